What follows belongs to an exercise in optimizing a design on an open flow for small area, a short achievable clock period and few clock cycles; a production flow would make more cautious choices. RTL that was checked went through simulation tests only; none was proved equivalent to the original. Runs are listed by start time; runs that overlapped did not see each other's results, and the first one shown may already differ from the original design. The series may have gaps, and a smaller design here may also do less where the tests do not look. Function not checked in runs 2 to 5, 7, 8 and 12: the RTL went through the layout flow alone. Power is estimated from default activity; no workload was simulated.

## flow/design.v

```verilog
module itp_ram (
  input  logic       clk_i,
  input  logic       wea_i,
  input  logic [5:0] waa_i,
  input  logic [7:0] wda_i,
  input  logic       web_i,
  input  logic [5:0] wab_i,
  input  logic [7:0] wdb_i,
  input  logic [5:0] raa_i,
  output logic [7:0] rda_o,
  input  logic [5:0] rab_i,
  output logic [7:0] rdb_o
);
  logic [7:0] mem_q [64];
  always_ff @(posedge clk_i) begin
    for (int i = 0; i < 64; i++) begin
      if (wea_i && (waa_i == 6'(i)))      mem_q[i] <= wda_i;
      else if (web_i && (wab_i == 6'(i))) mem_q[i] <= wdb_i;
    end
  end
  assign rda_o = mem_q[raa_i];
  assign rdb_o = mem_q[rab_i];
endmodule
module itp_prec_unit (
  input  logic [7:0] c_i,
  output logic       operand_o,
  output logic       open_o,
  output logic       close_o,
  output logic [1:0] rank_o
);
  assign operand_o = ((c_i >= 8'h61) && (c_i <= 8'h7A)) ||
                     ((c_i >= 8'h41) && (c_i <= 8'h5A)) ||
                     ((c_i >= 8'h30) && (c_i <= 8'h39));
  assign open_o    = (c_i == 8'h28);
  assign close_o   = (c_i == 8'h29);
  always_comb begin
    if (c_i == 8'h5E)                            rank_o = 2'd3;
    else if ((c_i == 8'h2A) || (c_i == 8'h2F))   rank_o = 2'd2;
    else if ((c_i == 8'h2B) || (c_i == 8'h2D))   rank_o = 2'd1;
    else                                         rank_o = 2'd0;
  end
endmodule
module infix_to_prefix_converter_unit (
  input  logic       clk_i,
  input  logic       rst_ni,
  input  logic       s_axis_tvalid,
  output logic       s_axis_tready,
  input  logic [7:0] s_axis_tdata,    
  input  logic       s_axis_tlast,
  output logic       m_axis_tvalid,
  input  logic       m_axis_tready,
  output logic [7:0] m_axis_tdata,    
  output logic       m_axis_tlast,
  output logic [1:0] m_axis_tuser     
);
  localparam logic [7:0] CH_OPEN  = 8'h28;
  localparam logic [7:0] CH_CLOSE = 8'h29;
  localparam logic [1:0] STAT_OK       = 2'd0;
  localparam logic [1:0] STAT_OVERFLOW = 2'd1;
  localparam logic [1:0] STAT_UNBAL    = 2'd2;
  localparam int SD = 65;   
  logic [6:0] wa_q;        
  logic [6:0] abase_q;     
  logic [6:0] acnt_q;      
  logic       aovf_q;      
  logic [1:0] qa_cnt_q;
  logic [6:0] qa_b_q [2];
  logic [6:0] qa_n_q [2];
  logic       qa_o_q [2];
  logic       b_run_q;
  logic [5:0] rp_q;        
  logic [6:0] rem_q;       
  logic       finp_q;      
  logic [5:0] wp_q;        
  logic [6:0] mcnt_q;      
  logic [6:0] bend_q;      
  logic       f0_v_q, f1_v_q;
  logic [7:0] f0_d_q, f1_d_q;
  logic       f0_opd_q, f1_opd_q;    
  logic       f0_opn_q, f1_opn_q;    
  logic       f0_cls_q, f1_cls_q;    
  logic [1:0] f0_rk_q, f1_rk_q;      
  logic       f0_fin_q, f1_fin_q;    
  logic [7:0] s_q [SD];
  logic [6:0] sd_q;
  logic       s0_opn_q, s1_opn_q;
  logic [1:0] s0_rk_q, s1_rk_q;
  logic [1:0] qc_cnt_q;
  logic       qc_s_q  [2];
  logic [1:0] qc_st_q [2];
  logic [6:0] qc_lo_q [2];
  logic [6:0] qc_hi_q [2];
  logic       c_run_q;
  logic [6:0] cp_q;        
  logic [6:0] cend_q;
  logic       ov_q;
  logic [7:0] od_q;
  logic       ol_q;
  logic [1:0] ou_q;
  logic       ram_wea, ram_web;
  logic [7:0] ram_wdb;
  logic [7:0] ram_rda, ram_rdb;
  itp_ram u_ram (
    .clk_i (clk_i),
    .wea_i (ram_wea),
    .waa_i (wa_q[5:0]),
    .wda_i (s_axis_tdata),
    .web_i (ram_web),
    .wab_i (wp_q),
    .wdb_i (ram_wdb),
    .raa_i (rp_q),
    .rda_o (ram_rda),
    .rab_i (cp_q[5:0]),
    .rdb_o (ram_rdb)
  );
  logic [6:0] used;
  logic       a_full;
  logic       s_fire;
  logic       qa_push, qa_pop;
  logic [6:0] qa_push_n;
  logic       qa_push_o;
  assign used          = wa_q - cp_q;
  assign a_full        = aovf_q || acnt_q[6];
  assign s_axis_tready = (qa_cnt_q != 2'd2) && (a_full || !used[6]);
  assign s_fire        = s_axis_tvalid && s_axis_tready;
  assign ram_wea       = s_fire && !a_full;
  assign qa_push       = s_fire && s_axis_tlast;
  assign qa_push_o     = a_full;
  assign qa_push_n     = acnt_q + 7'd1;
  always_ff @(posedge clk_i or negedge rst_ni) begin
    if (!rst_ni) begin
      wa_q    <= '0;
      abase_q <= '0;
      acnt_q  <= '0;
      aovf_q  <= 1'b0;
    end else if (s_fire) begin
      if (s_axis_tlast) begin
        acnt_q <= '0;
        aovf_q <= 1'b0;
        if (a_full) begin
          wa_q <= abase_q;           
        end else begin
          wa_q    <= wa_q + 7'd1;
          abase_q <= wa_q + 7'd1;
        end
      end else if (a_full) begin
        aovf_q <= 1'b1;
      end else begin
        wa_q   <= wa_q + 7'd1;
        acnt_q <= acnt_q + 7'd1;
      end
    end
  end
  always_ff @(posedge clk_i or negedge rst_ni) begin
    if (!rst_ni) begin
      qa_cnt_q <= '0;
    end else begin
      qa_cnt_q <= qa_cnt_q + {1'b0, qa_push} - {1'b0, qa_pop};
    end
  end
  always_ff @(posedge clk_i) begin
    if (qa_pop) begin
      qa_b_q[0] <= qa_b_q[1];
      qa_n_q[0] <= qa_n_q[1];
      qa_o_q[0] <= qa_o_q[1];
    end
    if (qa_push) begin
      if ((qa_cnt_q == 2'd0) || ((qa_cnt_q == 2'd1) && qa_pop)) begin
        qa_b_q[0] <= abase_q;
        qa_n_q[0] <= qa_push_n;
        qa_o_q[0] <= qa_push_o;
      end else begin
        qa_b_q[1] <= abase_q;
        qa_n_q[1] <= qa_push_n;
        qa_o_q[1] <= qa_push_o;
      end
    end
  end
  logic [7:0] fs_d;
  logic       fs_opd, fs_opn, fs_cls, fs_fin;
  logic [1:0] fs_rk;
  logic       f_avail;
  always_comb begin
    if (rem_q != '0) begin
      if (ram_rda == CH_OPEN)       fs_d = CH_CLOSE;
      else if (ram_rda == CH_CLOSE) fs_d = CH_OPEN;
      else                          fs_d = ram_rda;
    end else begin
      fs_d = CH_CLOSE;
    end
  end
  assign fs_fin  = (rem_q == '0);
  assign f_avail = b_run_q && ((rem_q != '0) || finp_q);
  itp_prec_unit u_fcls (
    .c_i       (fs_d),
    .operand_o (fs_opd),
    .open_o    (fs_opn),
    .close_o   (fs_cls),
    .rank_o    (fs_rk)
  );
  logic       s2_opd_unused, s2_opn, s2_cls_unused;
  logic [1:0] s2_rk;
  itp_prec_unit u_scls (
    .c_i       (s_q[2]),
    .operand_o (s2_opd_unused),
    .open_o    (s2_opn),
    .close_o   (s2_cls_unused),
    .rank_o    (s2_rk)
  );
  logic       step;
  logic       adv;          
  logic       emit;         
  logic       emit_s;       
  logic       s_push, s_pop, s_repl;
  logic       fin;
  logic [1:0] fin_st;
  logic       sd0, sd1;
  logic       f0_caret;
  logic       pop0, pop1;
  logic       b_start;
  logic       qc_push, qc_pop;
  logic       qc_push_s;
  logic [1:0] qc_push_st;
  logic [6:0] qc_push_lo, qc_push_hi;
  assign step     = b_run_q && f0_v_q && (qc_cnt_q != 2'd2);
  assign sd0      = (sd_q == '0);
  assign sd1      = (sd_q == 7'd1);
  assign f0_caret = (f0_rk_q == 2'd3);
  assign pop0     = f0_caret ? (s0_rk_q == 2'd3) : (f0_rk_q < s0_rk_q);
  assign pop1     = f0_caret ? (s1_rk_q == 2'd3) : (f0_rk_q < s1_rk_q);
  always_comb begin
    adv    = 1'b0;
    emit   = 1'b0;
    emit_s = 1'b0;
    s_push = 1'b0;
    s_pop  = 1'b0;
    s_repl = 1'b0;
    fin    = 1'b0;
    fin_st = STAT_OK;
    if (step) begin
      if (f0_opd_q) begin
        emit = 1'b1;
        adv  = 1'b1;
      end else if (f0_opn_q) begin
        s_push = 1'b1;
        adv    = 1'b1;
      end else if (sd0) begin
        fin    = 1'b1;
        fin_st = STAT_UNBAL;
      end else if (f0_cls_q) begin
        if (s0_opn_q) begin
          s_pop = 1'b1;
          adv   = 1'b1;
          if (f0_fin_q) begin
            fin    = 1'b1;
            fin_st = sd1 ? STAT_OK : STAT_UNBAL;
          end
        end else begin
          emit   = 1'b1;
          emit_s = 1'b1;
          s_pop  = 1'b1;
        end
      end else if (pop0) begin
        emit   = 1'b1;
        emit_s = 1'b1;
        if (sd1 || !pop1) begin
          s_repl = 1'b1;
          adv    = 1'b1;
        end else begin
          s_pop = 1'b1;
        end
      end else begin
        s_push = 1'b1;
        adv    = 1'b1;
      end
    end
  end
  assign ram_web = emit;
  assign ram_wdb = emit_s ? s_q[0] : f0_d_q;
  assign b_start    = !b_run_q && (qa_cnt_q != 2'd0) && (qc_cnt_q != 2'd2);
  assign qa_pop     = b_start;
  assign qc_push    = fin || (b_start && qa_o_q[0]);
  assign qc_push_s  = b_start || (fin_st != STAT_OK) || (mcnt_q == '0);
  assign qc_push_st = b_start ? STAT_OVERFLOW : fin_st;
  assign qc_push_lo = bend_q - mcnt_q;
  assign qc_push_hi = b_start ? qa_b_q[0] : bend_q;
  logic       enq;
  logic       a0_v, a1_v;
  logic [7:0] a0_d, a1_d;
  logic       a0_opd, a0_opn, a0_cls, a0_fin, a1_opd, a1_opn, a1_cls, a1_fin;
  logic [1:0] a0_rk, a1_rk;
  always_comb begin
    if (adv) begin
      a0_v = f1_v_q; a0_d = f1_d_q; a0_opd = f1_opd_q; a0_opn = f1_opn_q;
      a0_cls = f1_cls_q; a0_rk = f1_rk_q; a0_fin = f1_fin_q;
      a1_v = 1'b0;
    end else begin
      a0_v = f0_v_q; a0_d = f0_d_q; a0_opd = f0_opd_q; a0_opn = f0_opn_q;
      a0_cls = f0_cls_q; a0_rk = f0_rk_q; a0_fin = f0_fin_q;
      a1_v = f1_v_q;
    end
    a1_d = f1_d_q; a1_opd = f1_opd_q; a1_opn = f1_opn_q;
    a1_cls = f1_cls_q; a1_rk = f1_rk_q; a1_fin = f1_fin_q;
    enq = f_avail && !a1_v;
    if (enq) begin
      if (!a0_v) begin
        a0_v = 1'b1; a0_d = fs_d; a0_opd = fs_opd; a0_opn = fs_opn;
        a0_cls = fs_cls; a0_rk = fs_rk; a0_fin = fs_fin;
      end else begin
        a1_v = 1'b1; a1_d = fs_d; a1_opd = fs_opd; a1_opn = fs_opn;
        a1_cls = fs_cls; a1_rk = fs_rk; a1_fin = fs_fin;
      end
    end
  end
  always_ff @(posedge clk_i or negedge rst_ni) begin
    if (!rst_ni) begin
      b_run_q <= 1'b0;
      rem_q   <= '0;
      finp_q  <= 1'b0;
      f0_v_q  <= 1'b0;
      f1_v_q  <= 1'b0;
      sd_q    <= '0;
      mcnt_q  <= '0;
    end else if (b_start) begin
      b_run_q <= !qa_o_q[0];
      rem_q   <= qa_n_q[0];
      finp_q  <= 1'b1;
      f0_v_q  <= 1'b0;
      f1_v_q  <= 1'b0;
      sd_q    <= 7'd1;
      mcnt_q  <= '0;
    end else begin
      if (fin) b_run_q <= 1'b0;
      if (enq) begin
        if (rem_q != '0) rem_q <= rem_q - 7'd1;
        else             finp_q <= 1'b0;
      end
      f0_v_q <= a0_v && !fin;
      f1_v_q <= a1_v && !fin;
      if (s_push)     sd_q <= sd_q + 7'd1;
      else if (s_pop) sd_q <= sd_q - 7'd1;
      if (emit) mcnt_q <= mcnt_q + 7'd1;
    end
  end
  always_ff @(posedge clk_i) begin
    if (b_start) begin
      rp_q   <= 6'(qa_b_q[0] + qa_n_q[0] - 7'd1);
      wp_q   <= 6'(qa_b_q[0] + qa_n_q[0] - 7'd1);
      bend_q <= qa_b_q[0] + qa_n_q[0];
    end else begin
      if (enq && (rem_q != '0)) rp_q <= rp_q - 6'd1;
      if (emit) wp_q <= wp_q - 6'd1;
    end
    f0_d_q <= a0_d; f0_opd_q <= a0_opd; f0_opn_q <= a0_opn;
    f0_cls_q <= a0_cls; f0_rk_q <= a0_rk; f0_fin_q <= a0_fin;
    f1_d_q <= a1_d; f1_opd_q <= a1_opd; f1_opn_q <= a1_opn;
    f1_cls_q <= a1_cls; f1_rk_q <= a1_rk; f1_fin_q <= a1_fin;
  end
  always_ff @(posedge clk_i) begin
    if (b_start) begin
      s_q[0]   <= CH_OPEN;
      s0_opn_q <= 1'b1;
      s0_rk_q  <= 2'd0;
    end else if (s_push) begin
      for (int i = SD - 1; i > 0; i--) s_q[i] <= s_q[i-1];
      s_q[0]   <= f0_d_q;
      s0_opn_q <= f0_opn_q;
      s0_rk_q  <= f0_opd_q ? 2'd0 : f0_rk_q;
      s1_opn_q <= s0_opn_q;
      s1_rk_q  <= s0_rk_q;
    end else if (s_pop) begin
      for (int i = 0; i < SD - 1; i++) s_q[i] <= s_q[i+1];
      s0_opn_q <= s1_opn_q;
      s0_rk_q  <= s1_rk_q;
      s1_opn_q <= s2_opn;
      s1_rk_q  <= s2_rk;
    end else if (s_repl) begin
      s_q[0]   <= f0_d_q;
      s0_opn_q <= 1'b0;
      s0_rk_q  <= f0_rk_q;
    end
  end
  always_ff @(posedge clk_i or negedge rst_ni) begin
    if (!rst_ni) begin
      qc_cnt_q <= '0;
    end else begin
      qc_cnt_q <= qc_cnt_q + {1'b0, qc_push} - {1'b0, qc_pop};
    end
  end
  always_ff @(posedge clk_i) begin
    if (qc_pop) begin
      qc_s_q[0]  <= qc_s_q[1];
      qc_st_q[0] <= qc_st_q[1];
      qc_lo_q[0] <= qc_lo_q[1];
      qc_hi_q[0] <= qc_hi_q[1];
    end
    if (qc_push) begin
      if ((qc_cnt_q == 2'd0) || ((qc_cnt_q == 2'd1) && qc_pop)) begin
        qc_s_q[0]  <= qc_push_s;
        qc_st_q[0] <= qc_push_st;
        qc_lo_q[0] <= qc_push_lo;
        qc_hi_q[0] <= qc_push_hi;
      end else begin
        qc_s_q[1]  <= qc_push_s;
        qc_st_q[1] <= qc_push_st;
        qc_lo_q[1] <= qc_push_lo;
        qc_hi_q[1] <= qc_push_hi;
      end
    end
  end
  logic       out_free;
  logic       load_out;
  logic [7:0] lo_d;
  logic       lo_l;
  logic [1:0] lo_u;
  logic       c_last;
  assign out_free = !ov_q || m_axis_tready;
  assign c_last   = ((cp_q + 7'd1) == cend_q);
  assign qc_pop   = !c_run_q && (qc_cnt_q != 2'd0) && (!qc_s_q[0] || out_free);
  assign load_out = out_free && (c_run_q || (!c_run_q && (qc_cnt_q != 2'd0) && qc_s_q[0]));
  assign lo_d     = c_run_q ? ram_rdb : 8'h00;
  assign lo_l     = c_run_q ? c_last : 1'b1;
  assign lo_u     = c_run_q ? STAT_OK : qc_st_q[0];
  always_ff @(posedge clk_i or negedge rst_ni) begin
    if (!rst_ni) begin
      c_run_q <= 1'b0;
      cp_q    <= '0;
      ov_q    <= 1'b0;
    end else begin
      if (c_run_q) begin
        if (out_free) begin
          cp_q <= cp_q + 7'd1;
          if (c_last) c_run_q <= 1'b0;
        end
      end else if (qc_pop) begin
        if (qc_s_q[0]) begin
          cp_q <= qc_hi_q[0];
        end else begin
          cp_q    <= qc_lo_q[0];
          c_run_q <= 1'b1;
        end
      end
      if (load_out)           ov_q <= 1'b1;
      else if (m_axis_tready) ov_q <= 1'b0;
    end
  end
  always_ff @(posedge clk_i) begin
    if (qc_pop && !qc_s_q[0]) cend_q <= qc_hi_q[0];
    if (load_out) begin
      od_q <= lo_d;
      ol_q <= lo_l;
      ou_q <= lo_u;
    end
  end
  assign m_axis_tvalid = ov_q;
  assign m_axis_tdata  = od_q;
  assign m_axis_tlast  = ol_q;
  assign m_axis_tuser  = ou_q;
endmodule
```

## flow/run.sh

```bash
#!/bin/bash
# synth_recipe.tcl (not shown) runs the flow's synth.tcl, then flattens the netlist and writes it again
# the make line also repeats each setting of config.mk as NAME=value (left out here)
make -C /OpenROAD-flow-scripts/flow DESIGN_CONFIG=/design/flow/config.mk WORK_HOME=/design/flow/orfs CLKGATE_MAP_FILE= SYNTH_SCRIPT=/design/flow/synth_recipe.tcl finish
```

## flow/config.mk

```make
export PLATFORM = sky130hd
export DESIGN_NAME = infix_to_prefix_converter_unit
export DESIGN_NICKNAME = infix_to_prefix_converter_unit
export VERILOG_FILES = /design/flow/design.v
export SDC_FILE = /design/flow/constraint.sdc
export NUM_CORES = 4
export LEC_CHECK = 0
export CAP_MARGIN = 20
export CORE_MARGIN = 2
export CORE_UTILIZATION = 40
export SLEW_MARGIN = 20
```

## flow/constraint.sdc

```tcl
create_clock -name core_clock -period 6.0 [get_ports {clk_i}]
set_input_delay 1.2000 -clock core_clock [delete_from_list [all_inputs] [get_ports {clk_i}]]
set_output_delay 1.2000 -clock core_clock [all_outputs]
set_load 0.01 [all_outputs]
```

==> results of run 1 <==
==> how the worst max path moves through the flow <==
stage,startpoint,end,slack [ps],cells past startpoint
floorplan,s1_rk_q[1],sd_q[5],-4960,10
global placement,s_axis_tvalid,u_ram.mem_q[40][5],880,7
detailed placement,s_axis_tvalid,u_ram.mem_q[40][5],920,7
CTS,cp_q[2],s_axis_tready,510,9
global route,cp_q[2],s_axis_tready,410,9
finish,cp_q[2],s_axis_tready,530,9
==> cell type report <==
cell class | count | area, sq um | area share [%]
Tap cell | 2058 | 2570 | 3.58
Multi-Input combinational cell | 4250 | 25200 | 35.0
Timing Repair Buffer | 362 | 3020 | 4.20
Inverter | 68 | 263 | 0.365
Sequential cell | 1227 | 36000 | 50.0
Clock inverter | 84 | 1040 | 1.44
Clock buffer | 176 | 3740 | 5.20
Antenna cell | 63 | 158 | 0.219
==> worst max-delay path: stages, from the launching register on <==
cell             delay [ps]
dfrtp_1                 740
inv_1                   270
ha_1                    360
a21o_1                  160
a21o_1                  170
a21o_1                  180
a21oi_2                 220
xnor2_1                 240
a21oi_1                 490
clkdlybuf4s50_1         640
==> cell usage in the layout (no fill, tap or decap), drive strengths merged, types with 68 or more instances in the layout <==
master and count:
nand2 1719, a22oi 236, mux2 340, a22o 71, nand4 95, mux2i 71, nor2 355, nand3 161
edfxtp 1110, buf 346, a21oi 272, o21ai 157, inv 68, clkbuf 176
==> per-layer routing <==
metal / wire (microns) / vias up / GRT usage [%]
met1: 139000 / 28800 / 55.8
met4: 45000 / 37 / 44.0
met2: 153000 / 4880 / 64.5
met3: 50900 / 1674 / 23.6
li1: - / 22000 / -
met5: 414 / - / 2.18
==> state kept, by name (all words and copies together) (netlist names), 7 cells and up <==
register / flops
acnt_q: 7
u_ram.mem_q: 512
mcnt_q: 7
cend_q: 7
rem_q: 7
cp_q: 7
abase_q: 7
bend_q: 7
qc_hi_q: 14
f1_d_q: 8
sd_q: 7
qa_n_q: 14
qa_b_q: 14
s_q: 520
qc_lo_q: 14
wa_q: 7
f0_d_q: 8
od_q: 8
==> logic make-up after synthesis <==
family,synth area share [%]
AO/OA/AOI/OAI,12.0
XOR/XNOR,0.991
adder cells (fa/ha/maj),1.04
buffers and inverters,3.23
flip-flops,57.4
multiplexers,7.25
AND/OR/NAND/NOR,18.1
==> stage by stage <==
stage / setup WS (ps) / hold WS [ps] / std cells
2_1_floorplan: -4960 / 424 / 5992
3_3_place_gp: 882 / 438 / 7953
3_5_place_dp: 921 / 442 / 7960
4_1_cts: 511 / 453 / 8220
5_1_grt: 413 / 465 / 8233
6_report: 530 / 451 / 8288
==> power by group <==
| group | total [W] | leakage, nW | internal [W] | switching [W] |
|---|---|---|---|---|
| clock network | 0.00906 | 2.29 | 0.00508 | 0.00398 |
| registers | 0.0159 | 11.3 | 0.0140 | 0.00187 |
| logic | 0.0201 | 13.0 | 0.00590 | 0.0142 |
==> flow_summary.toml, run 1 <==
[clocking]
cts_buffer_depth = 3
cts.sinks = 1227
cts_tree = "built"
root_buffer = "clkbuf_16"
cts_buffers = 142
ctsHoldBuffers = 0
cts_resized = 0
clk_latency_ps = 840
cts.clk_slew.worst_paths_ps = 60
post-cts-setup-buffer-count = 0
h-tree-depth = 4

[finish]
drive_gt1_share_pct = 17.0
fin_util_pct = 46.2
nets = 6115
syn_to_final_growth_pct = 14.9
fillers = 14300
stdcell_area_sq_um = 72000

[timing]
final-max-slew-violation-count = 0
rsz0062_at_grt = "false"
min_period_ps = 5470
finalCritPeriodShare_pct = 91.2
hold_viol = 0
fin_skew_ps = 60.0
finalSetupTns_ps = 0
setup-violations-final = 0
maxSlewHeadroom_pct = 11.3
worst_slew_pin_slew_ps = 1330
max_freq_mhz = 183

[grt]
grt_max_degree = 211
antenna_found_initial = 84
grt_pass1_wl_microns = 502000
grt_pass1_vias = 51000
gr-total-overflow = 0
track_usage_pct = 48.2

[worst_setup_path]
critical_path_class = "reg -> out"
start_kind = "flip-flop"
reg2regPathDepth = 14
crit_required_ps = 4800
reg2reg_setup_slack_ps = 650
r2r_start = "rp_q[3]"
cp_max_fo = 19
end_kind = "output port"
rr_endpoint = "f0_opd_q"
crit_arrival_ps = 4270

[logic_synthesis]
ys.flop_type = "edfxtp_1"
ys_ff_latch = 1227
yosys.area.top_type = "edfxtp_1"
synth.avg_cell_area_sq_um = 10.5
synth_fp_nets = 6056
synth.distinct_cells = 93
synth_top_area_share_pct = 53.2
synth-warning-count = 20
synthMostInstantiatedCell = "nand2_1"
syn_inst = 5992
synth_edf_count = 1110
async_flop_share_pct = 4.89
ys_seq_area_share_pct = 57.4
syn-cell-area_sq_um = 62600
post_synth_main_area_contributors = "edfxtp_1 (53%), nand2_1 (10%), mux2_2 (6.1%), a22oi_1 (2.8%), dfrtp_1 (2.4%)"
synth_common_cells = "nand2_1 (1718), edfxtp_1 (1110), clkbuf_1 (373)"

[min_path]
hold_path.class = "reg -> reg"
hold-path-cell-count = 0
hp-start = "s_q[63][2]"
min_to = "s_q[64][2]"

[drt]
viasPerCell = 6.93
vias = 57400
drtAntennaViolNets = 0
routed_wl_microns = 388000
drt-pass1-iter-count = 9
wl_per_cell_microns = 46.9
route.detailed.drc = 0
first_iter_violations = 10100

[pwr]
p_leak_nw = 26.6
p_total_w = 0.0450
p_per_area_nw_per_um2 = 625
ir_worst_vdd_v = 0.000491

[die]
die_h_microns = 400
initial_core_util_pct = 40.2
core_area_sq_um = 156000
die_x_microns = 400
pin_count = 26
dieArea_sq_um = 160000
row_count = 145

[outcome]
status = "timing/DRC/antenna clean"

[place]
portBuffers = 25
place.gp.congestion = 1.19
hpwl_microns = 280000
place_area_sq_um = 66900

[job]
drv_cap = 0
Testbench counts, summed over its fixed seeds: cycles 8,853.
==> run 2: changes to the inputs <==
==> flow/design.v (replaced) <==
module itp_ram (
  input  logic        clk_i,
  input  logic        wea_i,
  input  logic [5:0]  waa_i,
  input  logic [7:0]  wda_i,
  input  logic        web_i,
  input  logic [5:0]  wab_i,
  input  logic [7:0]  wdb_i,
  input  logic [63:0] rsa_i,
  output logic [7:0]  rda_o,
  input  logic [63:0] rsb_i,
  output logic [7:0]  rdb_o
);
  logic [7:0] mem_q [64];
  always_ff @(posedge clk_i) begin
    for (int i = 0; i < 64; i++) begin
      if (wea_i && (waa_i == 6'(i)))      mem_q[i] <= wda_i;
      else if (web_i && (wab_i == 6'(i))) mem_q[i] <= wdb_i;
    end
  end
  always_comb begin
    rda_o = '0;
    rdb_o = '0;
    for (int i = 0; i < 64; i++) begin
      rda_o = rda_o | (mem_q[i] & {8{rsa_i[i]}});
      rdb_o = rdb_o | (mem_q[i] & {8{rsb_i[i]}});
    end
  end
endmodule
module itp_prec_unit (
  input  logic [7:0] c_i,
  output logic       operand_o,
  output logic       open_o,      
  output logic       close_o,     
  output logic       op_o,        
  output logic [2:0] ge_o
);
  assign operand_o = ((c_i >= 8'h61) && (c_i <= 8'h7A)) ||
                     ((c_i >= 8'h41) && (c_i <= 8'h5A)) ||
                     ((c_i >= 8'h30) && (c_i <= 8'h39));
  assign open_o    = (c_i == 8'h29);
  assign close_o   = (c_i == 8'h28);
  assign op_o      = !operand_o && !open_o && !close_o;
  assign ge_o[2] = (c_i == 8'h5E);
  assign ge_o[1] = ge_o[2] || (c_i == 8'h2A) || (c_i == 8'h2F);
  assign ge_o[0] = ge_o[1] || (c_i == 8'h2B) || (c_i == 8'h2D);
endmodule
module infix_to_prefix_converter_unit (
  input  logic       clk_i,
  input  logic       rst_ni,
  input  logic       s_axis_tvalid,
  output logic       s_axis_tready,
  input  logic [7:0] s_axis_tdata,    
  input  logic       s_axis_tlast,
  output logic       m_axis_tvalid,
  input  logic       m_axis_tready,
  output logic [7:0] m_axis_tdata,    
  output logic       m_axis_tlast,
  output logic [1:0] m_axis_tuser     
);
  localparam logic [7:0] CH_CLOSE = 8'h29;
  localparam logic [1:0] STAT_OK       = 2'd0;
  localparam logic [1:0] STAT_OVERFLOW = 2'd1;
  localparam logic [1:0] STAT_UNBAL    = 2'd2;
  localparam int SD = 65;   
  localparam int SW = 17;
  localparam int Y_OPD = 8, Y_OPN = 7, Y_CLS = 6, Y_OP = 5, Y_G3 = 4, Y_G2 = 3, Y_G1 = 2;
  localparam int Y_FIN = 1, Y_OVF = 0;
  function automatic logic [63:0] onehot(input logic [5:0] a);
    onehot = 64'd1 << a;
  endfunction
  logic [6:0] wa_q;        
  logic [6:0] abase_q;     
  logic [6:0] acnt_q;      
  logic       aovf_q;      
  logic [7:0] aprev_q;     
  logic [6:0] used_q;      
  logic [1:0] qa_cnt_q;
  logic [6:0] qa_b_q [2];
  logic [6:0] qa_n_q [2];
  logic       qa_o_q [2];
  logic [7:0] qa_c_q [2];
  logic [7:0] qa_p_q [2];
  logic        b_run_q;
  logic [63:0] rp_q;       
  logic [6:0]  rem_q;      
  logic        finp_q;     
  logic [5:0]  wp_q;       
  logic [6:0]  mcnt_q;     
  logic [6:0]  bend_q;     
  logic          r_v_q;
  logic [7:0]    r_d_q;
  logic          r_fin_q;
  logic          f0_v_q, f1_v_q;
  logic [SW-1:0] f0_q, f1_q;
  logic [7:0] s0_q, s1_q;
  logic [7:0] sdp_q [SD-2];
  logic       pk_push_q, pk_pop_q;
  logic [7:0] pk_d_q;
  logic [6:0] sd_q;
  logic       sd0_q, sd1_q, sd2_q;   
  logic       dd_q;
  logic       s0_opn_q, s1_opn_q;
  logic [2:0] s0_ge_q, s1_ge_q;
  logic [1:0] qc_cnt_q;
  logic       qc_s_q  [2];
  logic [1:0] qc_st_q [2];
  logic [6:0] qc_lo_q [2];
  logic [6:0] qc_hi_q [2];
  logic        c_run_q;
  logic [6:0]  cp_q;       
  logic [63:0] cpo_q;      
  logic [6:0]  cend_q;
  logic       wqa_v_q, wqb_v_q;
  logic [5:0] wqa_a_q, wqb_a_q;
  logic [7:0] wqa_d_q, wqb_d_q;
  logic       ov_q;
  logic [7:0] od_q;
  logic       ol_q;
  logic [1:0] ou_q;
  logic       ram_wea, ram_web;
  logic [7:0] ram_wdb;
  logic [6:0] used_d;
  logic [7:0] ram_rda, ram_rdb;
  itp_ram u_ram (
    .clk_i (clk_i),
    .wea_i (wqa_v_q),
    .waa_i (wqa_a_q),
    .wda_i (wqa_d_q),
    .web_i (wqb_v_q),
    .wab_i (wqb_a_q),
    .wdb_i (wqb_d_q),
    .rsa_i (rp_q),
    .rda_o (ram_rda),
    .rsb_i (cpo_q),
    .rdb_o (ram_rdb)
  );
  logic       a_full;
  logic       s_fire;
  logic       a_rel;
  logic       qa_push, qa_pop;
  logic [6:0] qa_push_n;
  logic [6:0] c_free;
  assign a_full        = aovf_q || acnt_q[6];
  assign s_axis_tready = (qa_cnt_q != 2'd2) && (a_full || !used_q[6]);
  assign s_fire        = s_axis_tvalid && s_axis_tready;
  assign ram_wea       = s_fire && !a_full;
  assign a_rel         = s_fire && s_axis_tlast && a_full;
  assign qa_push       = s_fire && s_axis_tlast;
  assign qa_push_n     = acnt_q + 7'd1;
  always_ff @(posedge clk_i or negedge rst_ni) begin
    if (!rst_ni) begin
      wa_q    <= '0;
      abase_q <= '0;
      acnt_q  <= '0;
      aovf_q  <= 1'b0;
    end else if (s_fire) begin
      if (s_axis_tlast) begin
        acnt_q <= '0;
        aovf_q <= 1'b0;
        if (a_full) begin
          wa_q <= abase_q;           
        end else begin
          wa_q    <= wa_q + 7'd1;
          abase_q <= wa_q + 7'd1;
        end
      end else if (a_full) begin
        aovf_q <= 1'b1;
      end else begin
        wa_q   <= wa_q + 7'd1;
        acnt_q <= acnt_q + 7'd1;
      end
    end
  end
  always_ff @(posedge clk_i) begin
    if (s_fire) aprev_q <= s_axis_tdata;
  end
  always_ff @(posedge clk_i or negedge rst_ni) begin
    if (!rst_ni) begin
      wqa_v_q <= 1'b0;
      wqb_v_q <= 1'b0;
    end else begin
      wqa_v_q <= ram_wea;
      wqb_v_q <= ram_web;
    end
  end
  always_ff @(posedge clk_i) begin
    wqa_a_q <= wa_q[5:0];
    wqa_d_q <= s_axis_tdata;
    wqb_a_q <= wp_q;
    wqb_d_q <= ram_wdb;
  end
  always_ff @(posedge clk_i or negedge rst_ni) begin
    if (!rst_ni) begin
      used_q   <= '0;
      qa_cnt_q <= '0;
    end else begin
      used_q   <= used_d;
      qa_cnt_q <= qa_cnt_q + {1'b0, qa_push} - {1'b0, qa_pop};
    end
  end
  always_ff @(posedge clk_i) begin
    if (qa_pop) begin
      qa_b_q[0] <= qa_b_q[1];
      qa_n_q[0] <= qa_n_q[1];
      qa_o_q[0] <= qa_o_q[1];
      qa_c_q[0] <= qa_c_q[1];
      qa_p_q[0] <= qa_p_q[1];
    end
    if (qa_push) begin
      if ((qa_cnt_q == 2'd0) || ((qa_cnt_q == 2'd1) && qa_pop)) begin
        qa_b_q[0] <= abase_q;
        qa_n_q[0] <= qa_push_n;
        qa_o_q[0] <= a_full;
        qa_c_q[0] <= s_axis_tdata;
        qa_p_q[0] <= aprev_q;
      end else begin
        qa_b_q[1] <= abase_q;
        qa_n_q[1] <= qa_push_n;
        qa_o_q[1] <= a_full;
        qa_c_q[1] <= s_axis_tdata;
        qa_p_q[1] <= aprev_q;
      end
    end
  end
  logic       rc_opd, rc_opn, rc_cls, rc_op;
  logic [2:0] rc_ge;
  logic       lc_opd, lc_opn, lc_cls, lc_op;
  logic [2:0] lc_ge;
  logic       pc_opd, pc_opn, pc_cls, pc_op;
  logic [2:0] pc_ge;
  logic       s2_opd_unused, s2_opn, s2_cls_unused, s2_op_unused;
  logic [2:0] s2_ge;
  itp_prec_unit u_rcls (
    .c_i (r_d_q), .operand_o (rc_opd), .open_o (rc_opn), .close_o (rc_cls), .op_o (rc_op),
    .ge_o (rc_ge)
  );
  itp_prec_unit u_lcls (
    .c_i (qa_c_q[0]), .operand_o (lc_opd), .open_o (lc_opn), .close_o (lc_cls), .op_o (lc_op),
    .ge_o (lc_ge)
  );
  itp_prec_unit u_pcls (
    .c_i (qa_p_q[0]), .operand_o (pc_opd), .open_o (pc_opn), .close_o (pc_cls), .op_o (pc_op),
    .ge_o (pc_ge)
  );
  logic [7:0] s2_d;
  assign s2_d = pk_pop_q ? sdp_q[1] : (pk_push_q ? pk_d_q : sdp_q[0]);
  itp_prec_unit u_scls (
    .c_i (s2_d), .operand_o (s2_opd_unused), .open_o (s2_opn), .close_o (s2_cls_unused),
    .op_o (s2_op_unused), .ge_o (s2_ge)
  );
  logic [SW-1:0] r_sym, lc_sym, pc_sym, fin_sym, ovf_sym;
  assign r_sym   = r_fin_q ? fin_sym
                           : {r_d_q, rc_opd, rc_opn, rc_cls, rc_op, rc_ge, 1'b0, 1'b0};
  assign lc_sym  = {qa_c_q[0], lc_opd, lc_opn, lc_cls, lc_op, lc_ge, 1'b0, 1'b0};
  assign pc_sym  = {qa_p_q[0], pc_opd, pc_opn, pc_cls, pc_op, pc_ge, 1'b0, 1'b0};
  assign fin_sym = {8'h00, 1'b0, 1'b0, 1'b1, 1'b0, 3'b000, 1'b1, 1'b0};
  assign ovf_sym = {8'h00, 1'b0, 1'b0, 1'b0, 1'b0, 3'b000, 1'b0, 1'b1};
  logic       step;
  logic       adv;          
  logic       emit;         
  logic       emit_s;       
  logic       s_push, s_pop, s_repl;
  logic       dd_set, dd_clr;
  logic       fin;
  logic [1:0] fin_st;
  logic       pop0, pop1;
  logic       b_start;
  logic       qc_push, qc_pop;
  logic       qc_push_s;
  logic [1:0] qc_push_st;
  logic [6:0] qc_push_lo, qc_push_hi;
  function automatic logic popc(input logic [2:0] c, input logic [2:0] t);
    popc = c[2] ? t[2] : (t[2] || (t[1] && !c[1]) || (t[0] && !c[0]));
  endfunction
  assign step = b_run_q && f0_v_q && (qc_cnt_q != 2'd2);
  assign pop0 = popc(f0_q[Y_G3:Y_G1], s0_ge_q);
  assign pop1 = popc(f0_q[Y_G3:Y_G1], s1_ge_q);
  always_comb begin
    adv    = 1'b0;
    emit   = 1'b0;
    emit_s = 1'b0;
    s_push = 1'b0;
    s_pop  = 1'b0;
    s_repl = 1'b0;
    dd_set = 1'b0;
    dd_clr = 1'b0;
    fin    = 1'b0;
    fin_st = STAT_OK;
    if (step) begin
      if (f0_q[Y_OVF]) begin
        fin    = 1'b1;
        fin_st = STAT_OVERFLOW;
      end else if (f0_q[Y_OPD]) begin
        emit = 1'b1;
        adv  = 1'b1;
      end else if (f0_q[Y_OPN]) begin
        if (dd_q) begin
          s_repl = 1'b1;
          dd_clr = 1'b1;
        end else begin
          s_push = 1'b1;
        end
        adv = 1'b1;
      end else if (dd_q) begin
        if (f0_q[Y_OP] && !sd1_q && !pop1) begin
          s_repl = 1'b1;
          adv    = 1'b1;
        end else begin
          s_pop = 1'b1;
        end
        dd_clr = 1'b1;
      end else if (sd0_q) begin
        fin    = 1'b1;
        fin_st = STAT_UNBAL;
      end else if (f0_q[Y_CLS]) begin
        if (s0_opn_q) begin
          s_pop = 1'b1;
          adv   = 1'b1;
          if (f0_q[Y_FIN]) begin
            fin    = 1'b1;
            fin_st = sd1_q ? STAT_OK : STAT_UNBAL;
          end
        end else if (s1_opn_q && !sd1_q) begin
          emit   = 1'b1;
          emit_s = 1'b1;
          if (f0_q[Y_FIN]) begin
            fin    = 1'b1;
            fin_st = sd2_q ? STAT_OK : STAT_UNBAL;
          end else begin
            s_pop  = 1'b1;
            adv    = 1'b1;
            dd_set = 1'b1;
          end
        end else begin
          emit   = 1'b1;
          emit_s = 1'b1;
          s_pop  = 1'b1;
        end
      end else if (pop0) begin
        emit   = 1'b1;
        emit_s = 1'b1;
        if (sd1_q || !pop1) begin
          s_repl = 1'b1;
          adv    = 1'b1;
        end else begin
          s_pop = 1'b1;
        end
      end else begin
        s_push = 1'b1;
        adv    = 1'b1;
      end
    end
  end
  assign ram_web = emit;
  assign ram_wdb = emit_s ? s0_q : f0_q[SW-1:SW-8];
  assign b_start    = (!b_run_q || fin) && (qa_cnt_q != 2'd0);
  assign qa_pop     = b_start;
  assign qc_push    = fin;
  assign qc_push_s  = (fin_st != STAT_OK) || ((mcnt_q == '0) && !emit);
  assign qc_push_st = fin_st;
  assign qc_push_lo = bend_q - mcnt_q - {6'd0, emit};
  assign qc_push_hi = bend_q;
  logic          a0_v, a1_v;
  logic [SW-1:0] a0, a1;
  logic          mv;        
  logic          fetch;     
  always_comb begin
    if (adv) begin
      a0_v = f1_v_q;
      a0   = f1_q;
      a1_v = 1'b0;
    end else begin
      a0_v = f0_v_q;
      a0   = f0_q;
      a1_v = f1_v_q;
    end
    a1 = f1_q;
    mv = r_v_q && !a1_v;
    if (mv) begin
      if (!a0_v) begin
        a0_v = 1'b1;
        a0   = r_sym;
      end else begin
        a1_v = 1'b1;
        a1   = r_sym;
      end
    end
    fetch = b_run_q && ((rem_q != '0) || finp_q) && (!r_v_q || mv);
  end
  always_ff @(posedge clk_i or negedge rst_ni) begin
    if (!rst_ni) begin
      b_run_q <= 1'b0;
      rem_q   <= '0;
      finp_q  <= 1'b0;
      r_v_q   <= 1'b0;
      f0_v_q  <= 1'b0;
      f1_v_q  <= 1'b0;
      sd_q    <= '0;
      sd0_q   <= 1'b1;
      sd1_q   <= 1'b0;
      sd2_q   <= 1'b0;
      dd_q    <= 1'b0;
      mcnt_q  <= '0;
    end else if (b_start) begin
      b_run_q <= 1'b1;
      rem_q   <= (qa_o_q[0] || (qa_n_q[0] == 7'd1)) ? 7'd0 : (qa_n_q[0] - 7'd2);
      finp_q  <= !qa_o_q[0] && (qa_n_q[0] != 7'd1);
      r_v_q   <= 1'b0;
      f0_v_q  <= 1'b1;
      f1_v_q  <= !qa_o_q[0];
      sd_q    <= 7'd1;
      sd0_q   <= 1'b0;
      sd1_q   <= 1'b1;
      sd2_q   <= 1'b0;
      dd_q    <= 1'b0;
      mcnt_q  <= '0;
    end else begin
      if (fin) b_run_q <= 1'b0;
      if (fetch) begin
        if (rem_q != '0) rem_q  <= rem_q - 7'd1;
        else             finp_q <= 1'b0;
      end
      r_v_q  <= (fetch || (r_v_q && !mv)) && !fin;
      f0_v_q <= a0_v && !fin;
      f1_v_q <= a1_v && !fin;
      if (s_push) begin
        sd_q  <= sd_q + 7'd1;
        sd0_q <= 1'b0;
        sd1_q <= sd0_q;
        sd2_q <= sd1_q;
      end else if (s_pop) begin
        sd_q  <= sd_q - 7'd1;
        sd0_q <= sd1_q;
        sd1_q <= sd2_q;
        sd2_q <= (sd_q == 7'd3);
      end
      if (dd_set)      dd_q <= 1'b1;
      else if (dd_clr) dd_q <= 1'b0;
      if (emit) mcnt_q <= mcnt_q + 7'd1;
    end
  end
  always_ff @(posedge clk_i) begin
    if (b_start) begin
      rp_q   <= onehot(6'(qa_b_q[0] + qa_n_q[0] - 7'd3));
      wp_q   <= 6'(qa_b_q[0] + qa_n_q[0] - 7'd1);
      bend_q <= qa_o_q[0] ? qa_b_q[0] : (qa_b_q[0] + qa_n_q[0]);
      f0_q   <= qa_o_q[0] ? ovf_sym : lc_sym;
      f1_q   <= (qa_n_q[0] == 7'd1) ? fin_sym : pc_sym;
    end else begin
      if (fetch && (rem_q != '0)) rp_q <= {rp_q[0], rp_q[63:1]};
      if (emit) wp_q <= wp_q - 6'd1;
      f0_q <= a0;
      f1_q <= a1;
    end
    if (fetch) begin
      r_d_q   <= ram_rda;
      r_fin_q <= (rem_q == '0);
    end
  end
  always_ff @(posedge clk_i) begin
    if (b_start) begin
      s0_q     <= CH_CLOSE;
      s0_opn_q <= 1'b1;
      s0_ge_q  <= 3'b000;
    end else if (s_push) begin
      s0_q     <= f0_q[SW-1:SW-8];
      s0_opn_q <= f0_q[Y_OPN];
      s0_ge_q  <= f0_q[Y_G3:Y_G1];
      s1_q     <= s0_q;
      s1_opn_q <= s0_opn_q;
      s1_ge_q  <= s0_ge_q;
    end else if (s_pop) begin
      s0_q     <= s1_q;
      s0_opn_q <= s1_opn_q;
      s0_ge_q  <= s1_ge_q;
      s1_q     <= s2_d;
      s1_opn_q <= s2_opn;
      s1_ge_q  <= s2_ge;
    end else if (s_repl) begin
      s0_q     <= f0_q[SW-1:SW-8];
      s0_opn_q <= f0_q[Y_OPN];
      s0_ge_q  <= f0_q[Y_G3:Y_G1];
    end
    pk_d_q <= s1_q;
    if (pk_push_q) begin
      for (int i = SD - 3; i > 0; i--) sdp_q[i] <= sdp_q[i-1];
      sdp_q[0] <= pk_d_q;
    end else if (pk_pop_q) begin
      for (int i = 0; i < SD - 3; i++) sdp_q[i] <= sdp_q[i+1];
    end
  end
  always_ff @(posedge clk_i or negedge rst_ni) begin
    if (!rst_ni) begin
      pk_push_q <= 1'b0;
      pk_pop_q  <= 1'b0;
    end else begin
      pk_push_q <= s_push && !b_start;
      pk_pop_q  <= s_pop && !b_start;
    end
  end
  always_ff @(posedge clk_i or negedge rst_ni) begin
    if (!rst_ni) begin
      qc_cnt_q <= '0;
    end else begin
      qc_cnt_q <= qc_cnt_q + {1'b0, qc_push} - {1'b0, qc_pop};
    end
  end
  always_ff @(posedge clk_i) begin
    if (qc_pop) begin
      qc_s_q[0]  <= qc_s_q[1];
      qc_st_q[0] <= qc_st_q[1];
      qc_lo_q[0] <= qc_lo_q[1];
      qc_hi_q[0] <= qc_hi_q[1];
    end
    if (qc_push) begin
      if ((qc_cnt_q == 2'd0) || ((qc_cnt_q == 2'd1) && qc_pop)) begin
        qc_s_q[0]  <= qc_push_s;
        qc_st_q[0] <= qc_push_st;
        qc_lo_q[0] <= qc_push_lo;
        qc_hi_q[0] <= qc_push_hi;
      end else begin
        qc_s_q[1]  <= qc_push_s;
        qc_st_q[1] <= qc_push_st;
        qc_lo_q[1] <= qc_push_lo;
        qc_hi_q[1] <= qc_push_hi;
      end
    end
  end
  logic       out_free;
  logic       load_out;
  logic [7:0] lo_d;
  logic       lo_l;
  logic [1:0] lo_u;
  logic       c_last;
  assign out_free = !ov_q || m_axis_tready;
  assign c_last   = ((cp_q + 7'd1) == cend_q);
  assign qc_pop   = !c_run_q && (qc_cnt_q != 2'd0) && (!qc_s_q[0] || out_free);
  assign load_out = out_free && (c_run_q || (!c_run_q && (qc_cnt_q != 2'd0) && qc_s_q[0]));
  assign lo_d     = c_run_q ? ram_rdb : 8'h00;
  assign lo_l     = c_run_q ? c_last : 1'b1;
  assign lo_u     = c_run_q ? STAT_OK : qc_st_q[0];
  always_comb begin
    if (c_run_q)     c_free = {6'd0, out_free};
    else if (qc_pop) c_free = (qc_s_q[0] ? qc_hi_q[0] : qc_lo_q[0]) - cp_q;
    else             c_free = '0;
  end
  logic [6:0] cf0, cf1, u0, u1;
  assign cf0 = c_run_q ? 7'd0 :
               (((qc_cnt_q != 2'd0) && !qc_s_q[0]) ? (qc_lo_q[0] - cp_q) : 7'd0);
  assign cf1 = c_run_q ? 7'd1 :
               ((qc_cnt_q != 2'd0) ? ((qc_s_q[0] ? qc_hi_q[0] : qc_lo_q[0]) - cp_q) : 7'd0);
  always_comb begin
    u0 = ram_wea ? (used_q - cf0 + 7'd1) : (used_q - cf0);
    u1 = ram_wea ? (used_q - cf1 + 7'd1) : (used_q - cf1);
    used_d = out_free ? u1 : u0;
    if (a_rel) used_d[6] = !used_d[6];
  end
  always_ff @(posedge clk_i or negedge rst_ni) begin
    if (!rst_ni) begin
      c_run_q <= 1'b0;
      cp_q    <= '0;
      ov_q    <= 1'b0;
    end else begin
      if (c_run_q) begin
        if (out_free) begin
          cp_q <= cp_q + 7'd1;
          if (c_last) c_run_q <= 1'b0;
        end
      end else if (qc_pop) begin
        if (qc_s_q[0]) begin
          cp_q <= qc_hi_q[0];
        end else begin
          cp_q    <= qc_lo_q[0];
          c_run_q <= 1'b1;
        end
      end
      if (load_out)           ov_q <= 1'b1;
      else if (m_axis_tready) ov_q <= 1'b0;
    end
  end
  always_ff @(posedge clk_i) begin
    if (c_run_q) begin
      if (out_free) cpo_q <= {cpo_q[62:0], cpo_q[63]};
    end else if (qc_pop) begin
      cpo_q <= onehot(qc_lo_q[0][5:0]);
    end
    if (qc_pop && !qc_s_q[0]) cend_q <= qc_hi_q[0];
    if (load_out) begin
      od_q <= lo_d;
      ol_q <= lo_l;
      ou_q <= lo_u;
    end
  end
  assign m_axis_tvalid = ov_q;
  assign m_axis_tdata  = od_q;
  assign m_axis_tlast  = ol_q;
  assign m_axis_tuser  = ou_q;
endmodule
--- a/flow/config.mk
+++ b/flow/config.mk
@@ -8,4 +8,6 @@
 export CAP_MARGIN = 20
 export CORE_MARGIN = 2
-export CORE_UTILIZATION = 40
+export CORE_UTILIZATION = 30
+export SETUP_SLACK_MARGIN = 3.0
 export SLEW_MARGIN = 20
+export TNS_END_PERCENT = 10
==> run 2 against run 1 <==
Largest power group unchanged. Setup slack improved by 1600 ps. Maximum frequency increased by 42%. Core utilization decreased by 11 points. Critical endpoint is now used_q[6]. Sequential share of layout area increased by 1.7 points. First-iteration DRC count decreased by 30%. Area after synthesis increased by 12%. Sequential cell count increased by 230. Still clean on timing, DRC and antenna. Sequential power increased by 3%. Total power decreased by 1.4%.
==> flow_summary.toml, run 2 <==
[outcome]
status = "timing/DRC/antenna clean"

[timing]
hold_viol = 0
rsz0062_at_grt = "true"
setup-violations-final = 0
worst_slew_pin_slew_ps = 1310
final-max-slew-violation-count = 0
max_freq_mhz = 260
maxSlewHeadroom_pct = 12.8
fin_skew_ps = 64.9
finalSetupTns_ps = 0
finalCritPeriodShare_pct = 64.0
min_period_ps = 3840

[clocking]
cts_tree = "built"
cts_buffers = 169
cts.clk_slew.worst_paths_ps = 60
h-tree-depth = 4
cts.sinks = 1457
ctsHoldBuffers = 0
clk_latency_ps = 870
root_buffer = "clkbuf_16"
cts_buffer_depth = 3

[grt]
antenna_found_initial = 52
gr-total-overflow = 0
grt_pass1_wl_microns = 461000
grt_pass1_vias = 48600
grt_max_degree = 196
track_usage_pct = 29.0

[logic_synthesis]
synthMostInstantiatedCell = "edfxtp_1"
syn_inst = 5103
async_flop_share_pct = 5.22
yosys.area.top_type = "edfxtp_1"
post_synth_main_area_contributors = "edfxtp_1 (54%), mux2_2 (17%), a22o_1 (3.4%), dfxtp_1 (3.2%), dfrtp_1 (2.7%)"
synth-warning-count = 23
synth_top_area_share_pct = 54.2
synth_common_cells = "edfxtp_1 (1268), mux2_2 (1030), clkbuf_1 (351)"
synth.avg_cell_area_sq_um = 13.8
syn-cell-area_sq_um = 70200
ys_ff_latch = 1457
synth_edf_count = 1268
ys_seq_area_share_pct = 60.1
ys.flop_type = "edfxtp_1"
synth.distinct_cells = 99
synth_fp_nets = 5182

[drt]
wl_per_cell_microns = 41.5
route.detailed.drc = 0
vias = 51300
drt-pass1-iter-count = 6
drtAntennaViolNets = 0
routed_wl_microns = 352000
first_iter_violations = 7059
viasPerCell = 6.05

[worst_setup_path]
start_kind = "flip-flop"
crit_required_ps = 6680
rr_endpoint = "used_q[6]"
crit_arrival_ps = 4520
cp_max_fo = 5
reg2regPathDepth = 14
r2r_start = "qc_s_q[0]"
reg2reg_setup_slack_ps = 2160
critical_path_class = "reg -> reg"
end_kind = "flip-flop"

[die]
core_area_sq_um = 233000
die_x_microns = 488
die_h_microns = 488
initial_core_util_pct = 30.2
pin_count = 26
row_count = 177
dieArea_sq_um = 238000

[min_path]
hold_path.class = "in -> async"

[finish]
nets = 5251
drive_gt1_share_pct = 33.8
reg_top3 = "u_ram.mem_q (512), sdp_q (504)"
final_cell_mix = "edfxtp_1 (1268), mux2_2 (1028), nand2_1 (302)"
final_common_cell = "edfxtp_1"
largest_reg_flops = 512
largest-register = "u_ram.mem_q"
syn_to_final_growth_pct = 16.5
stdcell_area_sq_um = 81800

[place]
portBuffers = 25
place_area_sq_um = 74900
hpwl_microns = 253000
place.gp.congestion = 1.09

[pwr]
p_leak_nw = 25.3
ir_worst_vdd_v = 0.000416
p_per_area_nw_per_um2 = 542

[job]
drv_cap = 0
[run 2: changes by cell type after synthesis, sizes merged, moves of 155 or more]
| cell | change |
|---|---|
| a21oi | -178 |
| a221oi | +155 |
| a22o | +205 |
| edfxtp | +158 |
| mux2 | +690 |
| nand2 | -1415 |
| nor2 | -222 |
[run 2: critical path, stage by stage, from the launching register on]
cell and delay, ps:
dfxtp_4 400, mux2i_2 260, ha_2 210, inv_2 50, fa_2 520, nand2_1 90, fa_2 410, a211oi_2 300
o21bai_1 160, a311oi_4 390, and4_4 290, buf_6 100, nor4_2 50, a2111oi_4 310, nand4_1 130
[run 2: what timing repair did]
action,in CTS,in global routing
pin swaps,26,21
resized for setup,126,26
cloned,4,0
endpoints found under the setup margin,796,868
setup buffers,40,10
[run 2: cell type report]
type / count / area, sq um
Inverter: 77 / 323
Tap cell: 3132 / 3920
Timing Repair Buffer: 307 / 2560
Clock inverter: 100 / 1160
Clock buffer: 213 / 4540
Sequential cell: 1457 / 42300
Antenna cell: 33 / 82.6
Multi-Input combinational cell: 3158 / 26900
Timing Repair inverter: 2 / 13.8
Fill cell: 22400 / 151000
[run 2: worst max-delay path by stage]
| stage | startpoint | slack, ps | cells after the start | endpoint |
|---|---|---|---|---|
| finish | qc_s_q[0] | 2160 | 14 | used_q[6] |
| global route | qc_s_q[0] | 1930 | 18 | used_q[6] |
| CTS | qc_s_q[0] | 2110 | 16 | used_q[6] |
| detailed placement | qc_lo_q[0][1] | 1280 | 16 | used_q[6] |
| global placement | qc_lo_q[0][1] | 1130 | 16 | used_q[6] |
| floorplan | pk_push_q | 860 | 5 | sdp_q[0][0] |
[run 2: cells by family (layout without fill, tap and decap cells)]
logic type                 Yosys count  after routing  synth area share (%)
xor gates and xnor gates            82             82                  1.02
DFF                               1457           1457                  60.1
AOI/OAI and AO/OA                 1087           1087                  11.4
adders and majority gates           66             66                  1.26
muxes                             1117           1117                  17.8
and+or+nand+nor                    806            806                  5.66
other                                0             33                     0
buffers and inverters              488            699                  2.75
[run 2: metal layers]
metal | track usage [%] | up-vias | share of wire (%)
li1 | - | 20300 | -
met1 | 35.8 | 26600 | 39
met2 | 41.4 | 3384 | 41
met3 | 10.7 | 1003 | 11
met4 | 20.9 | 20 | 8.6
met5 | 0.204 | - | 0.063
[run 2: per-stage QoR]
| stage | setup slack [ps] | power (W) | instances | hold WS (ps) | utilization (%) |
|---|---|---|---|---|---|
| after CTS | 2110 | 0.0437 | 8433 | 280 | 35.0 |
| after global routing | 1930 | 0.0457 | 8448 | 321 | 35.1 |
| after detailed placement | 1280 | 0.0322 | 8076 | 357 | 32.2 |
| after global placement | 1130 | 0.0321 | 8071 | 355 | 32.2 |
| after floorplan | 856 | 0.0253 | 5103 | 343 | - |
| final | 2160 | 0.0444 | 8479 | 314 | 35.2 |
[run 2: where the power goes]
part           total, W  internal, W  switching [W]  leakage (nW)
clock            0.0107      0.00607        0.00464          2.73
combinational    0.0172      0.00604         0.0112          10.2
sequential       0.0164       0.0142        0.00224          12.3
==> run 3: changes to the inputs <==
--- a/flow/design.v
+++ b/flow/design.v
@@ -89,4 +89,6 @@
   logic [6:0]  mcnt_q;     
   logic [6:0]  bend_q;     
+  logic [6:0]  blen_q;     
+  logic [6:0]  gap_q;      
   logic          r_v_q;
   logic [7:0]    r_d_q;
@@ -108,4 +110,5 @@
   logic [6:0] qc_lo_q [2];
   logic [6:0] qc_hi_q [2];
+  logic [6:0] qc_fr_q [2];    
   logic        c_run_q;
   logic [6:0]  cp_q;       
@@ -141,5 +144,4 @@
   logic       qa_push, qa_pop;
   logic [6:0] qa_push_n;
-  logic [6:0] c_free;
   assign a_full        = aovf_q || acnt_q[6];
   assign s_axis_tready = (qa_cnt_q != 2'd2) && (a_full || !used_q[6]);
@@ -270,9 +272,10 @@
   logic       qc_push_s;
   logic [1:0] qc_push_st;
-  logic [6:0] qc_push_lo, qc_push_hi;
+  logic [6:0] qc_push_lo, qc_push_hi, qc_push_fr;
+  logic [6:0] bend_m1, gap_m1;
   function automatic logic popc(input logic [2:0] c, input logic [2:0] t);
     popc = c[2] ? t[2] : (t[2] || (t[1] && !c[1]) || (t[0] && !c[0]));
   endfunction
-  assign step = b_run_q && f0_v_q && (qc_cnt_q != 2'd2);
+  assign step = f0_v_q && !qc_cnt_q[1];    
   assign pop0 = popc(f0_q[Y_G3:Y_G1], s0_ge_q);
   assign pop1 = popc(f0_q[Y_G3:Y_G1], s1_ge_q);
@@ -360,6 +363,9 @@
   assign qc_push_s  = (fin_st != STAT_OK) || ((mcnt_q == '0) && !emit);
   assign qc_push_st = fin_st;
-  assign qc_push_lo = bend_q - mcnt_q - {6'd0, emit};
+  assign bend_m1    = bend_q - mcnt_q - 7'd1;
+  assign gap_m1     = gap_q - 7'd1;
+  assign qc_push_lo = emit ? bend_m1 : (bend_q - mcnt_q);
   assign qc_push_hi = bend_q;
+  assign qc_push_fr = qc_push_s ? blen_q : (emit ? gap_m1 : gap_q);
   logic          a0_v, a1_v;
   logic [SW-1:0] a0, a1;
@@ -444,4 +450,6 @@
     if (b_start) begin
       rp_q   <= onehot(6'(qa_b_q[0] + qa_n_q[0] - 7'd3));
+      blen_q <= qa_o_q[0] ? 7'd0 : qa_n_q[0];
+      gap_q  <= qa_n_q[0];
       wp_q   <= 6'(qa_b_q[0] + qa_n_q[0] - 7'd1);
       bend_q <= qa_o_q[0] ? qa_b_q[0] : (qa_b_q[0] + qa_n_q[0]);
@@ -451,4 +459,5 @@
       if (fetch && (rem_q != '0)) rp_q <= {rp_q[0], rp_q[63:1]};
       if (emit) wp_q <= wp_q - 6'd1;
+      if (emit) gap_q <= gap_m1;
       f0_q <= a0;
       f1_q <= a1;
@@ -513,4 +522,5 @@
       qc_lo_q[0] <= qc_lo_q[1];
       qc_hi_q[0] <= qc_hi_q[1];
+      qc_fr_q[0] <= qc_fr_q[1];
     end
     if (qc_push) begin
@@ -520,4 +530,5 @@
         qc_lo_q[0] <= qc_push_lo;
         qc_hi_q[0] <= qc_push_hi;
+        qc_fr_q[0] <= qc_push_fr;
       end else begin
         qc_s_q[1]  <= qc_push_s;
@@ -525,4 +536,5 @@
         qc_lo_q[1] <= qc_push_lo;
         qc_hi_q[1] <= qc_push_hi;
+        qc_fr_q[1] <= qc_push_fr;
       end
     end
@@ -541,18 +553,14 @@
   assign lo_l     = c_run_q ? c_last : 1'b1;
   assign lo_u     = c_run_q ? STAT_OK : qc_st_q[0];
+  logic [6:0] cf0, cf1, u0, u1, u0p, u1p;
+  assign cf0 = (!c_run_q && (qc_cnt_q != 2'd0) && !qc_s_q[0]) ? qc_fr_q[0] : 7'd0;
+  assign cf1 = c_run_q ? 7'd1 : ((qc_cnt_q != 2'd0) ? qc_fr_q[0] : 7'd0);
+  assign u0  = used_q - cf0;
+  assign u1  = used_q - cf1;
+  assign u0p = used_q - cf0 + 7'd1;
+  assign u1p = used_q - cf1 + 7'd1;
   always_comb begin
-    if (c_run_q)     c_free = {6'd0, out_free};
-    else if (qc_pop) c_free = (qc_s_q[0] ? qc_hi_q[0] : qc_lo_q[0]) - cp_q;
-    else             c_free = '0;
-  end
-  logic [6:0] cf0, cf1, u0, u1;
-  assign cf0 = c_run_q ? 7'd0 :
-               (((qc_cnt_q != 2'd0) && !qc_s_q[0]) ? (qc_lo_q[0] - cp_q) : 7'd0);
-  assign cf1 = c_run_q ? 7'd1 :
-               ((qc_cnt_q != 2'd0) ? ((qc_s_q[0] ? qc_hi_q[0] : qc_lo_q[0]) - cp_q) : 7'd0);
-  always_comb begin
-    u0 = ram_wea ? (used_q - cf0 + 7'd1) : (used_q - cf0);
-    u1 = ram_wea ? (used_q - cf1 + 7'd1) : (used_q - cf1);
-    used_d = out_free ? u1 : u0;
+    if (out_free) used_d = ram_wea ? u1p : u1;
+    else          used_d = ram_wea ? u0p : u0;
     if (a_rel) used_d[6] = !used_d[6];
   end
==> run 3 against run 2 <==
Still clean on timing, DRC and antenna. Core utilization fell by 0.40 points. Maximum frequency rose by 5.5%. Wire length fell by 2.0%. Worst hold slack improved by 41 ps. Setup slack improved by 200 ps. Clock power barely moved. Critical endpoint is now r_d_q[0]. Highest routed layer unchanged.
==> flow_summary.toml, run 3 <==
[outcome]
status = "timing/DRC/antenna clean"

[clocking]
cts.sinks = 1485
cts_buffers = 170
cts.clk_slew.worst_paths_ps = 60
cts_buffer_depth = 3
clk_latency_ps = 880
ctsHoldBuffers = 0
root_buffer = "clkbuf_16"
h-tree-depth = 4
cts_tree = "built"

[logic_synthesis]
ys.flop_type = "edfxtp_1"
post_synth_main_area_contributors = "edfxtp_1 (54%), mux2_2 (16%), a22o_1 (3.9%), dfxtp_1 (3.6%), a221oi_1 (2.7%)"
async_flop_share_pct = 5.12
synth_top_area_share_pct = 54.3
synth.avg_cell_area_sq_um = 13.7
synth_fp_nets = 5223
muxShareOfSynthArea_pct = 17.6
synthMostInstantiatedCell = "edfxtp_1"
synth_compound_area_share_pct = 11.4
ys_seq_area_share_pct = 60.6
synth.distinct_cells = 82
syn_inst = 5159
synth-warning-count = 25
synth_edf_count = 1282
synthAdderAreaFrac_pct = 0.953
syn-cell-area_sq_um = 70900
yosys.area_share.xor_xnor_pct = 1.12
synth_common_cells = "edfxtp_1 (1282), mux2_2 (1030), clkbuf_1 (377)"
ys_ff_latch = 1485
yosys.area.top_type = "edfxtp_1"
synth_comb_area_leader = "multiplexers"
synth-simple-area-share_pct = 5.78

[pwr]
p_switching_w = 0.0183
p_comb_share_pct = 37.1
swShare_pct = 41.0
p_per_area_nw_per_um2 = 546
pwr-share-seq_pct = 38.6
p_clk_share_pct = 24.2
ir_worst_vdd_v = 0.000496
p_int_w = 0.0263
p_leak_nw = 24.9

[die]
die_h_microns = 490
die_x_microns = 490
dieArea_sq_um = 240000
pin_count = 26
row_count = 178
core_area_sq_um = 235000
initial_core_util_pct = 30.2

[place]
hpwl_microns = 249000
place.gp.congestion = 1.09
portBuffers = 25
dp_cells = 8120

[finish]
reg_top3 = "u_ram.mem_q (512), sdp_q (504)"
final_cell_mix = "edfxtp_1 (1282), mux2_2 (1030), a22o_1 (317)"
nets = 5225
final_common_cell = "edfxtp_1"
largest-register = "u_ram.mem_q"
drive_gt1_share_pct = 31.2
fin_cells = 8471
largest_reg_flops = 512
syn_to_final_growth_pct = 15.2

[timing]
finalCritPeriodShare_pct = 60.7
max_freq_mhz = 274
setup-violations-final = 0
rsz0062_at_grt = "true"
finalSetupTns_ps = 0
worst_slew_pin_slew_ps = 1330
final-max-slew-violation-count = 0
min_period_ps = 3640
hold_viol = 0
maxSlewHeadroom_pct = 11.5
fin_skew_ps = 59.2

[worst_setup_path]
crit_arrival_ps = 4150
start_kind = "flip-flop"
critical_path_class = "reg -> reg"
crit_required_ps = 6510
end_kind = "flip-flop"
cp_max_fo = 5

[min_path]
hold_path.class = "in -> async"

[job]
drv_cap = 0

[drt]
drtAntennaViolNets = 0
route.detailed.drc = 0
drt-pass1-iter-count = 8
viasPerCell = 6.07
routed_wl_microns = 345000
vias = 51400
wl_per_cell_microns = 40.7
first_iter_violations = 7853

[grt]
grt_max_degree = 186
grt_pass1_vias = 48200
grt_pass1_wl_microns = 454000
antenna_found_initial = 52
gr-total-overflow = 0
track_usage_pct = 27.9
-- run 3: cell types whose count changed in the layout (fill, tap and decap cells not counted), sizes merged, moves of 21 or more --
cell	before	now
o21ai	246	193
buf	282	226
nor3	62	41
nor2	133	176
a22o	276	317
a22oi	115	81
-- run 3: cell families after synthesis --
logic type	after synthesis
XOR/XNOR	91
AND/OR/NAND/NOR	851
flip-flops	1485
AO/OA/AOI/OAI	1076
multiplexers	1113
adder cells (fa/ha/maj)	51
buffers and inverters	492
-- run 3: worst max-delay path, stage by stage, from the launching register on --
cell and delay [ps]:
edfxtp_1 770, a22o_1 510, a221oi_1 830, nand4_1 300
or4_1 860
-- run 3: power by group through the flow --
| stage | Clock (W) | Sequential (W) | Combinational (W) |
|---|---|---|---|
| floorplan | 0 | 0.0156 | 0.0103 |
| global placement | 0 | 0.0173 | 0.0154 |
| detailed placement | 0 | 0.0173 | 0.0156 |
| CTS | 0.0110 | 0.0171 | 0.0159 |
| global route | 0.0114 | 0.0173 | 0.0172 |
| finish | 0.0108 | 0.0172 | 0.0166 |
-- run 3: path summary, 6_finish.rpt --
| path | startpoint | end | slack, ps | depth (start not counted) |
|---|---|---|---|---|
| setup / recovery | rp_q[17] | r_d_q[0] | 2360 | 4 |
| setup reg to reg | rp_q[17] | r_d_q[0] | 2360 | 4 |
| max in group asynchronous | rst_ni | pk_push_q | 4640 | 2 |
| min in group core_clock | wp_q[5] | wqb_a_q[5] | 380 | 0 |
| hold reg to reg | wp_q[5] | wqb_a_q[5] | 380 | 0 |
| hold / removal | rst_ni | aovf_q | 360 | 1 |
-- run 3: area by class of cell --
| class | count | area, sq um |
|---|---|---|
| antenna | 20 | 50.0 |
| clock buffer | 218 | 4530 |
| clock inverter | 94 | 1230 |
| fill | 22700 | 153000 |
| inverter | 70 | 269 |
| multi-input combinational | 3183 | 26600 |
| sequential | 1485 | 43000 |
| tap | 3150 | 3940 |
| timing repair buffer | 250 | 2050 |
| timing repair inverter | 1 | 5.00 |
-- run 3: per-stage QoR --
| step | setup WS (ps) | hold slack [ps] | instance area [sq um] | util, % | power, W |
|---|---|---|---|---|---|
| global placement | 1330 | 363 | 75300 | 32.0 | 0.0327 |
| global route | 2500 | 358 | 81600 | 34.7 | 0.0458 |
| floorplan | 832 | 343 | 70900 | - | 0.0259 |
| detailed placement | 1670 | 365 | 75400 | 32.1 | 0.0329 |
| finish | 2360 | 356 | 81700 | 34.8 | 0.0446 |
| CTS | 2550 | 302 | 81400 | 34.7 | 0.0440 |
-- run 3: per-layer routing --
metal	part of all wire, %	vias up	wire (microns)	global-route usage (%)
met2	40	3664	139000	38.7
met1	40	26400	138000	36.0
met3	12	991	40100	10.4
met4	8.0	26	27600	18.3
li1	-	20300	-	-
met5	0.057	-	195	0
-- run 3: what timing repair did --
item / in CTS / in global routing
cloned: 2 / 0
setup endpoints to repair: 563 / 581
pin swaps: 5 / 9
resized for setup: 46 / 24
setup buffers: 9 / 5
==> run 4: changes to the inputs <==
--- a/flow/design.v
+++ b/flow/design.v
@@ -76,10 +76,12 @@
   logic [7:0] aprev_q;     
   logic [6:0] used_q;      
-  logic [1:0] qa_cnt_q;
-  logic [6:0] qa_b_q [2];
-  logic [6:0] qa_n_q [2];
-  logic       qa_o_q [2];
-  logic [7:0] qa_c_q [2];
-  logic [7:0] qa_p_q [2];
+  localparam int QA = 2;
+  logic [2:0] qa_cnt_q;
+  logic [$clog2(QA)-1:0] qa_h_q, qa_t_q;    
+  logic [6:0] qa_b_q [QA];       
+  logic [6:0] qa_n_q [QA];
+  logic       qa_o_q [QA];
+  logic [7:0] qa_c_q [QA];
+  logic [7:0] qa_p_q [QA];
   logic        b_run_q;
   logic [63:0] rp_q;       
@@ -144,11 +146,29 @@
   logic       qa_push, qa_pop;
   logic [6:0] qa_push_n;
+  logic       tready_q;    
+  logic       aovf_d;
+  logic [6:0] acnt_d;
+  logic [2:0] qa_cnt_d;
   assign a_full        = aovf_q || acnt_q[6];
-  assign s_axis_tready = (qa_cnt_q != 2'd2) && (a_full || !used_q[6]);
-  assign s_fire        = s_axis_tvalid && s_axis_tready;
+  assign s_axis_tready = tready_q;
+  assign s_fire        = s_axis_tvalid && tready_q;
   assign ram_wea       = s_fire && !a_full;
   assign a_rel         = s_fire && s_axis_tlast && a_full;
   assign qa_push       = s_fire && s_axis_tlast;
   assign qa_push_n     = acnt_q + 7'd1;
+  always_comb begin
+    acnt_d = acnt_q;
+    aovf_d = aovf_q;
+    if (s_fire) begin
+      if (s_axis_tlast) begin
+        acnt_d = '0;
+        aovf_d = 1'b0;
+      end else if (a_full) begin
+        aovf_d = 1'b1;
+      end else begin
+        acnt_d = acnt_q + 7'd1;
+      end
+    end
+  end
   always_ff @(posedge clk_i or negedge rst_ni) begin
     if (!rst_ni) begin
@@ -157,22 +177,25 @@
       acnt_q  <= '0;
       aovf_q  <= 1'b0;
-    end else if (s_fire) begin
-      if (s_axis_tlast) begin
-        acnt_q <= '0;
-        aovf_q <= 1'b0;
-        if (a_full) begin
+    end else begin
+      acnt_q <= acnt_d;
+      aovf_q <= aovf_d;
+      if (s_fire) begin
+        if (s_axis_tlast && a_full) begin
           wa_q <= abase_q;           
-        end else begin
-          wa_q    <= wa_q + 7'd1;
-          abase_q <= wa_q + 7'd1;
+        end else if (!a_full) begin
+          wa_q <= wa_q + 7'd1;
+          if (s_axis_tlast) abase_q <= wa_q + 7'd1;
         end
-      end else if (a_full) begin
-        aovf_q <= 1'b1;
-      end else begin
-        wa_q   <= wa_q + 7'd1;
-        acnt_q <= acnt_q + 7'd1;
       end
     end
   end
+  assign qa_cnt_d = qa_cnt_q + {2'b0, qa_push} - {2'b0, qa_pop};
+  always_ff @(posedge clk_i or negedge rst_ni) begin
+    if (!rst_ni) begin
+      tready_q <= 1'b1;
+    end else begin
+      tready_q <= (qa_cnt_d != 3'(QA)) && (aovf_d || acnt_d[6] || !used_d[6]);
+    end
+  end
   always_ff @(posedge clk_i) begin
     if (s_fire) aprev_q <= s_axis_tdata;
@@ -197,33 +220,33 @@
       used_q   <= '0;
       qa_cnt_q <= '0;
+      qa_h_q   <= '0;
+      qa_t_q   <= '0;
     end else begin
       used_q   <= used_d;
-      qa_cnt_q <= qa_cnt_q + {1'b0, qa_push} - {1'b0, qa_pop};
+      qa_cnt_q <= qa_cnt_d;
+      qa_h_q   <= qa_h_q + $bits(qa_h_q)'(qa_pop);
+      qa_t_q   <= qa_t_q + $bits(qa_t_q)'(qa_push);
     end
   end
   always_ff @(posedge clk_i) begin
-    if (qa_pop) begin
-      qa_b_q[0] <= qa_b_q[1];
-      qa_n_q[0] <= qa_n_q[1];
-      qa_o_q[0] <= qa_o_q[1];
-      qa_c_q[0] <= qa_c_q[1];
-      qa_p_q[0] <= qa_p_q[1];
-    end
-    if (qa_push) begin
-      if ((qa_cnt_q == 2'd0) || ((qa_cnt_q == 2'd1) && qa_pop)) begin
-        qa_b_q[0] <= abase_q;
-        qa_n_q[0] <= qa_push_n;
-        qa_o_q[0] <= a_full;
-        qa_c_q[0] <= s_axis_tdata;
-        qa_p_q[0] <= aprev_q;
-      end else begin
-        qa_b_q[1] <= abase_q;
-        qa_n_q[1] <= qa_push_n;
-        qa_o_q[1] <= a_full;
-        qa_c_q[1] <= s_axis_tdata;
-        qa_p_q[1] <= aprev_q;
-      end
-    end
-  end
+    if (qa_cnt_q != 3'(QA)) begin
+      qa_b_q[qa_t_q] <= a_full ? abase_q : (wa_q + 7'd1);
+      qa_n_q[qa_t_q] <= qa_push_n;
+      qa_o_q[qa_t_q] <= a_full;
+      qa_c_q[qa_t_q] <= s_axis_tdata;
+      qa_p_q[qa_t_q] <= aprev_q;
+    end
+  end
+  logic [6:0] hq_b, hq_n;
+  logic       hq_o;
+  logic [7:0] hq_c, hq_p;
+  assign hq_b = qa_b_q[qa_h_q];
+  logic [63:0] hq_oh, hq_ro;
+  assign hq_oh = onehot(hq_b[5:0]);
+  assign hq_ro = {hq_oh[2:0], hq_oh[63:3]};
+  assign hq_n = qa_n_q[qa_h_q];
+  assign hq_o = qa_o_q[qa_h_q];
+  assign hq_c = qa_c_q[qa_h_q];
+  assign hq_p = qa_p_q[qa_h_q];
   logic       rc_opd, rc_opn, rc_cls, rc_op;
   logic [2:0] rc_ge;
@@ -239,9 +262,9 @@
   );
   itp_prec_unit u_lcls (
-    .c_i (qa_c_q[0]), .operand_o (lc_opd), .open_o (lc_opn), .close_o (lc_cls), .op_o (lc_op),
+    .c_i (hq_c), .operand_o (lc_opd), .open_o (lc_opn), .close_o (lc_cls), .op_o (lc_op),
     .ge_o (lc_ge)
   );
   itp_prec_unit u_pcls (
-    .c_i (qa_p_q[0]), .operand_o (pc_opd), .open_o (pc_opn), .close_o (pc_cls), .op_o (pc_op),
+    .c_i (hq_p), .operand_o (pc_opd), .open_o (pc_opn), .close_o (pc_cls), .op_o (pc_op),
     .ge_o (pc_ge)
   );
@@ -255,6 +278,6 @@
   assign r_sym   = r_fin_q ? fin_sym
                            : {r_d_q, rc_opd, rc_opn, rc_cls, rc_op, rc_ge, 1'b0, 1'b0};
-  assign lc_sym  = {qa_c_q[0], lc_opd, lc_opn, lc_cls, lc_op, lc_ge, 1'b0, 1'b0};
-  assign pc_sym  = {qa_p_q[0], pc_opd, pc_opn, pc_cls, pc_op, pc_ge, 1'b0, 1'b0};
+  assign lc_sym  = {hq_c, lc_opd, lc_opn, lc_cls, lc_op, lc_ge, 1'b0, 1'b0};
+  assign pc_sym  = {hq_p, pc_opd, pc_opn, pc_cls, pc_op, pc_ge, 1'b0, 1'b0};
   assign fin_sym = {8'h00, 1'b0, 1'b0, 1'b1, 1'b0, 3'b000, 1'b1, 1'b0};
   assign ovf_sym = {8'h00, 1'b0, 1'b0, 1'b0, 1'b0, 3'b000, 1'b0, 1'b1};
@@ -358,5 +381,5 @@
   assign ram_web = emit;
   assign ram_wdb = emit_s ? s0_q : f0_q[SW-1:SW-8];
-  assign b_start    = (!b_run_q || fin) && (qa_cnt_q != 2'd0);
+  assign b_start    = (!b_run_q || fin) && (qa_cnt_q != 3'd0);
   assign qa_pop     = b_start;
   assign qc_push    = fin;
@@ -411,9 +434,9 @@
     end else if (b_start) begin
       b_run_q <= 1'b1;
-      rem_q   <= (qa_o_q[0] || (qa_n_q[0] == 7'd1)) ? 7'd0 : (qa_n_q[0] - 7'd2);
-      finp_q  <= !qa_o_q[0] && (qa_n_q[0] != 7'd1);
+      rem_q   <= (hq_o || (hq_n == 7'd1)) ? 7'd0 : (hq_n - 7'd2);
+      finp_q  <= !hq_o && (hq_n != 7'd1);
       r_v_q   <= 1'b0;
       f0_v_q  <= 1'b1;
-      f1_v_q  <= !qa_o_q[0];
+      f1_v_q  <= !hq_o;
       sd_q    <= 7'd1;
       sd0_q   <= 1'b0;
@@ -449,11 +472,11 @@
   always_ff @(posedge clk_i) begin
     if (b_start) begin
-      rp_q   <= onehot(6'(qa_b_q[0] + qa_n_q[0] - 7'd3));
-      blen_q <= qa_o_q[0] ? 7'd0 : qa_n_q[0];
-      gap_q  <= qa_n_q[0];
-      wp_q   <= 6'(qa_b_q[0] + qa_n_q[0] - 7'd1);
-      bend_q <= qa_o_q[0] ? qa_b_q[0] : (qa_b_q[0] + qa_n_q[0]);
-      f0_q   <= qa_o_q[0] ? ovf_sym : lc_sym;
-      f1_q   <= (qa_n_q[0] == 7'd1) ? fin_sym : pc_sym;
+      rp_q   <= hq_ro;
+      blen_q <= hq_o ? 7'd0 : hq_n;
+      gap_q  <= hq_n;
+      wp_q   <= hq_b[5:0] - 6'd1;
+      bend_q <= hq_b;
+      f0_q   <= hq_o ? ovf_sym : lc_sym;
+      f1_q   <= (hq_n == 7'd1) ? fin_sym : pc_sym;
     end else begin
       if (fetch && (rem_q != '0)) rp_q <= {rp_q[0], rp_q[63:1]};
@@ -540,27 +563,29 @@
     end
   end
-  logic       out_free;
-  logic       load_out;
+  logic       e1v_q;
+  logic [7:0] e1d_q;
+  logic       e1l_q;
+  logic [1:0] e1u_q;
+  logic       c_room;
+  logic       o_pop;
+  logic       c_add;
   logic [7:0] lo_d;
   logic       lo_l;
   logic [1:0] lo_u;
   logic       c_last;
-  assign out_free = !ov_q || m_axis_tready;
+  logic [6:0] cf;
+  assign c_room   = !(ov_q && e1v_q);
+  assign o_pop    = ov_q && m_axis_tready;
   assign c_last   = ((cp_q + 7'd1) == cend_q);
-  assign qc_pop   = !c_run_q && (qc_cnt_q != 2'd0) && (!qc_s_q[0] || out_free);
-  assign load_out = out_free && (c_run_q || (!c_run_q && (qc_cnt_q != 2'd0) && qc_s_q[0]));
+  assign qc_pop   = !c_run_q && (qc_cnt_q != 2'd0) && (!qc_s_q[0] || c_room);
+  assign c_add    = c_room && (c_run_q || (qc_pop && qc_s_q[0]));
   assign lo_d     = c_run_q ? ram_rdb : 8'h00;
   assign lo_l     = c_run_q ? c_last : 1'b1;
   assign lo_u     = c_run_q ? STAT_OK : qc_st_q[0];
-  logic [6:0] cf0, cf1, u0, u1, u0p, u1p;
-  assign cf0 = (!c_run_q && (qc_cnt_q != 2'd0) && !qc_s_q[0]) ? qc_fr_q[0] : 7'd0;
-  assign cf1 = c_run_q ? 7'd1 : ((qc_cnt_q != 2'd0) ? qc_fr_q[0] : 7'd0);
-  assign u0  = used_q - cf0;
-  assign u1  = used_q - cf1;
-  assign u0p = used_q - cf0 + 7'd1;
-  assign u1p = used_q - cf1 + 7'd1;
+  logic [6:0] used_p1;
+  assign cf      = c_run_q ? {6'd0, c_room} : (qc_pop ? qc_fr_q[0] : 7'd0);
+  assign used_p1 = used_q + 7'd1;
   always_comb begin
-    if (out_free) used_d = ram_wea ? u1p : u1;
-    else          used_d = ram_wea ? u0p : u0;
+    used_d = ram_wea ? (used_p1 - cf) : (used_q - cf);
     if (a_rel) used_d[6] = !used_d[6];
   end
@@ -570,7 +595,8 @@
       cp_q    <= '0;
       ov_q    <= 1'b0;
+      e1v_q   <= 1'b0;
     end else begin
       if (c_run_q) begin
-        if (out_free) begin
+        if (c_room) begin
           cp_q <= cp_q + 7'd1;
           if (c_last) c_run_q <= 1'b0;
@@ -584,16 +610,36 @@
         end
       end
-      if (load_out)           ov_q <= 1'b1;
-      else if (m_axis_tready) ov_q <= 1'b0;
+      if (ov_q && !o_pop) begin
+        if (!e1v_q) e1v_q <= c_add;
+      end else if (e1v_q) begin
+        ov_q  <= 1'b1;
+        e1v_q <= c_add;
+      end else begin
+        ov_q  <= c_add;
+        e1v_q <= 1'b0;
+      end
     end
   end
   always_ff @(posedge clk_i) begin
     if (c_run_q) begin
-      if (out_free) cpo_q <= {cpo_q[62:0], cpo_q[63]};
+      if (c_room) cpo_q <= {cpo_q[62:0], cpo_q[63]};
     end else if (qc_pop) begin
       cpo_q <= onehot(qc_lo_q[0][5:0]);
     end
     if (qc_pop && !qc_s_q[0]) cend_q <= qc_hi_q[0];
-    if (load_out) begin
+    if (ov_q && !o_pop) begin
+      if (!e1v_q) begin
+        e1d_q <= lo_d;
+        e1l_q <= lo_l;
+        e1u_q <= lo_u;
+      end
+    end else if (e1v_q) begin
+      od_q  <= e1d_q;
+      ol_q  <= e1l_q;
+      ou_q  <= e1u_q;
+      e1d_q <= lo_d;
+      e1l_q <= lo_l;
+      e1u_q <= lo_u;
+    end else begin
       od_q <= lo_d;
       ol_q <= lo_l;
==> run 4 against run 3 <==
Largest power group unchanged. Critical path depth grew 1. Clock skew rose by 24 ps. Final cell count is 1.2% higher. Sequential power barely moved. Sequential cell count increased by 16. Setup slack improved by 140 ps. Combinational power down 3%. Critical endpoint is now u_ram.mem_q[56][2]. Maximum frequency rose by 4.0%. Sequential share of layout area shrank 0.24 points. Die area rose by 0.86%. Highest routed layer unchanged. Global-route usage increased by 2.7 points.
==> flow_summary.toml, run 4 <==
[outcome]
status = "timing/DRC/antenna clean"

[grt]
grt_pass1_wl_microns = 490000
grt_pass1_vias = 48600
use_met3_pct = 12.9
grt_max_degree = 174
met2_usage_pct = 42.8
antenna_found_initial = 67
top_usage_layer = "met2"
gr-total-overflow = 0
track_usage_pct = 30.6
met1_usage_pct = 38.2

[worst_setup_path]
reg2regPathDepth = 5
reg2reg_setup_slack_ps = 2500
crit_required_ps = 6570
rr_endpoint = "u_ram.mem_q[56][2]"
critical_path_class = "reg -> reg"
crit_arrival_ps = 4080
r2r_start = "wqa_a_q[3]"
cp_max_fo = 9
start_kind = "flip-flop"
end_kind = "flip-flop"

[min_path]
hold-path-cell-count = 0
min_to = "wqb_a_q[4]"
hold_path.class = "reg -> reg"
hp-start = "wp_q[4]"

[clocking]
cts.clk_slew.worst_paths_ps = 70
cts.sinks = 1501
root_buffer = "clkbuf_16"
cts_tree = "built"
clk_latency_ps = 900
h-tree-depth = 4
cts_buffer_depth = 3
cts_buffers = 173

[place]
place.gp.congestion = 1.12
portBuffers = 25
place_area_sq_um = 76500
hpwl_microns = 268000

[finish]
ff_latch_area_sq_um = 43800
largest-register = "u_ram.mem_q"
drive_gt1_share_pct = 33.9
final_common_cell = "edfxtp_1"
stdcell_area_sq_um = 83500
reg_top3 = "u_ram.mem_q (512), sdp_q (504)"
largest_reg_flops = 512
syn_to_final_growth_pct = 16.8
nets = 5287
fin_util_pct = 35.2
multi_input_area_sq_um = 26800
fillers = 23000
final_cell_mix = "edfxtp_1 (1324), mux2_2 (1033), nand2_1 (335)"

[logic_synthesis]
ys_seq_area_share_pct = 61.1
synthMostInstantiatedCell = "edfxtp_1"
synth_fp_nets = 5209
post_synth_main_area_contributors = "edfxtp_1 (56%), mux2_2 (16%), a22o_1 (2.9%), dfrtp_1 (2.8%), dfxtp_1 (2.7%)"
ys.flop_type = "edfxtp_1"
synth-warning-count = 9
syn-cell-area_sq_um = 71500
yosys.area.top_type = "edfxtp_1"
synth_edf_count = 1324
syn_inst = 5149
async_flop_share_pct = 5.40
synth.avg_cell_area_sq_um = 13.9
synth.distinct_cells = 88
synth_top_area_share_pct = 55.6
ys_ff_latch = 1501
synth_common_cells = "edfxtp_1 (1324), mux2_2 (1033), nand2_1 (349)"

[timing]
hold_viol = 0
finalSetupTns_ps = 0
final-max-slew-violation-count = 0
worst_slew_pin_slew_ps = 1350
setup-violations-final = 0
min_period_ps = 3500
fin_skew_ps = 83.1
maxSlewHeadroom_pct = 9.96
max_freq_mhz = 286
finalCritPeriodShare_pct = 58.4
rsz0062_at_grt = "true"

[die]
core_area_sq_um = 237000
row_count = 179
initial_core_util_pct = 30.1
dieArea_sq_um = 242000
die_x_microns = 492
die_h_microns = 492
pin_count = 26

[drt]
drt-pass1-iter-count = 8
drtAntennaViolNets = 0
first_iter_violations = 8014
route.detailed.drc = 0
wl_per_cell_microns = 44.5
vias = 52500
routed_wl_microns = 381000
viasPerCell = 6.12

[pwr]
pwr-share-seq_pct = 38.6
p_switching_w = 0.0179
ir_worst_vdd_v = 0.000370
p_int_w = 0.0263
p_clk_share_pct = 25.0
p_per_area_nw_per_um2 = 528
p_comb_share_pct = 36.4
p_leak_nw = 25.8
swShare_pct = 40.5

[job]
drv_cap = 0
==> run 4: cell count changes in the layout (fill, tap and decap cells not counted), sizes merged, moves of 34 or more <==
| cell | change |
|---|---|
| o31ai | +66 |
| edfxtp | +42 |
| a22oi | +50 |
| buf | +65 |
| nand2 | +34 |
| a22o | -78 |
==> run 4: worst max-delay path by stage <==
stage	startpoint	end	slack, ps	cells after the start
finish	wqa_a_q[3]	u_ram.mem_q[56][2]	2500	5
global route	cpo_q[44]	od_q[4]	2660	7
CTS	cpo_q[52]	od_q[0]	2620	7
detailed placement	s_axis_tvalid	abase_q[1]	1550	7
global placement	s_axis_tvalid	tready_q	1570	11
floorplan	pk_push_q	sdp_q[0][0]	860	5
==> run 4: timing repair <==
action | in CTS | in global routing
pin swaps | 2 | 20
gates cloned | 1 | 1
hold endpoints to repair | 0 | 0
hold buffers | 0 | 0
setup buffers | 12 | 19
endpoints found under the setup margin | 997 | 898
gates resized for setup | 52 | 85
==> run 4: worst max-delay path, stage by stage (launching register included) <==
cell and delay [ps]:
dfxtp_1 750, nand2b_1 240, nor3_1 720, nand2_2 600, o21ai_2 550, buf_4 340
==> run 4: cells by family after synthesis <==
logic type / share of synthesized area [%]
muxes: 17.6
DFF: 61.1
AOI/OAI and AO/OA: 11.2
and+or+nand+nor: 5.47
buffers and inverters: 2.70
xor gates and xnor gates: 0.956
adders and majority gates: 0.907
==> run 4: power groups by stage <==
stage / clock network (W) / registers, W / logic (W)
after floorplan: 0 / 0.0158 / 0.00949
after global placement: 0 / 0.0172 / 0.0150
after detailed placement: 0 / 0.0172 / 0.0150
after CTS: 0.0112 / 0.0170 / 0.0152
after global routing: 0.0116 / 0.0171 / 0.0166
final: 0.0110 / 0.0170 / 0.0161
==> run 4: final cells by class <==
cell class / instances / area share, %
well taps: 3167 / 4.74
inverters: 76 / 0.387
flip-flops and latches: 1501 / 52.4
diodes: 33 / 0.0989
clock buffers: 210 / 5.47
repair buffers: 318 / 3.24
clock inverters: 112 / 1.55
repair inverters: 1 / 0.0105
multi-input cells: 3156 / 32.1
==> run 4: stage by stage <==
step / worst slack [ps] / hold WS, ps / std cells / power, W
floorplan: 856 / 342 / 5149 / 0.0252
global placement: 1570 / 386 / 8177 / 0.0321
detailed placement: 1550 / 375 / 8179 / 0.0322
CTS: 2620 / 374 / 8514 / 0.0434
global route: 2660 / 411 / 8541 / 0.0453
finish: 2500 / 397 / 8574 / 0.0441
==> run 4: metal layers <==
layer,up-vias,wire length (microns)
met5,-,677
met3,1115,46800
met4,54,31600
met1,27200,148000
li1,20400,-
met2,3663,155000
==> run 5: changes to the inputs <==
--- a/flow/config.mk
+++ b/flow/config.mk
@@ -9,5 +9,5 @@
 export CORE_MARGIN = 2
 export CORE_UTILIZATION = 30
-export SETUP_SLACK_MARGIN = 3.0
+export SETUP_SLACK_MARGIN = 3.5
 export SLEW_MARGIN = 20
-export TNS_END_PERCENT = 10
+export TNS_END_PERCENT = 30
==> run 5 against run 4 <==
Still clean on timing, DRC and antenna. Clock skew decreased by 2.5 ps. Non-clock buffer count grew 211. Synthesized cell count did not move. First-iteration DRC count shrank 2.0%. Maximum frequency up 18%. Global-route usage rose by 0.59 points. Core utilization is 1.9 points higher. Critical path type unchanged. Highest routed layer unchanged.
==> flow_summary.toml, run 5 <==
[timing]
hold_viol = 0
finalCritPeriodShare_pct = 49.5
fin_hold_ws_ps = 397
max_freq_mhz = 336
setup-violations-final = 0
finalSetupTns_ps = 0
worst_slew_pin_slew_ps = 1250
maxSlewHeadroom_pct = 16.8
rsz0062_at_grt = "true"
min_period_ps = 2970
final-max-slew-violation-count = 0
fin_skew_ps = 80.7

[clocking]
cts_buffer_depth = 3
ctsHoldBuffers = 0
cts.clk_slew.worst_paths_ps = 60
cts.sinks = 1501
root_buffer = "clkbuf_16"
h-tree-depth = 4
cts_tree = "built"
cts_buffers = 173
clk_latency_ps = 900

[logic_synthesis]
synthAdderAreaFrac_pct = 0.907
synth_top_area_share_pct = 55.6
synthMostInstantiatedCell = "edfxtp_1"
synth-warning-count = 9
syn_inst = 5149
synth_fp_nets = 5209
ys_ff_latch = 1501
synth.avg_cell_area_sq_um = 13.9
post_synth_main_area_contributors = "edfxtp_1 (56%), mux2_2 (16%), a22o_1 (2.9%), dfrtp_1 (2.8%), dfxtp_1 (2.7%)"
muxShareOfSynthArea_pct = 17.6
synth_compound_area_share_pct = 11.2
synth_common_cells = "edfxtp_1 (1324), mux2_2 (1033), nand2_1 (349)"
yosys.area.top_type = "edfxtp_1"
synth_edf_count = 1324
async_flop_share_pct = 5.40
ys.flop_type = "edfxtp_1"
syn-cell-area_sq_um = 71500
ys_seq_area_share_pct = 61.1
synth.distinct_cells = 88
synth_comb_area_leader = "multiplexers"
synth-simple-area-share_pct = 5.47
yosys.area_share.xor_xnor_pct = 0.956

[worst_setup_path]
cp_max_fo = 4
reg2regPathDepth = 7
r2r_start = "cpo_q[9]"
start_kind = "flip-flop"
end_kind = "flip-flop"
rr_endpoint = "e1d_q[4]"
reg2reg_setup_slack_ps = 3030
critical_path_class = "reg -> reg"
crit_required_ps = 6630
crit_arrival_ps = 3600

[finish]
drive_gt1_share_pct = 41.2
nets = 5502
final_cell_mix = "edfxtp_1 (1324), mux2_2 (1030), buf_4 (380)"
final_common_cell = "edfxtp_1"
reg_top3 = "u_ram.mem_q (512), sdp_q (504)"
syn_to_final_growth_pct = 23.2
largest_reg_flops = 512
stdcell_area_sq_um = 88100
largest-register = "u_ram.mem_q"

[die]
dieArea_sq_um = 242000
row_count = 179
die_h_microns = 492
core_area_sq_um = 237000
pin_count = 26
initial_core_util_pct = 30.1
die_x_microns = 492

[place]
portBuffers = 25
place.gp.congestion = 1.12
hpwl_microns = 268000
place_area_sq_um = 76500

[drt]
drtAntennaViolNets = 0
wl_per_cell_microns = 44.3
viasPerCell = 6.08
first_iter_violations = 7854
vias = 53500
route.detailed.drc = 0
routed_wl_microns = 389000
drt-pass1-iter-count = 8

[min_path]
hold_path.class = "in -> async"

[grt]
grt_pass1_wl_microns = 499000
track_usage_pct = 31.2
gr-total-overflow = 0
grt_pass1_vias = 50100
grt_max_degree = 174
antenna_found_initial = 48

[outcome]
status = "timing/DRC/antenna clean"

[job]
drv_cap = 0

[pwr]
p_leak_nw = 27.8
p_per_area_nw_per_um2 = 530
ir_worst_vdd_v = 0.000408
[run 5: changes by cell type in the layout (fill, tap and decap cells not counted), moves of 13 or more]
cell / change
a221oi_1: -59
a221oi_2: +39
a221oi_4: +20
a22o_1: -13
a22o_4: +14
buf_12: +43
buf_4: +118
buf_6: +39
clkdlybuf4s50_1: -13
nand2_1: -24
nand2_4: +15
nor2_1: -13
nor2_4: +14
o21ai_4: +15
[run 5: worst max-delay path by stage]
| stage | startpoint | endpoint | depth (start not counted) |
|---|---|---|---|
| after floorplan | pk_push_q | sdp_q[0][0] | 5 |
| after global placement | s_axis_tvalid | tready_q | 11 |
| after detailed placement | s_axis_tvalid | abase_q[1] | 7 |
| after CTS | cpo_q[52] | e1d_q[4] | 8 |
| after global routing | cpo_q[33] | e1d_q[4] | 7 |
| final | cpo_q[9] | e1d_q[4] | 7 |
[run 5: through the flow]
stage                     std cells  setup WS [ps]  total power [W]  util (%)
after floorplan                5149            856           0.0252         -
after global placement         8177           1570           0.0321      32.2
after detailed placement       8179           1550           0.0322      32.2
after CTS                      8666           3150           0.0451      36.2
after global routing           8760           3060           0.0478      37.1
final                          8786           3030           0.0467      37.1
[run 5: layer usage]
layer / track usage, % / routed length (microns) / up-vias
met4: 21.1 / 32100 / 32
met3: 12.8 / 47300 / 1119
met2: 43.8 / 159000 / 3655
met5: 1.04 / 844 / -
li1: - / - / 20900
met1: 38.8 / 150000 / 27700
[run 5: timing repair]
action                      CTS  global route
gates resized for setup     453           257
setup buffers               152            86
setup endpoints to repair  2076           867
cloned                       13             1
pin swaps                    97            87
[run 5: cells by family after synthesis]
family / after synthesis
and+or+nand+nor: 845
xor gates and xnor gates: 78
buffers and inverters: 492
muxes: 1126
adders and majority gates: 47
DFF: 1501
AOI/OAI and AO/OA: 1060
[run 5: area by class of cell]
| class | count | area [sq um] |
|---|---|---|
| Fill cell | 22600 | 149000 |
| Sequential cell | 1501 | 43800 |
| Multi-Input combinational cell | 3160 | 28800 |
| Timing Repair Buffer | 529 | 5230 |
| Clock buffer | 210 | 4570 |
| Tap cell | 3167 | 3960 |
| Clock inverter | 112 | 1290 |
| Inverter | 76 | 344 |
| Antenna cell | 30 | 75.1 |
| Timing Repair inverter | 1 | 6.26 |
[run 5: worst max-delay path, cell delays in order, from the launching register on]
cell      delay (ps)
edfxtp_1         540
buf_8            230
a22oi_2          420
nand3_1          310
or4_4            570
o41ai_2          350
buf_4            190
o21ai_1           60
[run 5: power by group]
group	switching [W]	internal [W]	total (W)
combinational	0.0122	0.00686	0.0190
sequential	0.00192	0.0147	0.0167
clock	0.00480	0.00623	0.0110
total	0.0189	0.0278	0.0467
==> run 6: changes to the inputs <==
--- a/flow/design.v
+++ b/flow/design.v
@@ -76,12 +76,10 @@
   logic [7:0] aprev_q;     
   logic [6:0] used_q;      
-  localparam int QA = 2;
-  logic [2:0] qa_cnt_q;
-  logic [$clog2(QA)-1:0] qa_h_q, qa_t_q;    
-  logic [6:0] qa_b_q [QA];       
-  logic [6:0] qa_n_q [QA];
-  logic       qa_o_q [QA];
-  logic [7:0] qa_c_q [QA];
-  logic [7:0] qa_p_q [QA];
+  logic [1:0] qa_cnt_q;
+  logic [6:0] qa_b_q [2];
+  logic [6:0] qa_n_q [2];
+  logic       qa_o_q [2];
+  logic [7:0] qa_c_q [2];
+  logic [7:0] qa_p_q [2];
   logic        b_run_q;
   logic [63:0] rp_q;       
@@ -91,6 +89,4 @@
   logic [6:0]  mcnt_q;     
   logic [6:0]  bend_q;     
-  logic [6:0]  blen_q;     
-  logic [6:0]  gap_q;      
   logic          r_v_q;
   logic [7:0]    r_d_q;
@@ -98,8 +94,5 @@
   logic          f0_v_q, f1_v_q;
   logic [SW-1:0] f0_q, f1_q;
-  logic [7:0] s0_q, s1_q;
-  logic [7:0] sdp_q [SD-2];
-  logic       pk_push_q, pk_pop_q;
-  logic [7:0] pk_d_q;
+  logic [7:0] s_q [SD];
   logic [6:0] sd_q;
   logic       sd0_q, sd1_q, sd2_q;   
@@ -112,12 +105,8 @@
   logic [6:0] qc_lo_q [2];
   logic [6:0] qc_hi_q [2];
-  logic [6:0] qc_fr_q [2];    
   logic        c_run_q;
   logic [6:0]  cp_q;       
   logic [63:0] cpo_q;      
   logic [6:0]  cend_q;
-  logic       wqa_v_q, wqb_v_q;
-  logic [5:0] wqa_a_q, wqb_a_q;
-  logic [7:0] wqa_d_q, wqb_d_q;
   logic       ov_q;
   logic [7:0] od_q;
@@ -126,14 +115,13 @@
   logic       ram_wea, ram_web;
   logic [7:0] ram_wdb;
-  logic [6:0] used_d;
   logic [7:0] ram_rda, ram_rdb;
   itp_ram u_ram (
     .clk_i (clk_i),
-    .wea_i (wqa_v_q),
-    .waa_i (wqa_a_q),
-    .wda_i (wqa_d_q),
-    .web_i (wqb_v_q),
-    .wab_i (wqb_a_q),
-    .wdb_i (wqb_d_q),
+    .wea_i (ram_wea),
+    .waa_i (wa_q[5:0]),
+    .wda_i (s_axis_tdata),
+    .web_i (ram_web),
+    .wab_i (wp_q),
+    .wdb_i (ram_wdb),
     .rsa_i (rp_q),
     .rda_o (ram_rda),
@@ -146,29 +134,12 @@
   logic       qa_push, qa_pop;
   logic [6:0] qa_push_n;
-  logic       tready_q;    
-  logic       aovf_d;
-  logic [6:0] acnt_d;
-  logic [2:0] qa_cnt_d;
+  logic [6:0] c_free;
   assign a_full        = aovf_q || acnt_q[6];
-  assign s_axis_tready = tready_q;
-  assign s_fire        = s_axis_tvalid && tready_q;
+  assign s_axis_tready = (qa_cnt_q != 2'd2) && (a_full || !used_q[6]);
+  assign s_fire        = s_axis_tvalid && s_axis_tready;
   assign ram_wea       = s_fire && !a_full;
   assign a_rel         = s_fire && s_axis_tlast && a_full;
   assign qa_push       = s_fire && s_axis_tlast;
   assign qa_push_n     = acnt_q + 7'd1;
-  always_comb begin
-    acnt_d = acnt_q;
-    aovf_d = aovf_q;
-    if (s_fire) begin
-      if (s_axis_tlast) begin
-        acnt_d = '0;
-        aovf_d = 1'b0;
-      end else if (a_full) begin
-        aovf_d = 1'b1;
-      end else begin
-        acnt_d = acnt_q + 7'd1;
-      end
-    end
-  end
   always_ff @(posedge clk_i or negedge rst_ni) begin
     if (!rst_ni) begin
@@ -177,25 +148,22 @@
       acnt_q  <= '0;
       aovf_q  <= 1'b0;
-    end else begin
-      acnt_q <= acnt_d;
-      aovf_q <= aovf_d;
-      if (s_fire) begin
-        if (s_axis_tlast && a_full) begin
+    end else if (s_fire) begin
+      if (s_axis_tlast) begin
+        acnt_q <= '0;
+        aovf_q <= 1'b0;
+        if (a_full) begin
           wa_q <= abase_q;           
-        end else if (!a_full) begin
-          wa_q <= wa_q + 7'd1;
-          if (s_axis_tlast) abase_q <= wa_q + 7'd1;
+        end else begin
+          wa_q    <= wa_q + 7'd1;
+          abase_q <= wa_q + 7'd1;
         end
+      end else if (a_full) begin
+        aovf_q <= 1'b1;
+      end else begin
+        wa_q   <= wa_q + 7'd1;
+        acnt_q <= acnt_q + 7'd1;
       end
     end
   end
-  assign qa_cnt_d = qa_cnt_q + {2'b0, qa_push} - {2'b0, qa_pop};
-  always_ff @(posedge clk_i or negedge rst_ni) begin
-    if (!rst_ni) begin
-      tready_q <= 1'b1;
-    end else begin
-      tready_q <= (qa_cnt_d != 3'(QA)) && (aovf_d || acnt_d[6] || !used_d[6]);
-    end
-  end
   always_ff @(posedge clk_i) begin
     if (s_fire) aprev_q <= s_axis_tdata;
@@ -203,50 +171,35 @@
   always_ff @(posedge clk_i or negedge rst_ni) begin
     if (!rst_ni) begin
-      wqa_v_q <= 1'b0;
-      wqb_v_q <= 1'b0;
-    end else begin
-      wqa_v_q <= ram_wea;
-      wqb_v_q <= ram_web;
-    end
-  end
-  always_ff @(posedge clk_i) begin
-    wqa_a_q <= wa_q[5:0];
-    wqa_d_q <= s_axis_tdata;
-    wqb_a_q <= wp_q;
-    wqb_d_q <= ram_wdb;
-  end
-  always_ff @(posedge clk_i or negedge rst_ni) begin
-    if (!rst_ni) begin
       used_q   <= '0;
       qa_cnt_q <= '0;
-      qa_h_q   <= '0;
-      qa_t_q   <= '0;
     end else begin
-      used_q   <= used_d;
-      qa_cnt_q <= qa_cnt_d;
-      qa_h_q   <= qa_h_q + $bits(qa_h_q)'(qa_pop);
-      qa_t_q   <= qa_t_q + $bits(qa_t_q)'(qa_push);
+      used_q   <= used_q + {6'd0, ram_wea} - (a_rel ? 7'd64 : 7'd0) - c_free;
+      qa_cnt_q <= qa_cnt_q + {1'b0, qa_push} - {1'b0, qa_pop};
     end
   end
   always_ff @(posedge clk_i) begin
-    if (qa_cnt_q != 3'(QA)) begin
-      qa_b_q[qa_t_q] <= a_full ? abase_q : (wa_q + 7'd1);
-      qa_n_q[qa_t_q] <= qa_push_n;
-      qa_o_q[qa_t_q] <= a_full;
-      qa_c_q[qa_t_q] <= s_axis_tdata;
-      qa_p_q[qa_t_q] <= aprev_q;
-    end
-  end
-  logic [6:0] hq_b, hq_n;
-  logic       hq_o;
-  logic [7:0] hq_c, hq_p;
-  assign hq_b = qa_b_q[qa_h_q];
-  logic [63:0] hq_oh, hq_ro;
-  assign hq_oh = onehot(hq_b[5:0]);
-  assign hq_ro = {hq_oh[2:0], hq_oh[63:3]};
-  assign hq_n = qa_n_q[qa_h_q];
-  assign hq_o = qa_o_q[qa_h_q];
-  assign hq_c = qa_c_q[qa_h_q];
-  assign hq_p = qa_p_q[qa_h_q];
+    if (qa_pop) begin
+      qa_b_q[0] <= qa_b_q[1];
+      qa_n_q[0] <= qa_n_q[1];
+      qa_o_q[0] <= qa_o_q[1];
+      qa_c_q[0] <= qa_c_q[1];
+      qa_p_q[0] <= qa_p_q[1];
+    end
+    if (qa_push) begin
+      if ((qa_cnt_q == 2'd0) || ((qa_cnt_q == 2'd1) && qa_pop)) begin
+        qa_b_q[0] <= abase_q;
+        qa_n_q[0] <= qa_push_n;
+        qa_o_q[0] <= a_full;
+        qa_c_q[0] <= s_axis_tdata;
+        qa_p_q[0] <= aprev_q;
+      end else begin
+        qa_b_q[1] <= abase_q;
+        qa_n_q[1] <= qa_push_n;
+        qa_o_q[1] <= a_full;
+        qa_c_q[1] <= s_axis_tdata;
+        qa_p_q[1] <= aprev_q;
+      end
+    end
+  end
   logic       rc_opd, rc_opn, rc_cls, rc_op;
   logic [2:0] rc_ge;
@@ -262,15 +215,13 @@
   );
   itp_prec_unit u_lcls (
-    .c_i (hq_c), .operand_o (lc_opd), .open_o (lc_opn), .close_o (lc_cls), .op_o (lc_op),
+    .c_i (qa_c_q[0]), .operand_o (lc_opd), .open_o (lc_opn), .close_o (lc_cls), .op_o (lc_op),
     .ge_o (lc_ge)
   );
   itp_prec_unit u_pcls (
-    .c_i (hq_p), .operand_o (pc_opd), .open_o (pc_opn), .close_o (pc_cls), .op_o (pc_op),
+    .c_i (qa_p_q[0]), .operand_o (pc_opd), .open_o (pc_opn), .close_o (pc_cls), .op_o (pc_op),
     .ge_o (pc_ge)
   );
-  logic [7:0] s2_d;
-  assign s2_d = pk_pop_q ? sdp_q[1] : (pk_push_q ? pk_d_q : sdp_q[0]);
   itp_prec_unit u_scls (
-    .c_i (s2_d), .operand_o (s2_opd_unused), .open_o (s2_opn), .close_o (s2_cls_unused),
+    .c_i (s_q[2]), .operand_o (s2_opd_unused), .open_o (s2_opn), .close_o (s2_cls_unused),
     .op_o (s2_op_unused), .ge_o (s2_ge)
   );
@@ -278,6 +229,6 @@
   assign r_sym   = r_fin_q ? fin_sym
                            : {r_d_q, rc_opd, rc_opn, rc_cls, rc_op, rc_ge, 1'b0, 1'b0};
-  assign lc_sym  = {hq_c, lc_opd, lc_opn, lc_cls, lc_op, lc_ge, 1'b0, 1'b0};
-  assign pc_sym  = {hq_p, pc_opd, pc_opn, pc_cls, pc_op, pc_ge, 1'b0, 1'b0};
+  assign lc_sym  = {qa_c_q[0], lc_opd, lc_opn, lc_cls, lc_op, lc_ge, 1'b0, 1'b0};
+  assign pc_sym  = {qa_p_q[0], pc_opd, pc_opn, pc_cls, pc_op, pc_ge, 1'b0, 1'b0};
   assign fin_sym = {8'h00, 1'b0, 1'b0, 1'b1, 1'b0, 3'b000, 1'b1, 1'b0};
   assign ovf_sym = {8'h00, 1'b0, 1'b0, 1'b0, 1'b0, 3'b000, 1'b0, 1'b1};
@@ -295,10 +246,9 @@
   logic       qc_push_s;
   logic [1:0] qc_push_st;
-  logic [6:0] qc_push_lo, qc_push_hi, qc_push_fr;
-  logic [6:0] bend_m1, gap_m1;
+  logic [6:0] qc_push_lo, qc_push_hi;
   function automatic logic popc(input logic [2:0] c, input logic [2:0] t);
     popc = c[2] ? t[2] : (t[2] || (t[1] && !c[1]) || (t[0] && !c[0]));
   endfunction
-  assign step = f0_v_q && !qc_cnt_q[1];    
+  assign step = b_run_q && f0_v_q && (qc_cnt_q != 2'd2);
   assign pop0 = popc(f0_q[Y_G3:Y_G1], s0_ge_q);
   assign pop1 = popc(f0_q[Y_G3:Y_G1], s1_ge_q);
@@ -380,15 +330,12 @@
   end
   assign ram_web = emit;
-  assign ram_wdb = emit_s ? s0_q : f0_q[SW-1:SW-8];
-  assign b_start    = (!b_run_q || fin) && (qa_cnt_q != 3'd0);
+  assign ram_wdb = emit_s ? s_q[0] : f0_q[SW-1:SW-8];
+  assign b_start    = (!b_run_q || fin) && (qa_cnt_q != 2'd0);
   assign qa_pop     = b_start;
   assign qc_push    = fin;
   assign qc_push_s  = (fin_st != STAT_OK) || ((mcnt_q == '0) && !emit);
   assign qc_push_st = fin_st;
-  assign bend_m1    = bend_q - mcnt_q - 7'd1;
-  assign gap_m1     = gap_q - 7'd1;
-  assign qc_push_lo = emit ? bend_m1 : (bend_q - mcnt_q);
+  assign qc_push_lo = bend_q - mcnt_q - {6'd0, emit};
   assign qc_push_hi = bend_q;
-  assign qc_push_fr = qc_push_s ? blen_q : (emit ? gap_m1 : gap_q);
   logic          a0_v, a1_v;
   logic [SW-1:0] a0, a1;
@@ -434,9 +381,9 @@
     end else if (b_start) begin
       b_run_q <= 1'b1;
-      rem_q   <= (hq_o || (hq_n == 7'd1)) ? 7'd0 : (hq_n - 7'd2);
-      finp_q  <= !hq_o && (hq_n != 7'd1);
+      rem_q   <= (qa_o_q[0] || (qa_n_q[0] == 7'd1)) ? 7'd0 : (qa_n_q[0] - 7'd2);
+      finp_q  <= !qa_o_q[0] && (qa_n_q[0] != 7'd1);
       r_v_q   <= 1'b0;
       f0_v_q  <= 1'b1;
-      f1_v_q  <= !hq_o;
+      f1_v_q  <= !qa_o_q[0];
       sd_q    <= 7'd1;
       sd0_q   <= 1'b0;
@@ -472,15 +419,12 @@
   always_ff @(posedge clk_i) begin
     if (b_start) begin
-      rp_q   <= hq_ro;
-      blen_q <= hq_o ? 7'd0 : hq_n;
-      gap_q  <= hq_n;
-      wp_q   <= hq_b[5:0] - 6'd1;
-      bend_q <= hq_b;
-      f0_q   <= hq_o ? ovf_sym : lc_sym;
-      f1_q   <= (hq_n == 7'd1) ? fin_sym : pc_sym;
+      rp_q   <= onehot(6'(qa_b_q[0] + qa_n_q[0] - 7'd3));
+      wp_q   <= 6'(qa_b_q[0] + qa_n_q[0] - 7'd1);
+      bend_q <= qa_o_q[0] ? qa_b_q[0] : (qa_b_q[0] + qa_n_q[0]);
+      f0_q   <= qa_o_q[0] ? ovf_sym : lc_sym;
+      f1_q   <= (qa_n_q[0] == 7'd1) ? fin_sym : pc_sym;
     end else begin
       if (fetch && (rem_q != '0)) rp_q <= {rp_q[0], rp_q[63:1]};
       if (emit) wp_q <= wp_q - 6'd1;
-      if (emit) gap_q <= gap_m1;
       f0_q <= a0;
       f1_q <= a1;
@@ -493,42 +437,25 @@
   always_ff @(posedge clk_i) begin
     if (b_start) begin
-      s0_q     <= CH_CLOSE;
+      s_q[0]   <= CH_CLOSE;
       s0_opn_q <= 1'b1;
       s0_ge_q  <= 3'b000;
     end else if (s_push) begin
-      s0_q     <= f0_q[SW-1:SW-8];
+      for (int i = SD - 1; i > 0; i--) s_q[i] <= s_q[i-1];
+      s_q[0]   <= f0_q[SW-1:SW-8];
       s0_opn_q <= f0_q[Y_OPN];
       s0_ge_q  <= f0_q[Y_G3:Y_G1];
-      s1_q     <= s0_q;
       s1_opn_q <= s0_opn_q;
       s1_ge_q  <= s0_ge_q;
     end else if (s_pop) begin
-      s0_q     <= s1_q;
+      for (int i = 0; i < SD - 1; i++) s_q[i] <= s_q[i+1];
       s0_opn_q <= s1_opn_q;
       s0_ge_q  <= s1_ge_q;
-      s1_q     <= s2_d;
       s1_opn_q <= s2_opn;
       s1_ge_q  <= s2_ge;
     end else if (s_repl) begin
-      s0_q     <= f0_q[SW-1:SW-8];
+      s_q[0]   <= f0_q[SW-1:SW-8];
       s0_opn_q <= f0_q[Y_OPN];
       s0_ge_q  <= f0_q[Y_G3:Y_G1];
     end
-    pk_d_q <= s1_q;
-    if (pk_push_q) begin
-      for (int i = SD - 3; i > 0; i--) sdp_q[i] <= sdp_q[i-1];
-      sdp_q[0] <= pk_d_q;
-    end else if (pk_pop_q) begin
-      for (int i = 0; i < SD - 3; i++) sdp_q[i] <= sdp_q[i+1];
-    end
-  end
-  always_ff @(posedge clk_i or negedge rst_ni) begin
-    if (!rst_ni) begin
-      pk_push_q <= 1'b0;
-      pk_pop_q  <= 1'b0;
-    end else begin
-      pk_push_q <= s_push && !b_start;
-      pk_pop_q  <= s_pop && !b_start;
-    end
   end
   always_ff @(posedge clk_i or negedge rst_ni) begin
@@ -545,5 +472,4 @@
       qc_lo_q[0] <= qc_lo_q[1];
       qc_hi_q[0] <= qc_hi_q[1];
-      qc_fr_q[0] <= qc_fr_q[1];
     end
     if (qc_push) begin
@@ -553,5 +479,4 @@
         qc_lo_q[0] <= qc_push_lo;
         qc_hi_q[0] <= qc_push_hi;
-        qc_fr_q[0] <= qc_push_fr;
       end else begin
         qc_s_q[1]  <= qc_push_s;
@@ -559,34 +484,24 @@
         qc_lo_q[1] <= qc_push_lo;
         qc_hi_q[1] <= qc_push_hi;
-        qc_fr_q[1] <= qc_push_fr;
       end
     end
   end
-  logic       e1v_q;
-  logic [7:0] e1d_q;
-  logic       e1l_q;
-  logic [1:0] e1u_q;
-  logic       c_room;
-  logic       o_pop;
-  logic       c_add;
+  logic       out_free;
+  logic       load_out;
   logic [7:0] lo_d;
   logic       lo_l;
   logic [1:0] lo_u;
   logic       c_last;
-  logic [6:0] cf;
-  assign c_room   = !(ov_q && e1v_q);
-  assign o_pop    = ov_q && m_axis_tready;
+  assign out_free = !ov_q || m_axis_tready;
   assign c_last   = ((cp_q + 7'd1) == cend_q);
-  assign qc_pop   = !c_run_q && (qc_cnt_q != 2'd0) && (!qc_s_q[0] || c_room);
-  assign c_add    = c_room && (c_run_q || (qc_pop && qc_s_q[0]));
+  assign qc_pop   = !c_run_q && (qc_cnt_q != 2'd0) && (!qc_s_q[0] || out_free);
+  assign load_out = out_free && (c_run_q || (!c_run_q && (qc_cnt_q != 2'd0) && qc_s_q[0]));
   assign lo_d     = c_run_q ? ram_rdb : 8'h00;
   assign lo_l     = c_run_q ? c_last : 1'b1;
   assign lo_u     = c_run_q ? STAT_OK : qc_st_q[0];
-  logic [6:0] used_p1;
-  assign cf      = c_run_q ? {6'd0, c_room} : (qc_pop ? qc_fr_q[0] : 7'd0);
-  assign used_p1 = used_q + 7'd1;
   always_comb begin
-    used_d = ram_wea ? (used_p1 - cf) : (used_q - cf);
-    if (a_rel) used_d[6] = !used_d[6];
+    if (c_run_q)     c_free = {6'd0, out_free};
+    else if (qc_pop) c_free = (qc_s_q[0] ? qc_hi_q[0] : qc_lo_q[0]) - cp_q;
+    else             c_free = '0;
   end
   always_ff @(posedge clk_i or negedge rst_ni) begin
@@ -595,8 +510,7 @@
       cp_q    <= '0;
       ov_q    <= 1'b0;
-      e1v_q   <= 1'b0;
     end else begin
       if (c_run_q) begin
-        if (c_room) begin
+        if (out_free) begin
           cp_q <= cp_q + 7'd1;
           if (c_last) c_run_q <= 1'b0;
@@ -610,36 +524,16 @@
         end
       end
-      if (ov_q && !o_pop) begin
-        if (!e1v_q) e1v_q <= c_add;
-      end else if (e1v_q) begin
-        ov_q  <= 1'b1;
-        e1v_q <= c_add;
-      end else begin
-        ov_q  <= c_add;
-        e1v_q <= 1'b0;
-      end
+      if (load_out)           ov_q <= 1'b1;
+      else if (m_axis_tready) ov_q <= 1'b0;
     end
   end
   always_ff @(posedge clk_i) begin
     if (c_run_q) begin
-      if (c_room) cpo_q <= {cpo_q[62:0], cpo_q[63]};
+      if (out_free) cpo_q <= {cpo_q[62:0], cpo_q[63]};
     end else if (qc_pop) begin
       cpo_q <= onehot(qc_lo_q[0][5:0]);
     end
     if (qc_pop && !qc_s_q[0]) cend_q <= qc_hi_q[0];
-    if (ov_q && !o_pop) begin
-      if (!e1v_q) begin
-        e1d_q <= lo_d;
-        e1l_q <= lo_l;
-        e1u_q <= lo_u;
-      end
-    end else if (e1v_q) begin
-      od_q  <= e1d_q;
-      ol_q  <= e1l_q;
-      ou_q  <= e1u_q;
-      e1d_q <= lo_d;
-      e1l_q <= lo_l;
-      e1u_q <= lo_u;
-    end else begin
+    if (load_out) begin
       od_q <= lo_d;
       ol_q <= lo_l;
--- a/flow/config.mk
+++ b/flow/config.mk
@@ -9,5 +9,5 @@
 export CORE_MARGIN = 2
 export CORE_UTILIZATION = 30
-export SETUP_SLACK_MARGIN = 3.5
+export SETUP_SLACK_MARGIN = 3.0
 export SLEW_MARGIN = 20
-export TNS_END_PERCENT = 30
+export TNS_END_PERCENT = 10
==> run 6 against run 5 <==
Still clean on timing, DRC and antenna. Register-to-register slack lost 540 ps. Combinational power grew 32%. Setup slack lost 540 ps. Global-route usage shrank 0.58 points. Maximum frequency shrank 15%. First-iteration DRC count grew 2.9%. Die area shrank 2.5%. Non-clock buffer count shrank 183.
==> flow_summary.toml, run 6 <==
[drt]
viasPerCell = 6.00
vias = 57100
first_iter_violations = 8082
routed_wl_microns = 371000
wl_per_cell_microns = 39.0
drt-pass1-iter-count = 9
route.detailed.drc = 0
drtAntennaViolNets = 0

[pwr]
pwr-share-seq_pct = 35.6
p_leak_nw = 29.9
p_total_w = 0.0549
ir_worst_vdd_v = 0.000678
swShare_pct = 43.7
p_clk_share_pct = 19.0
p_int_w = 0.0310
p_per_area_nw_per_um2 = 676
p_comb_share_pct = 45.4
p_switching_w = 0.0240

[worst_setup_path]
critical_path_class = "reg -> reg"
startpoint = "u_ram.mem_q[33][3]"
reg2reg_setup_slack_ps = 2480
reg2regPathDepth = 5
start_kind = "flip-flop"
end_kind = "flip-flop"
r2r_start = "u_ram.mem_q[33][3]"
crit_required_ps = 6470
crit_arrival_ps = 3990
cp_max_fo = 2
rr_endpoint = "od_q[3]"

[finish]
fin_util_pct = 35.3
nets = 6402
final_common_cell = "nand2_1"
reg_top3 = "s_q (520), u_ram.mem_q (512)"
largest_reg_flops = 520
final_cell_mix = "nand2_1 (1728), edfxtp_1 (1268), a21oi_1 (323)"
fillers = 22600
largest-register = "s_q"
syn_to_final_growth_pct = 16.7
drive_gt1_share_pct = 17.3

[job]
drv_cap = 0

[logic_synthesis]
ys_ff_latch = 1417
yosys.area.top_type = "edfxtp_1"
synth_edf_count = 1268
post_synth_main_area_contributors = "edfxtp_1 (55%), nand2_1 (9.3%), mux2_2 (4.4%), a22o_1 (3.2%), a221oi_1 (2.6%)"
syn-cell-area_sq_um = 69700
synth.avg_cell_area_sq_um = 11.0
synth.distinct_cells = 99
async_flop_share_pct = 5.08
synth_top_area_share_pct = 54.6
synth-warning-count = 23
synth_common_cells = "nand2_1 (1734), edfxtp_1 (1268), clkbuf_1 (376)"
syn_inst = 6322
ys.flop_type = "edfxtp_1"
synthMostInstantiatedCell = "nand2_1"
ys_seq_area_share_pct = 59.4
synth_fp_nets = 6407

[clocking]
cts.sinks = 1417
cts.clk_slew.worst_paths_ps = 60
root_buffer = "clkbuf_16"
clk_latency_ps = 870
cts_tree = "built"
h-tree-depth = 4
cts_buffer_depth = 3
ctsHoldBuffers = 0
cts_buffers = 163

[die]
die_h_microns = 486
core_area_sq_um = 231000
initial_core_util_pct = 30.2
row_count = 176
die_x_microns = 486
pin_count = 26
dieArea_sq_um = 236000

[timing]
min_period_ps = 3520
setup-violations-final = 0
worst_slew_pin_slew_ps = 1400
fin_skew_ps = 66.7
max_freq_mhz = 284
rsz0062_at_grt = "true"
final-max-slew-violation-count = 0
finalCritPeriodShare_pct = 58.6
maxSlewHeadroom_pct = 6.85
fin_hold_ws_ps = 172
hold_viol = 0
finalSetupTns_ps = 0

[outcome]
status = "timing/DRC/antenna clean"

[grt]
grt_pass1_wl_microns = 487000
grt_max_degree = 263
grt_pass1_vias = 52900
track_usage_pct = 30.6
gr-total-overflow = 0
antenna_found_initial = 72

[place]
portBuffers = 25
place.gp.congestion = 1.11
hpwl_microns = 271000

[min_path]
hold_path.class = "in -> async"
run 6: changes by cell type in the layout (fill, tap and decap cells not counted), sizes merged, moves of 26 or more:
cell	delta
nand2	+1386
ha	+26
mux2	-763
buf	-182
a32o	+66
o21ai	-31
a21oi	+254
o31ai	-61
nor3	+76
inv	+30
nor2	+134
edfxtp	-56
run 6: cells by family after synthesis:
kind of cell / Yosys count / synth area share [%]
buffers and inverters: 623 / 3.73
DFF: 1417 / 59.4
AOI/OAI and AO/OA: 1311 / 13.6
xor gates and xnor gates: 70 / 0.900
muxes: 342 / 5.41
adders and majority gates: 72 / 1.37
and+or+nand+nor: 2487 / 15.6
run 6: layout make-up:
| type | instances | area (sq um) | area share (%) |
|---|---|---|---|
| multi-input cells | 4285 | 26800 | 33.0 |
| well taps | 3026 | 3790 | 4.66 |
| clock buffers | 207 | 4330 | 5.32 |
| repair buffers | 346 | 3220 | 3.97 |
| clock inverters | 91 | 1180 | 1.45 |
| flip-flops and latches | 1417 | 41500 | 51.0 |
| diodes | 33 | 82.6 | 0.102 |
| inverters | 104 | 445 | 0.548 |
run 6: how the worst max path moves through the flow:
stage	cells past startpoint	to	slack, ps
after floorplan	9	s1_ge_q[0]	-4430
after global placement	14	used_q[6]	1380
after detailed placement	7	u_ram.mem_q[49][0]	1490
after CTS	13	used_q[5]	2660
after global routing	7	f0_q[11]	2670
final	5	od_q[3]	2480
run 6: critical path: stages, from the launching register on:
cell and delay [ps]:
edfxtp_1 600, a22o_1 280, a221oi_1 580, nand4_1 340, nor3_1 990, a21oi_1 320
run 6: power groups by stage:
stage	sequential (W)	clock (W)	combinational [W]
after CTS	0.0195	0.0106	0.0238
after detailed placement	0.0197	0	0.0227
after floorplan	0.0173	0	0.0133
after global routing	0.0199	0.0109	0.0263
after global placement	0.0196	0	0.0222
final	0.0196	0.0104	0.0250
run 6: metal layers:
layer / vias to the layer above / track usage [%] / part of all wire (%)
met2: 3620 / 44.0 / 42
met5: - / 0 / 0.081
li1: 23300 / - / -
met3: 1021 / 9.96 / 11
met4: 26 / 22.0 / 8.4
met1: 29100 / 38.5 / 39
run 6: through the flow:
stage	setup WS [ps]	area, sq um	cells
after detailed placement	1490	73800	9109
after global routing	2670	81200	9479
after CTS	2660	80500	9457
final	2480	81300	9509
after floorplan	-4430	69700	6322
after global placement	1380	73700	9100
run 6: what timing repair did:
item	in CTS	in global routing
setup endpoints to repair	2245	1776
pin swaps	20	23
cloned	9	2
setup buffers	41	15
gates resized for setup	131	111
Testbench counts for the RTL of run 6, summed over its fixed seeds: cycles 8,142.
==> run 7: changes to the inputs <==
==> flow/design.v: back to that of run 4 <==
--- a/flow/config.mk
+++ b/flow/config.mk
@@ -8,6 +8,6 @@
 export CAP_MARGIN = 20
 export CORE_MARGIN = 2
-export CORE_UTILIZATION = 30
-export SETUP_SLACK_MARGIN = 3.0
+export CORE_UTILIZATION = 40
+export SETUP_SLACK_MARGIN = 3.5
 export SLEW_MARGIN = 20
-export TNS_END_PERCENT = 10
+export TNS_END_PERCENT = 30
==> run 7 against run 6 <==
Combinational power down 26%. Sequential power shrank 13%. Worst hold slack improved by 160 ps. Design area grew 6.0%. Non-clock buffer count increased by 140. Critical endpoint is now r_d_q[5].
==> flow_summary.toml, run 7 <==
[worst_setup_path]
cp_num_buf_inv = 1
cp_slowest_stage_delay_ps = 810
crit_required_ps = 6580
start_kind = "flip-flop"
end_kind = "flip-flop"
cp_top_family = "simple AND/OR/NAND/NOR gates"
cp_max_fo = 9
path_cells = "buf_12 > a22o_4 > a221oi_4 > nand4_1 > or4_1"
crit_arrival_ps = 3710
cp_slowest_cell = "nand4_1"
critical_path_class = "reg -> reg"

[timing]
finalCritPeriodShare_pct = 52.2
min_period_ps = 3130
max_freq_mhz = 319
finalSetupTns_ps = 0
maxSlewHeadroom_pct = 18.0
setup-violations-final = 0
hold_viol = 0
fin_skew_ps = 47.1
worst_slew_pin_slew_ps = 1230
final-max-slew-violation-count = 0
postLayoutSetupSlackWorst_ps = 2870
rsz0062_at_grt = "true"

[place]
post-place-ws_ps = 1680
place_area_sq_um = 75500
place.gp.congestion = 1.14
portBuffers = 25
hpwl_microns = 266000

[die]
pin_count = 26
die_h_microns = 427
initial_core_util_pct = 40.2
core_area_sq_um = 178000
row_count = 155
dieArea_sq_um = 182000
die_x_microns = 427

[grt]
track_usage_pct = 41.5
antenna_found_initial = 42
grt_pass1_wl_microns = 494000
grt_max_degree = 219
grt_pass1_vias = 50200
gr-total-overflow = 0

[drt]
vias = 54000
routed_wl_microns = 384000
route.detailed.drc = 0
wl_met2_microns = 154000
met3_length_microns = 51400
drt-pass1-iter-count = 6
drtAntennaViolNets = 0
first_iter_violations = 8697
maxUsedRoutingLayer = "met5"
wl_met1_microns = 146000
wl_per_cell_microns = 48.5
viasPerCell = 6.82

[outcome]
status = "timing/DRC/antenna clean"

[clocking]
cts.sinks = 1501
ctsHoldBuffers = 0
root_buffer = "clkbuf_16"
cts.clk_slew.worst_paths_ps = 60
cts_buffers = 173
cts_tree = "built"
cts_buffer_depth = 3
clk_latency_ps = 870
h-tree-depth = 4

[finish]
final_common_cell = "edfxtp_1"
final_cell_mix = "edfxtp_1 (1324), mux2_2 (1032), buf_4 (337)"
syn_to_final_growth_pct = 20.5
stdcell_area_sq_um = 86200
drive_gt1_share_pct = 39.8
largest-register = "u_ram.mem_q"
fillers = 15500
nets = 5458
reg_top3 = "u_ram.mem_q (512), sdp_q (504)"
largest_reg_flops = 512

[logic_synthesis]
ys_seq_area_share_pct = 61.1
synth-warning-count = 9
syn-cell-area_sq_um = 71500
synth.avg_cell_area_sq_um = 13.9
yosys.area.top_type = "edfxtp_1"
ys_ff_latch = 1501
synth_common_cells = "edfxtp_1 (1324), mux2_2 (1033), nand2_1 (349)"
synthMostInstantiatedCell = "edfxtp_1"
async_flop_share_pct = 5.40
syn_inst = 5149
post_synth_main_area_contributors = "edfxtp_1 (56%), mux2_2 (16%), a22o_1 (2.9%), dfrtp_1 (2.8%), dfxtp_1 (2.7%)"
synth.distinct_cells = 88
synth_fp_nets = 5209
synth_top_area_share_pct = 55.6
ys.flop_type = "edfxtp_1"
synth_edf_count = 1324

[job]
drv_cap = 0

[pwr]
p_leak_nw = 27.5
p_per_area_nw_per_um2 = 538
ir_worst_vdd_v = 0.000378
p_total_w = 0.0463

[min_path]
hold_path.class = "in -> async"
==> run 7: cell types whose count changed after synthesis, moves of 61 or more <==
cell     previous run  this run
nor3_1            116        40
o31ai_1             9        70
a32o_1             66         0
nand2_1          1734       349
nor2_1            272       172
a21oi_1           332        79
mux2_2            275      1033
==> run 7: kinds of logic (layout without fill, tap and decap cells) <==
logic type | after synthesis | after routing | share of synthesized area, %
AOI/OAI and AO/OA | 1060 | 1061 | 11.2
xor gates and xnor gates | 78 | 78 | 0.956
adders and majority gates | 47 | 47 | 0.907
buffers and inverters | 492 | 880 | 2.70
DFF | 1501 | 1501 | 61.1
muxes | 1126 | 1126 | 17.6
other | 0 | 28 | 0
and+or+nand+nor | 845 | 846 | 5.47
==> run 7: worst paths after layout <==
path                       startpoint  slack, ps  cells after the start   endpoint
setup reg to reg             rp_q[29]       2870                      5   r_d_q[5]
hold reg to reg               s1_q[5]        370                      0  pk_d_q[5]
min in group core_clock       s1_q[5]        370                      0  pk_d_q[5]
setup / recovery             rp_q[29]       2870                      5   r_d_q[5]
max in group asynchronous      rst_ni       4450                      2     qa_h_q
hold / removal                 rst_ni        330                      1    sd_q[6]
==> run 7: timing repair <==
item                                    in CTS  in global routing
endpoints found under the setup margin    1829               1444
pin swaps                                   97                 45
setup buffers                              166                 43
cloned                                      11                  4
gates resized for setup                    488                138
==> run 7: area by class of cell <==
type                       count  area, sq um  area share, %
tap                         2355         2950           3.42
antenna                       28         70.1         0.0813
multi-input combinational   3158        28400           33.0
sequential                  1501        43800           50.8
inverter                      76          334          0.388
timing repair inverter         2         12.5         0.0145
clock buffer                 228         4740           5.51
clock inverter                88          905           1.05
timing repair buffer         486         4950           5.74
==> run 7: power breakdown <==
group          internal (W)  switching [W]
Combinational       0.00667         0.0118
Sequential           0.0147        0.00235
Clock               0.00622        0.00459
Total                0.0276         0.0187
==> run 7: routing by layer <==
layer / up-vias / GRT usage, %
met4: 22 / 28.2
met2: 4103 / 56.7
met3: 1187 / 18.9
li1: 20800 / -
met1: 27800 / 52.0
met5: - / 1.22
==> run 7: through the flow <==
stage | instances | utilization, % | hold slack, ps
after CTS | 7845 | 47.7 | 324
after floorplan | 5149 | - | 342
after detailed placement | 7352 | 42.4 | 366
final | 7922 | 48.4 | 331
after global placement | 7349 | 42.3 | 369
after global routing | 7901 | 48.4 | 335
==> run 8: changes to the inputs <==
--- a/flow/design.v
+++ b/flow/design.v
@@ -1,28 +1,39 @@
 module itp_ram (
-  input  logic        clk_i,
-  input  logic        wea_i,
-  input  logic [5:0]  waa_i,
-  input  logic [7:0]  wda_i,
-  input  logic        web_i,
-  input  logic [5:0]  wab_i,
-  input  logic [7:0]  wdb_i,
-  input  logic [63:0] rsa_i,
-  output logic [7:0]  rda_o,
-  input  logic [63:0] rsb_i,
-  output logic [7:0]  rdb_o
+  input  logic       clk_i,
+  input  logic       wea_i,
+  input  logic [7:0] wah_i,
+  input  logic [7:0] wal_i,
+  input  logic [7:0] wda_i,
+  input  logic       web_i,
+  input  logic [7:0] wbh_i,
+  input  logic [7:0] wbl_i,
+  input  logic [7:0] wdb_i,
+  input  logic [7:0] rah_i,
+  input  logic [7:0] ral_i,
+  output logic [7:0] rda_o,
+  input  logic [7:0] rbh_i,
+  input  logic [7:0] rbl_i,
+  output logic [7:0] rdb_o
 );
   logic [7:0] mem_q [64];
   always_ff @(posedge clk_i) begin
     for (int i = 0; i < 64; i++) begin
-      if (wea_i && (waa_i == 6'(i)))      mem_q[i] <= wda_i;
-      else if (web_i && (wab_i == 6'(i))) mem_q[i] <= wdb_i;
+      if (wea_i && wah_i[i / 8] && wal_i[i % 8])      mem_q[i] <= wda_i;
+      else if (web_i && wbh_i[i / 8] && wbl_i[i % 8]) mem_q[i] <= wdb_i;
     end
   end
   always_comb begin
+    logic [7:0] ga, gb;
     rda_o = '0;
     rdb_o = '0;
-    for (int i = 0; i < 64; i++) begin
-      rda_o = rda_o | (mem_q[i] & {8{rsa_i[i]}});
-      rdb_o = rdb_o | (mem_q[i] & {8{rsb_i[i]}});
+    for (int g = 0; g < 8; g++) begin
+      ga = '0;
+      gb = '0;
+      for (int j = 0; j < 8; j++) begin
+        ga = ga | (mem_q[8 * g + j] & {8{ral_i[j]}});
+        gb = gb | (mem_q[8 * g + j] & {8{rbl_i[j]}});
+      end
+      rda_o = rda_o | (ga & {8{rah_i[g]}});
+      rdb_o = rdb_o | (gb & {8{rbh_i[g]}});
     end
   end
@@ -67,6 +78,6 @@
   localparam int Y_OPD = 8, Y_OPN = 7, Y_CLS = 6, Y_OP = 5, Y_G3 = 4, Y_G2 = 3, Y_G1 = 2;
   localparam int Y_FIN = 1, Y_OVF = 0;
-  function automatic logic [63:0] onehot(input logic [5:0] a);
-    onehot = 64'd1 << a;
+  function automatic logic [7:0] oh8(input logic [2:0] a);
+    oh8 = 8'd1 << a;
   endfunction
   logic [6:0] wa_q;        
@@ -76,5 +87,5 @@
   logic [7:0] aprev_q;     
   logic [6:0] used_q;      
-  localparam int QA = 2;
+  localparam int QA = 4;
   logic [2:0] qa_cnt_q;
   logic [$clog2(QA)-1:0] qa_h_q, qa_t_q;    
@@ -85,5 +96,5 @@
   logic [7:0] qa_p_q [QA];
   logic        b_run_q;
-  logic [63:0] rp_q;       
+  logic [7:0]  rph_q, rpl_q;    
   logic [6:0]  rem_q;      
   logic        finp_q;     
@@ -115,8 +126,8 @@
   logic        c_run_q;
   logic [6:0]  cp_q;       
-  logic [63:0] cpo_q;      
+  logic [7:0]  cph_q, cpl_q;    
   logic [6:0]  cend_q;
   logic       wqa_v_q, wqb_v_q;
-  logic [5:0] wqa_a_q, wqb_a_q;
+  logic [7:0] wqa_h_q, wqa_l_q, wqb_h_q, wqb_l_q;
   logic [7:0] wqa_d_q, wqb_d_q;
   logic       ov_q;
@@ -131,12 +142,16 @@
     .clk_i (clk_i),
     .wea_i (wqa_v_q),
-    .waa_i (wqa_a_q),
+    .wah_i (wqa_h_q),
+    .wal_i (wqa_l_q),
     .wda_i (wqa_d_q),
     .web_i (wqb_v_q),
-    .wab_i (wqb_a_q),
+    .wbh_i (wqb_h_q),
+    .wbl_i (wqb_l_q),
     .wdb_i (wqb_d_q),
-    .rsa_i (rp_q),
+    .rah_i (rph_q),
+    .ral_i (rpl_q),
     .rda_o (ram_rda),
-    .rsb_i (cpo_q),
+    .rbh_i (cph_q),
+    .rbl_i (cpl_q),
     .rdb_o (ram_rdb)
   );
@@ -211,7 +226,9 @@
   end
   always_ff @(posedge clk_i) begin
-    wqa_a_q <= wa_q[5:0];
+    wqa_h_q <= oh8(wa_q[5:3]);
+    wqa_l_q <= oh8(wa_q[2:0]);
     wqa_d_q <= s_axis_tdata;
-    wqb_a_q <= wp_q;
+    wqb_h_q <= oh8(wp_q[5:3]);
+    wqb_l_q <= oh8(wp_q[2:0]);
     wqb_d_q <= ram_wdb;
   end
@@ -242,7 +259,6 @@
   logic [7:0] hq_c, hq_p;
   assign hq_b = qa_b_q[qa_h_q];
-  logic [63:0] hq_oh, hq_ro;
-  assign hq_oh = onehot(hq_b[5:0]);
-  assign hq_ro = {hq_oh[2:0], hq_oh[63:3]};
+  logic [5:0] hq_r;
+  assign hq_r = hq_b[5:0] - 6'd3;
   assign hq_n = qa_n_q[qa_h_q];
   assign hq_o = qa_o_q[qa_h_q];
@@ -472,5 +488,6 @@
   always_ff @(posedge clk_i) begin
     if (b_start) begin
-      rp_q   <= hq_ro;
+      rph_q  <= oh8(hq_r[5:3]);
+      rpl_q  <= oh8(hq_r[2:0]);
       blen_q <= hq_o ? 7'd0 : hq_n;
       gap_q  <= hq_n;
@@ -480,5 +497,8 @@
       f1_q   <= (hq_n == 7'd1) ? fin_sym : pc_sym;
     end else begin
-      if (fetch && (rem_q != '0)) rp_q <= {rp_q[0], rp_q[63:1]};
+      if (fetch && (rem_q != '0)) begin
+        rpl_q <= {rpl_q[0], rpl_q[7:1]};
+        if (rpl_q[0]) rph_q <= {rph_q[0], rph_q[7:1]};
+      end
       if (emit) wp_q <= wp_q - 6'd1;
       if (emit) gap_q <= gap_m1;
@@ -567,6 +587,11 @@
   logic       e1l_q;
   logic [1:0] e1u_q;
+  logic       cx_v_q;
+  logic [7:0] cx_d_q;
+  logic       cx_l_q;
   logic       c_room;
   logic       o_pop;
+  logic       c_take;
+  logic       c_rd;
   logic       c_add;
   logic [7:0] lo_d;
@@ -575,14 +600,18 @@
   logic       c_last;
   logic [6:0] cf;
-  assign c_room   = !(ov_q && e1v_q);
-  assign o_pop    = ov_q && m_axis_tready;
-  assign c_last   = ((cp_q + 7'd1) == cend_q);
-  assign qc_pop   = !c_run_q && (qc_cnt_q != 2'd0) && (!qc_s_q[0] || c_room);
-  assign c_add    = c_room && (c_run_q || (qc_pop && qc_s_q[0]));
-  assign lo_d     = c_run_q ? ram_rdb : 8'h00;
-  assign lo_l     = c_run_q ? c_last : 1'b1;
-  assign lo_u     = c_run_q ? STAT_OK : qc_st_q[0];
+  logic [5:0] qc_lo6;
+  assign c_room = !(ov_q && e1v_q);
+  assign o_pop  = ov_q && m_axis_tready;
+  assign c_take = c_room && cx_v_q;
+  assign c_rd   = c_run_q && (!cx_v_q || c_take);
+  assign c_last = ((cp_q + 7'd1) == cend_q);
+  assign qc_pop = !c_run_q && (qc_cnt_q != 2'd0) && (!qc_s_q[0] || (c_room && !cx_v_q));
+  assign c_add  = c_take || (qc_pop && qc_s_q[0]);
+  assign lo_d   = cx_v_q ? cx_d_q : 8'h00;
+  assign lo_l   = cx_v_q ? cx_l_q : 1'b1;
+  assign lo_u   = cx_v_q ? STAT_OK : qc_st_q[0];
+  assign qc_lo6 = qc_lo_q[0][5:0];
   logic [6:0] used_p1;
-  assign cf      = c_run_q ? {6'd0, c_room} : (qc_pop ? qc_fr_q[0] : 7'd0);
+  assign cf      = c_rd ? 7'd1 : (qc_pop ? qc_fr_q[0] : 7'd0);
   assign used_p1 = used_q + 7'd1;
   always_comb begin
@@ -594,9 +623,10 @@
       c_run_q <= 1'b0;
       cp_q    <= '0;
+      cx_v_q  <= 1'b0;
       ov_q    <= 1'b0;
       e1v_q   <= 1'b0;
     end else begin
       if (c_run_q) begin
-        if (c_room) begin
+        if (c_rd) begin
           cp_q <= cp_q + 7'd1;
           if (c_last) c_run_q <= 1'b0;
@@ -610,4 +640,6 @@
         end
       end
+      if (c_rd)        cx_v_q <= 1'b1;
+      else if (c_take) cx_v_q <= 1'b0;
       if (ov_q && !o_pop) begin
         if (!e1v_q) e1v_q <= c_add;
@@ -622,8 +654,12 @@
   end
   always_ff @(posedge clk_i) begin
-    if (c_run_q) begin
-      if (c_room) cpo_q <= {cpo_q[62:0], cpo_q[63]};
-    end else if (qc_pop) begin
-      cpo_q <= onehot(qc_lo_q[0][5:0]);
+    if (c_rd) begin
+      cx_d_q <= ram_rdb;
+      cx_l_q <= c_last;
+      cpl_q  <= {cpl_q[6:0], cpl_q[7]};
+      if (cpl_q[7]) cph_q <= {cph_q[6:0], cph_q[7]};
+    end else if (!c_run_q && qc_pop) begin
+      cph_q <= oh8(qc_lo6[5:3]);
+      cpl_q <= oh8(qc_lo6[2:0]);
     end
     if (qc_pop && !qc_s_q[0]) cend_q <= qc_hi_q[0];
--- a/flow/config.mk
+++ b/flow/config.mk
@@ -8,5 +8,5 @@
 export CAP_MARGIN = 20
 export CORE_MARGIN = 2
-export CORE_UTILIZATION = 40
+export CORE_UTILIZATION = 30
 export SETUP_SLACK_MARGIN = 3.5
 export SLEW_MARGIN = 20
==> run 8 against run 7 <==
Still clean. Via count fell by 15%. Critical path depth up 9. Clock skew down 17 ps. Total power fell by 6.5%. Clock power decreased by 9%. Worst hold slack improved by 38 ps. Design area is 5.1% lower. Area after synthesis is 1.1% lower. Combinational power shrank 8%. Largest power group unchanged. Core utilization down 14 points. Final cell count is 5.5% higher.
==> flow_summary.toml, run 8 <==
[grt]
gr-total-overflow = 0
grt_pass1_vias = 45700
track_usage_pct = 16.6
grt_pass1_wl_microns = 302000
antenna_found_initial = 7
grt_max_degree = 148

[timing]
worst_slew_pin_slew_ps = 1210
min_period_ps = 3040
finalSetupTns_ps = 0
finalCritPeriodShare_pct = 50.7
final-max-slew-violation-count = 0
rsz0062_at_grt = "true"
fin_skew_ps = 29.8
max_freq_mhz = 329
hold_viol = 0
maxSlewHeadroom_pct = 19.1
setup-violations-final = 0
postLayoutSetupSlackWorst_ps = 2960
fin_hold_ws_ps = 369

[worst_setup_path]
crit_arrival_ps = 3760
end_kind = "flip-flop"
cp_slowest_cell = "dfrtp_4"
start_kind = "flip-flop"
cp_top_family = "compound AO/OA/AOI/OAI gates"
crit_required_ps = 6720
cp_num_buf_inv = 1
cp_slowest_stage_delay_ps = 490
cp_max_fo = 5
path_cells = "nand2_4 > nand2b_4 > a21o_4 > clkinv_8 > nand2_4 > ha_4 > fa_2 > nor2b_4 > a221o_1 > a21oi_2 > xor2_1 > a21oi_2 > xnor2_2 > a32oi_1"
reg2reg_setup_slack_ps = 2960
critical_path_class = "reg -> reg"

[drt]
routed_wl_microns = 206000
route.detailed.drc = 0
viasPerCell = 5.52
vias = 46100
wl_per_cell_microns = 24.7
first_iter_violations = 6148
drt-pass1-iter-count = 9
drtAntennaViolNets = 0

[clocking]
cts_tree = "built"
cts_buffers = 162
clk_latency_ps = 810
cts_buffer_depth = 3
root_buffer = "clkbuf_16"
cts.sinks = 1499
h-tree-depth = 4
cts.clk_slew.worst_paths_ps = 60

[finish]
final_cell_mix = "edfxtp_1 (1299), mux2_2 (1030), a22oi_1 (563)"
multi_input_area_sq_um = 26400
reg_top3 = "u_ram.mem_q (512), sdp_q (504)"
ff_latch_area_sq_um = 43500
largest-register = "u_ram.mem_q"
final_common_cell = "edfxtp_1"
largest_reg_flops = 512
fillers = 22600
syn_to_final_growth_pct = 15.7
nets = 5136
drive_gt1_share_pct = 33.5

[logic_synthesis]
syn_inst = 5095
ys_seq_area_share_pct = 61.4
yosys.area.top_type = "edfxtp_1"
synth.avg_cell_area_sq_um = 13.9
synth_edf_count = 1299
synth_fp_nets = 5159
synth_common_cells = "edfxtp_1 (1299), mux2_2 (1032), a22oi_1 (579)"
synth_top_area_share_pct = 55.2
syn-cell-area_sq_um = 70700
synth.distinct_cells = 82
ys_ff_latch = 1499
async_flop_share_pct = 5.60
post_synth_main_area_contributors = "edfxtp_1 (55%), mux2_2 (16%), a22oi_1 (6.1%), dfxtp_1 (3.3%), dfrtp_1 (2.9%)"
synth-warning-count = 9
synthMostInstantiatedCell = "edfxtp_1"
ys.flop_type = "edfxtp_1"

[pwr]
p_int_w = 0.0269
p_clk_share_pct = 22.6
p_switching_w = 0.0164
ir_worst_vdd_v = 0.000459
p_comb_share_pct = 39.0
pwr-share-seq_pct = 38.4
p_per_area_nw_per_um2 = 530
p_leak_nw = 25.4
swShare_pct = 37.8

[die]
row_count = 178
die_x_microns = 489
initial_core_util_pct = 30.1
dieArea_sq_um = 240000
die_h_microns = 489
pin_count = 26
core_area_sq_um = 235000

[place]
portBuffers = 25
post-place-ws_ps = 1700
place.gp.congestion = 0.892
hpwl_microns = 119000

[outcome]
status = "timing/DRC/antenna clean"

[min_path]
hold_path.class = "reg -> reg"

[job]
drv_cap = 0
[run 8: final timing paths]
| kind | cells after the start | start | endpoint |
|---|---|---|---|
| setup / recovery | 14 | e1v_q | tready_q |
| hold / removal | 0 | s1_q[4] | pk_d_q[4] |
| setup reg to reg | 14 | e1v_q | tready_q |
| hold reg to reg | 0 | s1_q[4] | pk_d_q[4] |
| max in group asynchronous | 2 | rst_ni | pk_pop_q |
| min in group asynchronous | 1 | rst_ni | wa_q[3] |
[run 8: power groups by stage]
stage | combinational, W | clock (W) | sequential [W]
2_1_floorplan | 0.0105 | 0 | 0.0158
3_3_place_gp | 0.0140 | 0 | 0.0168
3_5_place_dp | 0.0143 | 0 | 0.0168
4_1_cts | 0.0160 | 0.00997 | 0.0165
5_1_grt | 0.0179 | 0.0104 | 0.0167
6_report | 0.0169 | 0.00979 | 0.0166
[run 8: final cells by class]
type / count / area share [%]
repair inverters: 1 / 0.0138
clock inverters: 81 / 0.884
inverters: 74 / 0.405
repair buffers: 230 / 2.95
well taps: 3150 / 4.82
multi-input cells: 3104 / 32.3
diodes: 5 / 0.0153
clock buffers: 211 / 5.42
flip-flops and latches: 1499 / 53.2
[run 8: through the flow]
stage | total power, W | cells | instance area, sq um | util [%]
2_1_floorplan | 0.0263 | 5095 | 70700 | -
3_3_place_gp | 0.0307 | 7924 | 74000 | 31.5
3_5_place_dp | 0.0311 | 7925 | 74000 | 31.5
4_1_cts | 0.0425 | 8321 | 81100 | 34.6
5_1_grt | 0.0451 | 8350 | 81800 | 34.8
6_report | 0.0433 | 8355 | 81800 | 34.8
[run 8: per-layer routing]
metal | vias up | routed length [microns] | share of wire [%] | global-route usage [%]
met5 | - | 71 | 0.034 | 0
met4 | 10 | 9680 | 4.7 | 7.93
met3 | 598 | 21200 | 10 | 3.97
met2 | 2633 | 91300 | 44 | 25.2
met1 | 23100 | 84100 | 41 | 22.3
li1 | 19800 | - | - | -
[run 8: logic make-up (layout without fill, tap and decap cells)]
family / count (synthesis) / count (layout) / synth area share (%)
DFF: 1499 / 1499 / 61.4
muxes: 1129 / 1129 / 18.4
AOI/OAI and AO/OA: 946 / 946 / 9.43
and+or+nand+nor: 897 / 901 / 6.14
buffers and inverters: 496 / 597 / 2.71
xor gates and xnor gates: 77 / 77 / 0.954
adders and majority gates: 51 / 51 / 0.987
other: 0 / 5 / 0
[run 8: repair_timing]
item,CTS,global route
setup buffers,94,26
cloned,10,3
endpoints found under the setup margin,1029,859
hold buffers,0,0
resized for setup,299,91
pin swaps,55,46
==> run 9: changes to the inputs <==
--- a/flow/design.v
+++ b/flow/design.v
@@ -1,39 +1,28 @@
 module itp_ram (
-  input  logic       clk_i,
-  input  logic       wea_i,
-  input  logic [7:0] wah_i,
-  input  logic [7:0] wal_i,
-  input  logic [7:0] wda_i,
-  input  logic       web_i,
-  input  logic [7:0] wbh_i,
-  input  logic [7:0] wbl_i,
-  input  logic [7:0] wdb_i,
-  input  logic [7:0] rah_i,
-  input  logic [7:0] ral_i,
-  output logic [7:0] rda_o,
-  input  logic [7:0] rbh_i,
-  input  logic [7:0] rbl_i,
-  output logic [7:0] rdb_o
+  input  logic        clk_i,
+  input  logic        wea_i,
+  input  logic [5:0]  waa_i,
+  input  logic [7:0]  wda_i,
+  input  logic        web_i,
+  input  logic [5:0]  wab_i,
+  input  logic [7:0]  wdb_i,
+  input  logic [63:0] rsa_i,
+  output logic [7:0]  rda_o,
+  input  logic [63:0] rsb_i,
+  output logic [7:0]  rdb_o
 );
   logic [7:0] mem_q [64];
   always_ff @(posedge clk_i) begin
     for (int i = 0; i < 64; i++) begin
-      if (wea_i && wah_i[i / 8] && wal_i[i % 8])      mem_q[i] <= wda_i;
-      else if (web_i && wbh_i[i / 8] && wbl_i[i % 8]) mem_q[i] <= wdb_i;
+      if (wea_i && (waa_i == 6'(i)))      mem_q[i] <= wda_i;
+      else if (web_i && (wab_i == 6'(i))) mem_q[i] <= wdb_i;
     end
   end
   always_comb begin
-    logic [7:0] ga, gb;
     rda_o = '0;
     rdb_o = '0;
-    for (int g = 0; g < 8; g++) begin
-      ga = '0;
-      gb = '0;
-      for (int j = 0; j < 8; j++) begin
-        ga = ga | (mem_q[8 * g + j] & {8{ral_i[j]}});
-        gb = gb | (mem_q[8 * g + j] & {8{rbl_i[j]}});
-      end
-      rda_o = rda_o | (ga & {8{rah_i[g]}});
-      rdb_o = rdb_o | (gb & {8{rbh_i[g]}});
+    for (int i = 0; i < 64; i++) begin
+      rda_o = rda_o | (mem_q[i] & {8{rsa_i[i]}});
+      rdb_o = rdb_o | (mem_q[i] & {8{rsb_i[i]}});
     end
   end
@@ -78,6 +67,6 @@
   localparam int Y_OPD = 8, Y_OPN = 7, Y_CLS = 6, Y_OP = 5, Y_G3 = 4, Y_G2 = 3, Y_G1 = 2;
   localparam int Y_FIN = 1, Y_OVF = 0;
-  function automatic logic [7:0] oh8(input logic [2:0] a);
-    oh8 = 8'd1 << a;
+  function automatic logic [63:0] onehot(input logic [5:0] a);
+    onehot = 64'd1 << a;
   endfunction
   logic [6:0] wa_q;        
@@ -87,5 +76,5 @@
   logic [7:0] aprev_q;     
   logic [6:0] used_q;      
-  localparam int QA = 4;
+  localparam int QA = 2;
   logic [2:0] qa_cnt_q;
   logic [$clog2(QA)-1:0] qa_h_q, qa_t_q;    
@@ -96,5 +85,5 @@
   logic [7:0] qa_p_q [QA];
   logic        b_run_q;
-  logic [7:0]  rph_q, rpl_q;    
+  logic [63:0] rp_q;       
   logic [6:0]  rem_q;      
   logic        finp_q;     
@@ -126,8 +115,8 @@
   logic        c_run_q;
   logic [6:0]  cp_q;       
-  logic [7:0]  cph_q, cpl_q;    
+  logic [63:0] cpo_q;      
   logic [6:0]  cend_q;
   logic       wqa_v_q, wqb_v_q;
-  logic [7:0] wqa_h_q, wqa_l_q, wqb_h_q, wqb_l_q;
+  logic [5:0] wqa_a_q, wqb_a_q;
   logic [7:0] wqa_d_q, wqb_d_q;
   logic       ov_q;
@@ -142,16 +131,12 @@
     .clk_i (clk_i),
     .wea_i (wqa_v_q),
-    .wah_i (wqa_h_q),
-    .wal_i (wqa_l_q),
+    .waa_i (wqa_a_q),
     .wda_i (wqa_d_q),
     .web_i (wqb_v_q),
-    .wbh_i (wqb_h_q),
-    .wbl_i (wqb_l_q),
+    .wab_i (wqb_a_q),
     .wdb_i (wqb_d_q),
-    .rah_i (rph_q),
-    .ral_i (rpl_q),
+    .rsa_i (rp_q),
     .rda_o (ram_rda),
-    .rbh_i (cph_q),
-    .rbl_i (cpl_q),
+    .rsb_i (cpo_q),
     .rdb_o (ram_rdb)
   );
@@ -226,9 +211,7 @@
   end
   always_ff @(posedge clk_i) begin
-    wqa_h_q <= oh8(wa_q[5:3]);
-    wqa_l_q <= oh8(wa_q[2:0]);
+    wqa_a_q <= wa_q[5:0];
     wqa_d_q <= s_axis_tdata;
-    wqb_h_q <= oh8(wp_q[5:3]);
-    wqb_l_q <= oh8(wp_q[2:0]);
+    wqb_a_q <= wp_q;
     wqb_d_q <= ram_wdb;
   end
@@ -242,6 +225,6 @@
       used_q   <= used_d;
       qa_cnt_q <= qa_cnt_d;
-      qa_h_q   <= qa_h_q + $bits(qa_h_q)'(qa_pop);
-      qa_t_q   <= qa_t_q + $bits(qa_t_q)'(qa_push);
+      if (qa_pop)  qa_h_q <= qa_h_q + 1'b1;
+      if (qa_push) qa_t_q <= qa_t_q + 1'b1;
     end
   end
@@ -259,6 +242,7 @@
   logic [7:0] hq_c, hq_p;
   assign hq_b = qa_b_q[qa_h_q];
-  logic [5:0] hq_r;
-  assign hq_r = hq_b[5:0] - 6'd3;
+  logic [63:0] hq_oh, hq_ro;
+  assign hq_oh = onehot(hq_b[5:0]);
+  assign hq_ro = {hq_oh[2:0], hq_oh[63:3]};
   assign hq_n = qa_n_q[qa_h_q];
   assign hq_o = qa_o_q[qa_h_q];
@@ -488,6 +472,5 @@
   always_ff @(posedge clk_i) begin
     if (b_start) begin
-      rph_q  <= oh8(hq_r[5:3]);
-      rpl_q  <= oh8(hq_r[2:0]);
+      rp_q   <= hq_ro;
       blen_q <= hq_o ? 7'd0 : hq_n;
       gap_q  <= hq_n;
@@ -497,8 +480,5 @@
       f1_q   <= (hq_n == 7'd1) ? fin_sym : pc_sym;
     end else begin
-      if (fetch && (rem_q != '0)) begin
-        rpl_q <= {rpl_q[0], rpl_q[7:1]};
-        if (rpl_q[0]) rph_q <= {rph_q[0], rph_q[7:1]};
-      end
+      if (fetch && (rem_q != '0)) rp_q <= {rp_q[0], rp_q[63:1]};
       if (emit) wp_q <= wp_q - 6'd1;
       if (emit) gap_q <= gap_m1;
@@ -587,11 +567,6 @@
   logic       e1l_q;
   logic [1:0] e1u_q;
-  logic       cx_v_q;
-  logic [7:0] cx_d_q;
-  logic       cx_l_q;
   logic       c_room;
   logic       o_pop;
-  logic       c_take;
-  logic       c_rd;
   logic       c_add;
   logic [7:0] lo_d;
@@ -600,18 +575,14 @@
   logic       c_last;
   logic [6:0] cf;
-  logic [5:0] qc_lo6;
-  assign c_room = !(ov_q && e1v_q);
-  assign o_pop  = ov_q && m_axis_tready;
-  assign c_take = c_room && cx_v_q;
-  assign c_rd   = c_run_q && (!cx_v_q || c_take);
-  assign c_last = ((cp_q + 7'd1) == cend_q);
-  assign qc_pop = !c_run_q && (qc_cnt_q != 2'd0) && (!qc_s_q[0] || (c_room && !cx_v_q));
-  assign c_add  = c_take || (qc_pop && qc_s_q[0]);
-  assign lo_d   = cx_v_q ? cx_d_q : 8'h00;
-  assign lo_l   = cx_v_q ? cx_l_q : 1'b1;
-  assign lo_u   = cx_v_q ? STAT_OK : qc_st_q[0];
-  assign qc_lo6 = qc_lo_q[0][5:0];
+  assign c_room   = !(ov_q && e1v_q);
+  assign o_pop    = ov_q && m_axis_tready;
+  assign c_last   = ((cp_q + 7'd1) == cend_q);
+  assign qc_pop   = !c_run_q && (qc_cnt_q != 2'd0) && (!qc_s_q[0] || c_room);
+  assign c_add    = c_room && (c_run_q || (qc_pop && qc_s_q[0]));
+  assign lo_d     = c_run_q ? ram_rdb : 8'h00;
+  assign lo_l     = c_run_q ? c_last : 1'b1;
+  assign lo_u     = c_run_q ? STAT_OK : qc_st_q[0];
   logic [6:0] used_p1;
-  assign cf      = c_rd ? 7'd1 : (qc_pop ? qc_fr_q[0] : 7'd0);
+  assign cf      = c_run_q ? {6'd0, c_room} : (qc_pop ? qc_fr_q[0] : 7'd0);
   assign used_p1 = used_q + 7'd1;
   always_comb begin
@@ -623,10 +594,9 @@
       c_run_q <= 1'b0;
       cp_q    <= '0;
-      cx_v_q  <= 1'b0;
       ov_q    <= 1'b0;
       e1v_q   <= 1'b0;
     end else begin
       if (c_run_q) begin
-        if (c_rd) begin
+        if (c_room) begin
           cp_q <= cp_q + 7'd1;
           if (c_last) c_run_q <= 1'b0;
@@ -640,6 +610,4 @@
         end
       end
-      if (c_rd)        cx_v_q <= 1'b1;
-      else if (c_take) cx_v_q <= 1'b0;
       if (ov_q && !o_pop) begin
         if (!e1v_q) e1v_q <= c_add;
@@ -654,12 +622,8 @@
   end
   always_ff @(posedge clk_i) begin
-    if (c_rd) begin
-      cx_d_q <= ram_rdb;
-      cx_l_q <= c_last;
-      cpl_q  <= {cpl_q[6:0], cpl_q[7]};
-      if (cpl_q[7]) cph_q <= {cph_q[6:0], cph_q[7]};
-    end else if (!c_run_q && qc_pop) begin
-      cph_q <= oh8(qc_lo6[5:3]);
-      cpl_q <= oh8(qc_lo6[2:0]);
+    if (c_run_q) begin
+      if (c_room) cpo_q <= {cpo_q[62:0], cpo_q[63]};
+    end else if (qc_pop) begin
+      cpo_q <= onehot(qc_lo_q[0][5:0]);
     end
     if (qc_pop && !qc_s_q[0]) cend_q <= qc_hi_q[0];
==> run 9 against run 8 <==
Combinational power grew 38%. Clock skew grew 17 ps. Sequential cell count grew 2. Design area grew 6.9%. Global-route usage grew 13 points. Total power grew 19%. Synthesized cell count grew 0.45%. Largest power group unchanged. Area after synthesis grew 0.85%. Critical path depth shrank 9. Clock-buffer cell count grew 15. Non-clock buffer count grew 254. Die area grew 0.85%.
==> flow_summary.toml, run 9 <==
[grt]
grt_pass1_vias = 50100
grt_pass1_wl_microns = 475000
grt_max_degree = 191
track_usage_pct = 29.2
antenna_found_initial = 39
gr-total-overflow = 0

[place]
place.gp.congestion = 1.13
place_area_sq_um = 76000
hpwl_microns = 256000
portBuffers = 25
dp_cells = 8103

[finish]
largest_reg_flops = 512
final_cell_mix = "edfxtp_1 (1324), mux2_2 (1036), buf_4 (331)"
largest-register = "u_ram.mem_q"
drive_gt1_share_pct = 40.1
stdcell_area_sq_um = 87400
fin_cells = 8698
fillers = 22200
final_common_cell = "edfxtp_1"
reg_top3 = "u_ram.mem_q (512), sdp_q (504)"
syn_to_final_growth_pct = 22.5
nets = 5437

[timing]
hold_viol = 0
fin_skew_ps = 46.6
rsz0062_at_grt = "true"
worst_slew_pin_slew_ps = 1250
min_period_ps = 3000
finalSetupTns_ps = 0
final-max-slew-violation-count = 0
max_freq_mhz = 334
setup-violations-final = 0
maxSlewHeadroom_pct = 17.0
finalCritPeriodShare_pct = 49.9

[logic_synthesis]
syn_inst = 5118
ys_seq_area_share_pct = 61.3
synth-simple-area-share_pct = 5.46
synthAdderAreaFrac_pct = 0.909
synth.avg_cell_area_sq_um = 13.9
synth_common_cells = "edfxtp_1 (1324), mux2_2 (1040), clkbuf_1 (354)"
ys_ff_latch = 1501
synth_edf_count = 1324
ys.flop_type = "edfxtp_1"
synth-warning-count = 9
synth_fp_nets = 5178
yosys.area_share.xor_xnor_pct = 0.933
synth_comb_area_leader = "multiplexers"
synthMostInstantiatedCell = "edfxtp_1"
async_flop_share_pct = 5.40
synth_top_area_share_pct = 55.8
synth_compound_area_share_pct = 11.1
synth.distinct_cells = 87
post_synth_main_area_contributors = "edfxtp_1 (56%), mux2_2 (16%), a22o_1 (2.9%), dfrtp_1 (2.8%), dfxtp_1 (2.7%)"
muxShareOfSynthArea_pct = 17.6
yosys.area.top_type = "edfxtp_1"
syn-cell-area_sq_um = 71300

[pwr]
p_switching_w = 0.0219
ir_worst_vdd_v = 0.000387
p_comb_share_pct = 45.3
swShare_pct = 42.5
pwr-share-seq_pct = 33.0
p_per_area_nw_per_um2 = 589
p_clk_share_pct = 21.6
p_int_w = 0.0296
p_leak_nw = 27.4

[die]
initial_core_util_pct = 30.2
die_x_microns = 492
pin_count = 26
dieArea_sq_um = 242000
row_count = 178
die_h_microns = 492
core_area_sq_um = 236000

[worst_setup_path]
cp_slowest_cell = "nand2_1"
critical_path_class = "reg -> reg"
crit_arrival_ps = 3510
cp_slowest_stage_delay_ps = 740
start_kind = "flip-flop"
end_kind = "flip-flop"
reg2reg_setup_slack_ps = 3000
path_cells = "nand2b_1 > nor2_1 > nand2_1 > o21ai_1 > buf_4"
crit_required_ps = 6520
cp_num_buf_inv = 1
cp_top_family = "simple AND/OR/NAND/NOR gates"
cp_max_fo = 9

[drt]
drt-pass1-iter-count = 9
route.detailed.drc = 0
vias = 53100
first_iter_violations = 8107
routed_wl_microns = 364000
wl_per_cell_microns = 41.9
viasPerCell = 6.10
drtAntennaViolNets = 0

[job]
drv_cap = 0

[clocking]
cts_buffers = 174
cts_tree = "built"
cts.sinks = 1501
cts_buffer_depth = 3
h-tree-depth = 4
cts.clk_slew.worst_paths_ps = 60
clk_latency_ps = 870
root_buffer = "clkbuf_16"
ctsHoldBuffers = 0

[outcome]
status = "timing/DRC/antenna clean"

[min_path]
hold_path.class = "in -> async"
-- run 9: cell types whose count changed after synthesis, sizes merged, moves of 21 or more --
cell	delta
a22oi	-447
a22o	+227
a221oi	+191
o21ai	+86
nand2	-83
nand4	-82
buf	-59
nand3	+52
nor2	+45
clkbuf	+43
mux4	-31
and2	-25
edfxtp	+25
mux2i	+21
-- run 9: layer usage --
layer | GRT usage (%) | share of wire [%] | wire [microns] | vias up
met5 | 1.21 | 0.14 | 517 | -
met4 | 20.4 | 8.6 | 31300 | 16
met3 | 11.9 | 12 | 43400 | 1098
met2 | 41.0 | 41 | 149000 | 3739
met1 | 36.2 | 39 | 140000 | 27500
li1 | - | - | - | 20700
-- run 9: kinds of logic after synthesis --
logic type,count (synthesis)
flip-flops,1501
multiplexers,1127
AO/OA/AOI/OAI,1058
AND/OR/NAND/NOR,821
buffers and inverters,488
XOR/XNOR,76
adder cells (fa/ha/maj),47
-- run 9: timing repair --
action / CTS / global route
gates resized for setup: 522 / 136
endpoints found under the setup margin: 1765 / 1491
cloned: 11 / 6
setup buffers: 195 / 34
pin swaps: 98 / 61
-- run 9: final cells by class --
| cell class | count | area (sq um) | share of cell area, % |
|---|---|---|---|
| diodes | 22 | 55.1 | 0.0630 |
| clock buffers | 226 | 4760 | 5.45 |
| clock inverters | 99 | 1170 | 1.33 |
| inverters | 82 | 347 | 0.397 |
| multi-input cells | 3132 | 28400 | 32.5 |
| flip-flops and latches | 1501 | 43800 | 50.1 |
| well taps | 3150 | 3940 | 4.51 |
| repair buffers | 484 | 4950 | 5.66 |
| repair inverters | 2 | 11.3 | 0.0129 |
-- run 9: path summary, 6_finish.rpt --
| path | to | cells after the start | startpoint |
|---|---|---|---|
| worst min-delay path | sd_q[0] | 1 | rst_ni |
| worst min register to register | pk_d_q[2] | 0 | s1_q[2] |
| max in group asynchronous | c_run_q | 2 | rst_ni |
| worst max-delay path | u_ram.mem_q[5][3] | 5 | wqa_a_q[2] |
| min in group core_clock | pk_d_q[2] | 0 | s1_q[2] |
| worst max register to register | u_ram.mem_q[5][3] | 5 | wqa_a_q[2] |
-- run 9: through the flow --
stage | utilization [%] | hold WS (ps) | setup WS, ps | power, W
floorplan | - | 342 | 856 | 0.0267
CTS | 36.6 | 369 | 3040 | 0.0499
global route | 37.0 | 400 | 3080 | 0.0525
global placement | 32.1 | 387 | 1630 | 0.0355
detailed placement | 32.2 | 383 | 1650 | 0.0356
finish | 37.1 | 381 | 3000 | 0.0515
-- run 9: power groups by stage --
stage,combinational [W],sequential [W],clock [W]
after floorplan,0.0106,0.0161,0
after global placement,0.0178,0.0176,0
after detailed placement,0.0181,0.0175,0
after CTS,0.0217,0.0169,0.0113
after global routing,0.0236,0.0171,0.0117
final,0.0233,0.0170,0.0111
Testbench counts for the RTL of run 9, summed over its fixed seeds: cycles 8,142.
==> run 10: changes to the inputs <==
--- a/flow/design.v
+++ b/flow/design.v
@@ -1,28 +1,39 @@
 module itp_ram (
-  input  logic        clk_i,
-  input  logic        wea_i,
-  input  logic [5:0]  waa_i,
-  input  logic [7:0]  wda_i,
-  input  logic        web_i,
-  input  logic [5:0]  wab_i,
-  input  logic [7:0]  wdb_i,
-  input  logic [63:0] rsa_i,
-  output logic [7:0]  rda_o,
-  input  logic [63:0] rsb_i,
-  output logic [7:0]  rdb_o
+  input  logic       clk_i,
+  input  logic       wea_i,
+  input  logic [7:0] wah_i,
+  input  logic [7:0] wal_i,
+  input  logic [7:0] wda_i,
+  input  logic       web_i,
+  input  logic [7:0] wbh_i,
+  input  logic [7:0] wbl_i,
+  input  logic [7:0] wdb_i,
+  input  logic [7:0] rah_i,
+  input  logic [7:0] ral_i,
+  output logic [7:0] rda_o,
+  input  logic [7:0] rbh_i,
+  input  logic [7:0] rbl_i,
+  output logic [7:0] rdb_o
 );
   logic [7:0] mem_q [64];
   always_ff @(posedge clk_i) begin
     for (int i = 0; i < 64; i++) begin
-      if (wea_i && (waa_i == 6'(i)))      mem_q[i] <= wda_i;
-      else if (web_i && (wab_i == 6'(i))) mem_q[i] <= wdb_i;
+      if (wea_i && wah_i[i / 8] && wal_i[i % 8])      mem_q[i] <= wda_i;
+      else if (web_i && wbh_i[i / 8] && wbl_i[i % 8]) mem_q[i] <= wdb_i;
     end
   end
   always_comb begin
+    logic [7:0] ga, gb;
     rda_o = '0;
     rdb_o = '0;
-    for (int i = 0; i < 64; i++) begin
-      rda_o = rda_o | (mem_q[i] & {8{rsa_i[i]}});
-      rdb_o = rdb_o | (mem_q[i] & {8{rsb_i[i]}});
+    for (int g = 0; g < 8; g++) begin
+      ga = '0;
+      gb = '0;
+      for (int j = 0; j < 8; j++) begin
+        ga = ga | (mem_q[8 * g + j] & {8{ral_i[j]}});
+        gb = gb | (mem_q[8 * g + j] & {8{rbl_i[j]}});
+      end
+      rda_o = rda_o | (ga & {8{rah_i[g]}});
+      rdb_o = rdb_o | (gb & {8{rbh_i[g]}});
     end
   end
@@ -67,6 +78,6 @@
   localparam int Y_OPD = 8, Y_OPN = 7, Y_CLS = 6, Y_OP = 5, Y_G3 = 4, Y_G2 = 3, Y_G1 = 2;
   localparam int Y_FIN = 1, Y_OVF = 0;
-  function automatic logic [63:0] onehot(input logic [5:0] a);
-    onehot = 64'd1 << a;
+  function automatic logic [7:0] oh8(input logic [2:0] a);
+    oh8 = 8'd1 << a;
   endfunction
   logic [6:0] wa_q;        
@@ -76,5 +87,5 @@
   logic [7:0] aprev_q;     
   logic [6:0] used_q;      
-  localparam int QA = 2;
+  localparam int QA = 4;
   logic [2:0] qa_cnt_q;
   logic [$clog2(QA)-1:0] qa_h_q, qa_t_q;    
@@ -85,5 +96,5 @@
   logic [7:0] qa_p_q [QA];
   logic        b_run_q;
-  logic [63:0] rp_q;       
+  logic [7:0]  rph_q, rpl_q;    
   logic [6:0]  rem_q;      
   logic        finp_q;     
@@ -115,8 +126,8 @@
   logic        c_run_q;
   logic [6:0]  cp_q;       
-  logic [63:0] cpo_q;      
+  logic [7:0]  cph_q, cpl_q;    
   logic [6:0]  cend_q;
   logic       wqa_v_q, wqb_v_q;
-  logic [5:0] wqa_a_q, wqb_a_q;
+  logic [7:0] wqa_h_q, wqa_l_q, wqb_h_q, wqb_l_q;
   logic [7:0] wqa_d_q, wqb_d_q;
   logic       ov_q;
@@ -131,12 +142,16 @@
     .clk_i (clk_i),
     .wea_i (wqa_v_q),
-    .waa_i (wqa_a_q),
+    .wah_i (wqa_h_q),
+    .wal_i (wqa_l_q),
     .wda_i (wqa_d_q),
     .web_i (wqb_v_q),
-    .wab_i (wqb_a_q),
+    .wbh_i (wqb_h_q),
+    .wbl_i (wqb_l_q),
     .wdb_i (wqb_d_q),
-    .rsa_i (rp_q),
+    .rah_i (rph_q),
+    .ral_i (rpl_q),
     .rda_o (ram_rda),
-    .rsb_i (cpo_q),
+    .rbh_i (cph_q),
+    .rbl_i (cpl_q),
     .rdb_o (ram_rdb)
   );
@@ -211,7 +226,9 @@
   end
   always_ff @(posedge clk_i) begin
-    wqa_a_q <= wa_q[5:0];
+    wqa_h_q <= oh8(wa_q[5:3]);
+    wqa_l_q <= oh8(wa_q[2:0]);
     wqa_d_q <= s_axis_tdata;
-    wqb_a_q <= wp_q;
+    wqb_h_q <= oh8(wp_q[5:3]);
+    wqb_l_q <= oh8(wp_q[2:0]);
     wqb_d_q <= ram_wdb;
   end
@@ -242,7 +259,6 @@
   logic [7:0] hq_c, hq_p;
   assign hq_b = qa_b_q[qa_h_q];
-  logic [63:0] hq_oh, hq_ro;
-  assign hq_oh = onehot(hq_b[5:0]);
-  assign hq_ro = {hq_oh[2:0], hq_oh[63:3]};
+  logic [5:0] hq_r;
+  assign hq_r = hq_b[5:0] - 6'd3;
   assign hq_n = qa_n_q[qa_h_q];
   assign hq_o = qa_o_q[qa_h_q];
@@ -472,5 +488,6 @@
   always_ff @(posedge clk_i) begin
     if (b_start) begin
-      rp_q   <= hq_ro;
+      rph_q  <= oh8(hq_r[5:3]);
+      rpl_q  <= oh8(hq_r[2:0]);
       blen_q <= hq_o ? 7'd0 : hq_n;
       gap_q  <= hq_n;
@@ -480,5 +497,8 @@
       f1_q   <= (hq_n == 7'd1) ? fin_sym : pc_sym;
     end else begin
-      if (fetch && (rem_q != '0)) rp_q <= {rp_q[0], rp_q[63:1]};
+      if (fetch && (rem_q != '0)) begin
+        rpl_q <= {rpl_q[0], rpl_q[7:1]};
+        if (rpl_q[0]) rph_q <= {rph_q[0], rph_q[7:1]};
+      end
       if (emit) wp_q <= wp_q - 6'd1;
       if (emit) gap_q <= gap_m1;
@@ -567,6 +587,11 @@
   logic       e1l_q;
   logic [1:0] e1u_q;
+  logic       cx_v_q;
+  logic [7:0] cx_d_q;
+  logic       cx_l_q;
   logic       c_room;
   logic       o_pop;
+  logic       c_take;
+  logic       c_rd;
   logic       c_add;
   logic [7:0] lo_d;
@@ -574,18 +599,24 @@
   logic [1:0] lo_u;
   logic       c_last;
-  logic [6:0] cf;
-  assign c_room   = !(ov_q && e1v_q);
-  assign o_pop    = ov_q && m_axis_tready;
-  assign c_last   = ((cp_q + 7'd1) == cend_q);
-  assign qc_pop   = !c_run_q && (qc_cnt_q != 2'd0) && (!qc_s_q[0] || c_room);
-  assign c_add    = c_room && (c_run_q || (qc_pop && qc_s_q[0]));
-  assign lo_d     = c_run_q ? ram_rdb : 8'h00;
-  assign lo_l     = c_run_q ? c_last : 1'b1;
-  assign lo_u     = c_run_q ? STAT_OK : qc_st_q[0];
-  logic [6:0] used_p1;
-  assign cf      = c_run_q ? {6'd0, c_room} : (qc_pop ? qc_fr_q[0] : 7'd0);
+  logic [5:0] qc_lo6;
+  assign c_room = !(ov_q && e1v_q);
+  assign o_pop  = ov_q && m_axis_tready;
+  assign c_take = c_room && cx_v_q;
+  assign c_rd   = c_run_q && (!cx_v_q || c_take);
+  assign c_last = ((cp_q + 7'd1) == cend_q);
+  assign qc_pop = !c_run_q && (qc_cnt_q != 2'd0) && (!qc_s_q[0] || (c_room && !cx_v_q));
+  assign c_add  = c_take || (qc_pop && qc_s_q[0]);
+  assign lo_d   = cx_v_q ? cx_d_q : 8'h00;
+  assign lo_l   = cx_v_q ? cx_l_q : 1'b1;
+  assign lo_u   = cx_v_q ? STAT_OK : qc_st_q[0];
+  assign qc_lo6 = qc_lo_q[0][5:0];
+  logic [6:0] used_p1, used_m1, used_f, used_pf;
   assign used_p1 = used_q + 7'd1;
+  assign used_m1 = used_q - 7'd1;
+  assign used_f  = used_q - qc_fr_q[0];
+  assign used_pf = used_p1 - qc_fr_q[0];
   always_comb begin
-    used_d = ram_wea ? (used_p1 - cf) : (used_q - cf);
+    if (ram_wea) used_d = c_rd ? used_q : (qc_pop ? used_pf : used_p1);
+    else         used_d = c_rd ? used_m1 : (qc_pop ? used_f : used_q);
     if (a_rel) used_d[6] = !used_d[6];
   end
@@ -594,9 +625,10 @@
       c_run_q <= 1'b0;
       cp_q    <= '0;
+      cx_v_q  <= 1'b0;
       ov_q    <= 1'b0;
       e1v_q   <= 1'b0;
     end else begin
       if (c_run_q) begin
-        if (c_room) begin
+        if (c_rd) begin
           cp_q <= cp_q + 7'd1;
           if (c_last) c_run_q <= 1'b0;
@@ -610,4 +642,6 @@
         end
       end
+      if (c_rd)        cx_v_q <= 1'b1;
+      else if (c_take) cx_v_q <= 1'b0;
       if (ov_q && !o_pop) begin
         if (!e1v_q) e1v_q <= c_add;
@@ -622,8 +656,12 @@
   end
   always_ff @(posedge clk_i) begin
-    if (c_run_q) begin
-      if (c_room) cpo_q <= {cpo_q[62:0], cpo_q[63]};
-    end else if (qc_pop) begin
-      cpo_q <= onehot(qc_lo_q[0][5:0]);
+    if (c_rd) begin
+      cx_d_q <= ram_rdb;
+      cx_l_q <= c_last;
+      cpl_q  <= {cpl_q[6:0], cpl_q[7]};
+      if (cpl_q[7]) cph_q <= {cph_q[6:0], cph_q[7]};
+    end else if (!c_run_q && qc_pop) begin
+      cph_q <= oh8(qc_lo6[5:3]);
+      cpl_q <= oh8(qc_lo6[2:0]);
     end
     if (qc_pop && !qc_s_q[0]) cend_q <= qc_hi_q[0];
==> run 10 against run 9 <==
First-iteration DRC count down 19%. Global-route usage down 13 points. Worst hold slack worse by 11 ps. Die area down 0.32%. Sequential power down 4%. Clock skew down 20 ps. Register-to-register slack better by 220 ps. Largest power group unchanged. Synthesized cell count up 1.2%. Critical path depth down 3. Design area down 5.9%.
==> flow_summary.toml, run 10 <==
[finish]
reg_top3 = "u_ram.mem_q (512), sdp_q (504)"
largest-register = "u_ram.mem_q"
drive_gt1_share_pct = 33.3
nets = 5220
final_common_cell = "edfxtp_1"
syn_to_final_growth_pct = 15.8
largest_reg_flops = 512
final_cell_mix = "edfxtp_1 (1299), mux2_2 (1034), a22oi_1 (554)"

[clocking]
cts.sinks = 1499
cts_tree = "built"
cts.clk_slew.worst_paths_ps = 60
cts_buffers = 157
cts_buffer_depth = 3
h-tree-depth = 4
ctsHoldBuffers = 0
clk_latency_ps = 820
root_buffer = "clkbuf_16"

[drt]
drtAntennaViolNets = 0
drt-pass1-iter-count = 8
routed_wl_microns = 209000
route.detailed.drc = 0
viasPerCell = 5.51
first_iter_violations = 6601
vias = 46500
wl_per_cell_microns = 24.7

[logic_synthesis]
ys.flop_type = "edfxtp_1"
synth.avg_cell_area_sq_um = 13.7
yosys.area.top_type = "edfxtp_1"
muxShareOfSynthArea_pct = 18.1
synth_compound_area_share_pct = 9.74
synth_common_cells = "edfxtp_1 (1299), mux2_2 (1038), a22oi_1 (590)"
yosys.area_share.xor_xnor_pct = 0.986
synth_top_area_share_pct = 54.9
ys_ff_latch = 1499
synth.distinct_cells = 88
synthAdderAreaFrac_pct = 0.968
syn-cell-area_sq_um = 71100
syn_inst = 5181
synth_edf_count = 1299
synth-warning-count = 9
synth-simple-area-share_pct = 6.43
synthMostInstantiatedCell = "edfxtp_1"
post_synth_main_area_contributors = "edfxtp_1 (55%), mux2_2 (16%), a22oi_1 (6.2%), dfxtp_1 (3.3%), dfrtp_1 (2.9%)"
synth_comb_area_leader = "multiplexers"
async_flop_share_pct = 5.60
ys_seq_area_share_pct = 61.1
synth_fp_nets = 5246

[pwr]
ir_worst_vdd_v = 0.000416
p_per_area_nw_per_um2 = 527
p_leak_nw = 25.6

[worst_setup_path]
cp_slowest_cell = "dfxtp_1"
startpoint = "wqa_l_q[5]"
reg2reg_setup_slack_ps = 3230
crit_cells = 2
cp_top_family = "simple AND/OR/NAND/NOR gates"
cp_slowest_stage_delay_ps = 1020
crit_arrival_ps = 3210
cp_max_fo = 9
end_kind = "flip-flop"
crit_required_ps = 6440
path_cells = "nand2_1 > nand2_1"
r2r_start = "wqa_l_q[5]"
crit_path_frequent_cell = "nand2_1"
start_kind = "flip-flop"
rr_endpoint = "u_ram.mem_q[21][5]"
crit_end = "u_ram.mem_q[21][5]"
reg2regPathDepth = 2
critical_path_class = "reg -> reg"
cp_num_buf_inv = 0

[die]
initial_core_util_pct = 30.2
row_count = 178
die_h_microns = 491
dieArea_sq_um = 241000
die_x_microns = 491
core_area_sq_um = 235000
pin_count = 26

[timing]
fin_skew_ps = 26.9
hold_viol = 0
setup-violations-final = 0
maxSlewHeadroom_pct = 26.7
fin_hold_ws_ps = 369
max_freq_mhz = 361
finalCritPeriodShare_pct = 46.2
final-max-slew-violation-count = 0
rsz0062_at_grt = "true"
finalSetupTns_ps = 0
worst_slew_pin_slew_ps = 1100
min_period_ps = 2770

[min_path]
hold_path.class = "reg -> reg"

[grt]
use_met3_pct = 4.28
antenna_found_initial = 5
track_usage_pct = 16.4
met2_usage_pct = 25.3
gr-total-overflow = 0
met1_usage_pct = 21.3
grt_pass1_wl_microns = 301000
top_usage_layer = "met2"
grt_pass1_vias = 45700
grt_max_degree = 200

[place]
place.gp.congestion = 0.898
hpwl_microns = 121000
portBuffers = 25

[outcome]
status = "timing/DRC/antenna clean"

[job]
drv_cap = 0
-- run 10: cell count changes after synthesis, sizes merged, moves of 40 or more --
| cell | before | now |
|---|---|---|
| a22o | 240 | 13 |
| a221oi | 196 | 2 |
| buf | 52 | 95 |
| nand2 | 322 | 442 |
| a22oi | 133 | 590 |
| o21ai | 215 | 120 |
| nand4 | 73 | 148 |
| mux2i | 87 | 47 |
-- run 10: where the power goes --
group	internal (W)	switching, W
clock	0.00574	0.00422
combinational	0.00685	0.0103
sequential	0.0144	0.00191
total	0.0270	0.0164
-- run 10: what timing repair did --
action,in CTS,in global routing
setup buffers,65,64
endpoints found under the setup margin,909,733
pin swaps,49,55
resized for setup,240,157
gates cloned,11,5
-- run 10: kinds of logic after synthesis --
kind of cell    count (synthesis)
xor+xnor                       80
buf+inv                       506
fa+ha+maj                      52
flops                        1499
mux                          1115
simple gates                  955
compound gates                974
-- run 10: layer usage --
layer	vias to the layer above	share of wire [%]
met1	23300	39
met5	-	0.0048
met4	2	5.5
li1	20100	-
met2	2508	45
met3	664	10
-- run 10: worst min-delay path by stage --
stage | start | depth (start not counted) | slack, ps | endpoint
floorplan | s1_q[0] | 0 | 340 | pk_d_q[0]
global placement | s1_q[6] | 0 | 370 | pk_d_q[6]
detailed placement | s1_q[3] | 0 | 360 | pk_d_q[3]
CTS | s1_q[3] | 0 | 370 | pk_d_q[3]
global route | s1_q[3] | 0 | 390 | pk_d_q[3]
finish | s1_q[3] | 0 | 370 | pk_d_q[3]
-- run 10: final cells by class --
| cell class | count | area (sq um) |
|---|---|---|
| clock inverter | 82 | 917 |
| tap | 3150 | 3940 |
| fill | 22500 | 153000 |
| clock buffer | 209 | 4290 |
| timing repair inverter | 2 | 11.3 |
| antenna | 3 | 7.51 |
| multi-input combinational | 3177 | 26600 |
| inverter | 78 | 337 |
| timing repair buffer | 240 | 2650 |
| sequential | 1499 | 43500 |
-- run 10: per-stage QoR --
stage	setup slack [ps]	std cells	power, W	instance area, sq um	util, %
floorplan	832	5181	0.0258	71100	-
global placement	1960	8000	0.0305	74400	31.6
detailed placement	1970	8000	0.0309	74400	31.6
CTS	3210	8367	0.0421	81000	34.4
global route	3190	8438	0.0450	82300	34.9
finish	3230	8440	0.0434	82300	35.0
Testbench counts for the RTL of run 10, summed over its fixed seeds: cycles 7,804.
==> run 11: changes to the inputs <==
--- a/flow/config.mk
+++ b/flow/config.mk
@@ -8,5 +8,5 @@
 export CAP_MARGIN = 20
 export CORE_MARGIN = 2
-export CORE_UTILIZATION = 30
+export CORE_UTILIZATION = 45
 export SETUP_SLACK_MARGIN = 3.5
 export SLEW_MARGIN = 20
==> run 11 against run 10 <==
Still clean on timing, DRC and antenna. Area after synthesis is the same. Non-clock buffer count grew 19. Setup slack lost 15 ps. Critical endpoint is now u_ram.mem_q[23][5]. Sequential cell count is the same. Wire length grew 0.66%. Largest cell class unchanged. Die area shrank 33%. Maximum frequency shrank 0.54%.
==> flow_summary.toml, run 11 <==
[die]
die_x_microns = 401
initial_core_util_pct = 45.4
dieArea_sq_um = 161000
row_count = 145
die_h_microns = 401
pin_count = 26
core_area_sq_um = 157000

[min_path]
hp-start = "s1_q[6]"
hold_path.class = "reg -> reg"

[finish]
fin_cells = 7382
drive_gt1_share_pct = 33.5
largest-register = "u_ram.mem_q"
largest_reg_flops = 512
final_common_cell = "edfxtp_1"
syn_to_final_growth_pct = 14.6
nets = 5245
final_cell_mix = "edfxtp_1 (1299), mux2_2 (1037), a22oi_1 (547)"
reg_top3 = "u_ram.mem_q (512), sdp_q (504)"
fin_util_pct = 52.0

[timing]
worst_slew_pin_slew_ps = 1070
fin_hold_ws_ps = 406
fin_skew_ps = 31.6
maxSlewHeadroom_pct = 28.6
hold_viol = 0
rsz0062_at_grt = "true"
max_freq_mhz = 359
finalSetupTns_ps = 0
setup-violations-final = 0
final-max-slew-violation-count = 0
finalCritPeriodShare_pct = 46.4
min_period_ps = 2790

[drt]
vias = 46700
route.detailed.drc = 0
drtAntennaViolNets = 0
routed_wl_microns = 210000
wl_per_cell_microns = 28.5
first_iter_violations = 6145
drt-pass1-iter-count = 6
viasPerCell = 6.33

[logic_synthesis]
async_flop_share_pct = 5.60
synth.distinct_cells = 88
synth_edf_count = 1299
synth_top_area_share_pct = 54.9
synth-warning-count = 9
synth.avg_cell_area_sq_um = 13.7
ys_seq_area_share_pct = 61.1
ys_ff_latch = 1499
synthMostInstantiatedCell = "edfxtp_1"
syn_inst = 5181
synth_fp_nets = 5246
syn-cell-area_sq_um = 71100
synth_common_cells = "edfxtp_1 (1299), mux2_2 (1038), a22oi_1 (590)"
yosys.area.top_type = "edfxtp_1"
ys.flop_type = "edfxtp_1"
post_synth_main_area_contributors = "edfxtp_1 (55%), mux2_2 (16%), a22oi_1 (6.2%), dfxtp_1 (3.3%), dfrtp_1 (2.9%)"

[worst_setup_path]
r2r_start = "wqa_l_q[7]"
start_kind = "flip-flop"
cp_top_family = "simple AND/OR/NAND/NOR gates"
startpoint = "wqa_l_q[7]"
end_kind = "flip-flop"
crit_path_frequent_cell = "nand2_1"
crit_arrival_ps = 3210
cp_slowest_cell = "dfxtp_1"
cp_slowest_stage_delay_ps = 1030
cp_num_buf_inv = 0
crit_required_ps = 6430
reg2reg_setup_slack_ps = 3210
critical_path_class = "reg -> reg"
path_cells = "nand2_1 > nand2_1"
cp_max_fo = 9

[clocking]
clk_latency_ps = 800
root_buffer = "clkbuf_16"
cts_tree = "built"
cts.clk_slew.worst_paths_ps = 60
cts_buffer_depth = 3
cts_buffers = 164
cts.sinks = 1499
h-tree-depth = 4

[grt]
grt_pass1_wl_microns = 299000
track_usage_pct = 24.7
grt_max_degree = 174
gr-total-overflow = 0
antenna_found_initial = 7
grt_pass1_vias = 45100

[pwr]
p_per_area_nw_per_um2 = 540
p_leak_nw = 25.8
ir_worst_vdd_v = 0.000369

[job]
drv_cap = 0

[place]
portBuffers = 25
hpwl_microns = 117000
dp_cells = 6912
place.gp.congestion = 0.943

[outcome]
status = "timing/DRC/antenna clean"
-- run 11: cell counts after synthesis --
Identical to the previous run, type by type.
-- run 11: per-layer routing --
| metal | up-vias | wire length, microns | track usage, % |
|---|---|---|---|
| met2 | 2540 | 93500 | 37.7 |
| met3 | 624 | 21300 | 5.92 |
| met4 | 4 | 11200 | 11.5 |
| li1 | 20200 | - | - |
| met1 | 23400 | 84100 | 33.3 |
| met5 | - | 27 | 0 |
-- run 11: cell families after synthesis --
family / Yosys count / share of synthesized area, %
mux: 1115 / 18.1
flops: 1499 / 61.1
simple gates: 955 / 6.43
fa+ha+maj: 52 / 0.968
compound gates: 974 / 9.74
buf+inv: 506 / 2.71
xor+xnor: 80 / 0.986
-- run 11: timing repair --
action | 4_1_cts | 5_1_grt
gates resized for setup | 198 | 165
setup buffers | 72 | 60
gates cloned | 9 | 19
hold buffers | 0 | 0
pin swaps | 40 | 63
endpoints found under the setup margin | 1111 | 410
-- run 11: cell type report --
| cell class | instances | area, sq um |
|---|---|---|
| Antenna cell | 3 | 7.51 |
| Clock buffer | 224 | 4580 |
| Clock inverter | 83 | 846 |
| Fill cell | 13200 | 75100 |
| Inverter | 78 | 327 |
| Multi-Input combinational cell | 3178 | 26700 |
| Sequential cell | 1499 | 43500 |
| Tap cell | 2058 | 2570 |
| Timing Repair Buffer | 259 | 2950 |
-- run 11: final timing paths --
path                                       to  depth (start not counted)
min in group asynchronous           acnt_q[0]                          1
hold / removal                      pk_d_q[6]                          0
max in group asynchronous               e1v_q                          2
setup / recovery           u_ram.mem_q[23][5]                          2
hold reg to reg                     pk_d_q[6]                          0
setup reg to reg           u_ram.mem_q[23][5]                          2
-- run 11: worst reg2reg max path, cell delays in order, from the launching register on --
cell,delay (ps)
dfxtp_1,1030
nand2_1,730
nand2_1,670
-- run 11: through the flow --
stage | setup WS [ps] | total power (W) | area, sq um
2_1_floorplan | 832 | 0.0258 | 71100
3_3_place_gp | 1850 | 0.0305 | 73100
3_5_place_dp | 1820 | 0.0308 | 73100
4_1_cts | 3200 | 0.0422 | 79900
5_1_grt | 3200 | 0.0456 | 81400
6_report | 3210 | 0.0440 | 81400
-- run 11: power breakdown --
part / total (W) / internal, W / switching, W
Sequential: 0.0163 / 0.0144 / 0.00190
Combinational: 0.0174 / 0.00704 / 0.0104
Clock: 0.0102 / 0.00597 / 0.00427
Total: 0.0440 / 0.0274 / 0.0166
==> run 12: changes to the inputs <==
--- a/flow/design.v
+++ b/flow/design.v
@@ -208,5 +208,5 @@
   always_ff @(posedge clk_i or negedge rst_ni) begin
     if (!rst_ni) begin
-      tready_q <= 1'b1;
+      tready_q <= 1'b0;
     end else begin
       tready_q <= (qa_cnt_d != 3'(QA)) && (aovf_d || acnt_d[6] || !used_d[6]);
--- a/flow/config.mk
+++ b/flow/config.mk
@@ -8,5 +8,5 @@
 export CAP_MARGIN = 20
 export CORE_MARGIN = 2
-export CORE_UTILIZATION = 45
+export CORE_UTILIZATION = 30
 export SETUP_SLACK_MARGIN = 3.5
 export SLEW_MARGIN = 20
==> run 12 against run 11 <==
Total power increased by 1.2%. Largest power group unchanged. Critical path type unchanged. Via count increased by 2.0%. Area after synthesis about the same.
==> flow_summary.toml, run 12 <==
[clocking]
cts_tree = "built"
ctsHoldBuffers = 0
h-tree-depth = 4
cts.clk_slew.worst_paths_ps = 60
cts.sinks = 1499
root_buffer = "clkbuf_16"
cts_buffer_depth = 3
clk_latency_ps = 820
cts_buffers = 154

[worst_setup_path]
r2r_start = "wqa_l_q[5]"
reg2reg_setup_slack_ps = 3160
cp_num_buf_inv = 0
crit_required_ps = 6420
crit_arrival_ps = 3260
rr_endpoint = "u_ram.mem_q[53][2]"
cp_slowest_cell = "dfxtp_1"
reg2regPathDepth = 2
cp_max_fo = 9
crit_cells = 2
critical_path_class = "reg -> reg"
crit_end = "u_ram.mem_q[53][2]"
cp_top_family = "simple AND/OR/NAND/NOR gates"
end_kind = "flip-flop"
start_kind = "flip-flop"
crit_path_frequent_cell = "nand2_1"
path_cells = "nand2_1 > nand2_1"
startpoint = "wqa_l_q[5]"
cp_slowest_stage_delay_ps = 1070

[die]
dieArea_sq_um = 241000
pin_count = 26
core_area_sq_um = 235000
initial_core_util_pct = 30.2
row_count = 178
die_h_microns = 491
die_x_microns = 491

[timing]
finalCritPeriodShare_pct = 47.4
rsz0062_at_grt = "true"
hold_viol = 0
min_period_ps = 2840
setup-violations-final = 0
worst_slew_pin_slew_ps = 1130
final-max-slew-violation-count = 0
max_freq_mhz = 352
maxSlewHeadroom_pct = 24.5
finalSetupTns_ps = 0
postLayoutSetupSlackWorst_ps = 3160
fin_skew_ps = 46.1

[outcome]
status = "timing/DRC/antenna clean"

[logic_synthesis]
muxShareOfSynthArea_pct = 18.1
synth_fp_nets = 5246
yosys.area.top_type = "edfxtp_1"
syn_inst = 5181
async_flop_share_pct = 5.60
ys_ff_latch = 1499
syn-cell-area_sq_um = 71100
ys_seq_area_share_pct = 61.1
synthAdderAreaFrac_pct = 0.968
synth_compound_area_share_pct = 9.74
synth_comb_area_leader = "multiplexers"
synth_edf_count = 1299
synth_common_cells = "edfxtp_1 (1299), mux2_2 (1038), a22oi_1 (590)"
synth.avg_cell_area_sq_um = 13.7
yosys.area_share.xor_xnor_pct = 0.986
synth-simple-area-share_pct = 6.43
synth_top_area_share_pct = 54.9
synth.distinct_cells = 88
synth-warning-count = 9
ys.flop_type = "edfxtp_1"
post_synth_main_area_contributors = "edfxtp_1 (55%), mux2_2 (16%), a22oi_1 (6.2%), dfxtp_1 (3.3%), dfrtp_1 (2.9%)"
synthMostInstantiatedCell = "edfxtp_1"

[drt]
viasPerCell = 5.60
routed_wl_microns = 218000
route.detailed.drc = 0
drt-pass1-iter-count = 7
drtAntennaViolNets = 0
vias = 47600
wl_per_cell_microns = 25.6
first_iter_violations = 6300

[finish]
drive_gt1_share_pct = 34.0
final_cell_mix = "edfxtp_1 (1299), mux2_2 (1038), a22oi_1 (543)"
ff_latch_area_sq_um = 43500
largest_reg_flops = 512
syn_to_final_growth_pct = 17.2
fillers = 22500
reg_top3 = "u_ram.mem_q (512), sdp_q (504)"
largest-register = "u_ram.mem_q"
nets = 5291
multi_input_area_sq_um = 26700
final_common_cell = "edfxtp_1"

[place]
hpwl_microns = 120000
place.gp.congestion = 0.893
portBuffers = 25
post-place-ws_ps = 1900

[grt]
grt_pass1_wl_microns = 305000
grt_pass1_vias = 46200
gr-total-overflow = 0
track_usage_pct = 16.7
antenna_found_initial = 18
grt_max_degree = 167

[pwr]
p_comb_share_pct = 41.3
p_switching_w = 0.0171
p_per_area_nw_per_um2 = 534
swShare_pct = 38.5
pwr-share-seq_pct = 36.6
p_leak_nw = 26.1
ir_worst_vdd_v = 0.000424
p_int_w = 0.0274
p_total_w = 0.0445
p_clk_share_pct = 22.1

[min_path]
hold_path.class = "in -> async"

[job]
drv_cap = 0
-- run 12: cell count changes in the layout (fill, tap and decap cells not counted), sizes merged --
cell / previous run / this run
bufbuf: 5 / 9
clkinvlp: 6 / 8
clkbuf: 240 / 216
dlymetal6s2s: 0 / 1
dfrtp: 82 / 83
o21ai: 120 / 121
clkinv: 60 / 70
dlygate4sd2: 2 / 1
bufinv: 14 / 12
inv: 81 / 76
dfstp: 2 / 1
diode: 3 / 6
buf: 227 / 275
-- run 12: area by class of cell --
class                      instances  area share (%)
sequential                      1499            52.2
multi-input combinational       3179            32.0
clock buffer                     199            4.99
tap                             3150            4.73
timing repair buffer             312            4.38
clock inverter                    86            1.21
inverter                          78           0.403
antenna                            6          0.0180
timing repair inverter             2          0.0135
-- run 12: cells by family after synthesis --
family          after synthesis
mux                        1115
buf+inv                     506
flops                      1499
simple gates                955
fa+ha+maj                    52
xor+xnor                     80
compound gates              974
-- run 12: how the worst min path moves through the flow --
stage,depth (start not counted),startpoint,end,slack (ps)
6_report,1,rst_ni,abase_q[5],360
3_3_place_gp,0,s1_q[3],pk_d_q[3],370
2_1_floorplan,0,s1_q[0],pk_d_q[0],340
5_1_grt,1,rst_ni,abase_q[5],350
3_5_place_dp,0,s1_q[3],pk_d_q[3],360
4_1_cts,1,rst_ni,abase_q[5],300
-- run 12: power groups by stage --
stage	logic [W]	registers [W]	clock network, W
finish	0.0184	0.0163	0.00984
floorplan	0.0105	0.0153	0
global placement	0.0141	0.0164	0
detailed placement	0.0144	0.0164	0
CTS	0.0161	0.0161	0.0100
global route	0.0193	0.0164	0.0104
-- run 12: metal layers --
metal	part of all wire, %	vias up	wire [microns]	track usage [%]
met5	0.046	-	100	0.159
met4	6.2	8	13600	8.85
met3	12	707	26100	5.39
met2	43	2892	94500	25.2
met1	38	23800	83600	21.2
li1	-	20300	-	-
-- run 12: per-stage QoR --
step	std cells	hold WS, ps	instance area, sq um	util, %
floorplan	5181	344	71100	-
global placement	8007	366	74400	31.6
detailed placement	8007	364	74400	31.6
CTS	8374	305	81300	34.5
global route	8509	345	83300	35.4
finish	8511	359	83300	35.4
-- run 12: what timing repair did --
item,CTS,global route
pin swaps,44,76
setup buffers,69,106
gates cloned,13,25
setup endpoints to repair,996,810
gates resized for setup,276,162
==> run 13: changes to the inputs <==
--- a/flow/design.v
+++ b/flow/design.v
@@ -208,5 +208,5 @@
   always_ff @(posedge clk_i or negedge rst_ni) begin
     if (!rst_ni) begin
-      tready_q <= 1'b0;
+      tready_q <= 1'b1;
     end else begin
       tready_q <= (qa_cnt_d != 3'(QA)) && (aovf_d || acnt_d[6] || !used_d[6]);
--- a/flow/config.mk
+++ b/flow/config.mk
@@ -6,4 +6,5 @@
 export NUM_CORES = 4
 export LEC_CHECK = 0
+export ABC_AREA = 1
 export CAP_MARGIN = 20
 export CORE_MARGIN = 2
==> run 13 against run 12 <==
Largest power group unchanged. Largest cell class unchanged. Via count up 19%. Combinational power down 4%. Global-route usage up 1.2 points. Highest routed layer unchanged.
==> flow_summary.toml, run 13 <==
[timing]
rsz0062_at_grt = "true"
worst_slew_pin_slew_ps = 1230
max_freq_mhz = 368
finalCritPeriodShare_pct = 45.3
final-max-slew-violation-count = 0
min_period_ps = 2720
finalSetupTns_ps = 0
setup-violations-final = 0
hold_viol = 0
fin_hold_ws_ps = 377
postLayoutSetupSlackWorst_ps = 3280
fin_skew_ps = 61.1
maxSlewHeadroom_pct = 17.6

[outcome]
status = "timing/DRC/antenna clean"

[finish]
reg_top3 = "u_ram.mem_q (512), sdp_q (504)"
drive_gt1_share_pct = 9.70
largest-register = "u_ram.mem_q"
ff_latch_area_sq_um = 43500
nets = 7515
multi_input_area_sq_um = 24300
final_common_cell = "nand2_1"
syn_to_final_growth_pct = 14.7
fillers = 23700
largest_reg_flops = 512
final_cell_mix = "nand2_1 (2110), edfxtp_1 (1299), o21ai_0 (1067)"
fin_cells = 10800

[logic_synthesis]
synth.distinct_cells = 75
ys_seq_area_share_pct = 60.8
yosys.area.top_type = "edfxtp_1"
syn_inst = 7524
post_synth_main_area_contributors = "edfxtp_1 (55%), nand2_1 (11%), o21ai_0 (7.8%), dfxtp_1 (3.2%), inv_1 (3.1%)"
syn-cell-area_sq_um = 71500
ys_ff_latch = 1499
synth_top_area_share_pct = 54.6
ys.flop_type = "edfxtp_1"
synth.avg_cell_area_sq_um = 9.50
async_flop_share_pct = 5.60
synthMostInstantiatedCell = "nand2_1"
synth-warning-count = 9
synth_common_cells = "nand2_1 (2124), edfxtp_1 (1299), o21ai_0 (1111)"
synth_edf_count = 1299
synth_fp_nets = 7589

[grt]
grt_pass1_vias = 53400
track_usage_pct = 17.9
grt_pass1_wl_microns = 333000
antenna_found_initial = 9
gr-total-overflow = 0
grt_max_degree = 196

[worst_setup_path]
reg2regPathDepth = 6
cp_max_fo = 2
reg2reg_setup_slack_ps = 3290
cp_top_family = "flip-flops"
r2r_start = "cpl_q[7]"
crit_required_ps = 4800
startpoint = "tready_q"
rr_endpoint = "cx_d_q[1]"
cp_slowest_stage_delay_ps = 570
cp_num_buf_inv = 1
start_kind = "flip-flop"
path_cells = "buf_6"
cp_slowest_cell = "dfstp_2"
crit_end = "s_axis_tready"
end_kind = "output port"
critical_path_class = "reg -> out"
crit_cells = 1
crit_arrival_ps = 1520

[die]
pin_count = 26
dieArea_sq_um = 242000
row_count = 179
initial_core_util_pct = 30.1
die_x_microns = 492
core_area_sq_um = 237000
die_h_microns = 492

[place]
post-place-ws_ps = 1970
place.gp.congestion = 0.976
dp_cells = 10300
hpwl_microns = 137000
portBuffers = 25

[pwr]
p_per_area_nw_per_um2 = 547
p_leak_nw = 30.6
ir_worst_vdd_v = 0.000406
p_total_w = 0.0449

[drt]
routed_wl_microns = 226000
route.detailed.drc = 0
viasPerCell = 5.26
wl_per_cell_microns = 21.0
first_iter_violations = 6985
vias = 56600
drt-pass1-iter-count = 7
drtAntennaViolNets = 0

[clocking]
h-tree-depth = 4
cts_buffers = 161
cts.clk_slew.worst_paths_ps = 60
ctsHoldBuffers = 0
root_buffer = "clkbuf_16"
cts_tree = "built"
cts_buffer_depth = 3
cts.sinks = 1499
clk_latency_ps = 850

[min_path]
hold_path.class = "reg -> reg"

[job]
drv_cap = 0
## run 13: final cells by class
cell class,count,area share [%]
Sequential cell,1499,53.1
Timing Repair inverter,4,0.0382
Inverter,630,3.04
Antenna cell,4,0.0122
Clock buffer,212,5.32
Multi-Input combinational cell,4920,29.6
Tap cell,3167,4.83
Clock inverter,88,1.23
Timing Repair Buffer,234,2.86
## run 13: logic make-up (layout without fill, tap and decap cells)
group | Yosys count | after routing | synth area share, %
simple gates | 2949 | 2954 | 16.7
compound gates | 1833 | 1833 | 14.3
flops | 1499 | 1499 | 60.8
buf+inv | 1110 | 1168 | 6.21
xor+xnor | 66 | 66 | 0.819
fa+ha+maj | 52 | 52 | 0.963
mux | 15 | 15 | 0.236
other cells | 0 | 4 | 0
## run 13: repair_timing
| action | in CTS | in global routing |
|---|---|---|
| setup endpoints to repair | 996 | 428 |
| setup buffers | 37 | 53 |
| pin swaps | 16 | 30 |
| gates cloned | 9 | 7 |
| gates resized for setup | 175 | 131 |
## run 13: stage by stage
stage | util, % | instance area, sq um
2_1_floorplan | - | 71500
3_3_place_gp | 31.4 | 74700
3_5_place_dp | 31.5 | 74700
4_1_cts | 34.1 | 81000
5_1_grt | 34.5 | 82000
6_report | 34.5 | 82000
## run 13: worst min-delay path by stage
stage	startpoint	to	slack (ps)	depth (start not counted)
global route	s1_q[5]	pk_d_q[5]	390	0
finish	s1_q[5]	pk_d_q[5]	380	0
global placement	s1_q[0]	pk_d_q[0]	360	0
CTS	s1_q[1]	pk_d_q[1]	380	0
detailed placement	s1_q[1]	pk_d_q[1]	370	0
floorplan	s1_q[0]	pk_d_q[0]	350	0
## run 13: layer usage
| layer | track usage, % | part of all wire (%) | up-vias |
|---|---|---|---|
| met4 | 9.75 | 5.6 | 6 |
| li1 | - | - | 25800 |
| met5 | 0 | 0.018 | - |
| met3 | 4.45 | 10 | 738 |
| met2 | 27.5 | 44 | 3035 |
| met1 | 23.1 | 40 | 27000 |
## run 13: power by group
group / leakage (nW) / total, W / internal [W] / switching (W)
Combinational: 14.1 / 0.0177 / 0.00533 / 0.0124
Sequential: 13.9 / 0.0171 / 0.0153 / 0.00180
Clock: 2.60 / 0.0101 / 0.00576 / 0.00438
Total: 30.6 / 0.0449 / 0.0263 / 0.0185
Testbench counts for the RTL of run 13, summed over its fixed seeds: cycles 7,804.
==> run 14: changes to the inputs <==
--- a/flow/config.mk
+++ b/flow/config.mk
@@ -9,5 +9,5 @@
 export CAP_MARGIN = 20
 export CORE_MARGIN = 2
-export CORE_UTILIZATION = 30
+export CORE_UTILIZATION = 45
 export SETUP_SLACK_MARGIN = 3.5
 export SLEW_MARGIN = 20
==> run 14 against run 13 <==
Wire length decreased by 1.7%. Register-to-register slack got worse by 30 ps. Critical path depth unchanged. Core utilization increased by 17 points. Critical endpoint is now m_axis_tdata[2].
==> flow_summary.toml, run 14 <==
[outcome]
status = "timing/DRC/antenna clean"

[grt]
gr-total-overflow = 0
grt_pass1_vias = 53000
antenna_found_initial = 8
grt_max_degree = 238
track_usage_pct = 26.7
grt_pass1_wl_microns = 328000

[logic_synthesis]
syn_inst = 7524
syn-cell-area_sq_um = 71500
post_synth_main_area_contributors = "edfxtp_1 (55%), nand2_1 (11%), o21ai_0 (7.8%), dfxtp_1 (3.2%), inv_1 (3.1%)"
ys_seq_area_share_pct = 60.8
synth_common_cells = "nand2_1 (2124), edfxtp_1 (1299), o21ai_0 (1111)"
synth_fp_nets = 7589
synthMostInstantiatedCell = "nand2_1"
yosys.area.top_type = "edfxtp_1"
synth-warning-count = 9
async_flop_share_pct = 5.60
synth.avg_cell_area_sq_um = 9.50
synth_edf_count = 1299
synth.distinct_cells = 75
synth_top_area_share_pct = 54.6
ys.flop_type = "edfxtp_1"
ys_ff_latch = 1499

[die]
initial_core_util_pct = 45.2
core_area_sq_um = 158000
dieArea_sq_um = 162000
die_x_microns = 403
pin_count = 26
row_count = 146
die_h_microns = 403

[worst_setup_path]
startpoint = "od_q[2]"
path_cells = "buf_2"
crit_arrival_ps = 1610
critical_path_class = "reg -> out"
cp_max_fo = 1
rr_endpoint = "u_ram.mem_q[14][6]"
cp_top_family = "flip-flops"
start_kind = "flip-flop"
cp_num_buf_inv = 1
crit_required_ps = 4800
reg2reg_setup_slack_ps = 3260
cp_slowest_stage_delay_ps = 550
cp_slowest_cell = "edfxtp_1"
r2r_start = "wqa_l_q[6]"
end_kind = "output port"
crit_cells = 1
crit_end = "m_axis_tdata[2]"
reg2regPathDepth = 2

[clocking]
cts_buffer_depth = 3
h-tree-depth = 4
cts_buffers = 164
clk_latency_ps = 830
root_buffer = "clkbuf_16"
cts.sinks = 1499
cts_tree = "built"
cts.clk_slew.worst_paths_ps = 60

[timing]
min_period_ps = 2810
rsz0062_at_grt = "true"
fin_skew_ps = 53.0
final-max-slew-violation-count = 0
postLayoutSetupSlackWorst_ps = 3190
hold_viol = 0
setup-violations-final = 0
max_freq_mhz = 356
maxSlewHeadroom_pct = 26.6
worst_slew_pin_slew_ps = 1090
finalCritPeriodShare_pct = 46.8

[drt]
wl_per_cell_microns = 23.0
drtAntennaViolNets = 0
drt-pass1-iter-count = 6
routed_wl_microns = 222000
route.detailed.drc = 0
viasPerCell = 5.82
vias = 56100
first_iter_violations = 7132

[finish]
ff_latch_area_sq_um = 43500
nets = 7500
fillers = 14200
drive_gt1_share_pct = 9.55
final_cell_mix = "nand2_1 (2107), edfxtp_1 (1299), o21ai_0 (1059)"
syn_to_final_growth_pct = 12.8
multi_input_area_sq_um = 24300
largest_reg_flops = 512
largest-register = "u_ram.mem_q"
reg_top3 = "u_ram.mem_q (512), sdp_q (504)"
final_common_cell = "nand2_1"

[pwr]
ir_worst_vdd_v = 0.000375
p_leak_nw = 30.7
p_total_w = 0.0449
p_comb_share_pct = 39.9
p_switching_w = 0.0185
p_per_area_nw_per_um2 = 557
p_clk_share_pct = 22.8
p_int_w = 0.0264
pwr-share-seq_pct = 37.4
swShare_pct = 41.2

[place]
post-place-ws_ps = 1920
hpwl_microns = 136000
portBuffers = 25
place.gp.congestion = 0.977

[min_path]
hold-path-cell-count = 0
hold_path.class = "reg -> reg"

[job]
drv_cap = 0
run 14: metal layers:
| metal | part of all wire, % | global-route usage [%] | wire length, microns |
|---|---|---|---|
| met3 | 10 | 5.87 | 23200 |
| met5 | 0.0054 | 0 | 12 |
| met2 | 44 | 41.1 | 98400 |
| met1 | 40 | 35.6 | 87800 |
| met4 | 5.7 | 13.8 | 12500 |
run 14: how the worst min path moves through the flow:
stage	slack (ps)	to	startpoint
after global placement	370	pk_d_q[7]	s1_q[7]
after floorplan	350	pk_d_q[0]	s1_q[0]
after detailed placement	360	pk_d_q[5]	s1_q[5]
after CTS	380	pk_d_q[5]	s1_q[5]
after global routing	390	pk_d_q[5]	s1_q[5]
final	370	pk_d_q[7]	s1_q[7]
run 14: cell families after synthesis:
logic type,Yosys count,share of synthesized area [%]
xor+xnor,66,0.819
mux,15,0.236
fa+ha+maj,52,0.963
buf+inv,1110,6.21
simple gates,2949,16.7
compound gates,1833,14.3
flops,1499,60.8
run 14: layout make-up:
class,count,area share (%)
multi-input combinational,4919,30.1
inverter,630,3.10
timing repair buffer,221,2.88
tap,2072,3.21
clock inverter,87,1.25
clock buffer,216,5.51
antenna,3,0.00931
sequential,1499,53.9
run 14: worst register-to-register path: cells and delay by family (launching register included):
family | cells | cell delay, ps
DFF | 1 | 880
AOI/OAI and AO/OA | 1 | 810
and+or+nand+nor | 1 | 660
run 14: through the flow:
step	hold WS, ps	area (sq um)	instances	setup TNS [ps]	util (%)
3_5_place_dp	358	73300	9257	0	46.4
2_1_floorplan	348	71500	7524	-1314470	-
3_3_place_gp	365	73200	9255	0	46.3
4_1_cts	377	79800	9609	0	50.5
6_report	373	80600	9647	0	51.0
5_1_grt	391	80600	9644	0	51.0
run 14: power groups by stage:
stage	clock network, W	logic (W)	registers (W)
3_3_place_gp	0	0.0156	0.0169
6_report	0.0102	0.0179	0.0168
3_5_place_dp	0	0.0159	0.0170
4_1_cts	0.0104	0.0168	0.0168
2_1_floorplan	0	0.0110	0.0165
5_1_grt	0.0108	0.0195	0.0170
run 14: what timing repair did:
item                                    in CTS  in global routing
pin swaps                                   21                 34
setup buffers                               41                 30
gates resized for setup                    192                141
endpoints found under the setup margin    1050                741
hold buffers                                 0                  0
gates cloned                                 8                  4

-- what the ideal ports hide --
No port has a modelled driver above. Below, the same layouts with a new extraction and two added sets of constraints.
Step 1 assumes that a clkbuf_16 drives the clock port and a buf_2 every other input.
Step 2 moves the port delays by t, midway between the first and last clock arrival at a register: inputs arrive t later, outputs are due t later. That takes back most of the time a late clock gives input paths.
Slacks: ideal / step 1 / step 2; pairs: ideal / step 1.
| run | shift t [ns] | setup slack, ns | worst setup path at the end | clock arrival spread, ns | worst slew at a driven data input, ns |
|---|---|---|---|---|---|
| run 1 | 0.892 | 0.530 / 0.445 / 0.647 | register to register | 0.060 / 0.060 | 0.09 |
| run 2 | 0.940 | 2.157 / 2.157 / 2.070 | input to register | 0.066 / 0.066 | 0.08 |
| run 3 | 0.945 | 2.357 / 2.357 / 1.907 | input to register | 0.076 / 0.076 | 0.07 |
| run 4 | 0.953 | 2.498 / 2.498 / 2.332 | input to register | 0.090 / 0.089 | 0.15 |
| run 5 | 0.955 | 3.028 / 3.028 / 2.515 | input to register | 0.087 / 0.087 | 0.14 |
| run 6 | 0.933 | 2.484 / 2.484 / 1.847 | input to register | 0.071 / 0.071 | 0.07 |
| run 7 | 0.934 | 2.866 / 2.866 / 2.603 | input to register | 0.062 / 0.062 | 0.08 |
| run 8 | 0.875 | 2.960 / 2.960 / 2.437 | input to register | 0.038 / 0.038 | 0.10 |
| run 9 | 0.942 | 3.004 / 3.004 / 2.319 | input to register | 0.053 / 0.053 | 0.06 |
| run 10 | 0.875 | 3.228 / 3.194 / 2.438 | input to register | 0.031 / 0.031 | 0.15 |
| run 11 | 0.866 | 3.213 / 3.213 / 2.601 | input to register | 0.047 / 0.046 | 0.12 |
| run 12 | 0.875 | 3.157 / 3.157 / 2.747 | input to register | 0.063 / 0.063 | 0.10 |
| run 13 | 0.897 | 3.283 / 3.201 / 2.502 | input to register | 0.063 / 0.063 | 0.06 |
| run 14 | 0.883 | 3.191 / 3.115 / 2.634 | input to register | 0.058 / 0.059 | 0.05 |
After both steps setup and hold are still met in every run listed. For run 10, which loses most, drivers alone change the setup slack by -0.034 ns; drivers and shift together by -0.790 ns.
